What follows belongs to an exercise in optimizing a design on an open flow for small area, a short achievable clock period and few clock cycles; a production flow would make more cautious choices.
At most, simulation tests tie the RTL to the original design; equivalence was not proved.
The runs stand in the order in which they began. Some may have run side by side, so a run need not build on the results above it, and the first need not be the original design.
Some runs may be left out. An edit can pass the tests and still lose a function that they never use.
Only the layout flow was run in runs 5, 6, 8 and 9; the RTL was not checked for function there.

===== design/flow/design.v =====
`timescale 1ns/100ps
`default_nettype none
module operand_store (
	input  logic                                      clk,
	input  logic                                      rst,
	input  logic                                      mat_we,
	input  logic                                      vec_we,
	input  logic [2:0]                                wr_row,
	input  logic [2:0]                                wr_col,
	input  logic [8-1:0]                    wr_data,
	input  logic [4*3-1:0]                  rd_row,   
	input  logic [2:0]                                rd_col,   
	output logic [4*8-1:0]        rd_mat,
	output logic [8-1:0]                    rd_vec
);
	logic [8-1:0] mat [8*8];
	logic [8-1:0] vec [8];
	always_ff @(posedge clk or negedge rst)
	begin
		if (!rst)
		begin
			for (int r = 0; r < 8; r++)
			begin
				vec[r] <= '0;
				for (int c = 0; c < 8; c++)
					mat[r*8+c] <= '0;
			end
		end
		else
		begin
			if (mat_we)
				mat[{wr_row, wr_col}] <= wr_data;
			if (vec_we)
				vec[wr_col] <= wr_data;  
		end
	end
	always_comb
	begin
		for (int p = 0; p < 4; p++)
			rd_mat[p*8 +: 8] = mat[{rd_row[p*3 +: 3], rd_col}];
	end
	assign rd_vec = vec[rd_col];  
endmodule
`default_nettype wire
`timescale 1ns/100ps
`default_nettype none
module proc_element #(
	parameter int pe_num = 0  
) (
	input  logic                      clk,
	input  logic                      rst,
	input  logic                      pe_clr,    
	input  logic                      pe_en,     
	input  logic                      pass,      
	input  logic [3:0]                n,
	input  logic [8-1:0]    mat_elem,
	input  logic [8-1:0]    vec_elem,
	output logic [2:0]                row,
	output logic                      out_valid,   
	output logic [2:0]                out_row,
	output logic                      out_row_ok,  
	output logic [20-1:0]     out_value
);
	localparam logic [2:0] base_row   = 3'(pe_num);
	localparam logic [2:0] row_stride = 3'(4);
	logic [2*8-1:0] product;
	logic [20-1:0]    acc;
	logic                     en_q;    
	logic                     flush;
	logic                     row_ok;
	assign row = pass ? base_row + row_stride : base_row;
	assign product = mat_elem * vec_elem;
	assign row_ok = {1'b0, row} < n;
	assign flush = en_q & ~pe_en;
	always_ff @(posedge clk or negedge rst)
	begin
		if (!rst)
			en_q <= 1'b0;
		else
			en_q <= pe_en;
	end
	always_ff @(posedge clk)
	begin
		if (pe_clr)
			acc <= '0;
		else if (pe_en)
			acc <= acc + 20'(product);
	end
	assign out_valid  = flush;
	assign out_row    = row;
	assign out_row_ok = row_ok;
	assign out_value  = acc;
endmodule
`default_nettype wire
`timescale 1ns/100ps
`default_nettype none
module column_counter (
	input  logic        clk,
	input  logic        rst,
	input  logic        col_clr,   
	input  logic        col_en,
	input  logic [3:0]  n,         
	output logic [2:0]  col,
	output logic        last_col
);
	always_ff @(posedge clk or negedge rst)
	begin
		if (!rst)
			col <= 3'd0;
		else if (col_clr)
			col <= 3'd0;
		else if (col_en)
			col <= col + 3'd1;  
	end
	assign last_col = ({1'b0, col} == n - 4'd1);
endmodule
`default_nettype wire
`timescale 1ns/100ps
`default_nettype none
module seq_ctrl (
	input  logic                   clk,
	input  logic                   rst,
	input  logic                   cmd_req,
	input  logic [17-1:0]  cmd,
	input  logic                   last_col,
	input  logic                   deliver_done,
	output logic                   cmd_ack,
	output logic                   mat_we,
	output logic                   vec_we,
	output logic [3:0]             n,
	output logic                   col_clr,
	output logic                   col_en,
	output logic                   pe_clr,
	output logic                   pe_en,
	output logic                   pass,
	output logic                   deliver_start
);
	logic [2:0]  state;
	logic [1:0]  cmd_op;
	logic        accept;    
	logic [3:0]  run_n;
	logic        run_ok;    
	logic        run_q;     
	assign cmd_op = cmd[16:15];
	assign accept = (state == 3'd0) && cmd_req;
	assign run_n  = cmd[4:1];  
	assign run_ok = (cmd_op == 2'd2) && (run_n != 4'd0) && (run_n <= 4'(8));
	assign mat_we = accept && (cmd_op == 2'd0);
	assign vec_we = accept && (cmd_op == 2'd1);
	assign col_clr = (state == 3'd2) || (state == 3'd4);
	assign pe_clr  = col_clr;
	assign col_en  = (state == 3'd3);
	assign pe_en   = col_en;
	always_ff @(posedge clk or negedge rst)
	begin
		if (!rst)
		begin
			state         <= 3'd0;
			cmd_ack       <= 1'b0;
			run_q         <= 1'b0;
			n             <= 4'd0;
			pass          <= 1'b0;
			deliver_start <= 1'b0;
		end
		else
		begin
			deliver_start <= 1'b0;  
			case (state)
				3'd0:
					if (cmd_req)
					begin
						cmd_ack <= 1'b1;
						run_q   <= run_ok;
						if (run_ok)
							n <= run_n;  
						state   <= 3'd1;
					end
				3'd1:
					if (!cmd_req)
					begin
						cmd_ack <= 1'b0;
						state   <= run_q ? 3'd2 : 3'd0;
					end
				3'd2:
				begin
					pass  <= 1'b0;
					state <= 3'd3;
				end
				3'd3:
					if (last_col)
						state <= 3'd4;
				3'd4:
					if (!pass && (n > 4'(4)))
					begin
						pass  <= 1'b1;  
						state <= 3'd3;
					end
					else
					begin
						deliver_start <= 1'b1;
						state         <= 3'd5;
					end
				3'd5:
					if (deliver_done)
					begin
						run_q <= 1'b0;
						state <= 3'd0;
					end
				default:
					state <= 3'd0;
			endcase
		end
	end
endmodule
`default_nettype wire
`timescale 1ns/100ps
`default_nettype none
module result_buffer (
	input  logic                                clk,
	input  logic                                rst,
	input  logic [4-1:0]              pe_valid,
	input  logic [4*3-1:0]            pe_row,
	input  logic [4-1:0]              pe_row_ok,
	input  logic [4*20-1:0]   pe_value,
	input  logic [3:0]                          n,
	input  logic                                deliver_start,
	input  logic                                res_ack,
	output logic                                res_req,
	output logic [23-1:0]               res,
	output logic                                deliver_done
);
	logic [20-1:0] row_val [8];
	logic                  active;      
	logic [3:0]            sent;        
	logic                  idle_ph;     
	logic                  offer_next;
	logic                  finish;
	assign idle_ph    = active & ~res_req & ~res_ack;
	assign offer_next = idle_ph & (sent != n);
	assign finish     = idle_ph & (sent == n);  
	always_ff @(posedge clk)
	begin
		for (int i = 0; i < 4; i++)
			if (pe_valid[i] && pe_row_ok[i])
				row_val[pe_row[i*3 +: 3]] <= pe_value[i*20 +: 20];
	end
	always_ff @(posedge clk or negedge rst)
	begin
		if (!rst)
		begin
			active       <= 1'b0;
			sent         <= 4'd0;
			res_req      <= 1'b0;
			deliver_done <= 1'b0;
		end
		else
		begin
			deliver_done <= 1'b0;
			if (deliver_start)
			begin
				active  <= 1'b1;
				sent    <= 4'd1;   
				res_req <= 1'b1;
			end
			else if (res_req && res_ack)
				res_req <= 1'b0;   
			else if (offer_next)
			begin
				res_req <= 1'b1;
				sent    <= sent + 4'd1;
			end
			else if (finish)
			begin
				active       <= 1'b0;
				deliver_done <= 1'b1;
			end
		end
	end
	always_ff @(posedge clk)
	begin
		if (deliver_start)
			res <= {3'd0, row_val[0]};
		else if (offer_next)
			res <= {sent[2:0], row_val[sent[2:0]]};
	end
endmodule
`default_nettype wire
`timescale 1ns/100ps
`default_nettype none
module mvm_top (
	input  logic                   clk,
	input  logic                   rst,
	input  logic                   cmd_req,
	input  logic [17-1:0]  cmd,      
	input  logic                   res_ack,
	output logic                   cmd_ack,
	output logic                   res_req,
	output logic [23-1:0]  res       
);
	logic                                     mat_we;
	logic                                     vec_we;
	logic [3:0]                               n;
	logic                                     col_clr;
	logic                                     col_en;
	logic                                     pe_clr;
	logic                                     pe_en;
	logic                                     pass;
	logic                                     deliver_start;
	logic                                     deliver_done;
	logic [2:0]                               col;
	logic                                     last_col;
	logic [4*3-1:0]                 pe_row;   
	logic [4*8-1:0]       pe_mat;
	logic [8-1:0]                   vec_col;  
	logic [4-1:0]                   rep_valid;
	logic [4*3-1:0]                 rep_row;
	logic [4-1:0]                   rep_row_ok;
	logic [4*20-1:0]        rep_value;
	seq_ctrl u_seq_ctrl (
		.clk           (clk),
		.rst           (rst),
		.cmd_req       (cmd_req),
		.cmd           (cmd),
		.last_col      (last_col),
		.deliver_done  (deliver_done),
		.cmd_ack       (cmd_ack),
		.mat_we        (mat_we),
		.vec_we        (vec_we),
		.n             (n),
		.col_clr       (col_clr),
		.col_en        (col_en),
		.pe_clr        (pe_clr),
		.pe_en         (pe_en),
		.pass          (pass),
		.deliver_start (deliver_start)
	);
	operand_store u_operand_store (
		.clk     (clk),
		.rst     (rst),
		.mat_we  (mat_we),
		.vec_we  (vec_we),
		.wr_row  (cmd[14:12]),
		.wr_col  (cmd[11:9]),
		.wr_data (cmd[8:1]),
		.rd_row  (pe_row),
		.rd_col  (col),
		.rd_mat  (pe_mat),
		.rd_vec  (vec_col)
	);
	column_counter u_column_counter (
		.clk      (clk),
		.rst      (rst),
		.col_clr  (col_clr),
		.col_en   (col_en),
		.n        (n),
		.col      (col),
		.last_col (last_col)
	);
	for (genvar p = 0; p < 4; p++)
	begin : g_pe
		proc_element #(.pe_num(p)) u_proc_element (
			.clk        (clk),
			.rst        (rst),
			.pe_clr     (pe_clr),
			.pe_en      (pe_en),
			.pass       (pass),
			.n          (n),
			.mat_elem   (pe_mat[p*8 +: 8]),
			.vec_elem   (vec_col),
			.row        (pe_row[p*3 +: 3]),
			.out_valid  (rep_valid[p]),
			.out_row    (rep_row[p*3 +: 3]),
			.out_row_ok (rep_row_ok[p]),
			.out_value  (rep_value[p*20 +: 20])
		);
	end
	result_buffer u_result_buffer (
		.clk           (clk),
		.rst           (rst),
		.pe_valid      (rep_valid),
		.pe_row        (rep_row),
		.pe_row_ok     (rep_row_ok),
		.pe_value      (rep_value),
		.n             (n),
		.deliver_start (deliver_start),
		.res_ack       (res_ack),
		.res_req       (res_req),
		.res           (res),
		.deliver_done  (deliver_done)
	);
endmodule
`default_nettype wire

===== design/flow/run.sh =====
#!/bin/bash
# synth_recipe.tcl (not shown) runs the flow's synth.tcl, then flattens the netlist and writes it again
# the make line also repeats each setting of config.mk as NAME=value (left out here)
make -C /OpenROAD-flow-scripts/flow DESIGN_CONFIG=/design/flow/config.mk WORK_HOME=/design/flow/orfs CLKGATE_MAP_FILE= SYNTH_SCRIPT=/design/flow/synth_recipe.tcl finish

===== design/flow/constraint.sdc =====
create_clock -name core_clock -period 7.0 [get_ports {clk}]
set_input_delay 1.4000 -clock core_clock [delete_from_list [all_inputs] [get_ports {clk}]]
set_output_delay 1.4000 -clock core_clock [all_outputs]
set_load 0.01 [all_outputs]

===== design/flow/config.mk =====
export PLATFORM = sky130hd
export DESIGN_NAME = mvm_top
export DESIGN_NICKNAME = mvm_top
export VERILOG_FILES = /design/flow/design.v
export SDC_FILE = /design/flow/constraint.sdc
export NUM_CORES = 4
export LEC_CHECK = 0
export CAP_MARGIN = 20
export CORE_MARGIN = 2
export CORE_UTILIZATION = 40
export SLEW_MARGIN = 20

==> flow_summary.yaml, run 1 <==
cts:
  clk_pin_slew_ns: 0.06
  clkSinkCount: 861
  clk_latency_ns: 0.71
  tritoncts: "built"
  cts_max_level: 3
  cts_buffer_depth: 3
  numCtsBuffers: 95
  root_buffer: "clkbuf_16"
floorplanning:
  dieArea_um2: 123200
  die_x_um: 351.0
  ios: 46
  start_util_pct: 40.25
  num_rows: 127
  die_y_um: 351.0
  core_region_area_um2: 119700
global_routing:
  grt_pass1_wl_mm: 207.7
  grt_antenna_before_repair: 3
  grt_max_degree: 173
  grt_pass1_vias: 33190
  grtUsageTotal_pct: 22.07
  overflow: 0
cells_and_area:
  fillers: 10920
  final_cells: 5886
  drive_gt1_share_pct: 27.87
  final_util_pct: 46.13
  regArea_um2: 22040
  area_growth_pct: 14.62
  nets: 4592
  multiInputGateArea_um2: 23770
routing:
  dr.first_iter.drc_count: 2867
  drt_pre_antenna_iters: 8
  viasPerCell: 5.551
  drc: 0
  wl_per_cell_um: 23.00
  postRouteAntennaNets: 0
  finalWirelength_mm: 135.4
  vias: 32680
sta:
  min_period_over_period_pct: 96.95
  slew_violations: 0
  fmax_mhz: 147.4
  fin_tns_setup_ns: 0
  worst_clock_skew_ns: 0.05462
  fin_crit_ns: 6.786
  setup_viol: 0
  tightest_slew_ns: 1.120
  hold_viol: 0
  slew-limit-headroom_pct: 24.91
  whs_ns: 0.4536
worst_setup_path:
  crit_slowest_cell: "fa_1"
  start_kind: "register"
  cp.required_ns: 7.55
  critPathKind: "reg2reg"
  slowest_delay_ns: 0.53
  critPathTopFamily: "adder cells"
  setup.worst_path.end_class: "register"
  crit_path_frequent_cell: "inv_1"
  critical_path_arrival_ns: 7.34
  cp_max_fo: 23
  critPathBufInv: 7
status:
  status: "no timing/DRC/antenna violations"
yosys:
  syn_nets: 4466
  synth_seq_cells: 861
  yosys.area_share.xor_xnor_pct: 0.9456
  synth_top_area_cell: "dfrtp_1"
  synthSimpleGateAreaFrac_pct: 8.363
  synth_edf_count: 180
  synth_ff_type: "dfrtp_1"
  syn_area_um2: 48160
  synth_area_leaders: "dfrtp_1, mux2_2, edfxtp_1"
  synth_top_area_share_pct: 31.07
  yosys-mux-area-fraction_pct: 17.28
  yosysSeqAreaShare_pct: 45.74
  synthAdderAreaFrac_pct: 12.89
  netlist_instances: 4069
  syn-mean-instance-area_um2: 11.84
  synth_comb_area_leader: "multiplexers"
  yosysWarnings: 10
  synth_compound_area_share_pct: 9.381
  async_flop_share_pct: 69.45
  ys_types: 87
placement:
  hpwlAfterDp_mm: 91.42
  gp_congestion: 0.8571
  dp.cells: 5691
  port_buffers: 44
run:
  maxCapViolCount: 0
hold_path:
  hold_class: "reg2reg"
[repair_timing]
| item | 4_1_cts | 5_1_grt |
|---|---|---|
| hold buffers | 0 | 0 |
| setup buffers | 3 | 16 |
| gates resized for setup | 0 | 29 |
| gates cloned | 0 | 0 |
| endpoints found under the setup margin | 3 | 29 |
| pin swaps | 1 | 15 |
[state kept, by name, indices dropped and copies added (netlist names)]
name and cells:
u_operand_store.mat 512, u_result_buffer.row_val 160, g_pe.u_proc_element.acc 80, u_operand_store.vec 64, u_result_buffer.res 23, u_result_buffer.sent 4, u_seq_ctrl.n 4, u_column_counter.col 3
u_seq_ctrl.state 3, g_pe.u_proc_element.en_q 1, u_result_buffer.active 1, u_result_buffer.deliver_done 1, u_result_buffer.res_req 1, u_seq_ctrl.cmd_ack 1, u_seq_ctrl.deliver_start 1, u_seq_ctrl.pass 1
u_seq_ctrl.run_q 1
[cells in the final DEF (no fill, tap or decap), drive strengths merged, types with 31 or more instances in the layout]
| cell | n |
|---|---|
| dfrtp | 598 |
| mux2 | 587 |
| inv | 398 |
| nand2 | 275 |
| nor2 | 262 |
| buf | 249 |
| fa | 200 |
| edfxtp | 180 |
| ha | 176 |
| a21oi | 147 |
| clkbuf | 137 |
| o21ai | 129 |
| dfxtp | 83 |
| nand3 | 67 |
| a222oi | 63 |
| a22oi | 60 |
| a221oi | 59 |
| mux4 | 48 |
| or2 | 47 |
| nor3 | 44 |
| nand2b | 37 |
| clkdlybuf4s50 | 35 |
| mux2i | 33 |
| xnor2 | 31 |
[cell families (layout without fill, tap and decap cells)]
logic type | after synthesis | count (layout)
flip-flops | 861 | 861
AND/OR/NAND/NOR | 819 | 819
multiplexers | 668 | 668
buffers and inverters | 648 | 852
AO/OA/AOI/OAI | 645 | 645
adder cells (fa/ha/maj) | 376 | 376
XOR/XNOR | 52 | 52
other | 0 | 1
[tightest hold or removal path, delay by kind of cell, from the launching register on]
family	cells	cell delay, ns
DFF	1	0.31
and+or+nand+nor	2	0.10
[metal layers]
| metal | wire length, µm | track usage (%) | vias up |
|---|---|---|---|
| li1 | - | - | 14570 |
| met1 | 60780 | 30.95 | 16990 |
| met2 | 63450 | 35.73 | 914 |
| met3 | 7294 | 3.130 | 201 |
| met4 | 3809 | 6.044 | 4 |
| met5 | 30 | 0 | - |
[metrics by stage]
step / worst slack [ns] / area, µm²
2_1_floorplan: 0.3112 / 48160
6_report: 0.2137 / 55200
3_3_place_gp: 0.02567 / 51500
4_1_cts: 0.03141 / 54940
3_5_place_dp: -0.08218 / 51510
5_1_grt: -0.01910 / 55200
[path summary, 6_finish.rpt]
kind                                                       end                     from  slack (ns)  cells past startpoint
worst max-delay path            g_pe[2].u_proc_element.acc[17]  u_column_counter.col[1]        0.21                     26
worst min-delay path                   u_result_buffer.res[20]  u_result_buffer.res[20]        0.45                      2
worst max register to register  g_pe[2].u_proc_element.acc[17]  u_column_counter.col[1]        0.21                     26
worst min register to register         u_result_buffer.res[20]  u_result_buffer.res[20]        0.45                      2
max in group asynchronous           u_operand_store.mat[50][6]                      rst        4.81                      2
min in group asynchronous           u_operand_store.mat[15][5]                      rst        0.70                      1
[cells in the mapped netlist (20+ instances only)]
| cell type | count |
|---|---|
| a221oi_1 | 58 |
| buf_1 | 20 |
| o21ai_0 | 117 |
| nor2b_1 | 26 |
| clkbuf_1 | 140 |
| mux4_2 | 48 |
| inv_1 | 393 |
| a222oi_1 | 63 |
| mux2_4 | 80 |
| dfrtp_1 | 598 |
| fa_1 | 200 |
| mux2i_1 | 33 |
| dfxtp_1 | 83 |
| nand2_1 | 265 |
| or2_2 | 41 |
| nor3_1 | 31 |
| ha_1 | 176 |
| nand2b_1 | 37 |
| a22oi_1 | 60 |
| xnor2_1 | 31 |
| buf_2 | 81 |
| edfxtp_1 | 180 |
| nor2_1 | 245 |
| a22o_1 | 28 |
| nand3_1 | 65 |
| a21oi_1 | 147 |
| mux2_2 | 507 |
| xor2_1 | 21 |
[cell type report]
class	count	share of cell area, %
flip-flops and latches	861	39.93
clock inverters	38	1.192
multi-input cells	2560	43.06
clock buffers	137	4.957
repair buffers	284	4.529
diodes	1	0.004533
inverters	393	2.672
well taps	1612	3.654
Testbench counts, summed over its fixed seeds: cycles 15,106.
Power of run 1 is not shown: the default activity estimate is doubtful for this run.
==> run 2, diff against run 1 <==
==> design/flow/design.v (replaced) <==
`timescale 1ns/100ps
`default_nettype none
module operand_store (
	input  logic                        clk,
	input  logic                        rst,
	input  logic                        mat_we,
	input  logic                        vec_we,
	input  logic [2:0]                  wr_row,
	input  logic [2:0]                  wr_col,
	input  logic [8-1:0]      wr_data,
	input  logic                        start,     
	input  logic [3:0]                  start_n,   
	input  logic                        f_v,
	input  logic [2:0]                  f_row,
	input  logic                        f_half,
	output logic                        op_v,
	output logic                        op_h,
	output logic [2:0]                  op_row,
	output logic [4*8-1:0]    op_mat,    
	output logic [4*8-1:0]    op_vec     
);
	logic [8-1:0] mat [8*8];
	logic [8-1:0] vec [8];
	logic [8-1:0] vsnap [8];
	logic [8-1:0]  mrow_ok;
	logic                   vec_ok;
	always_ff @(posedge clk or negedge rst)
	begin
		if (!rst)
		begin
			mrow_ok <= '0;
			vec_ok  <= 1'b0;
		end
		else
		begin
			if (mat_we)
				mrow_ok[wr_row] <= 1'b1;
			if (vec_we)
				vec_ok <= 1'b1;
		end
	end
	always_ff @(posedge clk)
	begin
		for (int r = 0; r < 8; r++)
			for (int c = 0; c < 8; c++)
				if (mat_we && (wr_row == 3'(r)) && ((wr_col == 3'(c)) || !mrow_ok[r]))
					mat[r*8+c] <= (wr_col == 3'(c)) ? wr_data : '0;
		for (int c = 0; c < 8; c++)
			if (vec_we && ((wr_col == 3'(c)) || !vec_ok))
				vec[c] <= (wr_col == 3'(c)) ? wr_data : '0;
	end
	always_ff @(posedge clk)
	begin
		for (int c = 0; c < 8; c++)
			if (start)
				vsnap[c] <= (vec_ok && (4'(c) < start_n)) ? vec[c] : '0;
	end
	always_ff @(posedge clk or negedge rst)
	begin
		if (!rst)
			op_v <= 1'b0;
		else
			op_v <= f_v;
	end
	always_ff @(posedge clk)
	begin
		op_h   <= f_half;
		op_row <= f_row;
		for (int k = 0; k < 4; k++)
		begin
			op_mat[k*8 +: 8] <= mrow_ok[f_row] ? mat[{f_row, f_half, 2'(k)}] : '0;
			op_vec[k*8 +: 8] <= vsnap[{f_half, 2'(k)}];
		end
	end
endmodule
`default_nettype wire
`timescale 1ns/100ps
`default_nettype none
module mul_cs (
	input  logic [7:0]  a,
	input  logic [7:0]  b,
	output logic [15:0] s,
	output logic [15:0] c
);
	logic [7:0][15:0] pp;
	logic [5:0][15:0] l1;
	logic [3:0][15:0] l2;
	logic [2:0][15:0] l3;
	always_comb
	begin
		for (int i = 0; i < 8; i++)
			pp[i] = {8'd0, a & {8{b[i]}}} << i;
		l1[0] = pp[0] ^ pp[1] ^ pp[2];
		l1[1] = ((pp[0] & pp[1]) | (pp[0] & pp[2]) | (pp[1] & pp[2])) << 1;
		l1[2] = pp[3] ^ pp[4] ^ pp[5];
		l1[3] = ((pp[3] & pp[4]) | (pp[3] & pp[5]) | (pp[4] & pp[5])) << 1;
		l1[4] = pp[6];
		l1[5] = pp[7];
		l2[0] = l1[0] ^ l1[1] ^ l1[2];
		l2[1] = ((l1[0] & l1[1]) | (l1[0] & l1[2]) | (l1[1] & l1[2])) << 1;
		l2[2] = l1[3] ^ l1[4] ^ l1[5];
		l2[3] = ((l1[3] & l1[4]) | (l1[3] & l1[5]) | (l1[4] & l1[5])) << 1;
		l3[0] = l2[0] ^ l2[1] ^ l2[2];
		l3[1] = ((l2[0] & l2[1]) | (l2[0] & l2[2]) | (l2[1] & l2[2])) << 1;
		l3[2] = l2[3];
		s = l3[0] ^ l3[1] ^ l3[2];
		c = ((l3[0] & l3[1]) | (l3[0] & l3[2]) | (l3[1] & l3[2])) << 1;
	end
endmodule
module csa8 (
	input  logic [7:0][18-1:0] x,
	output logic [18-1:0] s,
	output logic [18-1:0] c
);
	logic [5:0][18-1:0] l1;
	logic [3:0][18-1:0] l2;
	logic [2:0][18-1:0] l3;
	always_comb
	begin
		l1[0] = x[0] ^ x[1] ^ x[2];
		l1[1] = ((x[0] & x[1]) | (x[0] & x[2]) | (x[1] & x[2])) << 1;
		l1[2] = x[3] ^ x[4] ^ x[5];
		l1[3] = ((x[3] & x[4]) | (x[3] & x[5]) | (x[4] & x[5])) << 1;
		l1[4] = x[6];
		l1[5] = x[7];
		l2[0] = l1[0] ^ l1[1] ^ l1[2];
		l2[1] = ((l1[0] & l1[1]) | (l1[0] & l1[2]) | (l1[1] & l1[2])) << 1;
		l2[2] = l1[3] ^ l1[4] ^ l1[5];
		l2[3] = ((l1[3] & l1[4]) | (l1[3] & l1[5]) | (l1[4] & l1[5])) << 1;
		l3[0] = l2[0] ^ l2[1] ^ l2[2];
		l3[1] = ((l2[0] & l2[1]) | (l2[0] & l2[2]) | (l2[1] & l2[2])) << 1;
		l3[2] = l2[3];
		s = l3[0] ^ l3[1] ^ l3[2];
		c = ((l3[0] & l3[1]) | (l3[0] & l3[2]) | (l3[1] & l3[2])) << 1;
	end
endmodule
module proc_element (
	input  logic                        clk,
	input  logic                        rst,
	input  logic                        flush,
	input  logic                        op_v,
	input  logic                        op_h,
	input  logic [2:0]                  op_row,
	input  logic [4*8-1:0]    op_mat,
	input  logic [4*8-1:0]    op_vec,
	output logic                        a_v,
	output logic                        a_h,
	output logic [2:0]                  a_row,
	output logic [20-1:0]       a_sum      
);
	logic [3:0][15:0]       ps;
	logic [3:0][15:0]       pc;
	logic [3:0][15:0]       ps_q;
	logic [3:0][15:0]       pc_q;
	logic                   v1, h1;
	logic [2:0]             row1;
	logic [7:0][18-1:0] x;
	logic [18-1:0] s2, c2;
	logic [18-1:0] s2_q, c2_q;
	logic [18-1:0] acc;
	for (genvar k = 0; k < 4; k++)
	begin : g_mul
		mul_cs u_mul (
			.a (op_mat[k*8 +: 8]),
			.b (op_vec[k*8 +: 8]),
			.s (ps[k]),
			.c (pc[k])
		);
	end
	always_ff @(posedge clk or negedge rst)
	begin
		if (!rst)
			v1 <= 1'b0;
		else
			v1 <= op_v & ~flush;
	end
	always_ff @(posedge clk)
	begin
		h1   <= op_h;
		row1 <= op_row;
		ps_q <= ps;
		pc_q <= pc;
	end
	always_comb
	begin
		for (int k = 0; k < 4; k++)
		begin
			x[2*k]   = 18'(ps_q[k]);
			x[2*k+1] = 18'(pc_q[k]);
		end
	end
	csa8 u_csa8 (.x(x), .s(s2), .c(c2));
	always_ff @(posedge clk or negedge rst)
	begin
		if (!rst)
			a_v <= 1'b0;
		else
			a_v <= v1 & ~flush;
	end
	always_ff @(posedge clk)
	begin
		a_h   <= h1;
		a_row <= row1;
		s2_q  <= s2;
		c2_q  <= c2;
	end
	assign a_sum = (a_h ? 20'(acc) : '0) + 20'(s2_q) + 20'(c2_q);
	always_ff @(posedge clk)
	begin
		if (a_v && !a_h)
			acc <= a_sum[18-1:0];
	end
endmodule
`default_nettype wire
`timescale 1ns/100ps
`default_nettype none
module seq_ctrl (
	input  logic                   clk,
	input  logic                   rst,
	input  logic                   cmd_req,
	input  logic [17-1:0]  cmd,
	input  logic                   a_v,
	input  logic                   a_h,
	input  logic [2:0]             a_row,
	input  logic                   o_free,    
	output logic                   cmd_ack,
	output logic                   mat_we,
	output logic                   vec_we,
	output logic [2:0]             wr_row,
	output logic [2:0]             wr_col,
	output logic [8-1:0] wr_data,
	output logic                   start,
	output logic [3:0]             start_n,
	output logic                   f_v,
	output logic [2:0]             f_row,
	output logic                   f_half,
	output logic                   flush,
	output logic                   commit
);
	logic [17-1:0] cq;       
	logic                  pend;     
	logic [1:0]            op;
	logic [3:0]            rn;
	logic                  run_ok;
	logic                  apply;
	logic                  mhaz;
	logic                  busy;     
	logic                  fa;       
	logic [2:0]            rf;       
	logic                  hf;       
	logic [2:0]            nm1;      
	logic [2:0]            rc;       
	logic                  fb;       
	assign op     = cq[16:15];
	assign rn     = cq[4:1];
	assign run_ok = (op == 2'd2) && (rn != 4'd0) && (rn <= 4'(8));
	assign wr_row  = cq[14:12];
	assign wr_col  = cq[11:9];
	assign wr_data = cq[8:1];
	assign fb    = ~fa | ({rf, hf} != {rc, 1'b0});
	assign mhaz  = busy && ({wr_row, wr_col[2]} >= {rc, fb});
	assign apply = pend && !((op == 2'd0) && mhaz) && !(run_ok && busy);
	assign mat_we  = apply && (op == 2'd0);
	assign vec_we  = apply && (op == 2'd1);
	assign start   = apply && run_ok;
	assign start_n = rn;
	assign commit = a_v & a_h & o_free;
	assign flush  = a_v & a_h & ~o_free;
	assign f_v    = fa & ~flush;
	assign f_row  = rf;
	assign f_half = hf;
	always_ff @(posedge clk)
	begin
		if (!pend)
			cq <= cmd;
	end
	always_ff @(posedge clk or negedge rst)
	begin
		if (!rst)
		begin
			cmd_ack <= 1'b0;
			pend    <= 1'b0;
		end
		else
		begin
			if (cmd_ack)
				cmd_ack <= cmd_req;
			else if (cmd_req && !pend)
				cmd_ack <= 1'b1;
			if (pend)
				pend <= !apply;
			else
				pend <= cmd_req && !cmd_ack;
		end
	end
	always_ff @(posedge clk or negedge rst)
	begin
		if (!rst)
		begin
			busy <= 1'b0;
			fa   <= 1'b0;
		end
		else
		begin
			if (start)
				busy <= 1'b1;
			else if (commit && (a_row == nm1))
				busy <= 1'b0;
			if (flush || start)
				fa <= 1'b1;
			else if (fa && hf && (rf == nm1))
				fa <= 1'b0;
		end
	end
	always_ff @(posedge clk)
	begin
		if (flush)
		begin
			rf <= a_row;    
			hf <= 1'b1;
		end
		else if (start)
		begin
			rf <= 3'd0;
			hf <= 1'b0;
		end
		else if (fa)
		begin
			hf <= ~hf;
			if (hf)
				rf <= rf + 3'd1;
		end
		if (start)
		begin
			nm1 <= 3'(rn - 4'd1);
			rc  <= 3'd0;
		end
		else if (commit)
			rc <= rc + 3'd1;
	end
endmodule
`default_nettype wire
`timescale 1ns/100ps
`default_nettype none
module result_buffer (
	input  logic                    clk,
	input  logic                    rst,
	input  logic                    commit,    
	input  logic [2:0]              row,
	input  logic [20-1:0]   value,
	input  logic                    res_ack,
	output logic                    o_free,
	output logic                    res_req,
	output logic [23-1:0]   res        
);
	logic held;    
	assign o_free = ~res_req & ~held;
	always_ff @(posedge clk or negedge rst)
	begin
		if (!rst)
		begin
			res_req <= 1'b0;
			held    <= 1'b0;
		end
		else
		begin
			if (res_req)
				res_req <= ~res_ack;
			else
				res_req <= ~res_ack & (held | commit);
			held <= ~res_req & res_ack & (held | commit);
		end
	end
	always_ff @(posedge clk)
	begin
		if (commit)
			res <= {row, value};
	end
endmodule
`default_nettype wire
`timescale 1ns/100ps
`default_nettype none
module mvm_top (
	input  logic                   clk,
	input  logic                   rst,
	input  logic                   cmd_req,
	input  logic [17-1:0]  cmd,      
	input  logic                   res_ack,
	output logic                   cmd_ack,
	output logic                   res_req,
	output logic [23-1:0]  res       
);
	logic                      mat_we;
	logic                      vec_we;
	logic [2:0]                wr_row;
	logic [2:0]                wr_col;
	logic [8-1:0]    wr_data;
	logic                      start;
	logic [3:0]                start_n;
	logic                      f_v;
	logic [2:0]                f_row;
	logic                      f_half;
	logic                      flush;
	logic                      commit;
	logic                      op_v;
	logic                      op_h;
	logic [2:0]                op_row;
	logic [4*8-1:0]  op_mat;
	logic [4*8-1:0]  op_vec;
	logic                      a_v;
	logic                      a_h;
	logic [2:0]                a_row;
	logic [20-1:0]     a_sum;
	logic                      o_free;
	seq_ctrl u_seq_ctrl (
		.clk     (clk),
		.rst     (rst),
		.cmd_req (cmd_req),
		.cmd     (cmd),
		.a_v     (a_v),
		.a_h     (a_h),
		.a_row   (a_row),
		.o_free  (o_free),
		.cmd_ack (cmd_ack),
		.mat_we  (mat_we),
		.vec_we  (vec_we),
		.wr_row  (wr_row),
		.wr_col  (wr_col),
		.wr_data (wr_data),
		.start   (start),
		.start_n (start_n),
		.f_v     (f_v),
		.f_row   (f_row),
		.f_half  (f_half),
		.flush   (flush),
		.commit  (commit)
	);
	operand_store u_operand_store (
		.clk     (clk),
		.rst     (rst),
		.mat_we  (mat_we),
		.vec_we  (vec_we),
		.wr_row  (wr_row),
		.wr_col  (wr_col),
		.wr_data (wr_data),
		.start   (start),
		.start_n (start_n),
		.f_v     (f_v),
		.f_row   (f_row),
		.f_half  (f_half),
		.op_v    (op_v),
		.op_h    (op_h),
		.op_row  (op_row),
		.op_mat  (op_mat),
		.op_vec  (op_vec)
	);
	proc_element u_proc_element (
		.clk    (clk),
		.rst    (rst),
		.flush  (flush),
		.op_v   (op_v),
		.op_h   (op_h),
		.op_row (op_row),
		.op_mat (op_mat),
		.op_vec (op_vec),
		.a_v    (a_v),
		.a_h    (a_h),
		.a_row  (a_row),
		.a_sum  (a_sum)
	);
	result_buffer u_result_buffer (
		.clk     (clk),
		.rst     (rst),
		.commit  (commit),
		.row     (a_row),
		.value   (a_sum),
		.res_ack (res_ack),
		.o_free  (o_free),
		.res_req (res_req),
		.res     (res)
	);
endmodule
`default_nettype wire
==> run 2 against run 1 <==
  * Clock-buffer cell count decreased by 7
  * Die area is 11% lower
  * Still clean on timing, DRC and antenna
  * Via count is 22% lower
  * First-iteration DRC count rose by 3.4%
  * Register-to-register slack improved by 2.7 ns
  * Critical path depth shrank 19
==> flow_summary.yaml, run 2 <==
status:
  status: "no timing/DRC/antenna violations"
cts:
  clk_pin_slew_ns: 0.06
  post-cts-setup-buffer-count: 0
  numCtsBuffers: 95
  tritoncts: "built"
  clkSinkCount: 939
  clk_latency_ns: 0.68
  cts_resized: 0
  root_buffer: "clkbuf_16"
  cts_max_level: 3
  ctsHoldBuffers: 0
  cts_buffer_depth: 3
sta:
  tightest_slew_ns: 1.227
  min_period_over_period_pct: 59.01
  rsz0062_at_grt: "false"
  fin_crit_ns: 4.130
  fmax_mhz: 242.1
  hold_viol: 0
  slew-limit-headroom_pct: 18.19
  worst_clock_skew_ns: 0.03730
  fin_tns_setup_ns: 0
  setup_viol: 0
  slew_violations: 0
yosys:
  yosysWarnings: 9
  synthTopCellsByCount: "edfxtp_1, and2_1, inv_1"
  syn_nets: 3341
  syn-mean-instance-area_um2: 14.36
  synth_area_leaders: "edfxtp_1, fa_1, dfxtp_1"
  synth_top_area_cell: "edfxtp_1"
  netlist_instances: 2971
  synth_most_common_cell: "edfxtp_1"
  ys_types: 97
  async_flop_share_pct: 1.917
  syn_area_um2: 42660
  synth_top_area_share_pct: 49.49
  yosysSeqAreaShare_pct: 60.77
  synth_edf_count: 703
  synth_seq_cells: 939
  synth_ff_type: "edfxtp_1"
hold_path:
  hold_class: "reg2reg"
placement:
  hpwlAfterDp_mm: 83.13
  gp_congestion: 0.8850
  port_buffers: 44
cells_and_area:
  nets: 3433
  area_growth_pct: 11.99
  largest_reg_flops: 512
  drive_gt1_share_pct: 10.60
  largest-register: "u_operand_store.mat"
  fillers: 9265
  regArea_um2: 25930
  mostFrequentLayoutCell: "edfxtp_1"
  layout_common_cells: "edfxtp_1, and2_1, inv_1, fa_1, dfxtp_1"
  multiInputGateArea_um2: 15100
  final_util_pct: 45.26
worst_setup_path:
  r2r_setup_slack_ns: 2.87
  critPathKind: "reg2reg"
  crit_end: "u_operand_store.mat[15][0]"
  r2r_start: "u_seq_ctrl.cq[11]"
  reg2reg_depth: 7
  r2r-end: "u_operand_store.mat[15][0]"
  setup.worst_path.end_class: "register"
  cp_max_fo: 24
  cp.required_ns: 7.29
  critical_path_arrival_ns: 4.42
  start_kind: "register"
  crit_start: "u_seq_ctrl.cq[11]"
routing:
  dr.first_iter.drc_count: 2965
  drc: 0
  postRouteAntennaNets: 0
  wl_per_cell_um: 26.81
  finalWirelength_mm: 121.5
  vias: 25350
  viasPerCell: 5.591
  drt_pre_antenna_iters: 5
global_routing:
  grt_antenna_before_repair: 12
  grtUsageTotal_pct: 22.48
  grt_pass1_wl_mm: 176.2
  grt_pass1_vias: 25400
  overflow: 0
  grt_max_degree: 86
floorplanning:
  start_util_pct: 40.41
  die_x_um: 330.6
  die_y_um: 330.6
  dieArea_um2: 109300
  ios: 46
  core_region_area_um2: 105600
  num_rows: 119
run:
  maxCapViolCount: 0
## run 2: kinds of logic after synthesis
family,Yosys count,share of synthesized area (%)
buffers and inverters,382,4.033
muxes,104,2.766
DFF,939,60.77
xor gates and xnor gates,26,0.5338
and+or+nand+nor,668,8.817
AOI/OAI and AO/OA,503,8.638
adders and majority gates,349,14.44
## run 2: critical path, cell delays in order, from the launching register on
cell and delay [ns]:
edfxtp_1 0.75, inv_1 0.37, ha_1 0.37, nand2b_1 0.16, a21o_1 0.19, a21oi_2 0.45, o211ai_4 0.38, a211oi_2 1.03
## run 2: stage by stage
stage                     cell area [µm²]  cells  setup WS (ns)  hold slack, ns
after floorplan                     42660   2971          2.730          0.3096
after global placement              44740   4356          3.025          0.3097
after detailed placement            44750   4356          2.967          0.3121
after CTS                           47750   4531          2.955          0.3248
after global routing                47770   4532          2.835          0.3381
final                               47770   4534          2.870          0.3262
## run 2: how the worst min path moves through the flow
stage | startpoint | to | slack, ns | depth (start not counted)
floorplan | u_proc_element.h1 | u_proc_element.a_h | 0.31 | 0
global placement | u_proc_element.row1[2] | u_proc_element.a_row[2] | 0.31 | 0
detailed placement | u_operand_store.op_h | u_proc_element.h1 | 0.31 | 0
CTS | u_operand_store.op_h | u_proc_element.h1 | 0.32 | 0
global route | u_operand_store.op_row[0] | u_proc_element.row1[0] | 0.34 | 0
finish | u_proc_element.row1[1] | u_proc_element.a_row[1] | 0.33 | 0
## run 2: cell type report
type / instances / share of cell area [%]
antenna: 2 / 0.01048
clock buffer: 130 / 5.555
clock inverter: 45 / 0.7176
inverter: 257 / 2.019
multi-input combinational: 1650 / 31.61
sequential: 939 / 54.27
tap: 1391 / 3.643
timing repair buffer: 120 / 2.168
## run 2: layer usage
metal | global-route usage (%) | share of wire, % | vias up | wire (µm)
li1 | - | - | 10870 | -
met3 | 5.372 | 9.9 | 263 | 12040
met5 | 0 | 0.021 | - | 25
met2 | 35.13 | 46 | 1407 | 55690
met4 | 8.548 | 3.7 | 4 | 4535
met1 | 30.48 | 41 | 12800 | 49250
Testbench counts for the RTL of run 2, summed over its fixed seeds: cycles 9,990.
Power of run 2 is not shown: the default activity estimate is doubtful for this run.
==> run 3, diff against run 2 <==
--- a/design/flow/config.mk
+++ b/design/flow/config.mk
@@ -5,7 +5,9 @@
 export SDC_FILE = /design/flow/constraint.sdc
 export NUM_CORES = 4
 export LEC_CHECK = 0
+export ABC_CLOCK_PERIOD_IN_PS = 2500
 export CAP_MARGIN = 20
 export CORE_MARGIN = 2
 export CORE_UTILIZATION = 40
+export SETUP_SLACK_MARGIN = 4.5
 export SLEW_MARGIN = 20
==> run 3 against run 2 <==
  * Still clean
  * Synthesized cell count is the same
  * First-iteration DRC count grew 32%
  * Sequential share of layout area shrank 6.5 points
  * Clock-buffer cell count grew 7
  * Non-clock buffer count grew 274
  * Wire length grew 17%
  * Global-route usage grew 2.5 points
  * Via count grew 9.9%
  * Sequential cell count is the same
  * Synthesized area is the same
  * Critical path depth grew 3
  * Largest cell class unchanged
  * Highest routed layer unchanged
==> flow_summary.yaml, run 3 <==
cells_and_area:
  final_util_pct: 51.73
  layout_common_cells: "edfxtp_1, and2_1, inv_1, fa_1, buf_4"
  mostFrequentLayoutCell: "edfxtp_1"
  largest-register: "u_operand_store.mat"
  area_growth_pct: 28.02
  finalInstanceArea_um2: 54610
  nets: 3710
  largest_reg_flops: 512
  drive_gt1_share_pct: 33.71
yosys:
  synth_top_area_share_pct: 49.49
  yosysSeqAreaShare_pct: 60.77
  syn_area_um2: 42660
  yosys.area_share.xor_xnor_pct: 0.5338
  synth_seq_cells: 939
  synth_top_area_cell: "edfxtp_1"
  synthSimpleGateAreaFrac_pct: 8.817
  synth_most_common_cell: "edfxtp_1"
  yosys-mux-area-fraction_pct: 2.766
  synth_ff_type: "edfxtp_1"
  yosysWarnings: 9
  synthAdderAreaFrac_pct: 14.44
  netlist_instances: 2971
  synth_edf_count: 703
  ys_types: 97
  synthTopCellsByCount: "edfxtp_1, and2_1, inv_1"
  synth_area_leaders: "edfxtp_1, fa_1, dfxtp_1"
  synth_comb_area_leader: "adder cells"
  async_flop_share_pct: 1.917
  synth_compound_area_share_pct: 8.638
  syn-mean-instance-area_um2: 14.36
  syn_nets: 3341
cts:
  clk_latency_ns: 0.71
  cts_max_level: 3
  clk_pin_slew_ns: 0.06
  root_buffer: "clkbuf_16"
  cts_buffer_depth: 3
  clkSinkCount: 939
  numCtsBuffers: 97
  tritoncts: "built"
worst_setup_path:
  slowest_delay_ns: 0.50
  critPathKind: "reg2reg"
  critPathTopFamily: "buffers and inverters"
  critical_path_arrival_ns: 3.54
  start_kind: "register"
  crit_path_frequent_cell: "buf_6"
  critPathBufInv: 4
  crit_chain: "inv_1, ha_1, nand2b_4, a21o_1, a21oi_4, buf_6, o211ai_4, buf_6, a211oi_4, buf_4"
  crit_slowest_cell: "inv_1"
  r2r_start: "u_seq_ctrl.cq[11]"
  r2r-end: "u_operand_store.mat[61][3]"
  cp.required_ns: 7.39
  cp_max_fo: 7
  r2r_setup_slack_ns: 3.85
  reg2reg_depth: 10
  setup.worst_path.end_class: "register"
floorplanning:
  start_util_pct: 40.41
  die_y_um: 330.6
  num_rows: 119
  die_x_um: 330.6
  dieArea_um2: 109300
  ios: 46
  core_region_area_um2: 105600
global_routing:
  grtUsageTotal_pct: 24.96
  overflow: 0
  grt_antenna_before_repair: 8
  grt_pass1_wl_mm: 193.5
  grt_pass1_vias: 27660
  grt_max_degree: 46
sta:
  fmax_mhz: 317.5
  fin_crit_ns: 3.150
  tightest_slew_ns: 1.016
  slew_violations: 0
  rsz0062_at_grt: "true"
  setup_viol: 0
  slew-limit-headroom_pct: 32.28
  min_period_over_period_pct: 45.00
  hold_viol: 0
  fin_tns_setup_ns: 0
  worst_clock_skew_ns: 0.05812
placement:
  hpwlAfterDp_mm: 85.99
  dpl_cell_area_um2: 45380
  gp_congestion: 0.9132
  port_buffers: 44
hold_path:
  min_to: "u_proc_element.a_row[1]"
  hold_class: "reg2reg"
  hp-start: "u_proc_element.row1[1]"
  hold_depth: 0
routing:
  finalWirelength_mm: 141.6
  wl_per_cell_um: 29.38
  viasPerCell: 5.780
  drt_pre_antenna_iters: 6
  vias: 27860
  drc: 0
  dr.first_iter.drc_count: 3906
  postRouteAntennaNets: 0
status:
  status: "no timing/DRC/antenna violations"
run:
  maxCapViolCount: 0
run 3: changes by cell type in the layout (fill, tap and decap cells not counted), moves of 59 or more:
cell     previous run  this run
fa_2                0        66
buf_12              2        72
dfxtp_1           217       144
buf_4              73       151
and2_1            320       260
buf_6               0        90
and2_4              0        59
fa_1              239       173
run 3: final cells by class:
type	count	area, µm²
inverters	257	979.7
clock buffers	137	2834
flip-flops and latches	939	26110
fillers	8579	50950
diodes	6	15.01
repair buffers	394	4817
clock inverters	45	500.5
well taps	1391	1740
multi-input cells	1651	17610
run 3: cell families (layout without fill, tap and decap cells):
logic type,count (synthesis),after routing
AO/OA/AOI/OAI,503,503
XOR/XNOR,26,26
adder cells (fa/ha/maj),349,349
buffers and inverters,382,833
flip-flops,939,939
multiplexers,104,104
other,0,6
AND/OR/NAND/NOR,668,669
run 3: worst max path at each step:
stage	start	to	depth (start not counted)
final	u_seq_ctrl.cq[11]	u_operand_store.mat[61][3]	10
after global routing	u_seq_ctrl.rf[2]	u_operand_store.mat[61][3]	13
after CTS	u_seq_ctrl.rf[2]	u_operand_store.mat[52][0]	13
after detailed placement	u_seq_ctrl.hf	u_operand_store.mat[27][6]	10
after global placement	u_seq_ctrl.hf	u_operand_store.mat[27][6]	10
after floorplan	u_seq_ctrl.cq[2]	u_seq_ctrl.rf[0]	7
run 3: layer usage:
metal	vias to the layer above	routed length (µm)	part of all wire, %	GRT usage, %
li1	11420	-	-	-
met4	8	9412	6.6	13.37
met3	546	17860	13	7.013
met5	-	59	0.042	0
met1	13890	51270	36	31.96
met2	1996	62990	44	38.58
run 3: worst reg2reg max path: stages (launching register included):
cell and delay (ns):
edfxtp_1 0.48, inv_1 0.50, ha_1 0.34, nand2b_4 0.13
a21o_1 0.17, a21oi_4 0.21, buf_6 0.14, o211ai_4 0.16
buf_6 0.26, a211oi_4 0.26, buf_4 0.20
run 3: metrics by stage:
stage / hold slack, ns / setup WS (ns) / cells
5_1_grt: 0.3314 / 3.864 / 4814
4_1_cts: 0.3261 / 3.999 / 4729
3_3_place_gp: 0.3107 / 3.284 / 4329
3_5_place_dp: 0.3121 / 3.269 / 4329
2_1_floorplan: 0.3095 / 2.938 / 2971
6_report: 0.3271 / 3.850 / 4820
run 3: timing repair:
action | in CTS | in global routing
hold buffers | 0 | 0
setup buffers | 204 | 73
gates resized for setup | 490 | 310
cloned | 14 | 11
endpoints found under the setup margin | 914 | 774
pin swaps | 169 | 170
Power of run 3 is not shown: the default activity estimate is doubtful for this run.
==> run 4, diff against run 3 <==
--- a/design/flow/config.mk
+++ b/design/flow/config.mk
@@ -9,5 +9,5 @@
 export CAP_MARGIN = 20
 export CORE_MARGIN = 2
 export CORE_UTILIZATION = 40
-export SETUP_SLACK_MARGIN = 4.5
+export SETUP_SLACK_MARGIN = 3
 export SLEW_MARGIN = 20
==> run 4 against run 3 <==
  * Wire length decreased by 13%
  * Register-to-register slack got worse by 0.97 ns
  * Die area unchanged
  * Non-clock buffer count decreased by 276
  * Sequential share of layout area increased by 6.1 points
  * Via count decreased by 8.7%
  * Fmax decreased by 23%
  * Highest routed layer unchanged
==> flow_summary.yaml, run 4 <==
status:
  status: "no timing/DRC/antenna violations"
cts:
  cts_buffer_depth: 3
  ctsHoldBuffers: 0
  clk_latency_ns: 0.68
  tritoncts: "built"
  clkSinkCount: 939
  root_buffer: "clkbuf_16"
  clk_pin_slew_ns: 0.06
  numCtsBuffers: 95
  cts_max_level: 3
sta:
  tightest_slew_ns: 1.199
  min_period_over_period_pct: 58.80
  hold_viol: 0
  fin_crit_ns: 4.116
  fin_tns_setup_ns: 0
  rsz0062_at_grt: "true"
  fmax_mhz: 243.0
  slew_violations: 0
  slew-limit-headroom_pct: 20.07
  worst_clock_skew_ns: 0.03528
  setup_viol: 0
cells_and_area:
  layout_common_cells: "edfxtp_1, and2_1, inv_1, fa_1, dfxtp_1"
  area_growth_pct: 12.66
  nets: 3431
  multiInputGateArea_um2: 15160
  largest-register: "u_operand_store.mat"
  fillers: 9297
  mostFrequentLayoutCell: "edfxtp_1"
  drive_gt1_share_pct: 10.96
  regArea_um2: 25930
  largest_reg_flops: 512
global_routing:
  grt_pass1_wl_mm: 178.0
  grt_antenna_before_repair: 4
  grtUsageTotal_pct: 22.67
  overflow: 0
  grt_pass1_vias: 25560
  grt_max_degree: 91
hold_path:
  hold_class: "reg2reg"
yosys:
  yosysSeqAreaShare_pct: 60.77
  synth_top_area_cell: "edfxtp_1"
  syn_area_um2: 42660
  netlist_instances: 2971
  yosysWarnings: 9
  syn_nets: 3341
  synthTopCellsByCount: "edfxtp_1, and2_1, inv_1"
  synth_most_common_cell: "edfxtp_1"
  async_flop_share_pct: 1.917
  synth_edf_count: 703
  synth_ff_type: "edfxtp_1"
  syn-mean-instance-area_um2: 14.36
  ys_types: 97
  synth_area_leaders: "edfxtp_1, fa_1, dfxtp_1"
  synth_top_area_share_pct: 49.49
  synth_seq_cells: 939
placement:
  hpwlAfterDp_mm: 82.87
  port_buffers: 44
  gp_congestion: 0.8863
routing:
  dr.first_iter.drc_count: 2936
  drc: 0
  drt_pre_antenna_iters: 5
  postRouteAntennaNets: 0
  vias: 25440
  wl_per_cell_um: 27.10
  finalWirelength_mm: 122.8
  viasPerCell: 5.615
worst_setup_path:
  critPathKind: "reg2reg"
  cp.required_ns: 7.29
  start_kind: "register"
  critical_path_arrival_ns: 4.40
  setup.worst_path.end_class: "register"
  cp_max_fo: 24
floorplanning:
  start_util_pct: 40.41
  dieArea_um2: 109300
  core_region_area_um2: 105600
  die_x_um: 330.6
  ios: 46
  num_rows: 119
  die_y_um: 330.6
run:
  maxCapViolCount: 0
run 4: cell types whose count changed in the layout (fill, tap and decap cells not counted), sizes merged, moves of 7 or more:
| cell | delta |
|---|---|
| clkdlybuf4s50 | +26 |
| clkbuf | -33 |
| clkinv | +11 |
| bufbuf | -7 |
| buf | -285 |
run 4: final timing paths:
| path | start | endpoint | slack [ns] | depth (start not counted) |
|---|---|---|---|---|
| setup / recovery | u_seq_ctrl.cq[11] | u_operand_store.mat[23][2] | 2.88 | 7 |
| hold / removal | u_operand_store.op_row[1] | u_proc_element.row1[1] | 0.33 | 0 |
| setup reg to reg | u_seq_ctrl.cq[11] | u_operand_store.mat[23][2] | 2.88 | 7 |
| hold reg to reg | u_operand_store.op_row[1] | u_proc_element.row1[1] | 0.33 | 0 |
| max in group asynchronous | rst | u_operand_store.mrow_ok[7] | 5.65 | 2 |
| min in group asynchronous | rst | u_operand_store.vec_ok | 1.09 | 2 |
run 4: layout make-up:
cell class	instances	area share, %
Antenna cell	1	0.005207
Multi-Input combinational cell	1650	31.54
Inverter	257	2.012
Clock inverter	61	1.403
Clock buffer	114	5.314
Sequential cell	939	53.95
Timing Repair Buffer	118	2.150
Tap cell	1391	3.621
run 4: critical path, stage by stage (launching register included):
cell	delay [ns]
edfxtp_1	0.67
inv_1	0.35
ha_1	0.37
nand2b_1	0.17
a21o_1	0.20
a21oi_2	0.47
o211ai_4	0.41
a211oi_2	1.06
run 4: repair_timing:
| action | in CTS | in global routing |
|---|---|---|
| resized for setup | 0 | 3 |
| endpoints found under the setup margin | 0 | 47 |
| setup buffers | 0 | 0 |
run 4: stage by stage:
stage	hold WS (ns)	area, µm²	worst slack (ns)	instances	utilization (%)
6_report	0.3257	48060	2.884	4531	45.53
5_1_grt	0.3327	48060	2.898	4530	45.52
4_1_cts	0.3263	48020	3.032	4529	45.49
3_5_place_dp	0.3121	44790	3.054	4354	42.43
3_3_place_gp	0.3105	44770	3.027	4354	42.41
2_1_floorplan	0.3096	42690	2.937	2971	-
run 4: metal layers:
metal,wire (µm),track usage [%]
met1,49970,30.86
met2,55990,35.70
met3,12140,5.066
met4,4656,8.283
met5,22,0
run 4: logic make-up (layout without fill, tap and decap cells):
family | after synthesis | after routing | synth area share, %
muxes | 104 | 104 | 2.766
and+or+nand+nor | 668 | 668 | 8.817
buffers and inverters | 382 | 550 | 4.033
xor gates and xnor gates | 26 | 26 | 0.5338
AOI/OAI and AO/OA | 503 | 503 | 8.638
adders and majority gates | 349 | 349 | 14.44
other | 0 | 1 | 0
DFF | 939 | 939 | 60.77
Power of run 4 is not shown: the default activity estimate is doubtful for this run.
==> run 5, diff against run 4 <==
--- a/design/flow/design.v
+++ b/design/flow/design.v
@@ -138,6 +138,7 @@
 	input  logic                        clk,
 	input  logic                        rst,
 	input  logic                        flush,
+	input  logic                        commit,
 	input  logic                        op_v,
 	input  logic                        op_h,
 	input  logic [2:0]                  op_row,
@@ -204,11 +205,15 @@
 		s2_q  <= s2;
 		c2_q  <= c2;
 	end
-	assign a_sum = (a_h ? 20'(acc) : '0) + 20'(s2_q) + 20'(c2_q);
-	always_ff @(posedge clk)
+	assign a_sum = 20'(acc) + 20'(s2_q) + 20'(c2_q);
+	always_ff @(posedge clk or negedge rst)
 	begin
-		if (a_v && !a_h)
+		if (!rst)
+			acc <= '0;
+		else if (a_v && !a_h)
 			acc <= a_sum[18-1:0];
+		else if (commit)
+			acc <= '0;
 	end
 endmodule
 `default_nettype wire
@@ -251,6 +256,9 @@
 	logic [2:0]            nm1;      
 	logic [2:0]            rc;       
 	logic                  fb;       
+	logic                  qv;       
+	logic [3:0]            qn;       
+	logic                  qgo;      
 	assign op     = cq[16:15];
 	assign rn     = cq[4:1];
 	assign run_ok = (op == 2'd2) && (rn != 4'd0) && (rn <= 4'(8));
@@ -259,11 +267,25 @@
 	assign wr_data = cq[8:1];
 	assign fb    = ~fa | ({rf, hf} != {rc, 1'b0});
 	assign mhaz  = busy && ({wr_row, wr_col[2]} >= {rc, fb});
-	assign apply = pend && !((op == 2'd0) && mhaz) && !(run_ok && busy);
-	assign mat_we  = apply && (op == 2'd0);
-	assign vec_we  = apply && (op == 2'd1);
-	assign start   = apply && run_ok;
-	assign start_n = rn;
+	assign qgo   = qv && !busy;
+	assign apply = pend && !((op == 2'd0) && (mhaz || qv))
+	                    && !((op == 2'd1) && qv && busy)
+	                    && !(run_ok && qv);
+	always_ff @(posedge clk or negedge rst)
+	begin
+		if (!rst)
+		begin
+			mat_we <= 1'b0;
+			vec_we <= 1'b0;
+		end
+		else
+		begin
+			mat_we <= apply && (op == 2'd0);
+			vec_we <= apply && (op == 2'd1);
+		end
+	end
+	assign start   = qgo || (apply && run_ok && !busy);
+	assign start_n = qv ? qn : rn;
 	assign commit = a_v & a_h & o_free;
 	assign flush  = a_v & a_h & ~o_free;
 	assign f_v    = fa & ~flush;
@@ -299,9 +321,14 @@
 		begin
 			busy <= 1'b0;
 			fa   <= 1'b0;
+			qv   <= 1'b0;
 		end
 		else
 		begin
+			if (qgo)
+				qv <= 1'b0;
+			else if (apply && run_ok && busy)
+				qv <= 1'b1;
 			if (start)
 				busy <= 1'b1;
 			else if (commit && (a_row == nm1))
@@ -330,9 +357,11 @@
 			if (hf)
 				rf <= rf + 3'd1;
 		end
+		if (!qv)
+			qn <= rn;
 		if (start)
 		begin
-			nm1 <= 3'(rn - 4'd1);
+			nm1 <= 3'(start_n - 4'd1);
 			rc  <= 3'd0;
 		end
 		else if (commit)
@@ -458,6 +487,7 @@
 		.clk    (clk),
 		.rst    (rst),
 		.flush  (flush),
+		.commit (commit),
 		.op_v   (op_v),
 		.op_h   (op_h),
 		.op_row (op_row),
--- a/design/flow/config.mk
+++ b/design/flow/config.mk
@@ -8,6 +8,6 @@
 export ABC_CLOCK_PERIOD_IN_PS = 2500
 export CAP_MARGIN = 20
 export CORE_MARGIN = 2
-export CORE_UTILIZATION = 40
-export SETUP_SLACK_MARGIN = 3
+export CORE_UTILIZATION = 65
+export SETUP_SLACK_MARGIN = 4.5
 export SLEW_MARGIN = 20
==> run 5 against run 4 <==
  * Cell area up 2.8%
  * Clock skew up 0.012 ns
  * Setup slack better by 0.15 ns
  * Utilization grew 33 points
  * Highest routed layer unchanged
==> flow_summary.yaml, run 5 <==
cells_and_area:
  nets: 3518
  drive_gt1_share_pct: 26.75
  largest-register: "u_operand_store.mat"
  mostFrequentLayoutCell: "edfxtp_1"
  layout_common_cells: "edfxtp_1, and2_1, inv_1, fa_1, buf_4"
  area_growth_pct: 18.86
  finalInstanceArea_um2: 49400
  largest_reg_flops: 512
  fillers: 3531
floorplanning:
  start_util_pct: 65.77
  core_region_area_um2: 63200
  num_rows: 92
  die_x_um: 256.9
  dieArea_um2: 65980
  ios: 46
  die_y_um: 256.9
global_routing:
  grtUsageTotal_pct: 35.34
  grt_pass1_vias: 26460
  grt_pass1_wl_mm: 168.6
  grt_max_degree: 45
  overflow: 0
  grt_antenna_before_repair: 5
sta:
  fmax_mhz: 252.3
  worst_clock_skew_ns: 0.04769
  setup_ws_ns: 3.036
  setup_viol: 0
  slew_violations: 0
  tightest_slew_ns: 1.076
  fin_crit_ns: 3.964
  rsz0062_at_grt: "true"
  fin_tns_setup_ns: 0
  min_period_over_period_pct: 56.62
  slew-limit-headroom_pct: 27.48
  hold_viol: 0
  whs_ns: 0.3294
yosys:
  synth_area_leaders: "edfxtp_1, fa_1, dfxtp_1"
  synth_top_area_share_pct: 49.49
  netlist_instances: 2875
  synth_ff_type: "edfxtp_1"
  async_flop_share_pct: 4.123
  syn_area_um2: 41560
  syn_nets: 3245
  yosysWarnings: 9
  synth_seq_cells: 946
  synth_most_common_cell: "edfxtp_1"
  synthTopCellsByCount: "edfxtp_1, and2_1, inv_1"
  synth_top_area_cell: "edfxtp_1"
  ys_types: 69
  yosysSeqAreaShare_pct: 62.53
  synth_edf_count: 685
  syn-mean-instance-area_um2: 14.46
routing:
  dr.first_iter.drc_count: 3247
  drt_pre_antenna_iters: 6
  drc: 0
  finalWirelength_mm: 116.6
  viasPerCell: 6.389
  postRouteAntennaNets: 0
  wl_per_cell_um: 28.65
  vias: 26000
cts:
  clkSinkCount: 946
  ctsHoldBuffers: 0
  cts_max_level: 3
  root_buffer: "clkbuf_16"
  numCtsBuffers: 94
  clk_latency_ns: 0.67
  tritoncts: "built"
  cts_buffer_depth: 3
  clk_pin_slew_ns: 0.06
worst_setup_path:
  reg2reg_depth: 15
  critPathKind: "reg2reg"
  cp.depth: 15
  r2r_start: "u_proc_element.acc[0]"
  slowest_delay_ns: 0.39
  cp.required_ns: 7.38
  crit_slowest_cell: "or3b_4"
  critPathTopFamily: "compound AO/OA/AOI/OAI gates"
  crit_chain: "ha_2, fa_2, a21o_1, a21oi_4, o21ai_4, or3b_4, xor2_2, ha_1, a21o_1, a221oi_2, and2b_1, a21o_1, a21oi_4, a311o_1, and2_1"
  setup.worst_path.end_class: "register"
  cp_max_fo: 3
  critPathBufInv: 0
  r2r-end: "u_result_buffer.res[17]"
  crit_end: "u_result_buffer.res[17]"
  crit_path_frequent_cell: "a21o_1"
  r2r_setup_slack_ns: 3.04
  crit_start: "u_proc_element.acc[0]"
  critical_path_arrival_ns: 4.35
  start_kind: "register"
hold_path:
  hold_class: "reg2reg"
status:
  status: "no timing/DRC/antenna violations"
placement:
  dp_slack_ns: 2.912
  gp_congestion: 0.8932
  hpwlAfterDp_mm: 73.84
  dpl_cell_area_um2: 43420
  port_buffers: 44
run:
  maxCapViolCount: 0
==> run 5: cell types whose count changed in the layout (fill, tap and decap cells not counted), moves of 37 or more <==
cell | previous run | this run
o21ai_0 | 61 | 16
and2_1 | 321 | 260
dfxtp_1 | 217 | 152
mux2i_1 | 47 | 6
fa_2 | 0 | 66
and2_4 | 0 | 48
fa_1 | 239 | 158
buf_4 | 70 | 157
inv_2 | 4 | 64
inv_1 | 250 | 189
dfxtp_2 | 0 | 37
a211oi_1 | 45 | 5
buf_6 | 0 | 39
==> run 5: through the flow <==
stage	utilization, %	cells
5_1_grt	78.17	4068
4_1_cts	76.24	4009
2_1_floorplan	-	2875
6_report	78.18	4069
3_5_place_dp	68.71	3738
3_3_place_gp	68.61	3736
==> run 5: area by class of cell <==
class | count | area, µm² | area share, %
Sequential cell | 946 | 26160 | 52.95
Multi-Input combinational cell | 1589 | 15720 | 31.83
Clock buffer | 122 | 2561 | 5.184
Timing Repair Buffer | 262 | 2397 | 4.852
Tap cell | 846 | 1059 | 2.143
Inverter | 255 | 962.2 | 1.948
Clock inverter | 48 | 538.0 | 1.089
Antenna cell | 1 | 2.502 | 0.005065
==> run 5: how the worst min path moves through the flow <==
stage	slack, ns	to	cells after the start	start
after floorplan	0.31	u_proc_element.a_h	0	u_proc_element.h1
after global placement	0.31	u_proc_element.h1	0	u_operand_store.op_h
after detailed placement	0.32	u_proc_element.a_h	0	u_proc_element.h1
after CTS	0.33	u_proc_element.a_h	0	u_proc_element.h1
after global routing	0.34	u_proc_element.row1[2]	0	u_operand_store.op_row[2]
final	0.33	u_proc_element.row1[2]	0	u_operand_store.op_row[2]
==> run 5: metal layers <==
metal	track usage [%]	vias to the layer above	wire length, µm
met4	21.93	2	8596
met2	56.90	1716	55220
li1	-	10880	-
met1	43.85	12930	39780
met3	8.107	473	12970
met5	0	-	18
==> run 5: timing repair <==
item | in CTS | in global routing
endpoints found under the setup margin | 607 | 493
setup buffers | 93 | 58
pin swaps | 133 | 99
cloned | 8 | 1
resized for setup | 408 | 172
==> run 5: cell families after synthesis <==
kind of cell             count (synthesis)  share of synthesized area [%]
AND/OR/NAND/NOR                        652                          8.706
multiplexers                            56                          1.571
buffers and inverters                  346                          3.296
XOR/XNOR                                43                         0.9061
AO/OA/AOI/OAI                          483                          8.438
adder cells (fa/ha/maj)                349                          14.55
flip-flops                             946                          62.53
Power of run 5 is not shown: the default activity estimate is doubtful for this run.
==> run 6, diff against run 5 <==
--- a/design/flow/design.v
+++ b/design/flow/design.v
@@ -17,7 +17,7 @@
 	output logic                        op_h,
 	output logic [2:0]                  op_row,
 	output logic [4*8-1:0]    op_mat,    
-	output logic [4*8-1:0]    op_vec     
+	output logic [4*13-1:0]             op_vec     
 );
 	logic [8-1:0] mat [8*8];
 	logic [8-1:0] vec [8];
@@ -62,14 +62,32 @@
 		else
 			op_v <= f_v;
 	end
+	logic [8-1:0] vsel [4];
+	logic [12:0]            vdig [4];
+	always_comb
+	begin
+		for (int k = 0; k < 4; k++)
+		begin
+			logic [8:0] b;
+			vsel[k] = mrow_ok[f_row] ? vsnap[{f_half, 2'(k)}] : '0;
+			b = {vsel[k], 1'b0};
+			for (int i = 0; i < 4; i++)
+			begin
+				vdig[k][i]   = b[2*i+1] ^ b[2*i];                                           
+				vdig[k][4+i] = (b[2*i+2] & ~b[2*i+1] & ~b[2*i]) | (~b[2*i+2] & b[2*i+1] & b[2*i]);  
+				vdig[k][8+i] = b[2*i+2] & ~(b[2*i+1] & b[2*i]);                              
+			end
+			vdig[k][12] = b[8];
+		end
+	end
 	always_ff @(posedge clk)
 	begin
 		op_h   <= f_half;
 		op_row <= f_row;
 		for (int k = 0; k < 4; k++)
 		begin
-			op_mat[k*8 +: 8] <= mrow_ok[f_row] ? mat[{f_row, f_half, 2'(k)}] : '0;
-			op_vec[k*8 +: 8] <= vsnap[{f_half, 2'(k)}];
+			op_mat[k*8 +: 8] <= mat[{f_row, f_half, 2'(k)}];
+			op_vec[k*13 +: 13] <= vdig[k];
 		end
 	end
 endmodule
@@ -77,52 +95,54 @@
 `timescale 1ns/100ps
 `default_nettype none
 module mul_cs (
-	input  logic [7:0]  a,
-	input  logic [7:0]  b,
-	output logic [15:0] s,
-	output logic [15:0] c
+	input  logic [7:0]              a,
+	input  logic [12:0]             bd,    
+	output logic [18-1:0]  s,
+	output logic [18-1:0]  c
 );
-	logic [7:0][15:0] pp;
-	logic [5:0][15:0] l1;
-	logic [3:0][15:0] l2;
-	logic [2:0][15:0] l3;
+	logic [4:0][18-1:0] r;
+	logic [8:0]                  ax;     
+	logic [8:0]                  m;
+	logic [18-1:0]      l1s, l1c, l2s, l2c;
 	always_comb
 	begin
-		for (int i = 0; i < 8; i++)
-			pp[i] = {8'd0, a & {8{b[i]}}} << i;
-		l1[0] = pp[0] ^ pp[1] ^ pp[2];
-		l1[1] = ((pp[0] & pp[1]) | (pp[0] & pp[2]) | (pp[1] & pp[2])) << 1;
-		l1[2] = pp[3] ^ pp[4] ^ pp[5];
-		l1[3] = ((pp[3] & pp[4]) | (pp[3] & pp[5]) | (pp[4] & pp[5])) << 1;
-		l1[4] = pp[6];
-		l1[5] = pp[7];
-		l2[0] = l1[0] ^ l1[1] ^ l1[2];
-		l2[1] = ((l1[0] & l1[1]) | (l1[0] & l1[2]) | (l1[1] & l1[2])) << 1;
-		l2[2] = l1[3] ^ l1[4] ^ l1[5];
-		l2[3] = ((l1[3] & l1[4]) | (l1[3] & l1[5]) | (l1[4] & l1[5])) << 1;
-		l3[0] = l2[0] ^ l2[1] ^ l2[2];
-		l3[1] = ((l2[0] & l2[1]) | (l2[0] & l2[2]) | (l2[1] & l2[2])) << 1;
-		l3[2] = l2[3];
-		s = l3[0] ^ l3[1] ^ l3[2];
-		c = ((l3[0] & l3[1]) | (l3[0] & l3[2]) | (l3[1] & l3[2])) << 1;
+		ax = {1'b0, a};
+		r  = '0;
+		for (int i = 0; i < 4; i++)
+		begin
+			for (int j = 0; j < 9; j++)
+				m[j] = ((bd[i] & ax[j]) | (bd[4+i] & ((j == 0) ? 1'b0 : ax[j-1]))) ^ bd[8+i];
+			r[i] = 18'({~bd[8+i], m}) << (2*i);
+			if (i > 0)
+				r[i][2*i-2] = bd[8+i-1];        
+		end
+		r[4] = 18'(a & {8{bd[12]}}) << 8;
+		r[4][6] = bd[11];
+		l1s = r[0] ^ r[1] ^ r[2];
+		l1c = ((r[0] & r[1]) | (r[0] & r[2]) | (r[1] & r[2])) << 1;
+		l2s = l1s ^ l1c ^ r[3];
+		l2c = ((l1s & l1c) | (l1s & r[3]) | (l1c & r[3])) << 1;
+		s   = l2s ^ l2c ^ r[4];
+		c   = ((l2s & l2c) | (l2s & r[4]) | (l2c & r[4])) << 1;
 	end
 endmodule
-module csa8 (
-	input  logic [7:0][18-1:0] x,
-	output logic [18-1:0] s,
-	output logic [18-1:0] c
+module csa9 (
+	input  logic [7:0][20-1:0] x,
+	input  logic [20-1:0]      k,
+	output logic [20-1:0]      s,
+	output logic [20-1:0]      c
 );
-	logic [5:0][18-1:0] l1;
-	logic [3:0][18-1:0] l2;
-	logic [2:0][18-1:0] l3;
+	logic [5:0][20-1:0] l1;
+	logic [3:0][20-1:0] l2;
+	logic [2:0][20-1:0] l3;
 	always_comb
 	begin
 		l1[0] = x[0] ^ x[1] ^ x[2];
 		l1[1] = ((x[0] & x[1]) | (x[0] & x[2]) | (x[1] & x[2])) << 1;
 		l1[2] = x[3] ^ x[4] ^ x[5];
 		l1[3] = ((x[3] & x[4]) | (x[3] & x[5]) | (x[4] & x[5])) << 1;
-		l1[4] = x[6];
-		l1[5] = x[7];
+		l1[4] = x[6] ^ x[7] ^ k;
+		l1[5] = ((x[6] & x[7]) | (x[6] & k) | (x[7] & k)) << 1;
 		l2[0] = l1[0] ^ l1[1] ^ l1[2];
 		l2[1] = ((l1[0] & l1[1]) | (l1[0] & l1[2]) | (l1[1] & l1[2])) << 1;
 		l2[2] = l1[3] ^ l1[4] ^ l1[5];
@@ -143,27 +163,27 @@
 	input  logic                        op_h,
 	input  logic [2:0]                  op_row,
 	input  logic [4*8-1:0]    op_mat,
-	input  logic [4*8-1:0]    op_vec,
+	input  logic [4*13-1:0]             op_vec,
 	output logic                        a_v,
 	output logic                        a_h,
 	output logic [2:0]                  a_row,
 	output logic [20-1:0]       a_sum      
 );
-	logic [3:0][15:0]       ps;
-	logic [3:0][15:0]       pc;
-	logic [3:0][15:0]       ps_q;
-	logic [3:0][15:0]       pc_q;
+	logic [3:0][18-1:0] ps;
+	logic [3:0][18-1:0] pc;
+	logic [3:0][18-1:0] ps_q;
+	logic [3:0][18-1:0] pc_q;
 	logic                   v1, h1;
 	logic [2:0]             row1;
-	logic [7:0][18-1:0] x;
-	logic [18-1:0] s2, c2;
-	logic [18-1:0] s2_q, c2_q;
+	logic [7:0][20-1:0] x;
+	logic [20-1:0]   s2, c2;
+	logic [20-1:0]   s2_q, c2_q;
 	logic [18-1:0] acc;
 	for (genvar k = 0; k < 4; k++)
 	begin : g_mul
 		mul_cs u_mul (
 			.a (op_mat[k*8 +: 8]),
-			.b (op_vec[k*8 +: 8]),
+			.bd (op_vec[k*13 +: 13]),
 			.s (ps[k]),
 			.c (pc[k])
 		);
@@ -186,11 +206,11 @@
 	begin
 		for (int k = 0; k < 4; k++)
 		begin
-			x[2*k]   = 18'(ps_q[k]);
-			x[2*k+1] = 18'(pc_q[k]);
+			x[2*k]   = 20'(ps_q[k]);
+			x[2*k+1] = 20'(pc_q[k]);
 		end
 	end
-	csa8 u_csa8 (.x(x), .s(s2), .c(c2));
+	csa9 u_csa9 (.x(x), .k(20'hD5800), .s(s2), .c(c2));
 	always_ff @(posedge clk or negedge rst)
 	begin
 		if (!rst)
@@ -205,7 +225,7 @@
 		s2_q  <= s2;
 		c2_q  <= c2;
 	end
-	assign a_sum = 20'(acc) + 20'(s2_q) + 20'(c2_q);
+	assign a_sum = 20'(acc) + s2_q + c2_q;
 	always_ff @(posedge clk or negedge rst)
 	begin
 		if (!rst)
@@ -351,11 +371,10 @@
 			rf <= 3'd0;
 			hf <= 1'b0;
 		end
-		else if (fa)
+		else
 		begin
 			hf <= ~hf;
-			if (hf)
-				rf <= rf + 3'd1;
+			rf <= rf + {2'd0, hf};
 		end
 		if (!qv)
 			qn <= rn;
@@ -435,7 +454,7 @@
 	logic                      op_h;
 	logic [2:0]                op_row;
 	logic [4*8-1:0]  op_mat;
-	logic [4*8-1:0]  op_vec;
+	logic [4*13-1:0]           op_vec;
 	logic                      a_v;
 	logic                      a_h;
 	logic [2:0]                a_row;
--- a/design/flow/config.mk
+++ b/design/flow/config.mk
@@ -5,7 +5,7 @@
 export SDC_FILE = /design/flow/constraint.sdc
 export NUM_CORES = 4
 export LEC_CHECK = 0
-export ABC_CLOCK_PERIOD_IN_PS = 2500
+export ABC_CLOCK_PERIOD_IN_PS = 1500
 export CAP_MARGIN = 20
 export CORE_MARGIN = 2
 export CORE_UTILIZATION = 65
==> run 6 against run 5 <==
  * Still clean
  * Fmax up 48%
  * Wire length up 2.1%
  * First-iteration DRC count up 7.2%
==> flow_summary.yaml, run 6 <==
global_routing:
  globalRouteMet2Util_pct: 54.34
  grt_pass1_vias: 26640
  grt_use_met3_pct: 8.014
  grt_antenna_before_repair: 1
  overflow: 0
  grt_max_degree: 76
  grtUsageTotal_pct: 34.26
  use_met1_pct: 44.23
  top_usage_layer: "met2"
  grt_pass1_wl_mm: 169.4
worst_setup_path:
  critical_path_arrival_ns: 2.97
  setup.worst_path.end_class: "register"
  critPathKind: "reg2reg"
  cp_max_fo: 8
  reg2reg_depth: 5
  cp.required_ns: 7.29
  start_kind: "register"
yosys:
  syn_area_um2: 43070
  synth_edf_count: 682
  synthTopCellsByCount: "edfxtp_1, dfxtp_1, a22oi_1"
  async_flop_share_pct: 3.976
  synth_area_leaders: "edfxtp_1, dfxtp_1, fa_1"
  yosysWarnings: 11
  yosysSeqAreaShare_pct: 61.90
  ys_types: 66
  synth_top_area_share_pct: 47.55
  synth_seq_cells: 981
  syn_nets: 3451
  synth_top_area_cell: "edfxtp_1"
  synth_most_common_cell: "edfxtp_1"
  syn-mean-instance-area_um2: 13.82
  synth_ff_type: "edfxtp_1"
  netlist_instances: 3116
placement:
  hpwlAfterDp_mm: 76.33
  port_buffers: 44
  gp_congestion: 0.8975
cells_and_area:
  largest-register: "u_operand_store.mat"
  drive_gt1_share_pct: 21.07
  fillers: 3962
  nets: 3557
  area_growth_pct: 15.99
  mostFrequentLayoutCell: "edfxtp_1"
  layout_common_cells: "edfxtp_1, a22oi_1, fa_1, dfxtp_1, xnor2_1"
  largest_reg_flops: 512
sta:
  min_period_over_period_pct: 38.24
  fmax_mhz: 373.6
  tightest_slew_ns: 0.9303
  worst_clock_skew_ns: 0.03415
  setup_viol: 0
  fin_tns_setup_ns: 0
  slew_violations: 0
  rsz0062_at_grt: "true"
  hold_viol: 0
  fin_crit_ns: 2.677
  slew-limit-headroom_pct: 37.98
routing:
  finalWirelength_mm: 119.0
  drt_pre_antenna_iters: 7
  viasPerCell: 6.440
  vias: 26850
  drc: 0
  postRouteAntennaNets: 0
  wl_per_cell_um: 28.54
  dr.first_iter.drc_count: 3481
hold_path:
  hold_depth: 0
  hold_class: "reg2reg"
floorplanning:
  start_util_pct: 65.63
  die_x_um: 261.4
  die_y_um: 261.4
  ios: 46
  num_rows: 94
  core_region_area_um2: 65630
  dieArea_um2: 68340
cts:
  clkSinkCount: 981
  clk_latency_ns: 0.67
  ctsHoldBuffers: 0
  numCtsBuffers: 97
  root_buffer: "clkbuf_16"
  clk_pin_slew_ns: 0.06
  tritoncts: "built"
  cts_max_level: 3
  cts_buffer_depth: 3
run:
  maxCapViolCount: 0
status:
  status: "no timing/DRC/antenna violations"
-- run 6: cell types whose count changed in the layout (fill, tap and decap cells not counted), sizes merged, moves of 26 or more --
cell	previous run	this run
and2	309	152
xnor2	31	158
a22oi	90	192
inv	256	161
nand2	88	151
buf	240	181
mux2i	9	58
dfxtp	222	260
fa	224	186
o21ai	24	60
nor2	88	121
mux2	44	18
-- run 6: critical path, stage by stage (launching register included) --
cell      delay, ns
edfxtp_1       0.60
inv_1          0.20
ha_1           0.20
ha_1           0.16
nand2_1        0.39
a21oi_2        0.74
-- run 6: kinds of logic (layout without fill, tap and decap cells) --
| family | after synthesis | in the layout | share of synthesized area, % |
|---|---|---|---|
| XOR/XNOR | 172 | 172 | 3.497 |
| other | 0 | 1 | 0 |
| AND/OR/NAND/NOR | 625 | 629 | 7.425 |
| flip-flops | 981 | 981 | 61.90 |
| AO/OA/AOI/OAI | 585 | 585 | 9.484 |
| adder cells (fa/ha/maj) | 314 | 314 | 12.36 |
| multiplexers | 79 | 79 | 1.975 |
| buffers and inverters | 360 | 544 | 3.358 |
-- run 6: metal layers --
| layer | vias to the layer above | share of wire [%] |
|---|---|---|
| met5 | - | 0 |
| met4 | 0 | 6.3 |
| met1 | 13200 | 36 |
| met2 | 1666 | 47 |
| met3 | 445 | 10 |
| li1 | 11530 | - |
-- run 6: through the flow --
step | hold WS [ns] | utilization (%) | cell area, µm² | instances | worst slack, ns
floorplan | 0.3096 | - | 43210 | 3116 | 4.433
global placement | 0.3096 | 67.57 | 44350 | 3890 | 3.359
detailed placement | 0.3121 | 67.66 | 44410 | 3893 | 3.344
CTS | 0.3215 | 74.21 | 48710 | 4104 | 4.223
global route | 0.3311 | 76.12 | 49960 | 4168 | 4.234
finish | 0.3217 | 76.12 | 49960 | 4169 | 4.323
-- run 6: final cells by class --
type / instances / area [µm²] / share of cell area, %
Antenna cell: 1 / 2.502 / 0.005009
Tap cell: 864 / 1081 / 2.164
Inverter: 161 / 616.8 / 1.235
Timing Repair Buffer: 202 / 1792 / 3.586
Sequential cell: 981 / 26910 / 53.87
Clock inverter: 51 / 611.8 / 1.225
Clock buffer: 130 / 2714 / 5.432
Multi-Input combinational cell: 1779 / 16230 / 32.48
-- run 6: worst paths after layout --
check | endpoint | from | slack [ns]
hold / removal | u_proc_element.a_row[1] | u_proc_element.row1[1] | 0.32
max in group asynchronous | u_proc_element.acc[11] | rst | 5.77
min in group asynchronous | u_operand_store.mrow_ok[3] | rst | 0.74
hold reg to reg | u_proc_element.a_row[1] | u_proc_element.row1[1] | 0.32
setup reg to reg | u_operand_store.mat[5][2] | u_seq_ctrl.cq[13] | 4.32
setup / recovery | u_operand_store.mat[5][2] | u_seq_ctrl.cq[13] | 4.32
-- run 6: what timing repair did --
item / 4_1_cts / 5_1_grt
setup buffers: 28 / 59
gates cloned: 2 / 5
setup endpoints to repair: 632 / 360
pin swaps: 71 / 89
resized for setup: 381 / 158
Power of run 6 is not shown: the default activity estimate is doubtful for this run.
==> run 7, diff against run 6 <==
--- a/design/flow/design.v
+++ b/design/flow/design.v
@@ -3,10 +3,9 @@
 module operand_store (
 	input  logic                        clk,
 	input  logic                        rst,
-	input  logic                        mat_we,
+	input  logic [8-1:0]       mat_we,    
 	input  logic                        vec_we,
-	input  logic [2:0]                  wr_row,
-	input  logic [2:0]                  wr_col,
+	input  logic [8-1:0]       wr_col,    
 	input  logic [8-1:0]      wr_data,
 	input  logic                        start,     
 	input  logic [3:0]                  start_n,   
@@ -15,7 +14,6 @@
 	input  logic                        f_half,
 	output logic                        op_v,
 	output logic                        op_h,
-	output logic [2:0]                  op_row,
 	output logic [4*8-1:0]    op_mat,    
 	output logic [4*13-1:0]             op_vec     
 );
@@ -33,8 +31,7 @@
 		end
 		else
 		begin
-			if (mat_we)
-				mrow_ok[wr_row] <= 1'b1;
+			mrow_ok <= mrow_ok | mat_we;
 			if (vec_we)
 				vec_ok <= 1'b1;
 		end
@@ -43,11 +40,11 @@
 	begin
 		for (int r = 0; r < 8; r++)
 			for (int c = 0; c < 8; c++)
-				if (mat_we && (wr_row == 3'(r)) && ((wr_col == 3'(c)) || !mrow_ok[r]))
-					mat[r*8+c] <= (wr_col == 3'(c)) ? wr_data : '0;
+				if (mat_we[r] && (wr_col[c] || !mrow_ok[r]))
+					mat[r*8+c] <= wr_col[c] ? wr_data : '0;
 		for (int c = 0; c < 8; c++)
-			if (vec_we && ((wr_col == 3'(c)) || !vec_ok))
-				vec[c] <= (wr_col == 3'(c)) ? wr_data : '0;
+			if (vec_we && (wr_col[c] || !vec_ok))
+				vec[c] <= wr_col[c] ? wr_data : '0;
 	end
 	always_ff @(posedge clk)
 	begin
@@ -83,7 +80,6 @@
 	always_ff @(posedge clk)
 	begin
 		op_h   <= f_half;
-		op_row <= f_row;
 		for (int k = 0; k < 4; k++)
 		begin
 			op_mat[k*8 +: 8] <= mat[{f_row, f_half, 2'(k)}];
@@ -154,6 +150,37 @@
 		c = ((l3[0] & l3[1]) | (l3[0] & l3[2]) | (l3[1] & l3[2])) << 1;
 	end
 endmodule
+module add_pp #(
+	parameter int W = 20
+) (
+	input  logic [W-1:0] x,
+	input  logic [W-1:0] y,
+	output logic [W-1:0] z
+);
+	localparam int L = 5;  
+	logic [L:0][W-1:0] g;
+	logic [L:0][W-1:0] p;
+	always_comb
+	begin
+		g[0] = x & y;
+		p[0] = x ^ y;
+		for (int l = 0; l < L; l++)
+			for (int i = 0; i < W; i++)
+				if (i >= (1 << l))
+				begin
+					g[l+1][i] = g[l][i] | (p[l][i] & g[l][i - (1 << l)]);
+					p[l+1][i] = p[l][i] & p[l][i - (1 << l)];
+				end
+				else
+				begin
+					g[l+1][i] = g[l][i];
+					p[l+1][i] = p[l][i];
+				end
+		z[0] = p[0][0];
+		for (int i = 1; i < W; i++)
+			z[i] = p[0][i] ^ g[L][i-1];
+	end
+endmodule
 module proc_element (
 	input  logic                        clk,
 	input  logic                        rst,
@@ -161,12 +188,10 @@
 	input  logic                        commit,
 	input  logic                        op_v,
 	input  logic                        op_h,
-	input  logic [2:0]                  op_row,
 	input  logic [4*8-1:0]    op_mat,
 	input  logic [4*13-1:0]             op_vec,
 	output logic                        a_v,
 	output logic                        a_h,
-	output logic [2:0]                  a_row,
 	output logic [20-1:0]       a_sum      
 );
 	logic [3:0][18-1:0] ps;
@@ -174,7 +199,6 @@
 	logic [3:0][18-1:0] ps_q;
 	logic [3:0][18-1:0] pc_q;
 	logic                   v1, h1;
-	logic [2:0]             row1;
 	logic [7:0][20-1:0] x;
 	logic [20-1:0]   s2, c2;
 	logic [20-1:0]   s2_q, c2_q;
@@ -198,7 +222,6 @@
 	always_ff @(posedge clk)
 	begin
 		h1   <= op_h;
-		row1 <= op_row;
 		ps_q <= ps;
 		pc_q <= pc;
 	end
@@ -221,11 +244,14 @@
 	always_ff @(posedge clk)
 	begin
 		a_h   <= h1;
-		a_row <= row1;
 		s2_q  <= s2;
 		c2_q  <= c2;
 	end
-	assign a_sum = 20'(acc) + s2_q + c2_q;
+	logic [20-1:0] acc_w, cs_s, cs_c;
+	assign acc_w = 20'(acc);
+	assign cs_s  = acc_w ^ s2_q ^ c2_q;
+	assign cs_c  = ((acc_w & s2_q) | (acc_w & c2_q) | (s2_q & c2_q)) << 1;
+	add_pp #(.W(20)) u_add (.x(cs_s), .y(cs_c), .z(a_sum));
 	always_ff @(posedge clk or negedge rst)
 	begin
 		if (!rst)
@@ -246,13 +272,11 @@
 	input  logic [17-1:0]  cmd,
 	input  logic                   a_v,
 	input  logic                   a_h,
-	input  logic [2:0]             a_row,
 	input  logic                   o_free,    
 	output logic                   cmd_ack,
-	output logic                   mat_we,
+	output logic [8-1:0]  mat_we,    
 	output logic                   vec_we,
-	output logic [2:0]             wr_row,
-	output logic [2:0]             wr_col,
+	output logic [8-1:0]  wr_col,    
 	output logic [8-1:0] wr_data,
 	output logic                   start,
 	output logic [3:0]             start_n,
@@ -260,9 +284,12 @@
 	output logic [2:0]             f_row,
 	output logic                   f_half,
 	output logic                   flush,
-	output logic                   commit
+	output logic                   commit,
+	output logic [2:0]             c_row      
 );
 	logic [17-1:0] cq;       
+	logic [8-1:0] cq_col;   
+	logic [2:0]            wr_row;
 	logic                  pend;     
 	logic [1:0]            op;
 	logic [3:0]            rn;
@@ -275,7 +302,9 @@
 	logic                  hf;       
 	logic [2:0]            nm1;      
 	logic [2:0]            rc;       
-	logic                  fb;       
+	logic [3:0]            lo;       
+	logic                  fa_n, hf_n, fb_n;
+	logic [2:0]            rf_n, rc_n;
 	logic                  qv;       
 	logic [3:0]            qn;       
 	logic                  qgo;      
@@ -283,10 +312,9 @@
 	assign rn     = cq[4:1];
 	assign run_ok = (op == 2'd2) && (rn != 4'd0) && (rn <= 4'(8));
 	assign wr_row  = cq[14:12];
-	assign wr_col  = cq[11:9];
+	assign wr_col  = cq_col;
 	assign wr_data = cq[8:1];
-	assign fb    = ~fa | ({rf, hf} != {rc, 1'b0});
-	assign mhaz  = busy && ({wr_row, wr_col[2]} >= {rc, fb});
+	assign mhaz  = busy && ({wr_row, cq[11]} >= lo);
 	assign qgo   = qv && !busy;
 	assign apply = pend && !((op == 2'd0) && (mhaz || qv))
 	                    && !((op == 2'd1) && qv && busy)
@@ -295,18 +323,20 @@
 	begin
 		if (!rst)
 		begin
-			mat_we <= 1'b0;
+			mat_we <= '0;
 			vec_we <= 1'b0;
 		end
 		else
 		begin
-			mat_we <= apply && (op == 2'd0);
+			for (int r = 0; r < 8; r++)
+				mat_we[r] <= apply && (op == 2'd0) && (wr_row == 3'(r));
 			vec_we <= apply && (op == 2'd1);
 		end
 	end
 	assign start   = qgo || (apply && run_ok && !busy);
 	assign start_n = qv ? qn : rn;
 	assign commit = a_v & a_h & o_free;
+	assign c_row  = rc;
 	assign flush  = a_v & a_h & ~o_free;
 	assign f_v    = fa & ~flush;
 	assign f_row  = rf;
@@ -314,7 +344,11 @@
 	always_ff @(posedge clk)
 	begin
 		if (!pend)
+		begin
 			cq <= cmd;
+			for (int c = 0; c < 8; c++)
+				cq_col[c] <= (cmd[11:9] == 3'(c));
+		end
 	end
 	always_ff @(posedge clk or negedge rst)
 	begin
@@ -351,40 +385,52 @@
 				qv <= 1'b1;
 			if (start)
 				busy <= 1'b1;
-			else if (commit && (a_row == nm1))
+			else if (commit && (rc == nm1))
 				busy <= 1'b0;
-			if (flush || start)
-				fa <= 1'b1;
-			else if (fa && hf && (rf == nm1))
-				fa <= 1'b0;
+			fa <= fa_n;
 		end
 	end
-	always_ff @(posedge clk)
+	always_comb
 	begin
+		if (flush || start)
+			fa_n = 1'b1;
+		else if (fa && hf && (rf == nm1))
+			fa_n = 1'b0;
+		else
+			fa_n = fa;
 		if (flush)
 		begin
-			rf <= a_row;    
-			hf <= 1'b1;
+			rf_n = rc;      
+			hf_n = 1'b1;
 		end
 		else if (start)
 		begin
-			rf <= 3'd0;
-			hf <= 1'b0;
+			rf_n = 3'd0;
+			hf_n = 1'b0;
 		end
 		else
 		begin
-			hf <= ~hf;
-			rf <= rf + {2'd0, hf};
+			hf_n = ~hf;
+			rf_n = rf + {2'd0, hf};
 		end
+		if (start)
+			rc_n = 3'd0;
+		else if (commit)
+			rc_n = rc + 3'd1;
+		else
+			rc_n = rc;
+		fb_n = ~fa_n | ({rf_n, hf_n} != {rc_n, 1'b0});
+	end
+	always_ff @(posedge clk)
+	begin
+		rf <= rf_n;
+		hf <= hf_n;
+		rc <= rc_n;
+		lo <= {rc_n, fb_n};
 		if (!qv)
 			qn <= rn;
 		if (start)
-		begin
 			nm1 <= 3'(start_n - 4'd1);
-			rc  <= 3'd0;
-		end
-		else if (commit)
-			rc <= rc + 3'd1;
 	end
 endmodule
 `default_nettype wire
@@ -438,10 +484,9 @@
 	output logic                   res_req,
 	output logic [23-1:0]  res       
 );
-	logic                      mat_we;
+	logic [8-1:0]     mat_we;
 	logic                      vec_we;
-	logic [2:0]                wr_row;
-	logic [2:0]                wr_col;
+	logic [8-1:0]     wr_col;
 	logic [8-1:0]    wr_data;
 	logic                      start;
 	logic [3:0]                start_n;
@@ -452,12 +497,11 @@
 	logic                      commit;
 	logic                      op_v;
 	logic                      op_h;
-	logic [2:0]                op_row;
 	logic [4*8-1:0]  op_mat;
 	logic [4*13-1:0]           op_vec;
 	logic                      a_v;
 	logic                      a_h;
-	logic [2:0]                a_row;
+	logic [2:0]                c_row;
 	logic [20-1:0]     a_sum;
 	logic                      o_free;
 	seq_ctrl u_seq_ctrl (
@@ -467,12 +511,10 @@
 		.cmd     (cmd),
 		.a_v     (a_v),
 		.a_h     (a_h),
-		.a_row   (a_row),
 		.o_free  (o_free),
 		.cmd_ack (cmd_ack),
 		.mat_we  (mat_we),
 		.vec_we  (vec_we),
-		.wr_row  (wr_row),
 		.wr_col  (wr_col),
 		.wr_data (wr_data),
 		.start   (start),
@@ -481,14 +523,14 @@
 		.f_row   (f_row),
 		.f_half  (f_half),
 		.flush   (flush),
-		.commit  (commit)
+		.commit  (commit),
+		.c_row   (c_row)
 	);
 	operand_store u_operand_store (
 		.clk     (clk),
 		.rst     (rst),
 		.mat_we  (mat_we),
 		.vec_we  (vec_we),
-		.wr_row  (wr_row),
 		.wr_col  (wr_col),
 		.wr_data (wr_data),
 		.start   (start),
@@ -498,7 +540,6 @@
 		.f_half  (f_half),
 		.op_v    (op_v),
 		.op_h    (op_h),
-		.op_row  (op_row),
 		.op_mat  (op_mat),
 		.op_vec  (op_vec)
 	);
@@ -509,19 +550,17 @@
 		.commit (commit),
 		.op_v   (op_v),
 		.op_h   (op_h),
-		.op_row (op_row),
 		.op_mat (op_mat),
 		.op_vec (op_vec),
 		.a_v    (a_v),
 		.a_h    (a_h),
-		.a_row  (a_row),
 		.a_sum  (a_sum)
 	);
 	result_buffer u_result_buffer (
 		.clk     (clk),
 		.rst     (rst),
 		.commit  (commit),
-		.row     (a_row),
+		.row     (c_row),
 		.value   (a_sum),
 		.res_ack (res_ack),
 		.o_free  (o_free),
--- a/design/flow/config.mk
+++ b/design/flow/config.mk
@@ -8,6 +8,8 @@
 export ABC_CLOCK_PERIOD_IN_PS = 1500
 export CAP_MARGIN = 20
 export CORE_MARGIN = 2
-export CORE_UTILIZATION = 65
-export SETUP_SLACK_MARGIN = 4.5
+export CORE_UTILIZATION = 75
+export CTS_CLUSTER_DIAMETER = 80
+export CTS_CLUSTER_SIZE = 25
+export SETUP_SLACK_MARGIN = 4.4
 export SLEW_MARGIN = 20
==> run 7 against run 6 <==
  * Still clean on timing, DRC and antenna
  * Setup slack got worse by 0.041 ns
  * Clock skew decreased by 0.0092 ns
  * Worst hold slack improved by 0.011 ns
  * Sequential share of layout area increased by 4.3 points
  * Critical path depth increased by 4
  * Non-clock buffer count decreased by 85
==> flow_summary.yaml, run 7 <==
placement:
  dp_slack_ns: 3.097
  gp_congestion: 0.9337
  hpwlAfterDp_mm: 73.75
  dpl_cell_area_um2: 43910
  port_buffers: 44
yosys:
  synth_seq_cells: 986
  synth_top_area_cell: "edfxtp_1"
  async_flop_share_pct: 4.665
  synth_most_common_cell: "edfxtp_1"
  synth_edf_count: 688
  synth_area_leaders: "edfxtp_1, dfxtp_1, fa_1"
  synthTopCellsByCount: "edfxtp_1, dfxtp_1, a22oi_1"
  syn-mean-instance-area_um2: 14.35
  syn_nets: 3315
  syn_area_um2: 42870
  synth_ff_type: "edfxtp_1"
  synth_top_area_share_pct: 48.19
  yosysWarnings: 12
  yosysSeqAreaShare_pct: 62.64
  ys_types: 74
  netlist_instances: 2987
floorplanning:
  num_rows: 87
  dieArea_um2: 59090
  die_y_um: 243.1
  ios: 46
  die_x_um: 243.1
  start_util_pct: 75.88
  core_region_area_um2: 56500
worst_setup_path:
  crit_start: "u_proc_element.acc[2]"
  critPathKind: "reg2reg"
  critical_path_arrival_ns: 3.08
  start_kind: "register"
  critPathTopFamily: "adder cells"
  setup.worst_path.end_class: "register"
  slowest_delay_ns: 0.55
  crit_slowest_cell: "fa_1"
  r2r_start: "u_proc_element.acc[2]"
  critPathBufInv: 1
  cp.required_ns: 7.37
  crit_chain: "fa_1, inv_1, fa_2, nand2b_4, a211oi_4, o21ai_4, a21oi_4, a2111o_1, nand3_1"
  cp_max_fo: 3
sta:
  setup_viol: 0
  setup_ws_ns: 4.283
  hold_viol: 0
  fin_tns_setup_ns: 0
  min_period_over_period_pct: 38.82
  slew-limit-headroom_pct: 19.57
  rsz0062_at_grt: "true"
  tightest_slew_ns: 1.204
  slew_violations: 0
  fmax_mhz: 368.0
  worst_clock_skew_ns: 0.02500
  fin_crit_ns: 2.717
global_routing:
  grt_pass1_wl_mm: 164.1
  grtUsageTotal_pct: 38.12
  grt_pass1_vias: 25980
  overflow: 0
  grt_antenna_before_repair: 0
  grt_max_degree: 76
status:
  status: "no timing/DRC/antenna violations"
cells_and_area:
  final_util_pct: 82.21
  mostFrequentLayoutCell: "edfxtp_1"
  fillers: 2845
  finalInstanceArea_um2: 46450
  drive_gt1_share_pct: 13.85
  largest_reg_flops: 512
  largest-register: "u_operand_store.mat"
  area_growth_pct: 8.344
  nets: 3315
  layout_common_cells: "edfxtp_1, a22oi_1, fa_1, dfxtp_1"
hold_path:
  hp-start: "u_proc_element.h1"
  hold_class: "reg2reg"
routing:
  finalWirelength_mm: 113.4
  drt-met1-wl_mm: 38.77
  route.met3.wl_mm: 14.08
  wl_per_cell_um: 29.95
  top_layer_used: "met4"
  viasPerCell: 6.902
  wl_met2_mm: 54.01
  dr.first_iter.drc_count: 4192
  vias: 26130
  postRouteAntennaNets: 0
  drc: 0
  drt_pre_antenna_iters: 7
cts:
  clk_latency_ns: 0.64
  tritoncts: "built"
  ctsHoldBuffers: 0
  clkSinkCount: 986
  numCtsBuffers: 47
  cts_buffer_depth: 3
  cts_max_level: 2
  clk_pin_slew_ns: 0.09
  root_buffer: "clkbuf_16"
run:
  maxCapViolCount: 0
-- run 7: metrics by stage --
stage          instances  hold slack (ns)
2_1_floorplan       2987           0.3096
3_3_place_gp        3655           0.3101
3_5_place_dp        3656           0.3121
4_1_cts             3766           0.3334
5_1_grt             3781           0.3500
6_report            3785           0.3331
-- run 7: final cells by class --
type                       instances  area [µm²]  share of cell area, %
timing repair buffer             117        1044                  2.247
multi-input combinational       1665       15370                  33.09
tap                              756       945.9                  2.037
clock inverter                     7       78.83                 0.1697
antenna                            4       10.01                0.02155
inverter                         170       643.1                  1.385
clock buffer                      80        1343                  2.890
sequential                       986       27010                  58.16
-- run 7: worst paths after layout --
| path | endpoint | slack [ns] | cells past startpoint |
|---|---|---|---|
| worst max-delay path | u_result_buffer.res[19] | 4.28 | 9 |
| max in group asynchronous | u_proc_element.acc[17] | 5.60 | 2 |
| min in group asynchronous | u_seq_ctrl.cmd_ack | 0.91 | 2 |
| worst min-delay path | u_proc_element.a_h | 0.33 | 0 |
| worst max register to register | u_result_buffer.res[19] | 4.28 | 9 |
| worst min register to register | u_proc_element.a_h | 0.33 | 0 |
-- run 7: cells by family (layout without fill, tap and decap cells) --
logic type	after synthesis	count (layout)	synth area share (%)
XOR/XNOR	171	171	3.494
buffers and inverters	340	374	3.213
AO/OA/AOI/OAI	563	563	10.04
AND/OR/NAND/NOR	562	566	6.949
other	0	4	0
flip-flops	986	986	62.64
adder cells (fa/ha/maj)	307	307	12.22
multiplexers	58	58	1.442
-- run 7: what timing repair did --
action,CTS,global route
gates cloned,5,2
setup buffers,18,11
pin swaps,64,45
setup endpoints to repair,268,157
gates resized for setup,253,102
-- run 7: layer usage --
metal / GRT usage (%) / up-vias
li1: - / 10860
met1: 50.38 / 12910
met2: 60.56 / 1946
met3: 8.768 / 408
met4: 18.77 / 0
met5: 0 / -
-- run 7: worst register-to-register path: stages, from the launching register on --
cell and delay [ns]:
dfrtp_1 0.41, fa_1 0.55, inv_1 0.08, fa_2 0.35, nand2b_4 0.16, a211oi_4 0.34
o21ai_4 0.14, a21oi_4 0.22, a2111o_1 0.15, nand3_1 0.06
Testbench counts for the RTL of run 7, summed over its fixed seeds: cycles 9,934.
Power of run 7 is not shown: the default activity estimate is doubtful for this run.
==> run 8, diff against run 7 <==
--- a/design/flow/design.v
+++ b/design/flow/design.v
@@ -8,7 +8,7 @@
 	input  logic [8-1:0]       wr_col,    
 	input  logic [8-1:0]      wr_data,
 	input  logic                        start,     
-	input  logic [3:0]                  start_n,   
+	input  logic [2:0]                  n_m1,      
 	input  logic                        f_v,
 	input  logic [2:0]                  f_row,
 	input  logic                        f_half,
@@ -50,7 +50,7 @@
 	begin
 		for (int c = 0; c < 8; c++)
 			if (start)
-				vsnap[c] <= (vec_ok && (4'(c) < start_n)) ? vec[c] : '0;
+				vsnap[c] <= vec_ok ? vec[c] : '0;
 	end
 	always_ff @(posedge clk or negedge rst)
 	begin
@@ -66,7 +66,7 @@
 		for (int k = 0; k < 4; k++)
 		begin
 			logic [8:0] b;
-			vsel[k] = mrow_ok[f_row] ? vsnap[{f_half, 2'(k)}] : '0;
+			vsel[k] = (mrow_ok[f_row] && ({f_half, 2'(k)} <= n_m1)) ? vsnap[{f_half, 2'(k)}] : '0;
 			b = {vsel[k], 1'b0};
 			for (int i = 0; i < 4; i++)
 			begin
@@ -185,7 +185,6 @@
 	input  logic                        clk,
 	input  logic                        rst,
 	input  logic                        flush,
-	input  logic                        commit,
 	input  logic                        op_v,
 	input  logic                        op_h,
 	input  logic [4*8-1:0]    op_mat,
@@ -247,20 +246,18 @@
 		s2_q  <= s2;
 		c2_q  <= c2;
 	end
-	logic [20-1:0] acc_w, cs_s, cs_c;
+	logic [20-1:0]  acc_w, cs_s, cs_c;
+	logic [18-1:0] h0_sum;
+	add_pp #(.W(18)) u_add0 (.x(s2_q[18-1:0]), .y(c2_q[18-1:0]), .z(h0_sum));
+	always_ff @(posedge clk)
+	begin
+		if (a_v && !a_h)
+			acc <= h0_sum;
+	end
 	assign acc_w = 20'(acc);
 	assign cs_s  = acc_w ^ s2_q ^ c2_q;
 	assign cs_c  = ((acc_w & s2_q) | (acc_w & c2_q) | (s2_q & c2_q)) << 1;
 	add_pp #(.W(20)) u_add (.x(cs_s), .y(cs_c), .z(a_sum));
-	always_ff @(posedge clk or negedge rst)
-	begin
-		if (!rst)
-			acc <= '0;
-		else if (a_v && !a_h)
-			acc <= a_sum[18-1:0];
-		else if (commit)
-			acc <= '0;
-	end
 endmodule
 `default_nettype wire
 `timescale 1ns/100ps
@@ -279,7 +276,7 @@
 	output logic [8-1:0]  wr_col,    
 	output logic [8-1:0] wr_data,
 	output logic                   start,
-	output logic [3:0]             start_n,
+	output logic [2:0]             n_m1,      
 	output logic                   f_v,
 	output logic [2:0]             f_row,
 	output logic                   f_half,
@@ -293,6 +290,8 @@
 	logic                  pend;     
 	logic [1:0]            op;
 	logic [3:0]            rn;
+	logic                  cq_run;   
+	logic [3:0]            start_n;
 	logic                  run_ok;
 	logic                  apply;
 	logic                  mhaz;
@@ -302,22 +301,23 @@
 	logic                  hf;       
 	logic [2:0]            nm1;      
 	logic [2:0]            rc;       
-	logic [3:0]            lo;       
-	logic                  fa_n, hf_n, fb_n;
+	logic                  free;     
+	logic                  fa_n, hf_n;
 	logic [2:0]            rf_n, rc_n;
 	logic                  qv;       
 	logic [3:0]            qn;       
 	logic                  qgo;      
 	assign op     = cq[16:15];
 	assign rn     = cq[4:1];
-	assign run_ok = (op == 2'd2) && (rn != 4'd0) && (rn <= 4'(8));
+	assign run_ok = cq_run;
 	assign wr_row  = cq[14:12];
 	assign wr_col  = cq_col;
 	assign wr_data = cq[8:1];
-	assign mhaz  = busy && ({wr_row, cq[11]} >= lo);
-	assign qgo   = qv && !busy;
-	assign apply = pend && !((op == 2'd0) && (mhaz || qv))
-	                    && !((op == 2'd1) && qv && busy)
+	assign mhaz  = busy && ({wr_row, cq[11]} > {rc, 1'b0});
+	assign free  = !busy || (commit && (rc == nm1));
+	assign qgo   = qv && free;
+	assign apply = pend && !((op == 2'd0) && (qv ? !(qgo && ({wr_row, cq[11]} == 4'd0)) : mhaz))
+	                    && !((op == 2'd1) && qv && !qgo)
 	                    && !(run_ok && qv);
 	always_ff @(posedge clk or negedge rst)
 	begin
@@ -333,10 +333,11 @@
 			vec_we <= apply && (op == 2'd1);
 		end
 	end
-	assign start   = qgo || (apply && run_ok && !busy);
+	assign start   = qgo || (apply && run_ok && free);
 	assign start_n = qv ? qn : rn;
 	assign commit = a_v & a_h & o_free;
 	assign c_row  = rc;
+	assign n_m1   = nm1;
 	assign flush  = a_v & a_h & ~o_free;
 	assign f_v    = fa & ~flush;
 	assign f_row  = rf;
@@ -346,6 +347,7 @@
 		if (!pend)
 		begin
 			cq <= cmd;
+			cq_run <= (cmd[16:15] == 2'd2) && (cmd[4:1] != 4'd0) && (cmd[4:1] <= 4'(8));
 			for (int c = 0; c < 8; c++)
 				cq_col[c] <= (cmd[11:9] == 3'(c));
 		end
@@ -381,7 +383,7 @@
 		begin
 			if (qgo)
 				qv <= 1'b0;
-			else if (apply && run_ok && busy)
+			else if (apply && run_ok && !free)
 				qv <= 1'b1;
 			if (start)
 				busy <= 1'b1;
@@ -419,14 +421,12 @@
 			rc_n = rc + 3'd1;
 		else
 			rc_n = rc;
-		fb_n = ~fa_n | ({rf_n, hf_n} != {rc_n, 1'b0});
 	end
 	always_ff @(posedge clk)
 	begin
 		rf <= rf_n;
 		hf <= hf_n;
 		rc <= rc_n;
-		lo <= {rc_n, fb_n};
 		if (!qv)
 			qn <= rn;
 		if (start)
@@ -489,7 +489,7 @@
 	logic [8-1:0]     wr_col;
 	logic [8-1:0]    wr_data;
 	logic                      start;
-	logic [3:0]                start_n;
+	logic [2:0]                n_m1;
 	logic                      f_v;
 	logic [2:0]                f_row;
 	logic                      f_half;
@@ -518,7 +518,7 @@
 		.wr_col  (wr_col),
 		.wr_data (wr_data),
 		.start   (start),
-		.start_n (start_n),
+		.n_m1    (n_m1),
 		.f_v     (f_v),
 		.f_row   (f_row),
 		.f_half  (f_half),
@@ -534,7 +534,7 @@
 		.wr_col  (wr_col),
 		.wr_data (wr_data),
 		.start   (start),
-		.start_n (start_n),
+		.n_m1    (n_m1),
 		.f_v     (f_v),
 		.f_row   (f_row),
 		.f_half  (f_half),
@@ -547,7 +547,6 @@
 		.clk    (clk),
 		.rst    (rst),
 		.flush  (flush),
-		.commit (commit),
 		.op_v   (op_v),
 		.op_h   (op_h),
 		.op_mat (op_mat),
==> run 8 against run 7 <==
  * Still clean
  * Sequential cell count shrank 1
  * Clock skew grew 0.011 ns
  * Worst hold slack better by 0.0061 ns
  * Critical path depth rose by 1
  * Fmax decreased by 1.9%
  * Die area up 1.6%
  * Synthesized area up 1.6%
  * Critical path type unchanged
  * Largest cell class unchanged
==> flow_summary.yaml, run 8 <==
status:
  status: "no timing/DRC/antenna violations"
cells_and_area:
  largest_reg_flops: 512
  drive_gt1_share_pct: 14.05
  multiInputGateArea_um2: 15850
  layout_common_cells: "edfxtp_1, fa_1, a22oi_1, xnor2_1"
  largest-register: "u_operand_store.mat"
  fillers: 3043
  regArea_um2: 27110
  mostFrequentLayoutCell: "edfxtp_1"
  final_cells: 3886
  area_growth_pct: 8.198
  nets: 3425
sta:
  fmax_mhz: 361.1
  fin_crit_ns: 2.769
  rsz0062_at_grt: "true"
  slew-limit-headroom_pct: 12.73
  slew_violations: 0
  hold_viol: 0
  setup_viol: 0
  worst_clock_skew_ns: 0.03568
  min_period_over_period_pct: 39.56
  fin_tns_setup_ns: 0
  tightest_slew_ns: 1.306
floorplanning:
  start_util_pct: 75.67
  die_x_um: 245.0
  num_rows: 88
  core_region_area_um2: 57590
  die_y_um: 245.0
  ios: 46
  dieArea_um2: 60040
global_routing:
  overflow: 0
  grt_pass1_wl_mm: 165.6
  grt_max_degree: 73
  grtUsageTotal_pct: 38.07
  grt_pass1_vias: 26910
  grt_antenna_before_repair: 6
routing:
  vias: 26590
  drt-met1-wl_mm: 37.84
  drc: 0
  dr.first_iter.drc_count: 3438
  viasPerCell: 6.843
  top_layer_used: "met5"
  route.met3.wl_mm: 13.74
  wl_per_cell_um: 29.19
  drt_pre_antenna_iters: 9
  wl_met2_mm: 53.54
  finalWirelength_mm: 113.4
  postRouteAntennaNets: 0
worst_setup_path:
  setup.worst_path.end_class: "register"
  critical_path_arrival_ns: 3.15
  reg2reg_depth: 10
  crit_chain: "fa_1, fa_2, a211oi_2, nor2_2, o31ai_2, buf_4, a21oi_4, and4_4, a211oi_2, xnor2_1"
  r2r_setup_slack_ns: 4.23
  cp.required_ns: 7.38
  critPathBufInv: 1
  cp_max_fo: 3
  crit_path_frequent_cell: "a211oi_2"
  slowest_delay_ns: 0.49
  critPathTopFamily: "adder cells"
  r2r_start: "u_proc_element.acc[2]"
  critPathKind: "reg2reg"
  r2r-end: "u_result_buffer.res[17]"
  crit_slowest_cell: "fa_1"
  start_kind: "register"
run:
  maxCapViolCount: 0
hold_path:
  min_to: "u_proc_element.a_h"
  hp-start: "u_proc_element.h1"
  hold_depth: 0
  hold_class: "reg2reg"
yosys:
  syn-mean-instance-area_um2: 14.17
  synth_ff_type: "edfxtp_1"
  yosysWarnings: 13
  synth_top_area_cell: "edfxtp_1"
  syn_nets: 3419
  synth_edf_count: 707
  synth_top_area_share_pct: 48.72
  synthTopCellsByCount: "edfxtp_1, dfxtp_1, fa_1"
  async_flop_share_pct: 2.843
  synth_most_common_cell: "edfxtp_1"
  synth_seq_cells: 985
  syn_area_um2: 43570
  yosysSeqAreaShare_pct: 61.82
  netlist_instances: 3074
  synth_area_leaders: "edfxtp_1, dfxtp_1, fa_1"
  ys_types: 71
cts:
  clk_pin_slew_ns: 0.09
  ctsHoldBuffers: 0
  numCtsBuffers: 47
  root_buffer: "clkbuf_16"
  clkSinkCount: 985
  cts_max_level: 2
  cts_buffer_depth: 3
  tritoncts: "built"
  clk_latency_ns: 0.63
placement:
  hpwlAfterDp_mm: 75.50
  dp.cells: 3763
  gp_congestion: 0.9339
  port_buffers: 44
==> run 8: changes by cell type in the layout (fill, tap and decap cells not counted), moves of 14 or more <==
cell | previous run | this run
a22oi_1 | 219 | 170
buf_4 | 58 | 74
and2_1 | 145 | 163
ha_1 | 108 | 124
xnor2_1 | 154 | 169
a22o_1 | 39 | 53
a41oi_1 | 7 | 21
edfxtp_1 | 688 | 707
nor2_1 | 117 | 137
and3_1 | 33 | 10
dfrtp_1 | 45 | 27
==> run 8: layer usage <==
layer / vias up / GRT usage [%]
met5: - / 0
met4: 2 / 24.75
met3: 477 / 8.561
met2: 1995 / 60.55
met1: 12960 / 47.62
li1: 11160 / -
==> run 8: worst max path at each step <==
stage | slack [ns] | cells after the start | to | start
finish | 4.23 | 10 | u_result_buffer.res[17] | u_proc_element.acc[2]
global placement | 3.43 | 7 | u_operand_store.op_vec[35] | u_seq_ctrl.rf[1]
floorplan | 3.91 | 4 | u_operand_store.vsnap[0][0] | u_result_buffer.res_req
CTS | 4.11 | 10 | u_result_buffer.res[17] | u_proc_element.acc[2]
global route | 4.12 | 10 | u_result_buffer.res[17] | u_proc_element.acc[2]
detailed placement | 3.35 | 7 | u_operand_store.op_vec[35] | u_seq_ctrl.rf[1]
==> run 8: kinds of logic (layout without fill, tap and decap cells) <==
kind of cell	Yosys count	in the layout	share of synthesized area (%)
compound gates	581	581	10.01
buf+inv	352	395	3.207
fa+ha+maj	324	324	12.53
flops	985	985	61.82
mux	80	80	1.987
other cells	0	4	0
xor+xnor	182	182	3.658
simple gates	570	570	6.797
==> run 8: through the flow <==
stage	area, µm²	hold WS, ns	utilization, %	setup WS (ns)
2_1_floorplan	43610	0.3096	-	3.906
3_3_place_gp	44720	0.3137	77.66	3.427
3_5_place_dp	44800	0.3168	77.80	3.351
4_1_cts	46670	0.3453	81.05	4.109
5_1_grt	47140	0.3507	81.86	4.123
6_report	47150	0.3393	81.87	4.231
==> run 8: area by class of cell <==
class	count	area share [%]
timing repair buffer	134	2.455
antenna	4	0.02123
clock buffer	78	2.808
sequential	985	57.49
inverter	175	1.401
multi-input combinational	1737	33.61
tap	765	2.030
clock inverter	8	0.1752
==> run 8: timing repair <==
item / 4_1_cts / 5_1_grt
setup buffers: 21 / 10
endpoints found under the hold margin: 0 / 0
pin swaps: 52 / 39
endpoints found under the setup margin: 231 / 97
resized for setup: 252 / 105
Power of run 8 is not shown: the default activity estimate is doubtful for this run.
==> run 9, diff against run 8 <==
--- a/design/flow/config.mk
+++ b/design/flow/config.mk
@@ -13,3 +13,5 @@
 export CTS_CLUSTER_SIZE = 25
 export SETUP_SLACK_MARGIN = 4.4
 export SLEW_MARGIN = 20
+export SYNTH_HIERARCHICAL = 1
+export SYNTH_MINIMUM_KEEP_SIZE = 1500
==> run 9 against run 8 <==
  * Register-to-register slack better by 0.02 ns
  * Die area increased by 2.8%
  * Sequential cell count is the same
  * Setup slack improved by 0.020 ns
  * Fmax up 0.72%
  * Synthesized cell count is 6.2% higher
  * Still clean on timing, DRC and antenna
  * Clock skew is 0.010 ns higher
  * Sequential share of layout area down 1.2 points
  * Non-clock buffer count up 1
  * First-iteration DRC count increased by 24%
==> flow_summary.yaml, run 9 <==
run:
  maxCapViolCount: 0
worst_setup_path:
  cp_max_fo: 50
  cp.required_ns: 7.46
  slowest_delay_ns: 0.75
  setup.worst_path.end_class: "register"
  start_kind: "register"
  critical_path_arrival_ns: 3.21
  critPathKind: "reg2reg"
  crit_slowest_cell: "nor2_1"
  crit_chain: "clkbuf_8, nor2_1, nand2_4, a41oi_1"
placement:
  port_buffers: 44
  hpwlAfterDp_mm: 83.47
  gp_congestion: 0.9820
sta:
  worst_clock_skew_ns: 0.04603
  setup_viol: 0
  min_period_over_period_pct: 39.28
  slew-limit-headroom_pct: 17.23
  tightest_slew_ns: 1.239
  fmax_mhz: 363.7
  slew_violations: 0
  fin_tns_setup_ns: 0
  fin_crit_ns: 2.749
  rsz0062_at_grt: "true"
  hold_viol: 0
yosys:
  ys_types: 94
  syn_area_um2: 44820
  synth_most_common_cell: "edfxtp_1"
  syn_nets: 3598
  yosysWarnings: 19
  netlist_instances: 3265
  syn-mean-instance-area_um2: 13.73
  synth_area_leaders: "edfxtp_1, dfxtp_1, fa_1"
  yosysSeqAreaShare_pct: 60.10
  synth_seq_cells: 985
  async_flop_share_pct: 2.843
  synth_top_area_cell: "edfxtp_1"
  synth_ff_type: "edfxtp_1"
  synthTopCellsByCount: "edfxtp_1, inv_1, dfxtp_1"
  synth_edf_count: 707
  synth_top_area_share_pct: 47.37
hold_path:
  hold_class: "reg2reg"
floorplanning:
  die_y_um: 248.4
  num_rows: 89
  core_region_area_um2: 59020
  dieArea_um2: 61720
  start_util_pct: 75.93
  die_x_um: 248.4
  ios: 46
cts:
  cts_buffer_depth: 3
  root_buffer: "clkbuf_16"
  clk_latency_ns: 0.65
  numCtsBuffers: 48
  tritoncts: "built"
  clkSinkCount: 985
  clk_pin_slew_ns: 0.10
  cts_max_level: 2
cells_and_area:
  nets: 3599
  largest_reg_flops: 512
  largest-register: "u_operand_store.mat"
  drive_gt1_share_pct: 12.41
  area_growth_pct: 7.239
  fillers: 3162
  mostFrequentLayoutCell: "edfxtp_1"
  layout_common_cells: "edfxtp_1, inv_1, dfxtp_1, fa_1, xnor2_1"
global_routing:
  grtUsageTotal_pct: 39.06
  grt_pass1_vias: 28240
  grt_pass1_wl_mm: 177.2
  grt_antenna_before_repair: 3
  grt_max_degree: 65
  overflow: 0
routing:
  drt_pre_antenna_iters: 7
  postRouteAntennaNets: 0
  vias: 27890
  dr.first_iter.drc_count: 4266
  wl_per_cell_um: 29.72
  viasPerCell: 6.829
  drc: 0
  finalWirelength_mm: 121.4
status:
  status: "no timing/DRC/antenna violations"
run 9: logic make-up after synthesis:
family | synth area share, %
flops | 60.10
compound gates | 10.32
simple gates | 6.606
buf+inv | 4.280
fa+ha+maj | 11.84
xor+xnor | 3.772
mux | 3.077
run 9: worst paths after layout:
kind / start / to / slack, ns / cells past startpoint
worst max-delay path: u_seq_ctrl.rf[0] / u_operand_store.op_mat[9] / 4.25 / 4
worst min-delay path: u_operand_store.op_h / u_proc_element.h1 / 0.34 / 0
worst max register to register: u_seq_ctrl.rf[0] / u_operand_store.op_mat[9] / 4.25 / 4
worst min register to register: u_operand_store.op_h / u_proc_element.h1 / 0.34 / 0
max in group asynchronous: rst / u_result_buffer.res_req / 5.56 / 2
min in group asynchronous: rst / u_operand_store.mrow_ok[5] / 1.14 / 2
run 9: modules after synthesis, one instance, submodules excluded:
| module | cells | flip-flops and latches | times used | area, µm² |
|---|---|---|---|---|
| operand_store | 1782 | 735 | 1 | 28260 |
| proc_element | 1299 | 175 | 1 | 13670 |
| mvm_top | 184 | 75 | 1 | 2887 |
run 9: stage by stage:
| stage | util (%) | hold WS (ns) | worst slack (ns) | cells | cell area (µm²) |
|---|---|---|---|---|---|
| after floorplan | - | 0.3096 | 4.430 | 3265 | 44830 |
| final | 81.43 | 0.3419 | 4.251 | 4084 | 48060 |
| after global routing | 81.41 | 0.3519 | 4.190 | 4078 | 48040 |
| after global placement | 77.61 | 0.3119 | 3.662 | 3954 | 45810 |
| after CTS | 80.79 | 0.3468 | 4.321 | 4064 | 47680 |
| after detailed placement | 77.72 | 0.3248 | 3.634 | 3956 | 45870 |
run 9: critical path: cells and delay by family (launching register included):
| kind | cells | cell delay (ns) |
|---|---|---|
| compound gates | 1 | 0.58 |
| buf+inv | 1 | 0.28 |
| flops | 1 | 0.33 |
| simple gates | 2 | 1.31 |
run 9: repair_timing:
action	4_1_cts	5_1_grt
gates resized for setup	197	76
setup buffers	19	14
pin swaps	13	9
setup endpoints to repair	200	111
hold buffers	0	0
run 9: final cells by class:
type                       count  area, µm²  area share, %
clock buffer                  77       1331          2.770
antenna                        6      15.01        0.03124
tap                          773      967.2          2.012
timing repair buffer         135       1142          2.377
clock inverter                12      133.9         0.2786
multi-input combinational   1819      16350          34.02
inverter                     277       1054          2.192
sequential                   985      27060          56.31
run 9: metal layers:
| metal | track usage (%) | up-vias | part of all wire (%) |
|---|---|---|---|
| li1 | - | 11650 | - |
| met4 | 23.03 | 4 | 7.0 |
| met3 | 11.16 | 534 | 13 |
| met2 | 61.93 | 2173 | 47 |
| met1 | 48.34 | 13530 | 33 |
| met5 | 0 | - | 0.020 |
Power of run 9 is not shown: the default activity estimate is doubtful for this run.
==> run 10, diff against run 9 <==
--- a/design/flow/design.v
+++ b/design/flow/design.v
@@ -246,18 +246,16 @@
 		s2_q  <= s2;
 		c2_q  <= c2;
 	end
-	logic [20-1:0]  acc_w, cs_s, cs_c;
-	logic [18-1:0] h0_sum;
-	add_pp #(.W(18)) u_add0 (.x(s2_q[18-1:0]), .y(c2_q[18-1:0]), .z(h0_sum));
+	logic [18-1:0] h_sum;
+	logic [18-1:0] h1_sum;
+	add_pp #(.W(18)) u_add0 (.x(s2_q[18-1:0]), .y(c2_q[18-1:0]), .z(h_sum));
 	always_ff @(posedge clk)
 	begin
 		if (a_v && !a_h)
-			acc <= h0_sum;
+			acc <= h_sum;
+		h1_sum <= h_sum;
 	end
-	assign acc_w = 20'(acc);
-	assign cs_s  = acc_w ^ s2_q ^ c2_q;
-	assign cs_c  = ((acc_w & s2_q) | (acc_w & c2_q) | (s2_q & c2_q)) << 1;
-	add_pp #(.W(20)) u_add (.x(cs_s), .y(cs_c), .z(a_sum));
+	add_pp #(.W(20)) u_add (.x(20'(acc)), .y(20'(h1_sum)), .z(a_sum));
 endmodule
 `default_nettype wire
 `timescale 1ns/100ps
@@ -282,6 +280,7 @@
 	output logic                   f_half,
 	output logic                   flush,
 	output logic                   commit,
+	output logic                   load,      
 	output logic [2:0]             c_row      
 );
 	logic [17-1:0] cq;       
@@ -336,12 +335,22 @@
 	assign start   = qgo || (apply && run_ok && free);
 	assign start_n = qv ? qn : rn;
 	assign commit = a_v & a_h & o_free;
-	assign c_row  = rc;
 	assign n_m1   = nm1;
 	assign flush  = a_v & a_h & ~o_free;
 	assign f_v    = fa & ~flush;
 	assign f_row  = rf;
 	assign f_half = hf;
+	always_ff @(posedge clk or negedge rst)
+	begin
+		if (!rst)
+			load <= 1'b0;
+		else
+			load <= commit;
+	end
+	always_ff @(posedge clk)
+	begin
+		c_row <= rc;
+	end
 	always_ff @(posedge clk)
 	begin
 		if (!pend)
@@ -439,16 +448,25 @@
 module result_buffer (
 	input  logic                    clk,
 	input  logic                    rst,
-	input  logic                    commit,    
+	input  logic                    load,      
 	input  logic [2:0]              row,
 	input  logic [20-1:0]   value,
 	input  logic                    res_ack,
-	output logic                    o_free,
+	output logic                    o_free,    
 	output logic                    res_req,
 	output logic [23-1:0]   res        
 );
 	logic held;    
-	assign o_free = ~res_req & ~held;
+	logic res_req_n, held_n;
+	always_comb
+	begin
+		if (res_req)
+			res_req_n = ~res_ack;
+		else
+			res_req_n = ~res_ack & (held | load);
+		held_n = ~res_req & res_ack & (held | load);
+	end
+	assign o_free = ~res_req_n & ~held_n;
 	always_ff @(posedge clk or negedge rst)
 	begin
 		if (!rst)
@@ -458,16 +476,13 @@
 		end
 		else
 		begin
-			if (res_req)
-				res_req <= ~res_ack;
-			else
-				res_req <= ~res_ack & (held | commit);
-			held <= ~res_req & res_ack & (held | commit);
+			res_req <= res_req_n;
+			held    <= held_n;
 		end
 	end
 	always_ff @(posedge clk)
 	begin
-		if (commit)
+		if (load)
 			res <= {row, value};
 	end
 endmodule
@@ -495,6 +510,7 @@
 	logic                      f_half;
 	logic                      flush;
 	logic                      commit;
+	logic                      load;
 	logic                      op_v;
 	logic                      op_h;
 	logic [4*8-1:0]  op_mat;
@@ -524,6 +540,7 @@
 		.f_half  (f_half),
 		.flush   (flush),
 		.commit  (commit),
+		.load    (load),
 		.c_row   (c_row)
 	);
 	operand_store u_operand_store (
@@ -558,7 +575,7 @@
 	result_buffer u_result_buffer (
 		.clk     (clk),
 		.rst     (rst),
-		.commit  (commit),
+		.load    (load),
 		.row     (c_row),
 		.value   (a_sum),
 		.res_ack (res_ack),
--- a/design/flow/config.mk
+++ b/design/flow/config.mk
@@ -13,5 +13,3 @@
 export CTS_CLUSTER_SIZE = 25
 export SETUP_SLACK_MARGIN = 4.4
 export SLEW_MARGIN = 20
-export SYNTH_HIERARCHICAL = 1
-export SYNTH_MINIMUM_KEEP_SIZE = 1500
==> run 10 against run 9 <==
  * Still clean
  * Synthesized area decreased by 2.1%
  * Sequential share of layout area increased by 1.8 points
  * Register-to-register slack improved by 0.06 ns
  * Critical path type unchanged
  * Highest routed layer is now met4
==> flow_summary.yaml, run 10 <==
sta:
  slew_violations: 0
  setup_ws_ns: 4.315
  rsz0062_at_grt: "true"
  fin_tns_setup_ns: 0
  fin_crit_ns: 2.685
  tightest_slew_ns: 1.241
  hold_viol: 0
  worst_clock_skew_ns: 0.06373
  setup_viol: 0
  slew-limit-headroom_pct: 17.12
  whs_ns: 0.3409
  fmax_mhz: 372.5
  min_period_over_period_pct: 38.35
run:
  maxCapViolCount: 0
hold_path:
  hold_class: "reg2reg"
routing:
  wl_per_cell_um: 29.52
  top_layer_used: "met4"
  drt-met1-wl_mm: 38.53
  dr.first_iter.drc_count: 4471
  drt_pre_antenna_iters: 7
  wl_met2_mm: 53.09
  route.met3.wl_mm: 15.78
  postRouteAntennaNets: 0
  drc: 0
  vias: 27570
  finalWirelength_mm: 116.2
  viasPerCell: 7.006
yosys:
  yosys-mux-area-fraction_pct: 2.075
  yosys.area_share.xor_xnor_pct: 3.772
  ys_types: 77
  synthSimpleGateAreaFrac_pct: 7.050
  yosysSeqAreaShare_pct: 62.18
  synthTopCellsByCount: "edfxtp_1, dfxtp_1, xnor2_1"
  synthAdderAreaFrac_pct: 11.50
  synth_seq_cells: 1003
  synth_ff_type: "edfxtp_1"
  netlist_instances: 3144
  synth_edf_count: 706
  synth_area_leaders: "edfxtp_1, dfxtp_1, fa_1"
  synth_top_area_share_pct: 48.31
  synth_most_common_cell: "edfxtp_1"
  syn_nets: 3467
  async_flop_share_pct: 2.891
  syn_area_um2: 43890
  synth_top_area_cell: "edfxtp_1"
  synth_comb_area_leader: "adder cells"
  syn-mean-instance-area_um2: 13.96
  synth_compound_area_share_pct: 10.09
  yosysWarnings: 13
worst_setup_path:
  critPathBufInv: 3
  critPathKind: "reg2reg"
  critical_path_arrival_ns: 3.19
  cp.required_ns: 7.51
  start_kind: "register"
  setup.worst_path.end_class: "register"
  crit_chain: "buf_16, ha_1, buf_8, clkinv_8, nor2_2, a32oi_1, nor2_1, a21oi_1, a41oi_1"
  slowest_delay_ns: 0.48
  cp_max_fo: 24
  critPathTopFamily: "buffers and inverters"
  crit_slowest_cell: "a41oi_1"
cts:
  cts_buffer_depth: 3
  clkSinkCount: 1003
  root_buffer: "clkbuf_16"
  tritoncts: "built"
  clk_pin_slew_ns: 0.09
  ctsHoldBuffers: 0
  clk_latency_ns: 0.67
  numCtsBuffers: 46
  cts_max_level: 2
cells_and_area:
  drive_gt1_share_pct: 12.03
  largest-register: "u_operand_store.mat"
  layout_common_cells: "edfxtp_1, dfxtp_1, xnor2_1, and2_1, fa_1"
  mostFrequentLayoutCell: "edfxtp_1"
  final_util_pct: 81.74
  area_growth_pct: 7.666
  nets: 3452
  largest_reg_flops: 512
floorplanning:
  start_util_pct: 75.92
  num_rows: 88
  die_y_um: 245.9
  dieArea_um2: 60470
  die_x_um: 245.9
  ios: 46
  core_region_area_um2: 57810
global_routing:
  grt_pass1_wl_mm: 170.8
  overflow: 0
  grtUsageTotal_pct: 38.93
  grt_max_degree: 55
  grt_antenna_before_repair: 2
  grt_pass1_vias: 27540
status:
  status: "no timing/DRC/antenna violations"
placement:
  dp_slack_ns: 3.194
  port_buffers: 43
  hpwlAfterDp_mm: 76.64
  gp_congestion: 0.9556
==> run 10: logic make-up (layout without fill, tap and decap cells) <==
logic type | after synthesis | in the layout
other | 1 | 5
muxes | 85 | 85
buffers and inverters | 356 | 376
AOI/OAI and AO/OA | 612 | 612
and+or+nand+nor | 596 | 598
adders and majority gates | 302 | 302
DFF | 1003 | 1003
xor gates and xnor gates | 189 | 189
==> run 10: worst paths after layout <==
kind,start,end,slack (ns),depth (start not counted)
setup reg to reg,u_seq_ctrl.hf,u_operand_store.op_mat[22],4.32,9
setup / recovery,u_seq_ctrl.hf,u_operand_store.op_mat[22],4.32,9
hold / removal,u_proc_element.h1,u_proc_element.a_h,0.34,0
hold reg to reg,u_proc_element.h1,u_proc_element.a_h,0.34,0
max in group asynchronous,rst,u_seq_ctrl.load,5.47,2
min in group asynchronous,rst,u_seq_ctrl.busy,1.15,2
==> run 10: layout make-up <==
class / count / area, µm²
Sequential cell: 1003 / 27450
Inverter: 167 / 641.9
Clock buffer: 80 / 1321
Clock inverter: 5 / 96.34
Tap cell: 765 / 957.2
Timing Repair Buffer: 124 / 1264
Antenna cell: 4 / 10.01
Multi-Input combinational cell: 1787 / 15510
Fill cell: 3049 / 10550
==> run 10: timing repair <==
item                       in CTS  in global routing
setup endpoints to repair     205                134
gates resized for setup       228                 78
pin swaps                      40                 22
cloned                          6                  1
setup buffers                  31                  4
==> run 10: metrics by stage <==
stage          instance area, µm²  cells
5_1_grt                     47240   3931
4_1_cts                     46960   3925
6_report                    47250   3935
2_1_floorplan               43920   3144
3_5_place_dp                44850   3803
3_3_place_gp                44790   3802
==> run 10: metal layers <==
layer / vias to the layer above / GRT usage (%)
met5: - / 0.1634
met4: 0 / 24.47
met3: 546 / 10.53
met2: 2311 / 60.47
met1: 13360 / 49.09
li1: 11360 / -
==> run 10: worst reg2reg max path: stages (launching register included) <==
cell and delay (ns):
dfxtp_4 0.43, buf_16 0.20, ha_1 0.23, buf_8 0.30
clkinv_8 0.17, nor2_2 0.41, a32oi_1 0.11, nor2_1 0.13
a21oi_1 0.07, a41oi_1 0.48
Testbench counts for the RTL of run 10, summed over its fixed seeds: cycles 9,863.
Power of run 10 is not shown: the default activity estimate is doubtful for this run.
==> run 11, diff against run 10 <==
--- a/design/flow/design.v
+++ b/design/flow/design.v
@@ -12,6 +12,7 @@
 	input  logic                        f_v,
 	input  logic [2:0]                  f_row,
 	input  logic                        f_half,
+	input  logic [15:0]                 f_sel,     
 	output logic                        op_v,
 	output logic                        op_h,
 	output logic [4*8-1:0]    op_mat,    
@@ -77,12 +78,22 @@
 			vdig[k][12] = b[8];
 		end
 	end
+	logic [8-1:0] mat_rd [4];
+	always_comb
+	begin
+		for (int k = 0; k < 4; k++)
+		begin
+			mat_rd[k] = '0;
+			for (int i = 0; i < 16; i++)
+				mat_rd[k] = mat_rd[k] | (mat[i*4+k] & {8{f_sel[i]}});
+		end
+	end
 	always_ff @(posedge clk)
 	begin
 		op_h   <= f_half;
 		for (int k = 0; k < 4; k++)
 		begin
-			op_mat[k*8 +: 8] <= mat[{f_row, f_half, 2'(k)}];
+			op_mat[k*8 +: 8] <= mat_rd[k];
 			op_vec[k*13 +: 13] <= vdig[k];
 		end
 	end
@@ -278,6 +289,7 @@
 	output logic                   f_v,
 	output logic [2:0]             f_row,
 	output logic                   f_half,
+	output logic [15:0]            f_sel,     
 	output logic                   flush,
 	output logic                   commit,
 	output logic                   load,      
@@ -435,6 +447,8 @@
 	begin
 		rf <= rf_n;
 		hf <= hf_n;
+		for (int i = 0; i < 16; i++)
+			f_sel[i] <= ({rf_n, hf_n} == 4'(i));
 		rc <= rc_n;
 		if (!qv)
 			qn <= rn;
@@ -508,6 +522,7 @@
 	logic                      f_v;
 	logic [2:0]                f_row;
 	logic                      f_half;
+	logic [15:0]               f_sel;
 	logic                      flush;
 	logic                      commit;
 	logic                      load;
@@ -538,6 +553,7 @@
 		.f_v     (f_v),
 		.f_row   (f_row),
 		.f_half  (f_half),
+		.f_sel   (f_sel),
 		.flush   (flush),
 		.commit  (commit),
 		.load    (load),
@@ -555,6 +571,7 @@
 		.f_v     (f_v),
 		.f_row   (f_row),
 		.f_half  (f_half),
+		.f_sel   (f_sel),
 		.op_v    (op_v),
 		.op_h    (op_h),
 		.op_mat  (op_mat),
==> run 11 against run 10 <==
  * Sequential share of layout area is 1.9 points higher
  * Highest routed layer unchanged
  * Setup slack better by 0.038 ns
  * Synthesized area fell by 1.2%
  * Sequential cell count grew 16
  * First-iteration DRC count is 25% lower
  * Critical path type is now reg2out
  * Wire length down 9.0%
  * Critical endpoint is now res[21]
  * Via count shrank 7.6%
  * Synthesized cell count is 6.2% lower
  * Clock-buffer cell count shrank 2
  * Utilization down 1.2 points
  * Still clean on timing, DRC and antenna
  * Register-to-register slack better by 0.10 ns
==> flow_summary.yaml, run 11 <==
status:
  status: "no timing/DRC/antenna violations"
worst_setup_path:
  crit_slowest_cell: "edfxtp_1"
  cp_max_fo: 1
  slowest_delay_ns: 0.44
  cp.required_ns: 5.60
  setup.worst_path.end_class: "output pin"
  start_kind: "register"
  critPathKind: "reg2out"
  critPathBufInv: 1
  critPathTopFamily: "flip-flops"
  crit_chain: "buf_6"
  critical_path_arrival_ns: 1.25
sta:
  tightest_slew_ns: 1.261
  min_period_over_period_pct: 37.81
  fmax_mhz: 377.8
  slew-limit-headroom_pct: 15.92
  slew_violations: 0
  rsz0062_at_grt: "true"
  hold_viol: 0
  setup_ws_ns: 4.353
  setup_viol: 0
  fin_tns_setup_ns: 0
  fin_crit_ns: 2.647
  worst_clock_skew_ns: 0.04277
cts:
  cts_max_level: 2
  cts_buffer_depth: 3
  tritoncts: "built"
  root_buffer: "clkbuf_16"
  clk_latency_ns: 0.66
  clkSinkCount: 1019
  numCtsBuffers: 47
  clk_pin_slew_ns: 0.09
  ctsHoldBuffers: 0
yosys:
  syn_nets: 3269
  yosys.area_share.xor_xnor_pct: 3.716
  synth_area_leaders: "edfxtp_1, dfxtp_1, fa_1"
  synth_seq_cells: 1019
  async_flop_share_pct: 2.846
  synth_comb_area_leader: "adder cells"
  synth_edf_count: 706
  synth_top_area_share_pct: 48.88
  syn_area_um2: 43370
  synth_compound_area_share_pct: 10.77
  netlist_instances: 2949
  synthAdderAreaFrac_pct: 11.55
  synth_ff_type: "edfxtp_1"
  yosys-mux-area-fraction_pct: 1.044
  synthSimpleGateAreaFrac_pct: 6.375
  yosysSeqAreaShare_pct: 63.66
  synthTopCellsByCount: "edfxtp_1, dfxtp_1, xnor2_1"
  synth_top_area_cell: "edfxtp_1"
  yosysWarnings: 14
  synth_most_common_cell: "edfxtp_1"
  syn-mean-instance-area_um2: 14.71
  ys_types: 76
floorplanning:
  die_y_um: 244.5
  num_rows: 88
  dieArea_um2: 59770
  core_region_area_um2: 57480
  die_x_um: 244.5
  ios: 46
  start_util_pct: 75.46
global_routing:
  overflow: 0
  grt_pass1_vias: 25630
  grt_pass1_wl_mm: 157.0
  grtUsageTotal_pct: 36.04
  grt_max_degree: 55
  grt_antenna_before_repair: 6
hold_path:
  hold_class: "reg2reg"
cells_and_area:
  nets: 3259
  largest-register: "u_operand_store.mat"
  drive_gt1_share_pct: 11.49
  area_growth_pct: 6.776
  mostFrequentLayoutCell: "edfxtp_1"
  largest_reg_flops: 512
  layout_common_cells: "edfxtp_1, dfxtp_1, xnor2_1, and2_1, fa_1"
run:
  maxCapViolCount: 0
placement:
  gp_congestion: 0.9115
  hpwlAfterDp_mm: 68.85
  dp_slack_ns: 3.066
  port_buffers: 43
routing:
  finalWirelength_mm: 105.8
  drc: 0
  wl_per_cell_um: 28.23
  postRouteAntennaNets: 0
  drt_pre_antenna_iters: 8
  vias: 25470
  viasPerCell: 6.799
  dr.first_iter.drc_count: 3366
==> run 11: cell types whose count changed in the layout (fill, tap and decap cells not counted), sizes merged, moves of 38 or more <==
cell,delta
a21oi,-41
a221oi,+84
a22o,+105
a22oi,-51
nand2,-38
nor2,-51
o21ai,-44
==> run 11: path summary, 6_finish.rpt <==
| check | start | endpoint | slack, ns | depth (start not counted) |
|---|---|---|---|---|
| setup / recovery | u_result_buffer.res[21] | res[21] | 4.35 | 1 |
| hold / removal | u_operand_store.op_h | u_proc_element.h1 | 0.34 | 0 |
| min in group asynchronous | rst | u_result_buffer.held | 1.16 | 2 |
| setup reg to reg | u_proc_element.ps_q[43] | u_proc_element.s2_q[7] | 4.42 | 6 |
| hold reg to reg | u_operand_store.op_h | u_proc_element.h1 | 0.34 | 0 |
| max in group asynchronous | rst | u_seq_ctrl.load | 5.51 | 2 |
==> run 11: logic make-up (layout without fill, tap and decap cells) <==
family | Yosys count | after routing
fa+ha+maj | 299 | 299
flops | 1019 | 1019
compound gates | 585 | 585
simple gates | 497 | 497
xor+xnor | 184 | 184
buf+inv | 322 | 349
mux | 42 | 42
other cells | 1 | 6
==> run 11: through the flow <==
step / std cells / util [%] / hold slack, ns / cell area, µm²
detailed placement: 3645 / 77.51 / 0.3132 / 44550
finish: 3746 / 80.58 / 0.3360 / 46310
global placement: 3642 / 77.38 / 0.3111 / 44470
global route: 3741 / 80.56 / 0.3416 / 46300
CTS: 3738 / 80.14 / 0.3341 / 46060
floorplan: 2949 / - / 0.3096 / 43390
==> run 11: final cells by class <==
| type | count | area (µm²) |
|---|---|---|
| clock buffers | 78 | 1314 |
| multi-input cells | 1608 | 14690 |
| repair buffers | 99 | 853.3 |
| clock inverters | 8 | 90.09 |
| diodes | 5 | 12.51 |
| fillers | 3101 | 11160 |
| flip-flops and latches | 1019 | 27780 |
| well taps | 765 | 957.2 |
| inverters | 164 | 615.6 |
==> run 11: routing by layer <==
metal	share of wire [%]	wire, µm	global-route usage [%]
met5	0	0	0
met4	5.0	5319	16.30
met3	12	12940	7.847
met2	48	50430	57.58
met1	35	37070	48.26
==> run 11: timing repair <==
action                                  in CTS  in global routing
endpoints found under the setup margin     138                 60
setup buffers                                5                  3
hold endpoints to repair                     0                  0
gates cloned                                 2                  0
pin swaps                                   43                 22
gates resized for setup                    166                 71
Testbench counts for the RTL of run 11, summed over its fixed seeds: cycles 9,863.
Power of run 11 is not shown: the default activity estimate is doubtful for this run.
==> run 12, diff against run 11 <==
--- a/design/flow/design.v
+++ b/design/flow/design.v
@@ -8,11 +8,12 @@
 	input  logic [8-1:0]       wr_col,    
 	input  logic [8-1:0]      wr_data,
 	input  logic                        start,     
-	input  logic [2:0]                  n_m1,      
+	input  logic [3:0]                  start_n,   
 	input  logic                        f_v,
 	input  logic [2:0]                  f_row,
 	input  logic                        f_half,
 	input  logic [15:0]                 f_sel,     
+	output logic [8-1:0]       mrow_ok,   
 	output logic                        op_v,
 	output logic                        op_h,
 	output logic [4*8-1:0]    op_mat,    
@@ -21,8 +22,8 @@
 	logic [8-1:0] mat [8*8];
 	logic [8-1:0] vec [8];
 	logic [8-1:0] vsnap [8];
-	logic [8-1:0]  mrow_ok;
 	logic                   vec_ok;
+	logic [8-1:0]  vcol_ok;   
 	always_ff @(posedge clk or negedge rst)
 	begin
 		if (!rst)
@@ -49,9 +50,15 @@
 	end
 	always_ff @(posedge clk)
 	begin
+		if (start)
+			for (int c = 0; c < 8; c++)
+				vcol_ok[c] <= vec_ok && (4'(c) < start_n);
+	end
+	always_ff @(posedge clk)
+	begin
 		for (int c = 0; c < 8; c++)
 			if (start)
-				vsnap[c] <= vec_ok ? vec[c] : '0;
+				vsnap[c] <= vec[c];
 	end
 	always_ff @(posedge clk or negedge rst)
 	begin
@@ -67,7 +74,7 @@
 		for (int k = 0; k < 4; k++)
 		begin
 			logic [8:0] b;
-			vsel[k] = (mrow_ok[f_row] && ({f_half, 2'(k)} <= n_m1)) ? vsnap[{f_half, 2'(k)}] : '0;
+			vsel[k] = vcol_ok[{f_half, 2'(k)}] ? vsnap[{f_half, 2'(k)}] : '0;
 			b = {vsel[k], 1'b0};
 			for (int i = 0; i < 4; i++)
 			begin
@@ -285,11 +292,12 @@
 	output logic [8-1:0]  wr_col,    
 	output logic [8-1:0] wr_data,
 	output logic                   start,
-	output logic [2:0]             n_m1,      
+	output logic [3:0]             start_n,   
 	output logic                   f_v,
 	output logic [2:0]             f_row,
 	output logic                   f_half,
 	output logic [15:0]            f_sel,     
+	input  logic [8-1:0]  mrow_ok,   
 	output logic                   flush,
 	output logic                   commit,
 	output logic                   load,      
@@ -302,7 +310,6 @@
 	logic [1:0]            op;
 	logic [3:0]            rn;
 	logic                  cq_run;   
-	logic [3:0]            start_n;
 	logic                  run_ok;
 	logic                  apply;
 	logic                  mhaz;
@@ -347,7 +354,6 @@
 	assign start   = qgo || (apply && run_ok && free);
 	assign start_n = qv ? qn : rn;
 	assign commit = a_v & a_h & o_free;
-	assign n_m1   = nm1;
 	assign flush  = a_v & a_h & ~o_free;
 	assign f_v    = fa & ~flush;
 	assign f_row  = rf;
@@ -448,7 +454,7 @@
 		rf <= rf_n;
 		hf <= hf_n;
 		for (int i = 0; i < 16; i++)
-			f_sel[i] <= ({rf_n, hf_n} == 4'(i));
+			f_sel[i] <= ({rf_n, hf_n} == 4'(i)) && mrow_ok[i/2];
 		rc <= rc_n;
 		if (!qv)
 			qn <= rn;
@@ -518,11 +524,12 @@
 	logic [8-1:0]     wr_col;
 	logic [8-1:0]    wr_data;
 	logic                      start;
-	logic [2:0]                n_m1;
+	logic [3:0]                start_n;
 	logic                      f_v;
 	logic [2:0]                f_row;
 	logic                      f_half;
 	logic [15:0]               f_sel;
+	logic [8-1:0]     mrow_ok;
 	logic                      flush;
 	logic                      commit;
 	logic                      load;
@@ -549,11 +556,12 @@
 		.wr_col  (wr_col),
 		.wr_data (wr_data),
 		.start   (start),
-		.n_m1    (n_m1),
+		.start_n (start_n),
 		.f_v     (f_v),
 		.f_row   (f_row),
 		.f_half  (f_half),
 		.f_sel   (f_sel),
+		.mrow_ok (mrow_ok),
 		.flush   (flush),
 		.commit  (commit),
 		.load    (load),
@@ -567,11 +575,12 @@
 		.wr_col  (wr_col),
 		.wr_data (wr_data),
 		.start   (start),
-		.n_m1    (n_m1),
+		.start_n (start_n),
 		.f_v     (f_v),
 		.f_row   (f_row),
 		.f_half  (f_half),
 		.f_sel   (f_sel),
+		.mrow_ok (mrow_ok),
 		.op_v    (op_v),
 		.op_h    (op_h),
 		.op_mat  (op_mat),
==> run 12 against run 11 <==
  * Still clean on timing, DRC and antenna
  * Worst hold slack hardly changed
  * Cell count decreased by 2.1%
  * Cell area decreased by 0.52%
  * Largest cell class unchanged
==> flow_summary.yaml, run 12 <==
cts:
  root_buffer: "clkbuf_16"
  clk_pin_slew_ns: 0.09
  numCtsBuffers: 47
  cts_buffer_depth: 3
  ctsHoldBuffers: 0
  cts_max_level: 2
  tritoncts: "built"
  clkSinkCount: 1028
  clk_latency_ns: 0.66
routing:
  wl_per_cell_um: 28.72
  vias: 25480
  viasPerCell: 6.944
  dr.first_iter.drc_count: 2727
  drt_pre_antenna_iters: 7
  postRouteAntennaNets: 0
  finalWirelength_mm: 105.4
  drc: 0
worst_setup_path:
  setup.worst_path.end_class: "register"
  critical_path_arrival_ns: 3.09
  cp.required_ns: 7.43
  critPathKind: "reg2reg"
  cp_max_fo: 4
  slowest_delay_ns: 0.49
  crit_slowest_cell: "or4b_4"
  crit_chain: "ha_4, inv_2, fa_2, nor2b_4, o31a_4, o31ai_4, a21oi_4, o221ai_2, or4b_4, o311ai_2"
  critPathTopFamily: "compound AO/OA/AOI/OAI gates"
  start_kind: "register"
  critPathBufInv: 1
cells_and_area:
  largest_reg_flops: 512
  regArea_um2: 28030
  area_growth_pct: 7.000
  multiInputGateArea_um2: 14340
  layout_common_cells: "edfxtp_1, dfxtp_1, xnor2_1, fa_1, inv_1"
  mostFrequentLayoutCell: "edfxtp_1"
  largest-register: "u_operand_store.mat"
  fillers: 2996
  nets: 3203
  final_cells: 3669
  drive_gt1_share_pct: 11.96
yosys:
  synth_ff_type: "edfxtp_1"
  synth_edf_count: 714
  ys_types: 73
  netlist_instances: 2884
  synth_area_leaders: "edfxtp_1, dfxtp_1, fa_1"
  syn_area_um2: 43060
  syn_nets: 3203
  synth_top_area_cell: "edfxtp_1"
  synth_most_common_cell: "edfxtp_1"
  synthTopCellsByCount: "edfxtp_1, dfxtp_1, xnor2_1"
  synth_seq_cells: 1028
  syn-mean-instance-area_um2: 14.93
  yosysWarnings: 14
  yosysSeqAreaShare_pct: 64.73
  synth_top_area_share_pct: 49.80
  async_flop_share_pct: 2.821
global_routing:
  grt_antenna_before_repair: 8
  grt_pass1_vias: 25630
  grt_max_degree: 59
  overflow: 0
  grt_pass1_wl_mm: 155.7
  grtUsageTotal_pct: 35.77
sta:
  fin_crit_ns: 2.657
  slew-limit-headroom_pct: 19.92
  tightest_slew_ns: 1.199
  worst_clock_skew_ns: 0.05461
  rsz0062_at_grt: "true"
  fin_tns_setup_ns: 0
  setup_viol: 0
  hold_viol: 0
  slew_violations: 0
  min_period_over_period_pct: 37.96
  fmax_mhz: 376.4
floorplanning:
  core_region_area_um2: 56600
  num_rows: 87
  dieArea_um2: 59340
  ios: 46
  start_util_pct: 76.07
  die_y_um: 243.6
  die_x_um: 243.6
status:
  status: "no timing/DRC/antenna violations"
placement:
  port_buffers: 43
  dp.cells: 3576
  hpwlAfterDp_mm: 68.58
  gp_congestion: 0.9268
run:
  maxCapViolCount: 0
hold_path:
  hold_class: "reg2reg"
==> run 12: cell types whose count changed after synthesis, moves of 6 or more <==
cell and change:
and2_1 -60, nor3_1 +6, a21oi_1 -8, edfxtp_1 +8, mux2i_1 +7, o21ai_0 -6
==> run 12: what timing repair did <==
action,in CTS,in global routing
pin swaps,37,46
gates cloned,1,0
setup buffers,6,7
endpoints found under the setup margin,157,133
gates resized for setup,158,90
==> run 12: metrics by stage <==
step / worst slack [ns] / utilization (%) / hold slack (ns) / area (µm²)
floorplan: 4.403 / - / 0.3096 / 43100
global placement: 3.640 / 78.16 / 0.3135 / 44240
detailed placement: 3.571 / 78.26 / 0.3171 / 44300
CTS: 4.324 / 80.74 / 0.3398 / 45710
global route: 4.230 / 81.38 / 0.3520 / 46060
finish: 4.343 / 81.39 / 0.3357 / 46070
==> run 12: cell families (layout without fill, tap and decap cells) <==
| group | count (synthesis) | after routing | synth area share [%] |
|---|---|---|---|
| other | 1 | 4 | 0.008709 |
| AO/OA/AOI/OAI | 573 | 573 | 10.65 |
| multiplexers | 45 | 45 | 1.058 |
| buffers and inverters | 316 | 342 | 2.772 |
| AND/OR/NAND/NOR | 439 | 439 | 5.428 |
| adder cells (fa/ha/maj) | 298 | 298 | 11.61 |
| flip-flops | 1028 | 1028 | 64.73 |
| XOR/XNOR | 184 | 184 | 3.743 |
==> run 12: final timing paths <==
path                                       start                       to  slack (ns)  depth (start not counted)
max                        u_proc_element.acc[0]  u_result_buffer.res[16]        4.34                         10
min                         u_operand_store.op_h        u_proc_element.h1        0.34                          0
max reg2reg                u_proc_element.acc[0]  u_result_buffer.res[16]        4.34                         10
min reg2reg                 u_operand_store.op_h        u_proc_element.h1        0.34                          0
max in group asynchronous                    rst          u_seq_ctrl.load        5.55                          2
min in group asynchronous                    rst     u_result_buffer.held        1.15                          2
==> run 12: per-layer routing <==
metal / global-route usage [%] / up-vias / share of wire [%]
li1: - / 10640 / -
met1: 45.69 / 12580 / 34
met2: 57.96 / 1849 / 48
met3: 9.551 / 411 / 13
met4: 16.70 / 4 / 5.0
met5: 0 / - / 0.029
==> run 12: worst reg2reg max path, delay by kind of cell (launching register included) <==
kind / cells / cell delay (ns)
AOI/OAI and AO/OA: 5 / 1.03
adders and majority gates: 2 / 0.42
buffers and inverters: 1 / 0.06
DFF: 1 / 0.43
and+or+nand+nor: 2 / 0.54
==> run 12: final cells by class <==
cell class                 instances  area share, %
multi-input combinational       1540          31.13
timing repair buffer              99          1.591
sequential                      1028          60.84
antenna                            3        0.01629
clock inverter                     5         0.1086
clock buffer                      70          2.830
tap                              756          2.053
timing repair inverter             1        0.03530
inverter                         167          1.396
Testbench counts for the RTL of run 12, summed over its fixed seeds: cycles 9,863.
Power of run 12 is not shown: the default activity estimate is doubtful for this run.
==> run 13, diff against run 12 <==
==> design/flow/design.v: back to that of run 11 <==
--- a/design/flow/config.mk
+++ b/design/flow/config.mk
@@ -11,5 +11,5 @@
 export CORE_UTILIZATION = 75
 export CTS_CLUSTER_DIAMETER = 80
 export CTS_CLUSTER_SIZE = 25
-export SETUP_SLACK_MARGIN = 4.4
+export SETUP_SLACK_MARGIN = 4.3
 export SLEW_MARGIN = 20
==> run 13 against run 12 <==
  * Still clean
  * Wire length is essentially flat
  * Utilization shrank 0.79 points
  * Non-clock buffer count grew 14
  * Critical endpoint is now u_proc_element.s2_q[12]
==> flow_summary.yaml, run 13 <==
worst_setup_path:
  setup.worst_path.end_class: "register"
  start_kind: "register"
  critPathTopFamily: "adder cells"
  r2r_setup_slack_ns: 4.34
  crit_path_frequent_cell: "fa_1"
  cp.required_ns: 7.50
  critPathBufInv: 2
  crit_chain: "fa_2, fa_1, inv_1, fa_1, inv_1, fa_1"
  critPathKind: "reg2reg"
  crit_slowest_cell: "fa_1"
  cp_max_fo: 1
  r2r_start: "u_proc_element.pc_q[48]"
  reg2reg_depth: 6
  critical_path_arrival_ns: 3.16
  r2r-end: "u_proc_element.s2_q[12]"
  slowest_delay_ns: 0.57
yosys:
  synth_top_area_cell: "edfxtp_1"
  ys_types: 76
  synth_seq_cells: 1019
  synthTopCellsByCount: "edfxtp_1, dfxtp_1, xnor2_1"
  yosysWarnings: 14
  synth_ff_type: "edfxtp_1"
  syn_area_um2: 43370
  yosys.area_share.xor_xnor_pct: 3.716
  synth_compound_area_share_pct: 10.77
  synthAdderAreaFrac_pct: 11.55
  netlist_instances: 2949
  synth_most_common_cell: "edfxtp_1"
  yosys-mux-area-fraction_pct: 1.044
  synth_area_leaders: "edfxtp_1, dfxtp_1, fa_1"
  yosysSeqAreaShare_pct: 63.66
  synthSimpleGateAreaFrac_pct: 6.375
  syn_nets: 3269
  syn-mean-instance-area_um2: 14.71
  synth_top_area_share_pct: 48.88
  async_flop_share_pct: 2.846
  synth_comb_area_leader: "adder cells"
  synth_edf_count: 706
routing:
  drt_pre_antenna_iters: 6
  vias: 25400
  finalWirelength_mm: 105.3
  wl_per_cell_um: 28.01
  dr.first_iter.drc_count: 3176
  viasPerCell: 6.760
  postRouteAntennaNets: 0
  drc: 0
sta:
  slew_violations: 0
  worst_clock_skew_ns: 0.02436
  slew-limit-headroom_pct: 16.61
  hold_viol: 0
  setup_viol: 0
  rsz0062_at_grt: "true"
  fin_tns_setup_ns: 0
  min_period_over_period_pct: 38.03
  fmax_mhz: 375.7
  fin_crit_ns: 2.662
  tightest_slew_ns: 1.251
placement:
  hpwlAfterDp_mm: 68.57
  port_buffers: 43
  gp_congestion: 0.9038
hold_path:
  hold_class: "reg2reg"
  hold_depth: 0
  hp-start: "u_operand_store.op_h"
  min_to: "u_proc_element.h1"
global_routing:
  grt_antenna_before_repair: 5
  overflow: 0
  grt_pass1_wl_mm: 154.9
  grt_pass1_vias: 25240
  grt_max_degree: 76
  grtUsageTotal_pct: 35.29
cts:
  clk_pin_slew_ns: 0.10
  clk_latency_ns: 0.64
  clkSinkCount: 1019
  cts_max_level: 2
  numCtsBuffers: 47
  tritoncts: "built"
  cts_buffer_depth: 3
  root_buffer: "clkbuf_16"
  ctsHoldBuffers: 0
cells_and_area:
  layout_common_cells: "edfxtp_1, dfxtp_1, xnor2_1, fa_1, and2_1"
  nets: 3273
  drive_gt1_share_pct: 9.091
  largest-register: "u_operand_store.mat"
  area_growth_pct: 6.808
  fillers: 3095
  mostFrequentLayoutCell: "edfxtp_1"
  largest_reg_flops: 512
floorplanning:
  ios: 46
  die_x_um: 244.5
  dieArea_um2: 59770
  die_y_um: 244.5
  start_util_pct: 75.46
  core_region_area_um2: 57480
  num_rows: 88
status:
  status: "no timing/DRC/antenna violations"
run:
  maxCapViolCount: 0
-- run 13: cell types whose count changed after synthesis, sizes merged, moves of 5 or more --
cell / before / now
and2: 105 / 165
a21oi: 34 / 43
edfxtp: 714 / 706
buf: 14 / 21
mux2i: 41 / 34
nor4: 2 / 8
nor4b: 0 / 6
o32ai: 0 / 6
nand2b: 9 / 4
nor3b: 20 / 15
o21a: 5 / 10
-- run 13: timing repair --
action | CTS | global route
cloned | 0 | 5
gates resized for setup | 64 | 54
setup endpoints to repair | 114 | 109
pin swaps | 14 | 24
setup buffers | 2 | 8
-- run 13: per-layer routing --
metal,track usage (%),vias up,wire (µm)
met1,47.39,12530,37220
li1,-,10860,-
met2,57.11,1672,50320
met3,6.903,337,12470
met4,15.33,2,5242
met5,0,-,12
-- run 13: how the worst max path moves through the flow --
stage	cells past startpoint	from	slack (ns)	to
global route	6	u_operand_store.op_mat[19]	4.27	u_proc_element.ps_q[42]
detailed placement	8	res_ack	3.25	u_seq_ctrl.rf[0]
global placement	8	res_ack	3.31	u_seq_ctrl.rf[0]
CTS	8	res_ack	4.29	u_seq_ctrl.rf[0]
floorplan	6	res_ack	2.98	u_seq_ctrl.rf[0]
finish	6	u_proc_element.pc_q[48]	4.34	u_proc_element.s2_q[12]
-- run 13: through the flow --
step	cell area (µm²)	utilization, %	setup WS (ns)	hold WS, ns	cells
finish	46330	80.60	4.338	0.3397	3758
global route	46320	80.60	4.271	0.3514	3757
CTS	46050	80.12	4.294	0.3452	3742
detailed placement	44600	77.59	3.252	0.3229	3652
global placement	44540	77.50	3.312	0.3138	3651
floorplan	43380	-	2.982	0.3096	2949
-- run 13: final cells by class --
| cell class | count | area (µm²) | share of cell area, % |
|---|---|---|---|
| inverter | 164 | 615.6 | 1.329 |
| clock inverter | 6 | 58.81 | 0.1269 |
| antenna | 1 | 2.502 | 0.005402 |
| clock buffer | 82 | 1350 | 2.914 |
| multi-input combinational | 1608 | 14630 | 31.59 |
| sequential | 1019 | 27690 | 59.77 |
| timing repair buffer | 113 | 1021 | 2.204 |
| tap | 765 | 957.2 | 2.066 |
-- run 13: cells by family (layout without fill, tap and decap cells) --
family	count (synthesis)	after routing
other cells	1	2
flops	1019	1019
xor+xnor	184	184
mux	42	42
simple gates	497	497
compound gates	585	585
fa+ha+maj	299	299
buf+inv	322	365
-- run 13: worst register-to-register path, stage by stage (launching register included) --
cell	delay (ns)
dfxtp_2	0.36
fa_2	0.50
fa_1	0.57
inv_1	0.06
fa_1	0.53
inv_1	0.05
fa_1	0.46
Testbench counts for the RTL of run 13, summed over its fixed seeds: cycles 9,863.
Power of run 13 is not shown: the default activity estimate is doubtful for this run.
==> run 14, diff against run 13 <==
--- a/design/flow/config.mk
+++ b/design/flow/config.mk
@@ -11,5 +11,5 @@
 export CORE_UTILIZATION = 75
 export CTS_CLUSTER_DIAMETER = 80
 export CTS_CLUSTER_SIZE = 25
-export SETUP_SLACK_MARGIN = 4.3
+export SETUP_SLACK_MARGIN = 4.5
 export SLEW_MARGIN = 20
==> run 14 against run 13 <==
  * Cell area increased by 0.94%
  * Critical path depth stayed put
  * Highest routed layer unchanged
  * Die area unchanged
  * Synthesized area is the same
  * Still clean
  * Via count is 0.77% higher
==> flow_summary.yaml, run 14 <==
cts:
  cts_max_level: 2
  clkSinkCount: 1019
  numCtsBuffers: 47
  clk_pin_slew_ns: 0.10
  ctsHoldBuffers: 0
  root_buffer: "clkbuf_16"
  cts_buffer_depth: 3
  clk_latency_ns: 0.63
  tritoncts: "built"
floorplanning:
  start_util_pct: 75.46
  core_region_area_um2: 57480
  die_x_um: 244.5
  num_rows: 88
  dieArea_um2: 59770
  die_y_um: 244.5
  ios: 46
yosys:
  synthTopCellsByCount: "edfxtp_1, dfxtp_1, xnor2_1"
  synth_edf_count: 706
  synth_top_area_cell: "edfxtp_1"
  syn_area_um2: 43370
  syn-mean-instance-area_um2: 14.71
  async_flop_share_pct: 2.846
  synth_top_area_share_pct: 48.88
  ys_types: 76
  netlist_instances: 2949
  yosysWarnings: 14
  yosysSeqAreaShare_pct: 63.66
  synth_seq_cells: 1019
  synth_ff_type: "edfxtp_1"
  synth_most_common_cell: "edfxtp_1"
  syn_nets: 3269
  synth_area_leaders: "edfxtp_1, dfxtp_1, fa_1"
global_routing:
  grt_max_degree: 74
  grt_antenna_before_repair: 8
  grtUsageTotal_pct: 35.96
  grt_pass1_vias: 25700
  grt_pass1_wl_mm: 157.3
  overflow: 0
sta:
  worst_clock_skew_ns: 0.02168
  setup_viol: 0
  slew_violations: 0
  fin_crit_ns: 2.593
  whs_ns: 0.3346
  fmax_mhz: 385.6
  min_period_over_period_pct: 37.05
  fin_tns_setup_ns: 0
  slew-limit-headroom_pct: 18.10
  hold_viol: 0
  tightest_slew_ns: 1.226
  rsz0062_at_grt: "true"
hold_path:
  hold_class: "reg2reg"
cells_and_area:
  multiInputGateArea_um2: 14930
  finalInstanceArea_um2: 46760
  largest-register: "u_operand_store.mat"
  layout_common_cells: "edfxtp_1, dfxtp_1, and2_1, xnor2_1, inv_1"
  largest_reg_flops: 512
  nets: 3285
  mostFrequentLayoutCell: "edfxtp_1"
  fillers: 3032
  drive_gt1_share_pct: 14.22
  regArea_um2: 27830
  final_cells: 3771
  area_growth_pct: 7.812
routing:
  drt_pre_antenna_iters: 6
  postRouteAntennaNets: 0
  dr.first_iter.drc_count: 3309
  vias: 25600
  viasPerCell: 6.788
  drc: 0
  wl_per_cell_um: 28.09
  finalWirelength_mm: 105.9
placement:
  gp_congestion: 0.9147
  dpl_cell_area_um2: 44560
  port_buffers: 43
  hpwlAfterDp_mm: 68.18
  dp.cells: 3648
worst_setup_path:
  crit_slowest_cell: "fa_1"
  critPathKind: "reg2reg"
  cp.required_ns: 7.57
  slowest_delay_ns: 0.56
  crit_path_frequent_cell: "fa_1"
  cp_max_fo: 1
  start_kind: "register"
  crit_chain: "fa_1, fa_1, inv_1, fa_1, inv_2, fa_1"
  critPathTopFamily: "adder cells"
  setup.worst_path.end_class: "register"
  critical_path_arrival_ns: 3.16
  critPathBufInv: 2
status:
  status: "no timing/DRC/antenna violations"
run:
  maxCapViolCount: 0
run 14: cell count changes in the layout (fill, tap and decap cells not counted), moves of 20 or more:
cell / delta
fa_1: -21
dfxtp_4: +27
dfxtp_1: -51
clkdlybuf4s15_1: -20
fa_2: +21
buf_2: +22
dfxtp_2: +24
run 14: cell type report:
class / count / area share [%]
sequential: 1019 / 59.51
multi-input combinational: 1608 / 31.94
clock buffer: 80 / 2.900
timing repair buffer: 125 / 2.127
tap: 765 / 2.047
inverter: 164 / 1.316
clock inverter: 6 / 0.1365
antenna: 4 / 0.02141
run 14: what timing repair did:
item                                    4_1_cts  5_1_grt
gates cloned                                  1        0
pin swaps                                    50       30
endpoints found under the hold margin         0        0
resized for setup                           219       99
endpoints found under the setup margin      180      124
setup buffers                                11       20
run 14: worst paths after layout:
path / from / to / slack, ns / depth (start not counted)
worst min-delay path: u_proc_element.h1 / u_proc_element.a_h / 0.33 / 0
worst min register to register: u_proc_element.h1 / u_proc_element.a_h / 0.33 / 0
worst max register to register: u_proc_element.ps_q[26] / u_proc_element.s2_q[8] / 4.41 / 6
worst max-delay path: u_proc_element.ps_q[26] / u_proc_element.s2_q[8] / 4.41 / 6
min in group asynchronous: rst / u_seq_ctrl.cmd_ack / 1.16 / 2
max in group asynchronous: rst / u_operand_store.mrow_ok[2] / 5.48 / 2
run 14: per-stage QoR:
| step | setup WS (ns) | utilization (%) |
|---|---|---|
| 2_1_floorplan | 2.983 | - |
| 3_3_place_gp | 3.337 | 77.43 |
| 3_5_place_dp | 3.253 | 77.53 |
| 4_1_cts | 4.386 | 80.43 |
| 5_1_grt | 4.360 | 81.34 |
| 6_report | 4.407 | 81.36 |
run 14: kinds of logic (layout without fill, tap and decap cells):
logic type | after synthesis | after routing | share of synthesized area, %
buf+inv | 322 | 375 | 2.879
compound gates | 585 | 585 | 10.77
fa+ha+maj | 299 | 299 | 11.55
other cells | 1 | 5 | 0.008646
simple gates | 497 | 497 | 6.375
xor+xnor | 184 | 184 | 3.716
mux | 42 | 42 | 1.044
flops | 1019 | 1019 | 63.66
run 14: routing by layer:
metal,routed length [µm],vias to the layer above,global-route usage [%]
met5,58,-,0
met4,5706,8,17.16
met3,12830,377,8.648
met2,50110,1742,57.25
met1,37220,12580,47.32
li1,-,10890,-
Power of run 14 is not shown: the default activity estimate is doubtful for this run.
==> run 15, diff against run 14 <==
--- a/design/flow/config.mk
+++ b/design/flow/config.mk
@@ -11,5 +11,5 @@
 export CORE_UTILIZATION = 75
 export CTS_CLUSTER_DIAMETER = 80
 export CTS_CLUSTER_SIZE = 25
-export SETUP_SLACK_MARGIN = 4.5
+export SETUP_SLACK_MARGIN = 4.7
 export SLEW_MARGIN = 20
==> run 15 against run 14 <==
  * Clock-buffer cell count down 10
  * Worst hold slack better by 0.0069 ns
  * First-iteration DRC count down 11%
  * Critical path depth unchanged
  * Synthesized area unchanged
  * Register-to-register slack about the same
  * Fmax up 0.39%
  * Cell count up 1.8%
  * Non-clock buffer count up 75
  * Die area unchanged
  * Cell area up 2.8%
  * Critical path type unchanged
  * Highest routed layer unchanged
==> flow_summary.yaml, run 15 <==
floorplanning:
  core_region_area_um2: 57480
  die_x_um: 244.5
  die_y_um: 244.5
  start_util_pct: 75.46
  num_rows: 88
  ios: 46
  dieArea_um2: 59770
placement:
  dpl_cell_area_um2: 44830
  dp.cells: 3652
  port_buffers: 43
  gp_congestion: 0.9103
  hpwlAfterDp_mm: 68.87
yosys:
  syn-mean-instance-area_um2: 14.71
  synth_ff_type: "edfxtp_1"
  synth_edf_count: 706
  syn_area_um2: 43370
  yosysWarnings: 14
  synth_seq_cells: 1019
  yosysSeqAreaShare_pct: 63.66
  synth_top_area_share_pct: 48.88
  syn_nets: 3269
  netlist_instances: 2949
  ys_types: 76
  synth_area_leaders: "edfxtp_1, dfxtp_1, fa_1"
  synth_top_area_cell: "edfxtp_1"
  synth_most_common_cell: "edfxtp_1"
  synthTopCellsByCount: "edfxtp_1, dfxtp_1, xnor2_1"
  async_flop_share_pct: 2.846
routing:
  drt_pre_antenna_iters: 7
  finalWirelength_mm: 111.4
  vias: 26390
  drc: 0
  postRouteAntennaNets: 0
  viasPerCell: 6.875
  wl_per_cell_um: 29.01
  dr.first_iter.drc_count: 2942
cts:
  clkSinkCount: 1019
  clk_latency_ns: 0.65
  numCtsBuffers: 47
  root_buffer: "clkbuf_16"
  cts_max_level: 2
  ctsHoldBuffers: 0
  tritoncts: "built"
  cts_buffer_depth: 3
  clk_pin_slew_ns: 0.10
cells_and_area:
  area_growth_pct: 10.84
  mostFrequentLayoutCell: "edfxtp_1"
  largest_reg_flops: 512
  finalInstanceArea_um2: 48070
  largest-register: "u_operand_store.mat"
  final_cells: 3839
  nets: 3362
  layout_common_cells: "edfxtp_1, and2_1, dfxtp_1, xnor2_1, inv_1"
  drive_gt1_share_pct: 20.66
sta:
  fin_tns_setup_ns: 0
  min_period_over_period_pct: 36.91
  tightest_slew_ns: 1.307
  rsz0062_at_grt: "true"
  slew_violations: 0
  fin_crit_ns: 2.583
  whs_ns: 0.3415
  slew-limit-headroom_pct: 12.67
  setup_viol: 0
  fmax_mhz: 387.1
  worst_clock_skew_ns: 0.04461
  hold_viol: 0
worst_setup_path:
  cp_max_fo: 1
  setup.worst_path.end_class: "register"
  critPathKind: "reg2reg"
  start_kind: "register"
  cp.required_ns: 7.58
  critical_path_arrival_ns: 3.16
run:
  maxCapViolCount: 0
global_routing:
  grt_antenna_before_repair: 7
  grt_pass1_vias: 26050
  grt_max_degree: 45
  grtUsageTotal_pct: 37.00
  grt_pass1_wl_mm: 161.4
  overflow: 0
hold_path:
  hold_class: "reg2reg"
status:
  status: "no timing/DRC/antenna violations"
[run 15: cell counts after synthesis]
No cell type changed its count.
[run 15: final cells by class]
class / instances / area, µm²
well taps: 765 / 957.2
multi-input cells: 1610 / 15410
clock inverters: 5 / 60.06
clock buffers: 70 / 1304
diodes: 6 / 15.01
fillers: 2849 / 9400
flip-flops and latches: 1019 / 27940
repair buffers: 200 / 1772
inverters: 164 / 619.3
[run 15: path summary, 6_finish.rpt]
| check | startpoint | to | slack [ns] | cells after the start |
|---|---|---|---|---|
| max in group asynchronous | rst | u_seq_ctrl.load | 5.59 | 1 |
| max reg2reg | u_proc_element.ps_q[27] | u_proc_element.s2_q[9] | 4.42 | 6 |
| min in group asynchronous | rst | u_seq_ctrl.cmd_ack | 0.81 | 1 |
| min reg2reg | u_operand_store.op_h | u_proc_element.h1 | 0.34 | 0 |
| max | u_proc_element.ps_q[27] | u_proc_element.s2_q[9] | 4.42 | 6 |
| min | u_operand_store.op_h | u_proc_element.h1 | 0.34 | 0 |
[run 15: routing by layer]
layer / share of wire [%] / vias up / wire (µm) / global-route usage [%]
li1: - / 11050 / - / -
met1: 34 / 12970 / 38250 / 47.92
met2: 47 / 1927 / 52720 / 59.32
met3: 13 / 444 / 14060 / 9.339
met4: 5.7 / 6 / 6315 / 17.90
met5: 0.038 / - / 42 / 0
[run 15: what timing repair did]
action                     CTS  global route
resized for setup          345            91
pin swaps                   72            75
setup endpoints to repair  277           208
setup buffers               35            61
gates cloned                 8             2
[run 15: metrics by stage]
step	utilization, %	setup slack (ns)
6_report	83.64	4.417
5_1_grt	83.62	4.387
4_1_cts	82.03	4.399
3_5_place_dp	77.99	3.260
3_3_place_gp	77.90	3.314
2_1_floorplan	-	2.983
[run 15: cells by family after synthesis]
group / count (synthesis) / share of synthesized area (%)
flops: 1019 / 63.66
compound gates: 585 / 10.77
simple gates: 497 / 6.375
buf+inv: 322 / 2.879
fa+ha+maj: 299 / 11.55
xor+xnor: 184 / 3.716
mux: 42 / 1.044
other cells: 1 / 0.008646
[run 15: critical path, stage by stage, from the launching register on]
cell and delay, ns:
dfxtp_1 0.33, fa_1 0.52, fa_1 0.55, inv_1 0.06, fa_1 0.52, inv_2 0.05, fa_2 0.51
Power of run 15 is not shown: the default activity estimate is doubtful for this run.
==> run 16, diff against run 15 <==
==> design/flow/design.v: back to that of run 12 <==
--- a/design/flow/config.mk
+++ b/design/flow/config.mk
@@ -11,5 +11,5 @@
 export CORE_UTILIZATION = 75
 export CTS_CLUSTER_DIAMETER = 80
 export CTS_CLUSTER_SIZE = 25
-export SETUP_SLACK_MARGIN = 4.7
+export SETUP_SLACK_MARGIN = 4.5
 export SLEW_MARGIN = 20
==> run 16 against run 15 <==
  * Setup slack got worse by 0.023 ns
  * Global-route usage is 1.2 points lower
  * Die area shrank 0.71%
  * Wire length is 6.1% lower
  * Clock skew decreased by 0.014 ns
  * Critical path depth shrank 5
  * Critical path type is now reg2out
  * Largest cell class unchanged
  * Highest routed layer unchanged
==> flow_summary.yaml, run 16 <==
routing:
  finalWirelength_mm: 104.6
  drt_pre_antenna_iters: 7
  dr.first_iter.drc_count: 3218
  vias: 25300
  postRouteAntennaNets: 0
  drc: 0
  viasPerCell: 6.844
  wl_per_cell_um: 28.30
cts:
  tritoncts: "built"
  clk_pin_slew_ns: 0.09
  ctsHoldBuffers: 0
  root_buffer: "clkbuf_16"
  cts_max_level: 2
  numCtsBuffers: 47
  cts_buffer_depth: 3
  clk_latency_ns: 0.66
  clkSinkCount: 1028
sta:
  rsz0062_at_grt: "true"
  fmax_mhz: 383.6
  min_period_over_period_pct: 37.24
  fin_tns_setup_ns: 0
  fin_crit_ns: 2.607
  setup_viol: 0
  hold_viol: 0
  slew_violations: 0
  tightest_slew_ns: 1.240
  worst_clock_skew_ns: 0.03087
  slew-limit-headroom_pct: 17.13
worst_setup_path:
  cp_max_fo: 2
  setup.worst_path.end_class: "output pin"
  slowest_delay_ns: 0.44
  r2r_setup_slack_ns: 4.42
  critical_path_arrival_ns: 1.21
  crit_end: "res_req"
  critPathBufInv: 1
  critPathTopFamily: "flip-flops"
  crit_start: "u_result_buffer.res_req"
  start_kind: "register"
  reg2reg_depth: 6
  crit_slowest_cell: "dfrtp_2"
  critPathKind: "reg2out"
  cp.required_ns: 5.60
  r2r_start: "u_proc_element.ps_q[26]"
  crit_chain: "buf_6"
  r2r-end: "u_proc_element.s2_q[8]"
  cp.depth: 1
global_routing:
  grt_max_degree: 58
  grt_pass1_vias: 25460
  overflow: 0
  grt_antenna_before_repair: 6
  grt_pass1_wl_mm: 156.1
  grtUsageTotal_pct: 35.79
yosys:
  async_flop_share_pct: 2.821
  synth_seq_cells: 1028
  synth_comb_area_leader: "adder cells"
  synth_area_leaders: "edfxtp_1, dfxtp_1, fa_1"
  synthTopCellsByCount: "edfxtp_1, dfxtp_1, xnor2_1"
  synthSimpleGateAreaFrac_pct: 5.428
  synth_top_area_share_pct: 49.80
  synthAdderAreaFrac_pct: 11.61
  syn_area_um2: 43060
  yosys.area_share.xor_xnor_pct: 3.743
  synth_most_common_cell: "edfxtp_1"
  syn-mean-instance-area_um2: 14.93
  netlist_instances: 2884
  syn_nets: 3203
  yosysWarnings: 14
  ys_types: 73
  synth_ff_type: "edfxtp_1"
  synth_top_area_cell: "edfxtp_1"
  synth_compound_area_share_pct: 10.65
  synth_edf_count: 714
  yosysSeqAreaShare_pct: 64.73
  yosys-mux-area-fraction_pct: 1.058
cells_and_area:
  largest-register: "u_operand_store.mat"
  drive_gt1_share_pct: 13.55
  fillers: 2926
  layout_common_cells: "edfxtp_1, dfxtp_1, xnor2_1, inv_1, fa_1"
  mostFrequentLayoutCell: "edfxtp_1"
  area_growth_pct: 7.753
  largest_reg_flops: 512
  nets: 3220
floorplanning:
  die_y_um: 243.6
  dieArea_um2: 59340
  ios: 46
  start_util_pct: 76.07
  num_rows: 87
  die_x_um: 243.6
  core_region_area_um2: 56600
status:
  status: "no timing/DRC/antenna violations"
placement:
  port_buffers: 43
  gp_congestion: 0.8921
  hpwlAfterDp_mm: 68.58
hold_path:
  hold_class: "reg2reg"
run:
  maxCapViolCount: 0
run 16: changes by cell type after synthesis, moves of 6 or more:
cell      previous run  this run
o21ai_0             21        15
and2_1             165       105
mux2i_1             34        41
a21oi_1             40        32
edfxtp_1           706       714
nor3_1              32        38
run 16: stage by stage:
step | cell area, µm² | setup WS [ns] | instances | utilization (%) | hold WS, ns
floorplan | 43120 | 4.484 | 2884 | - | 0.3096
CTS | 45910 | 4.380 | 3674 | 81.11 | 0.3339
finish | 46400 | 4.393 | 3697 | 81.97 | 0.3348
global route | 46390 | 4.348 | 3694 | 81.95 | 0.3453
global placement | 44210 | 3.653 | 3571 | 78.11 | 0.3101
detailed placement | 44280 | 3.618 | 3574 | 78.22 | 0.3188
run 16: cell type report:
| cell class | instances | area, µm² | share of cell area, % |
|---|---|---|---|
| flip-flops and latches | 1028 | 28100 | 60.58 |
| multi-input cells | 1540 | 14410 | 31.06 |
| clock buffers | 78 | 1292 | 2.786 |
| well taps | 756 | 945.9 | 2.039 |
| repair buffers | 116 | 895.9 | 1.931 |
| inverters | 167 | 643.1 | 1.386 |
| clock inverters | 8 | 81.33 | 0.1753 |
| repair inverters | 1 | 16.27 | 0.03506 |
| diodes | 3 | 7.507 | 0.01618 |
run 16: cells by family after synthesis:
| group | after synthesis |
|---|---|
| flip-flops | 1028 |
| other | 1 |
| multiplexers | 45 |
| AO/OA/AOI/OAI | 573 |
| XOR/XNOR | 184 |
| adder cells (fa/ha/maj) | 298 |
| buffers and inverters | 316 |
| AND/OR/NAND/NOR | 439 |
run 16: timing repair:
action,4_1_cts,5_1_grt
setup buffers,13,20
setup endpoints to repair,177,177
cloned,1,0
resized for setup,218,92
pin swaps,49,35
run 16: layer usage:
metal	global-route usage (%)	up-vias	share of wire, %
li1	-	10660	-
met1	47.56	12480	35
met2	58.30	1801	48
met3	7.590	359	12
met4	15.08	4	4.7
met5	0	-	0.066
run 16: worst min-delay path by stage:
| stage | start | to | slack [ns] | cells after the start |
|---|---|---|---|---|
| detailed placement | u_operand_store.op_h | u_proc_element.h1 | 0.32 | 0 |
| global placement | u_operand_store.op_h | u_proc_element.h1 | 0.31 | 0 |
| floorplan | u_proc_element.h1 | u_proc_element.a_h | 0.31 | 0 |
| global route | u_operand_store.op_h | u_proc_element.h1 | 0.35 | 0 |
| finish | u_operand_store.op_h | u_proc_element.h1 | 0.33 | 0 |
| CTS | u_operand_store.op_h | u_proc_element.h1 | 0.33 | 0 |
Testbench counts for the RTL of run 16, summed over its fixed seeds: cycles 9,863.
Power of run 16 is not shown: the default activity estimate is doubtful for this run.
==> run 17, diff against run 16 <==
--- a/design/flow/config.mk
+++ b/design/flow/config.mk
@@ -9,7 +9,7 @@
 export CAP_MARGIN = 20
 export CORE_MARGIN = 2
 export CORE_UTILIZATION = 75
-export CTS_CLUSTER_DIAMETER = 80
-export CTS_CLUSTER_SIZE = 25
+export CTS_CLUSTER_DIAMETER = 90
+export CTS_CLUSTER_SIZE = 30
 export SETUP_SLACK_MARGIN = 4.5
 export SLEW_MARGIN = 20
==> run 17 against run 16 <==
  * Setup slack worse by 0.012 ns
  * Critical endpoint is now u_proc_element.s2_q[14]
  * Synthesized area stayed put
  * Global-route usage down 0.21 points
  * Still clean
  * First-iteration DRC count is 3.6% higher
  * Wire length is 0.23% lower
  * Fmax shrank 0.46%
  * Sequential cell count is the same
  * Clock skew is 0.0012 ns lower
==> flow_summary.yaml, run 17 <==
status:
  status: "no timing/DRC/antenna violations"
sta:
  min_period_over_period_pct: 37.41
  fin_crit_ns: 2.619
  slew_violations: 0
  fin_tns_setup_ns: 0
  setup_viol: 0
  tightest_slew_ns: 1.272
  hold_viol: 0
  slew-limit-headroom_pct: 14.99
  worst_clock_skew_ns: 0.02963
  rsz0062_at_grt: "true"
  fmax_mhz: 381.9
floorplanning:
  ios: 46
  start_util_pct: 76.07
  num_rows: 87
  core_region_area_um2: 56600
  dieArea_um2: 59340
  die_x_um: 243.6
  die_y_um: 243.6
global_routing:
  grt_pass1_vias: 25330
  grt_pass1_wl_mm: 155.5
  grt_antenna_before_repair: 4
  grt_max_degree: 58
  grtUsageTotal_pct: 35.58
  overflow: 0
routing:
  dr.first_iter.drc_count: 3335
  finalWirelength_mm: 104.4
  drt_pre_antenna_iters: 6
  vias: 25230
  viasPerCell: 6.862
  wl_per_cell_um: 28.38
  postRouteAntennaNets: 0
  drc: 0
cts:
  clk_latency_ns: 0.62
  clkSinkCount: 1028
  cts_max_level: 2
  cts_buffer_depth: 3
  numCtsBuffers: 40
  tritoncts: "built"
  root_buffer: "clkbuf_16"
  clk_pin_slew_ns: 0.11
yosys:
  synthTopCellsByCount: "edfxtp_1, dfxtp_1, xnor2_1"
  syn_nets: 3203
  netlist_instances: 2884
  syn-mean-instance-area_um2: 14.93
  yosysWarnings: 14
  synth_area_leaders: "edfxtp_1, dfxtp_1, fa_1"
  synth_ff_type: "edfxtp_1"
  synth_top_area_share_pct: 49.80
  synth_edf_count: 714
  synth_top_area_cell: "edfxtp_1"
  async_flop_share_pct: 2.821
  synth_seq_cells: 1028
  ys_types: 73
  yosysSeqAreaShare_pct: 64.73
  synth_most_common_cell: "edfxtp_1"
  syn_area_um2: 43060
cells_and_area:
  drive_gt1_share_pct: 13.37
  mostFrequentLayoutCell: "edfxtp_1"
  layout_common_cells: "edfxtp_1, xnor2_1, dfxtp_1, inv_1, fa_1"
  largest_reg_flops: 512
  largest-register: "u_operand_store.mat"
  area_growth_pct: 7.169
  nets: 3206
worst_setup_path:
  cp_max_fo: 1
  crit_path_frequent_cell: "fa_1"
  cp.required_ns: 7.57
  r2r-end: "u_proc_element.s2_q[14]"
  start_kind: "register"
  critPathBufInv: 2
  setup.worst_path.end_class: "register"
  r2r_start: "u_proc_element.pc_q[50]"
  critical_path_arrival_ns: 3.19
  critPathKind: "reg2reg"
  r2r_setup_slack_ns: 4.38
  reg2reg_depth: 6
  crit_chain: "fa_1, fa_1, inv_2, fa_1, inv_2, fa_2"
  crit_slowest_cell: "fa_1"
  critPathTopFamily: "adder cells"
  slowest_delay_ns: 0.58
placement:
  hpwlAfterDp_mm: 68.58
  gp_congestion: 0.8921
  port_buffers: 43
hold_path:
  min_to: "u_proc_element.h1"
  hold_class: "reg2reg"
  hold_depth: 0
  hp-start: "u_operand_store.op_h"
run:
  maxCapViolCount: 0
[run 17: cell counts after synthesis]
Identical to the previous run, type by type.
[run 17: worst max path at each step]
stage | from | to | depth (start not counted)
global placement | res_ack | u_operand_store.vsnap[1][5] | 5
detailed placement | res_ack | u_seq_ctrl.f_sel[12] | 7
floorplan | res_ack | u_operand_store.vcol_ok[0] | 4
CTS | u_result_buffer.res[10] | res[10] | 1
global route | u_proc_element.ps_q[33] | u_proc_element.s2_q[15] | 6
finish | u_proc_element.pc_q[50] | u_proc_element.s2_q[14] | 6
[run 17: area by class of cell]
cell class                      count  area [µm²]
Multi-Input combinational cell   1540       14410
Inverter                          167       643.1
Timing Repair inverter              1       16.27
Antenna cell                        3       7.507
Timing Repair Buffer              109       830.8
Fill cell                        2971       10460
Sequential cell                  1028       28110
Clock buffer                       68        1137
Clock inverter                      5       46.29
Tap cell                          756       945.9
[run 17: cells by family after synthesis]
| group | share of synthesized area (%) |
|---|---|
| flops | 64.73 |
| other cells | 0.008709 |
| mux | 1.058 |
| compound gates | 10.65 |
| buf+inv | 2.772 |
| simple gates | 5.428 |
| fa+ha+maj | 11.61 |
| xor+xnor | 3.743 |
[run 17: worst reg2reg max path: stages (launching register included)]
cell,delay [ns]
dfxtp_4,0.38
fa_1,0.51
fa_1,0.58
inv_2,0.04
fa_1,0.52
inv_2,0.04
fa_2,0.50
[run 17: repair_timing]
item | 4_1_cts | 5_1_grt
endpoints found under the setup margin | 182 | 183
pin swaps | 49 | 46
gates resized for setup | 213 | 103
cloned | 1 | 0
hold buffers | 0 | 0
setup buffers | 11 | 15
[run 17: per-layer routing]
layer	part of all wire, %	up-vias	wire, µm	track usage [%]
met5	0.022	-	23	0
met4	4.9	4	5109	14.47
met3	12	368	12840	7.634
met2	48	1747	49820	57.69
met1	35	12470	36580	47.70
li1	-	10650	-	-
[run 17: per-stage QoR]
step	util (%)	setup WS, ns	hold WS, ns	area (µm²)	cells
global placement	78.11	3.653	0.3101	44210	3571
finish	81.52	4.381	0.3371	46140	3677
detailed placement	78.22	3.618	0.3188	44280	3574
CTS	80.69	4.394	0.3368	45680	3659
floorplan	-	4.484	0.3096	43120	2884
global route	81.51	4.329	0.3487	46140	3674
Power of run 17 is not shown: the default activity estimate is doubtful for this run.
==> run 18, diff against run 17 <==
--- a/design/flow/config.mk
+++ b/design/flow/config.mk
@@ -9,7 +9,7 @@
 export CAP_MARGIN = 20
 export CORE_MARGIN = 2
 export CORE_UTILIZATION = 75
-export CTS_CLUSTER_DIAMETER = 90
-export CTS_CLUSTER_SIZE = 30
-export SETUP_SLACK_MARGIN = 4.5
+export CTS_CLUSTER_DIAMETER = 80
+export CTS_CLUSTER_SIZE = 25
+export SETUP_SLACK_MARGIN = 4.55
 export SLEW_MARGIN = 20
==> run 18 against run 17 <==
  * Clock skew increased by 0.0062 ns
  * Worst hold slack improved by 0.0042 ns
  * Clock-buffer cell count increased by 15
  * Non-clock buffer count increased by 33
  * Sequential share of layout area decreased by 0.86 points
  * Cell area increased by 1.6%
  * First-iteration DRC count increased by 1.3%
  * Critical path depth unchanged
  * Via count increased by 0.92%
  * Still clean on timing, DRC and antenna
==> flow_summary.yaml, run 18 <==
run:
  maxCapViolCount: 0
yosys:
  synth_top_area_cell: "edfxtp_1"
  yosysSeqAreaShare_pct: 64.73
  synth_top_area_share_pct: 49.80
  netlist_instances: 2884
  synth_area_leaders: "edfxtp_1, dfxtp_1, fa_1"
  synth_most_common_cell: "edfxtp_1"
  async_flop_share_pct: 2.821
  synth_ff_type: "edfxtp_1"
  synthTopCellsByCount: "edfxtp_1, dfxtp_1, xnor2_1"
  syn_nets: 3203
  synth_seq_cells: 1028
  yosysWarnings: 14
  synth_edf_count: 714
  syn-mean-instance-area_um2: 14.93
  ys_types: 73
  syn_area_um2: 43060
global_routing:
  grt_max_degree: 61
  grtUsageTotal_pct: 36.38
  grt_antenna_before_repair: 5
  grt_pass1_wl_mm: 157.8
  grt_pass1_vias: 25890
  overflow: 0
worst_setup_path:
  start_kind: "register"
  crit_slowest_cell: "fa_2"
  slowest_delay_ns: 0.62
  crit_chain: "fa_2, fa_2, inv_2, fa_2, inv_2, fa_1"
  critPathKind: "reg2reg"
  critical_path_arrival_ns: 3.17
  setup.worst_path.end_class: "register"
  cp_max_fo: 1
  cp.required_ns: 7.50
  crit_path_frequent_cell: "fa_2"
cts:
  cts_buffer_depth: 3
  clk_pin_slew_ns: 0.10
  clkSinkCount: 1028
  tritoncts: "built"
  cts_max_level: 2
  root_buffer: "clkbuf_16"
  clk_latency_ns: 0.65
  numCtsBuffers: 48
cells_and_area:
  finalInstanceArea_um2: 46890
  nets: 3248
  mostFrequentLayoutCell: "edfxtp_1"
  drive_gt1_share_pct: 15.60
  layout_common_cells: "edfxtp_1, dfxtp_1, xnor2_1, inv_1, fa_1"
  area_growth_pct: 8.904
  fillers: 2872
  final_cells: 3729
  largest_reg_flops: 512
  largest-register: "u_operand_store.mat"
routing:
  dr.first_iter.drc_count: 3380
  wl_per_cell_um: 28.70
  finalWirelength_mm: 107.0
  viasPerCell: 6.829
  drt_pre_antenna_iters: 6
  postRouteAntennaNets: 0
  vias: 25470
  drc: 0
sta:
  hold_viol: 0
  slew-limit-headroom_pct: 14.74
  fmax_mhz: 374.4
  slew_violations: 0
  fin_tns_setup_ns: 0
  setup_viol: 0
  fin_crit_ns: 2.671
  worst_clock_skew_ns: 0.03584
  min_period_over_period_pct: 38.16
  rsz0062_at_grt: "true"
  tightest_slew_ns: 1.276
hold_path:
  hold_class: "reg2reg"
floorplanning:
  die_x_um: 243.6
  ios: 46
  die_y_um: 243.6
  core_region_area_um2: 56600
  start_util_pct: 76.07
  dieArea_um2: 59340
  num_rows: 87
placement:
  port_buffers: 43
  dpl_cell_area_um2: 44270
  dp.cells: 3571
  gp_congestion: 0.9015
  hpwlAfterDp_mm: 69.37
status:
  status: "no timing/DRC/antenna violations"
[run 18: cell counts after synthesis]
No cell type changed its count.
[run 18: area by class of cell]
| class | count | area [µm²] | area share, % |
|---|---|---|---|
| Tap cell | 756 | 945.9 | 2.017 |
| Timing Repair inverter | 2 | 22.52 | 0.04803 |
| Sequential cell | 1028 | 28160 | 60.05 |
| Clock buffer | 83 | 1375 | 2.932 |
| Inverter | 167 | 643.1 | 1.372 |
| Antenna cell | 5 | 12.51 | 0.02668 |
| Timing Repair Buffer | 142 | 1089 | 2.321 |
| Multi-Input combinational cell | 1540 | 14550 | 31.03 |
| Clock inverter | 6 | 93.84 | 0.2001 |
[run 18: what timing repair did]
| item | CTS | global route |
|---|---|---|
| resized for setup | 261 | 94 |
| hold buffers | 0 | 0 |
| pin swaps | 49 | 67 |
| setup endpoints to repair | 201 | 148 |
| cloned | 2 | 0 |
| setup buffers | 19 | 38 |
[run 18: metrics by stage]
step / hold slack, ns / setup WS (ns) / utilization [%]
final: 0.3413 / 4.329 / 82.84
after global routing: 0.3466 / 4.298 / 82.82
after CTS: 0.3445 / 4.266 / 81.56
after detailed placement: 0.3146 / 3.611 / 78.21
after global placement: 0.3103 / 3.643 / 78.13
after floorplan: 0.3096 / 4.484 / -
[run 18: layer usage]
metal	routed length, µm	up-vias	track usage, %
met5	70	-	0.7353
met3	12670	387	7.986
met2	51030	1688	58.35
met4	5649	4	17.45
li1	-	10740	-
met1	37600	12650	47.98
[run 18: path summary, 6_finish.rpt]
kind / startpoint / end / slack [ns] / cells past startpoint
min in group asynchronous: rst / u_proc_element.v1 / 1.12 / 2
min: u_operand_store.op_h / u_proc_element.h1 / 0.34 / 0
max reg2reg: u_proc_element.pc_q[15] / u_proc_element.s2_q[15] / 4.33 / 6
min reg2reg: u_operand_store.op_h / u_proc_element.h1 / 0.34 / 0
max in group asynchronous: rst / u_seq_ctrl.load / 5.56 / 2
max: u_proc_element.pc_q[15] / u_proc_element.s2_q[15] / 4.33 / 6
[run 18: cells by family (layout without fill, tap and decap cells)]
| family | count (synthesis) | count (layout) | share of synthesized area [%] |
|---|---|---|---|
| AND/OR/NAND/NOR | 439 | 439 | 5.428 |
| AO/OA/AOI/OAI | 573 | 573 | 10.65 |
| other | 1 | 6 | 0.008709 |
| adder cells (fa/ha/maj) | 298 | 298 | 11.61 |
| buffers and inverters | 316 | 400 | 2.772 |
| multiplexers | 45 | 45 | 1.058 |
| XOR/XNOR | 184 | 184 | 3.743 |
| flip-flops | 1028 | 1028 | 64.73 |
[run 18: worst max-delay path, delay by kind of cell (launching register included)]
family | cells | cell delay, ns
buffers and inverters | 2 | 0.10
adder cells (fa/ha/maj) | 4 | 2.12
flip-flops | 1 | 0.33
Power of run 18 is not shown: the default activity estimate is doubtful for this run.
==> run 19, diff against run 18 <==
--- a/design/flow/config.mk
+++ b/design/flow/config.mk
@@ -8,8 +8,8 @@
 export ABC_CLOCK_PERIOD_IN_PS = 1500
 export CAP_MARGIN = 20
 export CORE_MARGIN = 2
-export CORE_UTILIZATION = 75
+export CORE_UTILIZATION = 70
 export CTS_CLUSTER_DIAMETER = 80
 export CTS_CLUSTER_SIZE = 25
-export SETUP_SLACK_MARGIN = 4.55
+export SETUP_SLACK_MARGIN = 4.5
 export SLEW_MARGIN = 20
==> run 19 against run 18 <==
  * Still clean on timing, DRC and antenna
  * Via count decreased by 1.7%
  * Synthesized cell count unchanged
  * Synthesized area unchanged
  * Register-to-register slack improved by 0.06 ns
  * First-iteration DRC count decreased by 1.6%
  * Fmax increased by 1.8%
  * Utilization decreased by 5.6 points
  * Setup slack improved by 0.047 ns
  * Worst hold slack got worse by 0.0044 ns
  * Largest cell class unchanged
==> flow_summary.yaml, run 19 <==
floorplanning:
  core_region_area_um2: 60580
  dieArea_um2: 63510
  die_x_um: 252.0
  ios: 46
  num_rows: 90
  die_y_um: 252.0
  start_util_pct: 71.07
worst_setup_path:
  critical_path_arrival_ns: 1.22
  setup.worst_path.end_class: "output pin"
  critPathBufInv: 1
  crit_chain: "buf_2"
  r2r_start: "u_proc_element.ps_q[8]"
  critPathKind: "reg2out"
  crit_slowest_cell: "edfxtp_1"
  cp.required_ns: 5.60
  crit_start: "u_result_buffer.res[21]"
  start_kind: "register"
  critPathTopFamily: "flip-flops"
  cp_max_fo: 1
  slowest_delay_ns: 0.42
hold_path:
  hp-start: "u_operand_store.op_h"
  hold_class: "reg2reg"
cells_and_area:
  largest_reg_flops: 512
  largest-register: "u_operand_store.mat"
  num_antenna_cells: 0
  mostFrequentLayoutCell: "edfxtp_1"
  area_growth_pct: 8.692
  nets: 3246
  fillers: 3576
  drive_gt1_share_pct: 15.10
  layout_common_cells: "edfxtp_1, dfxtp_1, xnor2_1, inv_1, fa_1"
  final_cells: 3748
yosys:
  synth_most_common_cell: "edfxtp_1"
  syn_nets: 3203
  synth_ff_type: "edfxtp_1"
  synthTopCellsByCount: "edfxtp_1, dfxtp_1, xnor2_1"
  syn_area_um2: 43060
  syn-mean-instance-area_um2: 14.93
  ys_types: 73
  yosysSeqAreaShare_pct: 64.73
  synth_area_leaders: "edfxtp_1, dfxtp_1, fa_1"
  synth_edf_count: 714
  synth_top_area_share_pct: 49.80
  synth_top_area_cell: "edfxtp_1"
  netlist_instances: 2884
  yosysWarnings: 14
  async_flop_share_pct: 2.821
  synth_seq_cells: 1028
sta:
  setup_viol: 0
  min_period_over_period_pct: 37.49
  slew-limit-headroom_pct: 16.62
  rsz0062_at_grt: "true"
  worst_clock_skew_ns: 0.04067
  tightest_slew_ns: 1.248
  fin_tns_setup_ns: 0
  slew_violations: 0
  fin_crit_ns: 2.624
  hold_viol: 0
  fmax_mhz: 381.1
routing:
  drt_pre_antenna_iters: 6
  vias: 25020
  postRouteAntennaNets: 0
  viasPerCell: 6.676
  wl_per_cell_um: 28.22
  drc: 0
  finalWirelength_mm: 105.8
  dr.first_iter.drc_count: 3326
cts:
  clk_latency_ns: 0.64
  clkSinkCount: 1028
  ctsHoldBuffers: 0
  cts_buffer_depth: 3
  numCtsBuffers: 48
  cts_max_level: 2
  root_buffer: "clkbuf_16"
  tritoncts: "built"
  clk_pin_slew_ns: 0.10
global_routing:
  overflow: 0
  grt_pass1_wl_mm: 156.0
  grt_antenna_before_repair: 4
  grtUsageTotal_pct: 33.74
  grt_pass1_vias: 25180
  grt_max_degree: 38
placement:
  port_buffers: 43
  gp_congestion: 0.8906
  hpwlAfterDp_mm: 69.15
  dp.cells: 3601
run:
  maxCapViolCount: 0
status:
  status: "no timing/DRC/antenna violations"
[run 19: cell families after synthesis]
kind of cell | share of synthesized area, %
mux | 1.058
xor+xnor | 3.743
simple gates | 5.428
buf+inv | 2.772
fa+ha+maj | 11.61
flops | 64.73
other cells | 0.008709
compound gates | 10.65
[run 19: metrics by stage]
| stage | util, % | hold WS [ns] | instance area [µm²] | worst slack (ns) |
|---|---|---|---|---|
| floorplan | - | 0.3096 | 43120 | 4.484 |
| global placement | 73.08 | 0.3117 | 44280 | 3.671 |
| detailed placement | 73.18 | 0.3153 | 44340 | 3.649 |
| CTS | 76.12 | 0.3395 | 46120 | 4.350 |
| global route | 77.25 | 0.3475 | 46800 | 4.342 |
| finish | 77.25 | 0.3369 | 46800 | 4.376 |
[run 19: area by class of cell]
cell class                 count  area, µm²  area share (%)
timing repair inverter         4      67.56          0.1444
clock buffer                  81       1325           2.831
timing repair buffer         138       1049           2.240
sequential                  1028      28100           60.05
multi-input combinational   1540      14520           31.03
clock inverter                 8      107.6          0.2299
tap                          782      978.4           2.091
inverter                     167      646.9           1.382
[run 19: path summary, 6_finish.rpt]
path / end / slack [ns] / cells past startpoint
setup / recovery: res[21] / 4.38 / 1
hold / removal: u_proc_element.h1 / 0.34 / 0
setup reg to reg: u_proc_element.s2_q[8] / 4.39 / 6
hold reg to reg: u_proc_element.h1 / 0.34 / 0
max in group asynchronous: u_seq_ctrl.pend / 5.57 / 2
min in group asynchronous: u_proc_element.v1 / 1.13 / 2
[run 19: layer usage]
metal  vias to the layer above  wire length [µm]  global-route usage, %
met5                         -                28                      0
met4                         4              5248                  13.31
met3                       346             12410                  7.263
met2                      1509             50280                  55.57
met1                     12430             37810                  44.41
li1                      10730                 -                      -
[run 19: timing repair]
item                                    4_1_cts  5_1_grt
pin swaps                                    47       40
endpoints found under the setup margin      180      186
gates cloned                                  4        0
setup buffers                                16       37
resized for setup                           237      102
Power of run 19 is not shown: the default activity estimate is doubtful for this run.
==> run 20, diff against run 19 <==
--- a/design/flow/config.mk
+++ b/design/flow/config.mk
@@ -8,7 +8,7 @@
 export ABC_CLOCK_PERIOD_IN_PS = 1500
 export CAP_MARGIN = 20
 export CORE_MARGIN = 2
-export CORE_UTILIZATION = 70
+export CORE_UTILIZATION = 80
 export CTS_CLUSTER_DIAMETER = 80
 export CTS_CLUSTER_SIZE = 25
 export SETUP_SLACK_MARGIN = 4.5
==> run 20 against run 19 <==
  * Cell count shrank 3.0%
  * Critical path depth is the same
  * Utilization grew 9.5 points
  * Setup slack lost 0.0043 ns
  * Largest cell class unchanged
  * Sequential share of layout area grew 0.53 points
  * Sequential cell count is the same
  * Synthesized cell count is the same
  * Clock-buffer cell count shrank 1
  * Fmax shrank 0.16%
==> flow_summary.yaml, run 20 <==
floorplanning:
  core_region_area_um2: 53500
  ios: 46
  die_y_um: 236.0
  start_util_pct: 80.49
  die_x_um: 236.0
  num_rows: 85
  dieArea_um2: 55690
global_routing:
  grt_pass1_vias: 26610
  grt_antenna_before_repair: 8
  grt_pass1_wl_mm: 163.7
  grt_max_degree: 41
  grtUsageTotal_pct: 40.29
  overflow: 0
yosys:
  syn_nets: 3203
  synth_seq_cells: 1028
  synth_most_common_cell: "edfxtp_1"
  synth_top_area_cell: "edfxtp_1"
  synth_top_area_share_pct: 49.80
  synth_ff_type: "edfxtp_1"
  synth_area_leaders: "edfxtp_1, dfxtp_1, fa_1"
  async_flop_share_pct: 2.821
  synth_edf_count: 714
  yosysWarnings: 14
  syn-mean-instance-area_um2: 14.93
  netlist_instances: 2884
  synthTopCellsByCount: "edfxtp_1, dfxtp_1, xnor2_1"
  syn_area_um2: 43060
  ys_types: 73
  yosysSeqAreaShare_pct: 64.73
routing:
  drt-met1-wl_mm: 36.14
  vias: 26420
  wl_met2_mm: 52.81
  wl_per_cell_um: 30.80
  route.met3.wl_mm: 15.32
  drc: 0
  postRouteAntennaNets: 0
  dr.first_iter.drc_count: 3820
  finalWirelength_mm: 111.9
  top_layer_used: "met5"
  drt_pre_antenna_iters: 7
  viasPerCell: 7.267
cells_and_area:
  largest_reg_flops: 512
  nets: 3214
  final_util_pct: 86.77
  fillers: 2297
  layout_common_cells: "edfxtp_1, xnor2_1, dfxtp_1, inv_1, fa_1"
  drive_gt1_share_pct: 14.12
  area_growth_pct: 7.802
  largest-register: "u_operand_store.mat"
  mostFrequentLayoutCell: "edfxtp_1"
worst_setup_path:
  crit_chain: "buf_6"
  crit_slowest_cell: "edfxtp_1"
  setup.worst_path.end_class: "output pin"
  slowest_delay_ns: 0.43
  critPathKind: "reg2out"
  cp.required_ns: 5.60
  cp_max_fo: 1
  critPathTopFamily: "flip-flops"
  critical_path_arrival_ns: 1.23
  start_kind: "register"
  critPathBufInv: 1
cts:
  root_buffer: "clkbuf_16"
  ctsHoldBuffers: 0
  tritoncts: "built"
  numCtsBuffers: 47
  clkSinkCount: 1028
  clk_pin_slew_ns: 0.10
  cts_buffer_depth: 3
  clk_latency_ns: 0.66
  cts_max_level: 2
sta:
  rsz0062_at_grt: "true"
  setup_ws_ns: 4.371
  fin_tns_setup_ns: 0
  tightest_slew_ns: 1.318
  slew-limit-headroom_pct: 12.12
  hold_viol: 0
  min_period_over_period_pct: 37.55
  fmax_mhz: 380.4
  whs_ns: 0.3350
  fin_crit_ns: 2.629
  slew_violations: 0
  worst_clock_skew_ns: 0.03959
  setup_viol: 0
placement:
  hpwlAfterDp_mm: 70.58
  dp_slack_ns: 3.544
  gp_congestion: 0.9408
  port_buffers: 43
status:
  status: "no timing/DRC/antenna violations"
run:
  maxCapViolCount: 0
hold_path:
  hold_class: "reg2reg"
-- run 20: cell count changes in the layout (fill, tap and decap cells not counted), moves of 5 or more --
cell,delta
a21boi_1,-11
a21boi_2,+11
a22oi_1,+6
a22oi_2,-6
buf_4,-27
dfxtp_1,-7
dfxtp_2,+5
diode_2,+7
inv_1,+6
inv_2,-5
-- run 20: layout make-up --
class | count | area, µm² | share of cell area [%]
antenna | 7 | 17.52 | 0.03774
clock buffer | 80 | 1331 | 2.868
clock inverter | 6 | 52.55 | 0.1132
inverter | 167 | 643.1 | 1.386
multi-input combinational | 1540 | 14530 | 31.30
sequential | 1028 | 28120 | 60.57
tap | 696 | 870.8 | 1.876
timing repair buffer | 110 | 840.8 | 1.811
timing repair inverter | 1 | 16.27 | 0.03504
-- run 20: timing repair --
item,4_1_cts,5_1_grt
setup buffers,11,26
setup endpoints to repair,181,172
gates cloned,1,0
resized for setup,231,98
pin swaps,55,31
-- run 20: through the flow --
step / cells / instance area (µm²)
after floorplan: 2884 / 43120
after global placement: 3499 / 44040
after detailed placement: 3502 / 44110
after CTS: 3600 / 45770
after global routing: 3629 / 46400
final: 3635 / 46420
-- run 20: kinds of logic after synthesis --
group | count (synthesis) | synth area share (%)
simple gates | 439 | 5.428
mux | 45 | 1.058
other cells | 1 | 0.008709
buf+inv | 316 | 2.772
fa+ha+maj | 298 | 11.61
xor+xnor | 184 | 3.743
flops | 1028 | 64.73
compound gates | 573 | 10.65
-- run 20: metal layers --
layer	vias to the layer above	global-route usage, %
li1	10690	-
met1	12880	50.09
met2	2227	64.94
met3	612	11.59
met4	8	21.58
met5	-	0
-- run 20: path summary, 6_finish.rpt --
check	startpoint	endpoint	slack (ns)	depth (start not counted)
max in group asynchronous	rst	u_result_buffer.res_req	5.56	2
min in group asynchronous	rst	u_seq_ctrl.mat_we[6]	1.13	2
worst max-delay path	u_result_buffer.res[20]	res[20]	4.37	1
worst min-delay path	u_operand_store.op_h	u_proc_element.h1	0.33	0
worst max register to register	u_proc_element.ps_q[9]	u_proc_element.s2_q[9]	4.44	6
worst min register to register	u_operand_store.op_h	u_proc_element.h1	0.33	0
Power of run 20 is not shown: the default activity estimate is doubtful for this run.

-- re-timing with driven ports --
In the flow no input, the clock included, has a driving cell. The finished layouts below were timed again as built, in two steps. Step 1, drivers: a clkbuf_16 drives clk and a buf_2 each remaining input, both assumed. Step 2, shift: input delay + t, output delay - t, t = (earliest + latest rising clock arrival at the registers) / 2. This alone moves slack from input paths to output paths. Three values: no drivers, after step 1, after step 2; two values: the first two.
| run | shift t [ns] | slack for setup (ns) | slew at the worst register clock pin (ns) | worst slew at a driven data input, ns |
|---|---|---|---|---|
| run 1 | 0.750 | 0.214 / 0.214 / 0.214 | 0.06 / 0.06 | 0.08 |
| run 2 | 0.738 | 2.870 / 2.870 / 2.870 | 0.07 / 0.07 | 0.04 |
| run 3 | 0.748 | 3.850 / 3.850 / 3.850 | 0.07 / 0.07 | 0.05 |
| run 4 | 0.732 | 2.884 / 2.884 / 2.884 | 0.07 / 0.07 | 0.04 |
| run 5 | 0.713 | 3.036 / 3.036 / 3.036 | 0.07 / 0.07 | 0.03 |
| run 6 | 0.726 | 4.323 / 4.323 / 4.323 | 0.07 / 0.07 | 0.05 |
| run 7 | 0.684 | 4.283 / 4.283 / 4.283 | 0.10 / 0.10 | 0.05 |
| run 8 | 0.689 | 4.231 / 4.231 / 4.231 | 0.11 / 0.11 | 0.04 |
| run 9 | 0.693 | 4.251 / 4.251 / 4.251 | 0.10 / 0.10 | 0.05 |
| run 10 | 0.702 | 4.315 / 4.315 / 3.749 | 0.11 / 0.11 | 0.05 |
| run 11 | 0.702 | 4.353 / 4.289 / 3.757 | 0.10 / 0.10 | 0.06 |
| run 12 | 0.692 | 4.343 / 4.343 / 4.037 | 0.12 / 0.12 | 0.04 |
| run 13 | 0.690 | 4.338 / 4.277 / 3.953 | 0.10 / 0.10 | 0.04 |
| run 14 | 0.688 | 4.407 / 4.363 / 3.855 | 0.10 / 0.10 | 0.04 |
| run 15 | 0.696 | 4.417 / 4.361 / 4.026 | 0.10 / 0.10 | 0.06 |
| run 16 | 0.703 | 4.393 / 4.332 / 3.893 | 0.10 / 0.10 | 0.06 |
| run 17 | 0.669 | 4.381 / 4.362 / 3.952 | 0.12 / 0.12 | 0.06 |
| run 18 | 0.700 | 4.329 / 4.323 / 3.950 | 0.10 / 0.10 | 0.07 |
| run 19 | 0.686 | 4.376 / 4.313 / 4.106 | 0.10 / 0.10 | 0.06 |
| run 20 | 0.703 | 4.371 / 4.306 / 3.911 | 0.11 / 0.11 | 0.05 |
After both steps every run listed still meets setup and hold. The setup slack of run 11, which loses most, moves by -0.064 ns with the drivers and by -0.596 ns with both steps.
